Context: an optimization exercise on an open-source flow, tuned for small area. The choices shown serve that exercise and are no tape-out recipe.
At most, simulation tests tie the RTL to the original design; equivalence was not proved.
Runs are listed by start time; runs that overlapped did not see each other's results, and the first one shown may already differ from the original design.
Some runs may be left out. An edit can pass the tests and still lose a function that they never use.
The RTL of run 11 was laid out without a check of its function.

File: flow/config.mk
export PLATFORM = sky130hd
export DESIGN_NAME = lockInTop
export DESIGN_NICKNAME = lockInTop
export VERILOG_FILES = /design/flow/design.v
export SDC_FILE = /design/flow/constraint.sdc
export NUM_CORES = 4
export LEC_CHECK = 0
export CAP_MARGIN = 20
export CORE_MARGIN = 2
export CORE_UTILIZATION = 40
export SLEW_MARGIN = 20
File: flow/constraint.sdc
create_clock -name core_clock -period 10.0 [get_ports {clk}]
set_input_delay 2.0000 -clock core_clock [delete_from_list [all_inputs] [get_ports {clk}]]
set_output_delay 2.0000 -clock core_clock [all_outputs]
set_load 0.01 [all_outputs]
File: flow/design.v
package lockInPkg;
    typedef logic signed [15:0] sampleT;    
    typedef logic        [15:0] divT;       
    typedef logic        [7:0]  segCountT;  
    typedef logic signed [5:0]  modSlopeT;  
    typedef logic signed [25:0] modIntT;    
    typedef enum logic [3:0] {
        topHoldA,
        downA,
        downB,
        downC,
        bottomHold,
        upA,
        upB,
        upC,
        topHoldB
    } shapeStateT;
    typedef enum logic [2:0] {
        zeroA,
        positive,
        zeroMid,
        negative,
        zeroB
    } windowStateT;
    typedef struct packed {
        logic fastTick;
        logic slowTick;    
    } tickT;
    typedef struct packed {
        modSlopeT slope;
        logic     periodStart;  
    } shapeT;
    localparam int holdLen     = 8;   
    localparam int slowRampLen = 10;
    localparam int fastRampLen = 2;
    localparam int slopeStep   = 1;   
endpackage
`timescale 1ns/100ps
module lockInControl (
    input  logic             clk,
    input  logic             rstN,
    input  lockInPkg::divT   divFast,
    input  lockInPkg::divT   divSlow,
    output lockInPkg::tickT  ticks,
    output lockInPkg::shapeT shape
);
    localparam lockInPkg::modSlopeT topSlope = lockInPkg::modSlopeT'(lockInPkg::slowRampLen + lockInPkg::fastRampLen);
    lockInPkg::divT        fastCount;
    lockInPkg::divT        slowCount;
    logic       fastWrap;
    logic       slowWrap;
    lockInPkg::shapeStateT shapeState;
    lockInPkg::shapeStateT nextState;
    lockInPkg::segCountT   segCount;
    lockInPkg::segCountT   nextCount;
    lockInPkg::modSlopeT   slopeDelta;
    logic       nextPeriodStart;
    assign fastWrap = (fastCount == divFast - lockInPkg::divT'(1));
    assign slowWrap = (slowCount == divSlow - lockInPkg::divT'(1));
    always_ff @(posedge clk or negedge rstN) begin
        if (!rstN) begin
            fastCount <= '0;
            slowCount <= '0;
            ticks     <= '0;
        end else begin
            ticks.fastTick <= fastWrap;
            ticks.slowTick <= fastWrap && slowWrap;  
            if (fastWrap) begin
                fastCount <= '0;
                slowCount <= slowWrap ? lockInPkg::divT'(0) : slowCount + lockInPkg::divT'(1);
            end else begin
                fastCount <= fastCount + lockInPkg::divT'(1);
            end
        end
    end
    function automatic lockInPkg::segCountT segLen(input lockInPkg::shapeStateT s);
        case (s)
            lockInPkg::topHoldA, lockInPkg::topHoldB:     segLen = lockInPkg::segCountT'(lockInPkg::holdLen / 2);
            lockInPkg::downA, lockInPkg::downC, lockInPkg::upA, lockInPkg::upC: segLen = lockInPkg::segCountT'(lockInPkg::slowRampLen);
            lockInPkg::downB, lockInPkg::upB:             segLen = lockInPkg::segCountT'(lockInPkg::fastRampLen);
            default:                segLen = lockInPkg::segCountT'(lockInPkg::holdLen);  
        endcase
    endfunction
    always_comb begin
        if (segCount == segLen(shapeState) - lockInPkg::segCountT'(1)) begin
            nextCount = '0;
            if (shapeState == lockInPkg::topHoldB) begin
                nextState = lockInPkg::topHoldA;
            end else begin
                nextState = lockInPkg::shapeStateT'(shapeState + 4'd1);
            end
        end else begin
            nextCount = segCount + lockInPkg::segCountT'(1);
            nextState = shapeState;
        end
    end
    always_comb begin
        case (nextState)
            lockInPkg::downA, lockInPkg::downC: slopeDelta = lockInPkg::modSlopeT'(-lockInPkg::slopeStep);
            lockInPkg::downB:        slopeDelta = lockInPkg::modSlopeT'(-2 * lockInPkg::slopeStep);  
            lockInPkg::upA, lockInPkg::upC:     slopeDelta = lockInPkg::modSlopeT'(lockInPkg::slopeStep);
            lockInPkg::upB:          slopeDelta = lockInPkg::modSlopeT'(2 * lockInPkg::slopeStep);
            default:      slopeDelta = '0;                          
        endcase
    end
    assign nextPeriodStart = (nextState == lockInPkg::topHoldB) &&
                             (nextCount == lockInPkg::segCountT'(lockInPkg::holdLen / 2 - 1));
    always_ff @(posedge clk or negedge rstN) begin
        if (!rstN) begin
            shapeState <= lockInPkg::topHoldA;
            segCount   <= '0;
            shape      <= '0;
        end else if (ticks.slowTick) begin
            shapeState        <= nextState;
            segCount          <= nextCount;
            shape.periodStart <= nextPeriodStart;
            if (nextState == lockInPkg::topHoldA) begin
                shape.slope <= topSlope;  
            end else begin
                shape.slope <= shape.slope + slopeDelta;
            end
        end
    end
endmodule
`timescale 1ns/100ps
module modulationIntegrator (
    input  logic              clk,
    input  logic              rstN,
    input  lockInPkg::divT    divSlow,
    input  lockInPkg::tickT   ticks,
    input  lockInPkg::shapeT  shape,
    output lockInPkg::modIntT modOut
);
    lockInPkg::modIntT divSlowExt;
    lockInPkg::modIntT offset;
    lockInPkg::modIntT slopeExt;
    assign divSlowExt = lockInPkg::modIntT'({10'd0, divSlow});
    assign offset = (divSlowExt <<< 2) + (divSlowExt <<< 1);
    assign slopeExt = lockInPkg::modIntT'(shape.slope);  
    always_ff @(posedge clk or negedge rstN) begin
        if (!rstN) begin
            modOut <= '0;
        end else if (ticks.fastTick) begin
            if (shape.periodStart) begin
                modOut <= offset;             
            end else begin
                modOut <= modOut + slopeExt;
            end
        end
    end
endmodule
`timescale 1ns/100ps
module demodChannel #(
    parameter int demodWidth = 16,
    parameter int zeroLen    = 10,
    parameter int activeLen  = 20,
    parameter bit quadrature = 1'b0
) (
    input  logic                         clk,
    input  logic                         rstN,
    input  lockInPkg::tickT              ticks,
    input  lockInPkg::sampleT            sIn,
    output logic signed [demodWidth-1:0] demodOut
);
    typedef logic signed [demodWidth-1:0] sumT;
    localparam lockInPkg::windowStateT startState = quadrature ? lockInPkg::positive : lockInPkg::zeroA;
    localparam lockInPkg::segCountT    startCount =
        quadrature ? lockInPkg::segCountT'(activeLen / 2 - 1) : lockInPkg::segCountT'(0);
    lockInPkg::windowStateT winState;
    lockInPkg::windowStateT nextState;
    lockInPkg::segCountT    winCount;
    lockInPkg::segCountT    nextCount;
    logic        lastStep;
    sumT         accSum;
    function automatic lockInPkg::segCountT winLen(input lockInPkg::windowStateT s);
        case (s)
            lockInPkg::positive, lockInPkg::negative: winLen = lockInPkg::segCountT'(activeLen);
            lockInPkg::zeroMid:            winLen = lockInPkg::segCountT'(zeroLen);
            default:            winLen = lockInPkg::segCountT'(zeroLen / 2);  
        endcase
    endfunction
    always_comb begin
        if (winCount == winLen(winState) - lockInPkg::segCountT'(1)) begin
            nextCount = '0;
            case (winState)
                lockInPkg::zeroA:    nextState = lockInPkg::positive;
                lockInPkg::positive: nextState = lockInPkg::zeroMid;
                lockInPkg::zeroMid:  nextState = lockInPkg::negative;
                lockInPkg::negative: nextState = lockInPkg::zeroB;
                default:  nextState = lockInPkg::zeroA;
            endcase
        end else begin
            nextCount = winCount + lockInPkg::segCountT'(1);
            nextState = winState;
        end
    end
    assign lastStep = (nextState == lockInPkg::zeroB) &&
                      (nextCount == lockInPkg::segCountT'(zeroLen / 2 - 1));
    always_ff @(posedge clk or negedge rstN) begin
        if (!rstN) begin
            winState <= startState;
            winCount <= startCount;
            accSum   <= '0;
            demodOut <= '0;
        end else if (ticks.slowTick) begin
            winState <= nextState;
            winCount <= nextCount;
            case (nextState)
                lockInPkg::positive: accSum <= accSum + sumT'(sIn);
                lockInPkg::negative: accSum <= accSum - sumT'(sIn);
                lockInPkg::zeroB: begin
                    if (lastStep) begin
                        demodOut <= accSum;
                        accSum   <= '0;
                    end
                end
                default: begin
                    accSum <= accSum;  
                end
            endcase
        end
    end
endmodule
`timescale 1ns/100ps
module lockInTop #(
    parameter int demodWidth = 16
) (
    input  logic                         clk,
    input  logic                         rstN,
    input  lockInPkg::divT               divFast,
    input  lockInPkg::divT               divSlow,
    input  lockInPkg::sampleT            sIn,
    output lockInPkg::modSlopeT          modSlope,
    output lockInPkg::modIntT            modOut,
    output logic signed [demodWidth-1:0] demodF,
    output logic signed [demodWidth-1:0] demodFQ,
    output logic signed [demodWidth-1:0] demod2f,
    output logic signed [demodWidth-1:0] demod2fQ,
    output logic signed [demodWidth-1:0] demod3f,
    output logic signed [demodWidth-1:0] demod3fQ
);
    localparam int fZeroLen    = 10;
    localparam int fActiveLen  = 20;
    localparam int f2ZeroLen   = 4;
    localparam int f2ActiveLen = 11;
    localparam int f3ZeroLen   = 2;
    localparam int f3ActiveLen = 8;
    lockInPkg::tickT  ticks;
    lockInPkg::shapeT shape;
    lockInControl lockInControl_i (
        .clk     (clk),
        .rstN    (rstN),
        .divFast (divFast),
        .divSlow (divSlow),
        .ticks   (ticks),
        .shape   (shape)
    );
    modulationIntegrator modulationIntegrator_i (
        .clk     (clk),
        .rstN    (rstN),
        .divSlow (divSlow),
        .ticks   (ticks),
        .shape   (shape),
        .modOut  (modOut)
    );
    assign modSlope = shape.slope;
    demodChannel #(.demodWidth(demodWidth), .zeroLen(fZeroLen),
                   .activeLen(fActiveLen), .quadrature(1'b0)) demodF_i (
        .clk(clk), .rstN(rstN), .ticks(ticks), .sIn(sIn), .demodOut(demodF)
    );
    demodChannel #(.demodWidth(demodWidth), .zeroLen(fZeroLen),
                   .activeLen(fActiveLen), .quadrature(1'b1)) demodFQ_i (
        .clk(clk), .rstN(rstN), .ticks(ticks), .sIn(sIn), .demodOut(demodFQ)
    );
    demodChannel #(.demodWidth(demodWidth), .zeroLen(f2ZeroLen),
                   .activeLen(f2ActiveLen), .quadrature(1'b0)) demod2f_i (
        .clk(clk), .rstN(rstN), .ticks(ticks), .sIn(sIn), .demodOut(demod2f)
    );
    demodChannel #(.demodWidth(demodWidth), .zeroLen(f2ZeroLen),
                   .activeLen(f2ActiveLen), .quadrature(1'b1)) demod2fQ_i (
        .clk(clk), .rstN(rstN), .ticks(ticks), .sIn(sIn), .demodOut(demod2fQ)
    );
    demodChannel #(.demodWidth(demodWidth), .zeroLen(f3ZeroLen),
                   .activeLen(f3ActiveLen), .quadrature(1'b0)) demod3f_i (
        .clk(clk), .rstN(rstN), .ticks(ticks), .sIn(sIn), .demodOut(demod3f)
    );
    demodChannel #(.demodWidth(demodWidth), .zeroLen(f3ZeroLen),
                   .activeLen(f3ActiveLen), .quadrature(1'b1)) demod3fQ_i (
        .clk(clk), .rstN(rstN), .ticks(ticks), .sIn(sIn), .demodOut(demod3fQ)
    );
endmodule
File: flow/run.sh
#!/bin/bash
# synth_recipe.tcl (not shown) runs the flow's synth.tcl, then flattens the netlist and writes it again
# the make line also repeats each setting of config.mk as NAME=value (left out here)
make -C /OpenROAD-flow-scripts/flow DESIGN_CONFIG=/design/flow/config.mk WORK_HOME=/design/flow/orfs CLKGATE_MAP_FILE= SYNTH_SCRIPT=/design/flow/synth_recipe.tcl finish
==> results of run 1 <==
==> critical path, stage by stage <==
cell and delay, ns:
clkdlybuf4s50_1 0.74, inv_1 0.16, ha_1 0.33, nand2_2 0.15, or3_1 0.44, or3_1 0.46, or3_1 0.45, or3_1 0.49
or3_1 0.51, nand2_1 0.13, xor2_1 0.18, ha_1 0.31, and4_1 0.18, a221oi_1 0.29, xnor2_1 0.13, o211ai_1 0.16
o31ai_1 0.10
==> path summary, 6_finish.rpt <==
path,from,to,slack [ns],cells after the start
max,sIn[0],demod2fQ_i.accSum[15],3.23,17
max in group asynchronous,rstN,lockInControl_i.ticks[0],6.49,3
max reg2reg,demodFQ_i.winState[2],demodFQ_i.accSum[13],4.17,22
min in group asynchronous,rstN,lockInControl_i.fastCount[4],1.42,1
min,demod3fQ_i.demodOut[0],demod3fQ_i.demodOut[0],0.48,2
min reg2reg,demod3fQ_i.demodOut[0],demod3fQ_i.demodOut[0],0.48,2
==> layer usage <==
metal / share of wire [%] / vias up / track usage [%]
met2: 46 / 379 / 32.5
met1: 48 / 9406 / 28.1
met5: 0.018 / - / 0
met3: 4.3 / 89 / 2.87
met4: 2.5 / 2 / 6.29
li1: - / 9513 / -
==> through the flow <==
stage               utilization [%]  setup WS [ns]  hold slack [ns]  instance area [µm²]  instances
floorplan                         -           3.88            0.433                23700       2628
global placement               44.4           2.83            0.459                26100       3464
detailed placement             44.4           2.69            0.469                26100       3464
CTS                            46.8           3.31            0.484                27500       3538
global route                   46.9           2.99            0.508                27500       3540
finish                         46.9           3.23            0.476                27500       3540
==> area by class of cell <==
| type | instances | area (µm²) |
|---|---|---|
| Clock buffer | 57 | 1220 |
| Timing Repair Buffer | 196 | 1940 |
| Clock inverter | 17 | 224 |
| Antenna cell | 1 | 2.50 |
| Multi-Input combinational cell | 2058 | 14400 |
| Fill cell | 5606 | 31200 |
| Sequential cell | 337 | 8440 |
| Inverter | 101 | 379 |
| Tap cell | 773 | 967 |
==> layout by cell type (no fill, tap or decap), types with 100 or more instances in the layout <==
| master | Yosys | layout |
|---|---|---|
| inv_1 | 100 | 100 |
| xor2_1 | 154 | 154 |
| xnor2_1 | 148 | 148 |
| dfrtp_1 | 329 | 328 |
| clkdlybuf4s50_1 | 0 | 176 |
| nand2_1 | 294 | 294 |
| a21oi_1 | 127 | 126 |
| o21ai_0 | 167 | 167 |
| ha_1 | 179 | 179 |
| nor2_1 | 153 | 152 |
==> kinds of logic (layout without fill, tap and decap cells) <==
logic type	after synthesis	after routing	synth area share (%)
flops	337	337	35.6
mux	109	109	5.07
fa+ha+maj	188	188	10.2
simple gates	862	862	17.7
buf+inv	233	371	3.87
compound gates	595	595	16.2
other cells	0	1	0
xor+xnor	304	304	11.3
==> impl_metrics.env, run 1 <==
export IMPL_hp_class="reg2reg"
export IMPL_finalSetupViolCount=0
export IMPL_synthArstFlopShare_pct=100
export IMPL_die_area_mm2=0.0612
export IMPL_die_x_um=247
export IMPL_synthCells=2628
export IMPL_post_cts_setup_buffer_count=0
export IMPL_drt_iter0_drc=1301
export IMPL_die_y_um=247
export IMPL_cts_made_buffers=42
export IMPL_dominantRegCellSynth="dfrtp_1"
export IMPL_rsz0062_at_grt="no"
export IMPL_core_mm2=0.0588
export IMPL_cts_max_level=2
export IMPL_worstMarginPinSlew_ns=1.03
export IMPL_path_max_fanout=8
export IMPL_syn_avg_cell_area_um2=9.02
export IMPL_synth_most_common_cell="dfrtp_1"
export IMPL_clock_latency_ns=0.59
export IMPL_cts_resized=0
export IMPL_critPathLaunchType="input port"
export IMPL_synth_top_area_share_pct=34.7
export IMPL_grtUsageTotal_pct=20.2
export IMPL_synthesis_nets=2866
export IMPL_cts_tree="done"
export IMPL_skew_ns=0.0309
export IMPL_final_max_slew_viol_count=0
export IMPL_cts_buffer_depth=3
export IMPL_ys_top_cells_by_area="dfrtp_1, ha_1, xor2_1"
export IMPL_ios=178
export IMPL_antenna_left=0
export IMPL_clockRootBuffer="clkbuf_16"
export IMPL_grt_pass1_vias=19100
export IMPL_grt_max_degree=125
export IMPL_gp_congestion=0.921
export IMPL_dp_hpwl_mm=45.6
export IMPL_drc_errors=0
export IMPL_syn_area_mm2=0.0237
export IMPL_first_pass_iters=6
export IMPL_routed_wl_mm=62.5
export IMPL_clkTransAtPathRegs_ns=0.06
export IMPL_start_util_pct=40.3
export IMPL_yosysWarnings=8
export IMPL_synthDistinctLibCells=81
export IMPL_via_per_inst=5.48
export IMPL_largest_reg_flops=26
export IMPL_worstSetupPathType="in2reg"
export IMPL_port_buffers=177
export IMPL_cts_sinks=337
export IMPL_period_needed_ns=6.77
export IMPL_antenna_found_initial=3
export IMPL_ys_seq_area_share_pct=35.6
export IMPL_worst_ep_required_time_ns=10.44
export IMPL_drive_gt1_share_pct=8.10
export IMPL_outcome="timing/DRC/antenna clean"
export IMPL_wl_per_cell_um=17.6
export IMPL_syn_to_final_growth_pct=16.2
export IMPL_hold_viol=0
export IMPL_fp_row_count=89
export IMPL_yosysTopAreaCell="dfrtp_1"
export IMPL_synth_seq_cells=337
export IMPL_cts_hold_buf=0
export IMPL_synth_edf_count=0
export IMPL_grt_pass1_wl_mm=100
export IMPL_final_nets=2974
export IMPL_period_share_pct=67.7
export IMPL_arrival_ns=7.22
export IMPL_crit_path_end_kind="flip-flop"
export IMPL_netlist_top_cells_count="dfrtp_1, nand2_1, ha_1"
export IMPL_grt_overflow=0
export IMPL_fmax_ghz=0.148
export IMPL_regMostFlops="modulationIntegrator_i.modOut"
export IMPL_drv_cap=0
export IMPL_max_slew_margin_pct=29.5
export IMPL_num_vias=19400
export IMPL_tns_ns=0
Power of run 1 is not shown: the default activity estimate is doubtful for this run.
==> run 2, diff against run 1 <==
==> flow/design.v (replaced) <==
`timescale 1ns/100ps
module lockInTop (
    input  logic               clk,
    input  logic               rstN,
    input  logic        [15:0] divFast,
    input  logic        [15:0] divSlow,
    input  logic signed [15:0] sIn,
    output logic signed [5:0]  modSlope,
    output logic signed [25:0] modOut,
    output logic signed [15:0] demodF,
    output logic signed [15:0] demodFQ,
    output logic signed [15:0] demod2f,
    output logic signed [15:0] demod2fQ,
    output logic signed [15:0] demod3f,
    output logic signed [15:0] demod3fQ
);
    function automatic logic [15:0] rca16(input logic [15:0] a, input logic [15:0] b, input logic ci);
        logic c;
        c = ci;
        for (int k = 0; k < 16; k++) begin
            rca16[k] = a[k] ^ b[k] ^ c;
            c = (a[k] & b[k]) | (a[k] & c) | (b[k] & c);
        end
    endfunction
    function automatic logic [16:0] rca16c(input logic [15:0] a, input logic [15:0] b);
        logic c;
        c = 1'b0;
        for (int k = 0; k < 16; k++) begin
            rca16c[k] = a[k] ^ b[k] ^ c;
            c = (a[k] & b[k]) | (a[k] & c) | (b[k] & c);
        end
        rca16c[16] = c;
    endfunction
    function automatic logic [6:0] rca6(input logic [5:0] a, input logic [5:0] b);
        logic c;
        c = 1'b0;
        for (int k = 0; k < 6; k++) begin
            rca6[k] = a[k] ^ b[k] ^ c;
            c = (a[k] & b[k]) | (a[k] & c) | (b[k] & c);
        end
        rca6[6] = c;
    endfunction
    function automatic logic [15:0] inc16(input logic [15:0] a, input logic ci);
        logic c;
        c = ci;
        for (int k = 0; k < 16; k++) begin
            inc16[k] = a[k] ^ c;
            c = a[k] & c;
        end
    endfunction
    logic [15:0] fastCnt1, slowCnt1;
    logic        fastTick, slowTick;
    logic        fastWrap, slowWrap;
    assign fastWrap = (fastCnt1 == divFast);
    assign slowWrap = (slowCnt1 == divSlow);
    always_ff @(posedge clk or negedge rstN) begin
        if (!rstN) begin
            fastCnt1 <= 16'd1;
            slowCnt1 <= 16'd1;
            fastTick <= 1'b0;
            slowTick <= 1'b0;
        end else begin
            fastTick <= fastWrap;
            slowTick <= fastWrap && slowWrap;
            fastCnt1 <= fastWrap ? 16'd1 : inc16(fastCnt1, 1'b1);
            slowCnt1 <= (fastWrap && slowWrap) ? 16'd1 : inc16(slowCnt1, fastWrap);
        end
    end
    logic [5:0] pos;
    always_ff @(posedge clk or negedge rstN) begin
        if (!rstN) pos <= 6'd0;
        else if (slowTick) pos <= (pos == 6'd59) ? 6'd60 : (pos == 6'd60) ? 6'd1 : pos + 6'd1;
    end
    logic [5:0] addW, subW, ldW, cpyW;
    logic signed [5:0] slope;
    logic periodStart;
    always_comb begin
        case (pos)
            6'd0: begin addW = 6'b111010; subW = 6'b000000; ldW = 6'b111010; cpyW = 6'b000000; slope = 6'sd0; periodStart = 1'b0; end
            6'd1: begin addW = 6'b111110; subW = 6'b000000; ldW = 6'b000100; cpyW = 6'b000000; slope = 6'sd12; periodStart = 1'b0; end
            6'd2: begin addW = 6'b111110; subW = 6'b000000; ldW = 6'b000000; cpyW = 6'b000000; slope = 6'sd12; periodStart = 1'b0; end
            6'd3: begin addW = 6'b111110; subW = 6'b000000; ldW = 6'b000000; cpyW = 6'b000000; slope = 6'sd12; periodStart = 1'b0; end
            6'd4: begin addW = 6'b011111; subW = 6'b000000; ldW = 6'b000001; cpyW = 6'b000000; slope = 6'sd11; periodStart = 1'b0; end
            6'd5: begin addW = 6'b011111; subW = 6'b000000; ldW = 6'b000000; cpyW = 6'b000000; slope = 6'sd10; periodStart = 1'b0; end
            6'd6: begin addW = 6'b010111; subW = 6'b100000; ldW = 6'b000000; cpyW = 6'b000000; slope = 6'sd9; periodStart = 1'b0; end
            6'd7: begin addW = 6'b010111; subW = 6'b100000; ldW = 6'b000000; cpyW = 6'b000000; slope = 6'sd8; periodStart = 1'b0; end
            6'd8: begin addW = 6'b000111; subW = 6'b100000; ldW = 6'b000000; cpyW = 6'b000000; slope = 6'sd7; periodStart = 1'b0; end
            6'd9: begin addW = 6'b000111; subW = 6'b100000; ldW = 6'b000000; cpyW = 6'b000000; slope = 6'sd6; periodStart = 1'b0; end
            6'd10: begin addW = 6'b000101; subW = 6'b111000; ldW = 6'b000000; cpyW = 6'b000000; slope = 6'sd5; periodStart = 1'b0; end
            6'd11: begin addW = 6'b000101; subW = 6'b111000; ldW = 6'b000000; cpyW = 6'b000000; slope = 6'sd4; periodStart = 1'b0; end
            6'd12: begin addW = 6'b000001; subW = 6'b111000; ldW = 6'b000000; cpyW = 6'b000000; slope = 6'sd3; periodStart = 1'b0; end
            6'd13: begin addW = 6'b000001; subW = 6'b111000; ldW = 6'b000000; cpyW = 6'b000000; slope = 6'sd2; periodStart = 1'b0; end
            6'd14: begin addW = 6'b000001; subW = 6'b011000; ldW = 6'b000000; cpyW = 6'b100000; slope = 6'sd0; periodStart = 1'b0; end
            6'd15: begin addW = 6'b000001; subW = 6'b011000; ldW = 6'b000000; cpyW = 6'b000000; slope = -6'sd2; periodStart = 1'b0; end
            6'd16: begin addW = 6'b100001; subW = 6'b011100; ldW = 6'b100000; cpyW = 6'b000000; slope = -6'sd3; periodStart = 1'b0; end
            6'd17: begin addW = 6'b100001; subW = 6'b011100; ldW = 6'b000000; cpyW = 6'b000000; slope = -6'sd4; periodStart = 1'b0; end
            6'd18: begin addW = 6'b100001; subW = 6'b001100; ldW = 6'b000000; cpyW = 6'b010000; slope = -6'sd5; periodStart = 1'b0; end
            6'd19: begin addW = 6'b100001; subW = 6'b001100; ldW = 6'b000000; cpyW = 6'b000000; slope = -6'sd6; periodStart = 1'b0; end
            6'd20: begin addW = 6'b110001; subW = 6'b001110; ldW = 6'b010000; cpyW = 6'b000000; slope = -6'sd7; periodStart = 1'b0; end
            6'd21: begin addW = 6'b110001; subW = 6'b000110; ldW = 6'b000000; cpyW = 6'b000000; slope = -6'sd8; periodStart = 1'b0; end
            6'd22: begin addW = 6'b110001; subW = 6'b000110; ldW = 6'b000000; cpyW = 6'b001000; slope = -6'sd9; periodStart = 1'b0; end
            6'd23: begin addW = 6'b110001; subW = 6'b000110; ldW = 6'b000000; cpyW = 6'b000000; slope = -6'sd10; periodStart = 1'b0; end
            6'd24: begin addW = 6'b010000; subW = 6'b000110; ldW = 6'b000000; cpyW = 6'b000000; slope = -6'sd11; periodStart = 1'b0; end
            6'd25: begin addW = 6'b011000; subW = 6'b000110; ldW = 6'b001000; cpyW = 6'b000000; slope = -6'sd12; periodStart = 1'b0; end
            6'd26: begin addW = 6'b011000; subW = 6'b100110; ldW = 6'b000000; cpyW = 6'b000000; slope = -6'sd12; periodStart = 1'b0; end
            6'd27: begin addW = 6'b011000; subW = 6'b100010; ldW = 6'b000000; cpyW = 6'b000000; slope = -6'sd12; periodStart = 1'b0; end
            6'd28: begin addW = 6'b001000; subW = 6'b100010; ldW = 6'b000000; cpyW = 6'b000100; slope = -6'sd12; periodStart = 1'b0; end
            6'd29: begin addW = 6'b001000; subW = 6'b100010; ldW = 6'b000000; cpyW = 6'b000000; slope = -6'sd12; periodStart = 1'b0; end
            6'd30: begin addW = 6'b001000; subW = 6'b110010; ldW = 6'b000000; cpyW = 6'b000000; slope = -6'sd12; periodStart = 1'b0; end
            6'd31: begin addW = 6'b001100; subW = 6'b110010; ldW = 6'b000100; cpyW = 6'b000000; slope = -6'sd12; periodStart = 1'b0; end
            6'd32: begin addW = 6'b001100; subW = 6'b110010; ldW = 6'b000000; cpyW = 6'b000000; slope = -6'sd12; periodStart = 1'b0; end
            6'd33: begin addW = 6'b001100; subW = 6'b110010; ldW = 6'b000000; cpyW = 6'b000000; slope = -6'sd12; periodStart = 1'b0; end
            6'd34: begin addW = 6'b001100; subW = 6'b010011; ldW = 6'b000000; cpyW = 6'b100000; slope = -6'sd11; periodStart = 1'b0; end
            6'd35: begin addW = 6'b001100; subW = 6'b010011; ldW = 6'b000000; cpyW = 6'b000000; slope = -6'sd10; periodStart = 1'b0; end
            6'd36: begin addW = 6'b100100; subW = 6'b010011; ldW = 6'b100000; cpyW = 6'b000000; slope = -6'sd9; periodStart = 1'b0; end
            6'd37: begin addW = 6'b100100; subW = 6'b010011; ldW = 6'b000000; cpyW = 6'b000000; slope = -6'sd8; periodStart = 1'b0; end
            6'd38: begin addW = 6'b100100; subW = 6'b000011; ldW = 6'b000000; cpyW = 6'b010000; slope = -6'sd7; periodStart = 1'b0; end
            6'd39: begin addW = 6'b100100; subW = 6'b000011; ldW = 6'b000000; cpyW = 6'b000000; slope = -6'sd6; periodStart = 1'b0; end
            6'd40: begin addW = 6'b110100; subW = 6'b001001; ldW = 6'b010000; cpyW = 6'b000000; slope = -6'sd5; periodStart = 1'b0; end
            6'd41: begin addW = 6'b110100; subW = 6'b001001; ldW = 6'b000000; cpyW = 6'b000000; slope = -6'sd4; periodStart = 1'b0; end
            6'd42: begin addW = 6'b110000; subW = 6'b001001; ldW = 6'b000000; cpyW = 6'b000000; slope = -6'sd3; periodStart = 1'b0; end
            6'd43: begin addW = 6'b110000; subW = 6'b001001; ldW = 6'b000000; cpyW = 6'b000000; slope = -6'sd2; periodStart = 1'b0; end
            6'd44: begin addW = 6'b010000; subW = 6'b001001; ldW = 6'b000000; cpyW = 6'b000010; slope = 6'sd0; periodStart = 1'b0; end
            6'd45: begin addW = 6'b010000; subW = 6'b001001; ldW = 6'b000000; cpyW = 6'b000000; slope = 6'sd2; periodStart = 1'b0; end
            6'd46: begin addW = 6'b010000; subW = 6'b101101; ldW = 6'b000000; cpyW = 6'b000000; slope = 6'sd3; periodStart = 1'b0; end
            6'd47: begin addW = 6'b010000; subW = 6'b101101; ldW = 6'b000000; cpyW = 6'b000000; slope = 6'sd4; periodStart = 1'b0; end
            6'd48: begin addW = 6'b000000; subW = 6'b101101; ldW = 6'b000000; cpyW = 6'b000000; slope = 6'sd5; periodStart = 1'b0; end
            6'd49: begin addW = 6'b000000; subW = 6'b101101; ldW = 6'b000000; cpyW = 6'b000000; slope = 6'sd6; periodStart = 1'b0; end
            6'd50: begin addW = 6'b000010; subW = 6'b111101; ldW = 6'b000010; cpyW = 6'b000000; slope = 6'sd7; periodStart = 1'b0; end
            6'd51: begin addW = 6'b000010; subW = 6'b110101; ldW = 6'b000000; cpyW = 6'b000000; slope = 6'sd8; periodStart = 1'b0; end
            6'd52: begin addW = 6'b000010; subW = 6'b110101; ldW = 6'b000000; cpyW = 6'b001000; slope = 6'sd9; periodStart = 1'b0; end
            6'd53: begin addW = 6'b000010; subW = 6'b110101; ldW = 6'b000000; cpyW = 6'b000000; slope = 6'sd10; periodStart = 1'b0; end
            6'd54: begin addW = 6'b000010; subW = 6'b010100; ldW = 6'b000000; cpyW = 6'b100000; slope = 6'sd11; periodStart = 1'b0; end
            6'd55: begin addW = 6'b001010; subW = 6'b010100; ldW = 6'b001000; cpyW = 6'b000000; slope = 6'sd12; periodStart = 1'b0; end
            6'd56: begin addW = 6'b101010; subW = 6'b010100; ldW = 6'b100000; cpyW = 6'b000000; slope = 6'sd12; periodStart = 1'b0; end
            6'd57: begin addW = 6'b101010; subW = 6'b010000; ldW = 6'b000000; cpyW = 6'b000000; slope = 6'sd12; periodStart = 1'b0; end
            6'd58: begin addW = 6'b101010; subW = 6'b000000; ldW = 6'b000000; cpyW = 6'b010101; slope = 6'sd12; periodStart = 1'b0; end
            6'd59: begin addW = 6'b101010; subW = 6'b000000; ldW = 6'b000000; cpyW = 6'b000000; slope = 6'sd12; periodStart = 1'b1; end
            6'd60: begin addW = 6'b111010; subW = 6'b000000; ldW = 6'b010000; cpyW = 6'b000000; slope = 6'sd12; periodStart = 1'b0; end
            default: begin addW = '0; subW = '0; ldW = '0; cpyW = '0; slope = '0; periodStart = 1'b0; end
        endcase
    end
    assign modSlope = slope;
    logic        reload;
    logic [5:0]  slopeG;
    logic [6:0]  lowSum;
    logic        upInc, upDec;
    logic [19:0] upper;
    logic [18:0] sixDiv;
    logic        t;
    assign reload = fastTick && periodStart;
    assign slopeG = fastTick ? slope : 6'd0;
    assign lowSum = rca6(modOut[5:0], slopeG);
    assign upInc  = lowSum[6] && !slopeG[5];
    assign upDec  = slopeG[5] && !lowSum[6];
    always_comb begin
        t = upInc || upDec;
        for (int k = 0; k < 20; k++) begin
            upper[k] = modOut[6 + k] ^ t;
            t = t & (modOut[6 + k] ^ upDec);
        end
    end
    assign sixDiv = {rca16c(divSlow, {1'b0, divSlow[15:1]}), divSlow[0], 1'b0};
    always_ff @(posedge clk or negedge rstN) begin
        if (!rstN) modOut <= '0;
        else       modOut <= reload ? {7'd0, sixDiv} : {upper, lowSum[5:0]};
    end
    logic [15:0] acc [6];
    logic [15:0] dout [6];
    for (genvar i = 0; i < 6; i++) begin : g_ch
        logic        addE, subE;
        logic [15:0] x, a;
        assign addE = slowTick && addW[i];
        assign subE = slowTick && subW[i];
        assign x = ~((sIn & {16{subE}}) | (~sIn & {16{addE}}));
        assign a = (slowTick && ldW[i]) ? 16'd0 : acc[i];
        always_ff @(posedge clk) acc[i] <= rca16(a, x, !addE);
        always_ff @(posedge clk or negedge rstN) begin
            if (!rstN) dout[i] <= '0;
            else if (slowTick && cpyW[i]) dout[i] <= acc[i];
        end
    end
    assign demodF   = dout[0];
    assign demodFQ  = dout[1];
    assign demod2f  = dout[2];
    assign demod2fQ = dout[3];
    assign demod3f  = dout[4];
    assign demod3fQ = dout[5];
endmodule
==> flow/flow/run.sh (new file) <==
#!/bin/bash
# The standard layout (standard.sh), with two changes to how it is built:
#  - the port buffers are plain buf_1 cells (every port still gets its buffer);
#  - clock tree synthesis uses small clock buffers and larger sink clusters.
export BUFFER_PORTS_ARGS="-buffer_cell sky130_fd_sc_hd__buf_1"
if [[ -f flow/cts_args.txt ]]; then
  export CTS_ARGS="$(cat flow/cts_args.txt)"
fi
bash standard.sh > standard.log 2>&1
==> flow/standard.sh (new file) <==
#!/bin/bash
# synth_recipe.tcl (not shown) runs the flow's synth.tcl, then flattens the netlist and writes it again
# the make line also repeats each setting of config.mk as NAME=value (left out here)
make -C /OpenROAD-flow-scripts/flow DESIGN_CONFIG=/design/flow/config.mk WORK_HOME=/design/flow/orfs CLKGATE_MAP_FILE= SYNTH_SCRIPT=/design/flow/synth_recipe.tcl "${@:-finish}"
--- a/flow/config.mk
+++ b/flow/config.mk
@@ -7,2 +7,3 @@
 export LEC_CHECK = 0
+export ABC_AREA = 1
 export CAP_MARGIN = 20
removed: flow/run.sh
==> impl_metrics.env, run 2 <==
export IMPL_yosysTopAreaCell="dfrtp_1"
export IMPL_core_mm2=0.0357
export IMPL_fmax_ghz=0.107
export IMPL_clock_latency_ns=0.58
export IMPL_synthDistinctLibCells=59
export IMPL_ios=178
export IMPL_synthesis_nets=1792
export IMPL_rr_worst_depth=24
export IMPL_grt_util_met2_pct=29.3
export IMPL_grt_pass1_wl_mm=56.8
export IMPL_drv_cap=0
export IMPL_skew_ns=0.0201
export IMPL_critPathLaunchType="flip-flop"
export IMPL_crit_path_end_kind="flip-flop"
export IMPL_r2r_end="acc[0][15]"
export IMPL_num_vias=10700
export IMPL_syn_avg_cell_area_um2=9.19
export IMPL_min_to="dout[2][6]"
export IMPL_ys_top_cells_by_area="dfrtp_1, fa_1, dfxtp_1"
export IMPL_synthArstFlopShare_pct=62.8
export IMPL_grtUsageTotal_pct=18.8
export IMPL_outcome="timing/DRC/antenna clean"
export IMPL_antenna_cells=0
export IMPL_place_ws_ns=0.119
export IMPL_max_slew_margin_pct=28.6
export IMPL_hp_class="reg2reg"
export IMPL_die_x_um=195
export IMPL_fp_row_count=69
export IMPL_period_needed_ns=9.37
export IMPL_syn_to_final_growth_pct=14.9
export IMPL_met1_usage_pct=26.6
export IMPL_routed_wl_mm=34.8
export IMPL_port_buffers=177
export IMPL_synthCells=1580
export IMPL_drive_gt1_share_pct=8.71
export IMPL_worstMarginPinSlew_ns=1.07
export IMPL_via_per_inst=4.79
export IMPL_clkTransAtPathRegs_ns=0.06
export IMPL_r2r_start="pos[1]"
export IMPL_synth_most_common_cell="nand2_1"
export IMPL_cts_sinks=258
export IMPL_ys_seq_area_share_pct=41.2
export IMPL_first_pass_iters=5
export IMPL_setup_ws_ns=0.635
export IMPL_cts_made_buffers=29
export IMPL_clockRootBuffer="clkbuf_16"
export IMPL_wl_per_cell_um=15.5
export IMPL_grt_max_degree=66
export IMPL_hold_viol=0
export IMPL_cts_max_level=1
export IMPL_die_area_mm2=0.0378
export IMPL_netlist_top_cells_count="nand2_1, inv_1, nor2_1"
export IMPL_yosysWarnings=3
export IMPL_syn_area_mm2=0.0145
export IMPL_arrival_ns=9.87
export IMPL_final_cell_mix="nand2_1, inv_1, nor2_1"
export IMPL_whs_path_depth=2
export IMPL_path_max_fanout=15
export IMPL_finalSetupViolCount=0
export IMPL_cts_tree="done"
export IMPL_start_util_pct=40.7
export IMPL_top_regs="acc (96), dout (96), modOut (26)"
export IMPL_synth_top_area_share_pct=27.6
export IMPL_dp_hpwl_mm=26.4
export IMPL_grtUsageMet3_pct=4.30
export IMPL_tns_ns=0
export IMPL_worstSetupPathType="reg2reg"
export IMPL_final_nets=1968
export IMPL_regToRegSetupSlack_ns=0.63
export IMPL_cts_hold_buf=0
export IMPL_rsz0062_at_grt="no"
export IMPL_dominantRegCellSynth="dfrtp_1"
export IMPL_cts_buffer_depth=3
export IMPL_die_y_um=195
export IMPL_drc_errors=0
export IMPL_synth_seq_cells=258
export IMPL_drt_iter0_drc=765
export IMPL_antenna_found_initial=0
export IMPL_grt_overflow=0
export IMPL_period_share_pct=93.7
export IMPL_gp_congestion=0.903
export IMPL_top_usage_layer="met2"
export IMPL_grt_pass1_vias=10500
export IMPL_synth_edf_count=0
export IMPL_worst_ep_required_time_ns=10.51
export IMPL_antenna_left=0
export IMPL_final_common_cell="nand2_1"
export IMPL_hp_start="acc[2][6]"
export IMPL_final_max_slew_viol_count=0
-- run 2: cell types whose count changed after synthesis, sizes merged, moves of 96 or more --
cell,delta
dfxtp,+96
ha,-125
xnor2,-120
xor2,-131
inv,+121
dfrtp,-169
fa,+99
-- run 2: how the worst max path moves through the flow --
stage | start | endpoint | slack [ns] | depth (start not counted)
after floorplan | sIn[0] | acc[5][15] | 0.57 | 22
after global placement | sIn[0] | acc[5][15] | 0.17 | 24
after detailed placement | sIn[0] | acc[5][15] | 0.12 | 24
after CTS | pos[1] | acc[3][15] | 0.47 | 27
after global routing | pos[1] | acc[3][15] | 0.13 | 30
final | pos[1] | acc[0][15] | 0.63 | 24
-- run 2: cells by family (layout without fill, tap and decap cells) --
group                    count (synthesis)  in the layout  share of synthesized area, %
AND/OR/NAND/NOR                        540            540                          15.8
XOR/XNOR                                51             51                          3.08
buffers and inverters                  276            475                          7.83
flip-flops                             258            258                          41.2
adder cells (fa/ha/maj)                162            162                          19.5
multiplexers                            24             24                          2.12
AO/OA/AOI/OAI                          269            269                          10.4
-- run 2: per-layer routing --
metal	up-vias	share of wire [%]
li1	5319	-
met1	5078	46
met2	272	45
met3	52	6.6
met4	0	2.4
met5	-	0
-- run 2: worst max-delay path, stage by stage (launching register included) --
cell and delay (ns):
dfrtp_1 0.46, inv_1 0.28, ha_1 0.28, inv_2 0.08, nor2_2 0.19, nand3_1 0.18
inv_1 0.40, nor2_1 0.12, fa_1 0.44, fa_1 0.48, fa_1 0.47, fa_1 0.47
fa_1 0.47, fa_1 0.46, fa_1 0.46, fa_1 0.46, fa_1 0.46, fa_1 0.46
fa_1 0.46, fa_1 0.46, fa_1 0.46, fa_1 0.48, fa_1 0.44, xnor2_1 0.19
xor2_1 0.16
-- run 2: cell type report --
cell class	instances	area, µm²
clock buffers	44	872
clock inverters	10	146
fillers	3443	19000
inverters	221	830
multi-input cells	1046	7430
flip-flops and latches	258	5980
well taps	461	577
repair buffers	200	841
-- run 2: stage by stage --
step	area, µm²	instances	hold WS (ns)	util, %
2_1_floorplan	14500	1580	0.425	-
3_3_place_gp	15600	2186	0.446	43.9
3_5_place_dp	15600	2186	0.448	43.9
4_1_cts	16700	2240	0.457	46.7
5_1_grt	16700	2240	0.478	46.8
6_report	16700	2240	0.455	46.8
-- run 2: what timing repair did --
item | 4_1_cts | 5_1_grt
endpoints found under the setup margin | 0 | 1
gates resized for setup | 0 | 1
setup buffers | 0 | 0
Power of run 2 is not shown: the default activity estimate is doubtful for this run.
==> run 3, diff against run 2 <==
==> flow/flow/cts_args.txt (new file) <==
-sink_clustering_enable -repair_clock_nets -dont_use_dummy_load -buf_list {sky130_fd_sc_hd__clkbuf_8 sky130_fd_sc_hd__clkbuf_16} -root_buf sky130_fd_sc_hd__clkbuf_8 -sink_clustering_buffer sky130_fd_sc_hd__clkbuf_16 -sink_clustering_size 30 -sink_clustering_max_diameter 70
==> impl_metrics.env, run 3 <==
export IMPL_outcome="timing/DRC/antenna clean"
export IMPL_syn_area_mm2=0.0145
export IMPL_hold_viol=0
export IMPL_cts_hold_buf=0
export IMPL_crit_path_end_kind="flip-flop"
export IMPL_cts_resized=0
export IMPL_num_vias=10600
export IMPL_period_share_pct=93.1
export IMPL_syn_avg_cell_area_um2=9.19
export IMPL_die_x_um=195
export IMPL_netlist_top_cells_count="nand2_1, inv_1, nor2_1"
export IMPL_start_util_pct=40.7
export IMPL_synthArstFlopShare_pct=62.8
export IMPL_first_pass_iters=4
export IMPL_clock_latency_ns=0.63
export IMPL_cts_max_level=1
export IMPL_drive_gt1_share_pct=7.44
export IMPL_drt_iter0_drc=624
export IMPL_cts_sinks=258
export IMPL_regArea_mm2=0.00598
export IMPL_routed_wl_mm=34.4
export IMPL_num_fill_cells=3481
export IMPL_final_max_slew_viol_count=0
export IMPL_gp_congestion=0.903
export IMPL_final_nets=1962
export IMPL_hp_class="reg2reg"
export IMPL_yosysWarnings=3
export IMPL_yosysTopAreaCell="dfrtp_1"
export IMPL_wl_per_cell_um=15.6
export IMPL_fp_row_count=69
export IMPL_final_cell_mix="nand2_1, inv_1, nor2_1"
export IMPL_cts_tree="done"
export IMPL_drv_cap=0
export IMPL_dominantRegCellSynth="dfrtp_1"
export IMPL_synth_seq_cells=258
export IMPL_antenna_left=0
export IMPL_die_area_mm2=0.0378
export IMPL_grt_overflow=0
export IMPL_grt_pass1_vias=10400
export IMPL_grt_pass1_wl_mm=56.1
export IMPL_dp_hpwl_mm=26.4
export IMPL_cts_made_buffers=23
export IMPL_clkTransAtPathRegs_ns=0.08
export IMPL_synthesis_nets=1792
export IMPL_period_needed_ns=9.31
export IMPL_ios=178
export IMPL_synthCells=1580
export IMPL_skew_ns=0.0327
export IMPL_core_mm2=0.0357
export IMPL_path_max_fanout=17
export IMPL_final_common_cell="nand2_1"
export IMPL_rsz0062_at_grt="no"
export IMPL_fmax_ghz=0.107
export IMPL_synth_most_common_cell="nand2_1"
export IMPL_tns_ns=0
export IMPL_critPathLaunchType="flip-flop"
export IMPL_synth_top_area_share_pct=27.6
export IMPL_grt_max_degree=66
export IMPL_grtUsageTotal_pct=18.5
export IMPL_worst_ep_required_time_ns=10.49
export IMPL_die_y_um=195
export IMPL_top_regs="acc (96), dout (96), modOut (26)"
export IMPL_cts_buffer_depth=3
export IMPL_cp_slowest_stage_delay_ns=0.47
export IMPL_synthDistinctLibCells=59
export IMPL_via_per_inst=4.80
export IMPL_worstMarginPinSlew_ns=1.08
export IMPL_crit_slowest_cell="fa_1"
export IMPL_max_slew_margin_pct=28.0
export IMPL_synth_edf_count=0
export IMPL_arrival_ns=9.81
export IMPL_antenna_found_initial=0
export IMPL_ys_seq_area_share_pct=41.2
export IMPL_ys_top_cells_by_area="dfrtp_1, fa_1, dfxtp_1"
export IMPL_worstSetupPathType="reg2reg"
export IMPL_post_cts_setup_buffer_count=0
export IMPL_port_buffers=177
export IMPL_finalSetupViolCount=0
export IMPL_drc_errors=0
export IMPL_syn_to_final_growth_pct=11.6
export IMPL_clockRootBuffer="clkbuf_8"
export IMPL_multiInputGateArea_mm2=0.00743
export IMPL_cp_common_cell="fa_1"
run 3: layout make-up:
type / instances / share of cell area [%]
multi-input combinational: 1046 / 45.9
sequential: 258 / 36.9
timing repair buffer: 200 / 5.19
inverter: 221 / 5.12
tap: 461 / 3.56
clock buffer: 23 / 3.34
antenna: 1 / 0.0154
run 3: final timing paths:
check,slack (ns),depth (start not counted),startpoint,endpoint
worst max-delay path,0.69,31,pos[1],acc[4][15]
worst min-delay path,0.42,2,acc[2][0],dout[2][0]
worst max register to register,0.69,31,pos[1],acc[4][15]
worst min register to register,0.42,2,acc[2][0],dout[2][0]
max in group asynchronous,7.30,2,rstN,fastCnt1[8]
min in group asynchronous,1.38,1,rstN,dout[4][9]
run 3: logic make-up after synthesis:
kind of cell,share of synthesized area [%]
AND/OR/NAND/NOR,15.8
buffers and inverters,7.83
AO/OA/AOI/OAI,10.4
flip-flops,41.2
adder cells (fa/ha/maj),19.5
XOR/XNOR,3.08
multiplexers,2.12
run 3: layer usage:
| layer | wire (µm) | track usage, % | vias to the layer above |
|---|---|---|---|
| met2 | 15600 | 29.2 | 242 |
| met3 | 2040 | 4.15 | 47 |
| met5 | 0 | 0 | - |
| li1 | - | - | 5283 |
| met4 | 745 | 3.85 | 0 |
| met1 | 16000 | 26.2 | 5034 |
run 3: per-stage QoR:
step	area [µm²]	utilization (%)	hold WS, ns	setup WS, ns	instances
finish	16200	45.4	0.421	0.688	2210
detailed placement	15600	43.9	0.448	0.119	2186
CTS	16200	45.4	0.422	0.501	2209
global route	16200	45.4	0.449	0.155	2209
floorplan	14500	-	0.425	0.571	1580
global placement	15600	43.9	0.446	0.172	2186
run 3: worst max-delay path, delay by kind of cell, from the launching register on:
family,cells,cell delay [ns]
adders and majority gates,16,6.80
and+or+nand+nor,6,0.98
buffers and inverters,7,0.69
DFF,1,0.46
xor gates and xnor gates,1,0.14
AOI/OAI and AO/OA,1,0.12
Power of run 3 is not shown: the default activity estimate is doubtful for this run.
==> run 4, diff against run 3 <==
==> flow/flow/cts_args.txt (replaced) <==
-sink_clustering_enable -repair_clock_nets -dont_use_dummy_load -buf_list {sky130_fd_sc_hd__clkbuf_8} -root_buf sky130_fd_sc_hd__clkbuf_8 -sink_clustering_size 24 -sink_clustering_max_diameter 50
--- a/flow/config.mk
+++ b/flow/config.mk
@@ -10,3 +10,4 @@
 export CORE_MARGIN = 2
-export CORE_UTILIZATION = 40
+export CORE_UTILIZATION = 70
+export PLACE_DENSITY = 0.8
 export SLEW_MARGIN = 20
==> impl_metrics.env, run 4 <==
export IMPL_dominantRegCellSynth="dfrtp_1"
export IMPL_hp_start="acc[5][10]"
export IMPL_post_cts_setup_buffer_count=0
export IMPL_drc_errors=0
export IMPL_clock_latency_ns=0.61
export IMPL_final_max_slew_viol_count=0
export IMPL_syn_avg_cell_area_um2=9.19
export IMPL_cts_made_buffers=27
export IMPL_worstMarginPinSlew_ns=1.00
export IMPL_die_x_um=148
export IMPL_fmax_ghz=0.106
export IMPL_hold_viol=0
export IMPL_cts_tree="done"
export IMPL_whs_path_depth=2
export IMPL_rsz0062_at_grt="no"
export IMPL_cts_max_level=1
export IMPL_num_vias=11100
export IMPL_drive_gt1_share_pct=8.07
export IMPL_final_nets=1974
export IMPL_path_max_fanout=6
export IMPL_crit_path_end_kind="flip-flop"
export IMPL_grt_pass1_wl_mm=55.1
export IMPL_die_y_um=148
export IMPL_hp_class="reg2reg"
export IMPL_final_cell_mix="nand2_1, inv_1, nor2_1"
export IMPL_synth_most_common_cell="nand2_1"
export IMPL_cts_buffer_depth=3
export IMPL_regToRegSetupSlack_ns=0.65
export IMPL_worstSetupPathType="in2reg"
export IMPL_grt_overflow=0
export IMPL_drv_cap=0
export IMPL_top_regs="acc (96), dout (96), modOut (26)"
export IMPL_gp_congestion=0.931
export IMPL_ys_top_cells_by_area="dfrtp_1, fa_1, dfxtp_1"
export IMPL_syn_to_final_growth_pct=9.22
export IMPL_period_share_pct=94.2
export IMPL_outcome="timing/DRC/antenna clean"
export IMPL_synth_seq_cells=258
export IMPL_via_per_inst=5.47
export IMPL_antenna_found_initial=0
export IMPL_clockRootBuffer="clkbuf_8"
export IMPL_dp_hpwl_mm=25.1
export IMPL_yosysTopAreaCell="dfrtp_1"
export IMPL_grt_max_degree=68
export IMPL_synthesis_nets=1792
export IMPL_drt_iter0_drc=663
export IMPL_synthDistinctLibCells=59
export IMPL_critPathLaunchType="input port"
export IMPL_ios=178
export IMPL_cts_resized=0
export IMPL_start_util_pct=71.5
export IMPL_grt_pass1_vias=11300
export IMPL_first_pass_iters=5
export IMPL_r2r_end="acc[5][15]"
export IMPL_min_to="dout[5][10]"
export IMPL_rr_worst_depth=29
export IMPL_grtUsageTotal_pct=31.4
export IMPL_synth_top_area_share_pct=27.6
export IMPL_netlist_top_cells_count="nand2_1, inv_1, nor2_1"
export IMPL_cts_sinks=258
export IMPL_ys_seq_area_share_pct=41.2
export IMPL_synthArstFlopShare_pct=62.8
export IMPL_final_common_cell="nand2_1"
export IMPL_yosysWarnings=3
export IMPL_period_needed_ns=9.42
export IMPL_cts_hold_buf=0
export IMPL_clkTransAtPathRegs_ns=0.10
export IMPL_tns_ns=0
export IMPL_antenna_cells=0
export IMPL_core_mm2=0.0203
export IMPL_syn_area_mm2=0.0145
export IMPL_wl_per_cell_um=16.3
export IMPL_fp_row_count=52
export IMPL_routed_wl_mm=33.1
export IMPL_antenna_left=0
export IMPL_finalSetupViolCount=0
export IMPL_max_slew_margin_pct=33.0
export IMPL_r2r_start="pos[1]"
export IMPL_worst_ep_required_time_ns=10.49
export IMPL_synthCells=1580
export IMPL_skew_ns=0.0862
export IMPL_port_buffers=177
export IMPL_synth_edf_count=0
export IMPL_arrival_ns=9.92
export IMPL_die_area_mm2=0.0219
==> run 4: cell types whose count changed in the layout (fill, tap and decap cells not counted) <==
| cell | change |
|---|---|
| diode_2 | -1 |
| clkbuf_8 | +24 |
| clkbuf_16 | -20 |
| buf_4 | +7 |
| buf_6 | +1 |
==> run 4: worst max-delay path by stage <==
stage                 end   start  slack, ns  cells after the start
3_5_place_dp   acc[3][15]  sIn[0]       0.03                     26
4_1_cts        acc[3][15]  pos[1]       0.42                     27
6_report       acc[0][15]  sIn[0]       0.58                     20
5_1_grt        acc[5][15]  pos[1]       0.21                     29
2_1_floorplan  acc[5][15]  sIn[0]       0.57                     22
3_3_place_gp   acc[0][15]  sIn[0]       0.25                     21
==> run 4: per-layer routing <==
metal	GRT usage (%)	wire (µm)	vias up
met3	6.14	2910	82
met1	42.8	13600	5293
met5	0	0	-
met4	11.0	1080	0
met2	51.1	15500	413
li1	-	-	5316
==> run 4: final cells by class <==
type,count,area [µm²]
flip-flops and latches,258,5980
repair buffers,208,905
multi-input cells,1046,7430
well taps,270,338
inverters,221,830
clock buffers,27,372
fillers,1449,4440
==> run 4: cells by family (layout without fill, tap and decap cells) <==
logic type               count (synthesis)  after routing  synth area share, %
AND/OR/NAND/NOR                        540            540                 15.8
buffers and inverters                  276            456                 7.83
AO/OA/AOI/OAI                          269            269                 10.4
flip-flops                             258            258                 41.2
adder cells (fa/ha/maj)                162            162                 19.5
XOR/XNOR                                51             51                 3.08
multiplexers                            24             24                 2.12
==> run 4: through the flow <==
stage | utilization [%] | instance area [µm²] | setup WS [ns] | hold slack [ns] | instances
3_5_place_dp | 76.1 | 15500 | 0.0298 | 0.437 | 2002
4_1_cts | 78.0 | 15800 | 0.418 | 0.432 | 2029
5_1_grt | 78.1 | 15900 | 0.206 | 0.446 | 2030
2_1_floorplan | - | 14500 | 0.571 | 0.425 | 1580
6_report | 78.1 | 15900 | 0.576 | 0.430 | 2030
3_3_place_gp | 76.1 | 15500 | 0.253 | 0.435 | 2002
==> run 4: critical path: stages <==
cell	delay, ns
buf_1	0.18
buf_4	0.17
o21ai_0	0.13
fa_1	0.47
fa_1	0.48
fa_1	0.48
fa_1	0.46
fa_1	0.48
fa_1	0.48
fa_1	0.49
fa_1	0.48
fa_1	0.48
fa_1	0.47
fa_1	0.46
fa_1	0.47
fa_1	0.47
fa_1	0.47
fa_1	0.46
xnor2_1	0.20
xor2_1	0.15
Power of run 4 is not shown: the default activity estimate is doubtful for this run.
==> run 5, diff against run 4 <==
==> flow/flow/cts_args.txt (replaced) <==
-sink_clustering_enable -repair_clock_nets -dont_use_dummy_load -buf_list {sky130_fd_sc_hd__clkbuf_8} -root_buf sky130_fd_sc_hd__clkbuf_8 -sink_clustering_size 16 -sink_clustering_max_diameter 60
--- a/flow/config.mk
+++ b/flow/config.mk
@@ -10,4 +10,3 @@
 export CORE_MARGIN = 2
-export CORE_UTILIZATION = 70
-export PLACE_DENSITY = 0.8
+export CORE_UTILIZATION = 40
 export SLEW_MARGIN = 20
==> impl_metrics.env, run 5 <==
export IMPL_outcome="timing/DRC/antenna clean"
export IMPL_setup_ws_ns=0.532
export IMPL_whs_path_depth=2
export IMPL_path_max_fanout=16
export IMPL_hold_viol=0
export IMPL_cts_hold_buf=0
export IMPL_clkTransAtPathRegs_ns=0.10
export IMPL_grt_pass1_wl_mm=56.3
export IMPL_cts_max_level=1
export IMPL_skew_ns=0.0539
export IMPL_synth_most_common_cell="nand2_1"
export IMPL_wl_per_cell_um=15.6
export IMPL_syn_area_mm2=0.0145
export IMPL_final_max_slew_viol_count=0
export IMPL_worstSetupPathType="reg2reg"
export IMPL_port_buffers=177
export IMPL_netlist_top_cells_count="nand2_1, inv_1, nor2_1"
export IMPL_final_nets=1966
export IMPL_max_slew_margin_pct=29.0
export IMPL_top_regs="acc (96), dout (96), modOut (26)"
export IMPL_fp_row_count=69
export IMPL_dominantRegCellSynth="dfrtp_1"
export IMPL_arrival_ns=9.95
export IMPL_synth_edf_count=0
export IMPL_finalSetupViolCount=0
export IMPL_rsz0062_at_grt="no"
export IMPL_grt_max_degree=66
export IMPL_yosysWarnings=3
export IMPL_rr_worst_depth=27
export IMPL_drive_gt1_share_pct=7.65
export IMPL_clock_latency_ns=0.61
export IMPL_hp_class="reg2reg"
export IMPL_grtUsageTotal_pct=18.6
export IMPL_synth_top_area_share_pct=27.6
export IMPL_placed_area_mm2=0.0156
export IMPL_yosysTopAreaCell="dfrtp_1"
export IMPL_cts_tree="done"
export IMPL_worstMarginPinSlew_ns=1.07
export IMPL_cts_resized=0
export IMPL_grt_overflow=0
export IMPL_final_cell_mix="nand2_1, inv_1, nor2_1"
export IMPL_cts_buffer_depth=3
export IMPL_antenna_found_initial=0
export IMPL_antenna_left=0
export IMPL_via_per_inst=4.78
export IMPL_cts_sinks=258
export IMPL_crit_path_end_kind="flip-flop"
export IMPL_drv_cap=0
export IMPL_grtUsageMet3_pct=3.89
export IMPL_synthArstFlopShare_pct=62.8
export IMPL_num_vias=10600
export IMPL_ys_seq_area_share_pct=41.2
export IMPL_worst_ep_required_time_ns=10.49
export IMPL_synthesis_nets=1792
export IMPL_num_fill_cells=3510
export IMPL_clockRootBuffer="clkbuf_8"
export IMPL_synthDistinctLibCells=59
export IMPL_die_y_um=195
export IMPL_tns_ns=0
export IMPL_ys_top_cells_by_area="dfrtp_1, fa_1, dfxtp_1"
export IMPL_post_cts_setup_buffer_count=0
export IMPL_met1_usage_pct=26.3
export IMPL_dp_hpwl_mm=26.4
export IMPL_synthCells=1580
export IMPL_grt_util_met2_pct=29.1
export IMPL_final_common_cell="nand2_1"
export IMPL_drc_errors=0
export IMPL_die_x_um=195
export IMPL_fmax_ghz=0.106
export IMPL_top_usage_layer="met2"
export IMPL_syn_avg_cell_area_um2=9.19
export IMPL_gp_congestion=0.903
export IMPL_drt_iter0_drc=695
export IMPL_core_mm2=0.0357
export IMPL_ios=178
export IMPL_start_util_pct=40.7
export IMPL_place_ws_ns=0.119
export IMPL_finalInstanceArea_mm2=0.0160
export IMPL_synth_seq_cells=258
export IMPL_syn_to_final_growth_pct=10.4
export IMPL_cts_made_buffers=27
export IMPL_routed_wl_mm=34.4
export IMPL_first_pass_iters=7
export IMPL_period_share_pct=94.7
export IMPL_grt_pass1_vias=10400
export IMPL_multiInputGateArea_mm2=0.00742
export IMPL_critPathLaunchType="flip-flop"
export IMPL_regArea_mm2=0.00598
export IMPL_period_needed_ns=9.47
export IMPL_die_area_mm2=0.0378
## run 5: metrics by stage
step / std cells / util [%] / hold slack, ns
after CTS: 2213 / 44.9 / 0.441
after global placement: 2186 / 43.9 / 0.446
after global routing: 2213 / 44.9 / 0.470
after detailed placement: 2186 / 43.9 / 0.448
after floorplan: 1580 / - / 0.425
final: 2214 / 44.9 / 0.435
## run 5: per-layer routing
metal | vias up | part of all wire [%]
met5 | - | 0
met4 | 0 | 2.2
met3 | 51 | 7.1
met1 | 4972 | 46
met2 | 281 | 45
li1 | 5277 | -
## run 5: area by class of cell
class                      count  share of cell area, %
antenna                        1                 0.0156
tap                          461                   3.60
multi-input combinational   1046                   46.3
timing repair buffer         200                   5.25
sequential                   258                   37.3
clock buffer                  27                   2.32
inverter                     221                   5.18
## run 5: path summary, 6_finish.rpt
path | slack [ns] | from | endpoint
setup / recovery | 0.53 | pos[1] | acc[3][15]
hold / removal | 0.43 | acc[2][0] | dout[2][0]
setup reg to reg | 0.53 | pos[1] | acc[3][15]
hold reg to reg | 0.43 | acc[2][0] | dout[2][0]
max in group asynchronous | 7.26 | rstN | pos[0]
min in group asynchronous | 1.40 | rstN | dout[0][15]
## run 5: critical path: stages, from the launching register on
cell and delay, ns:
dfrtp_1 0.46, ha_1 0.29, inv_1 0.12, ha_1 0.16, o21ai_0 0.14, o31ai_2 0.79, o21ai_0 0.27, fa_1 0.46
inv_1 0.09, fa_1 0.16, inv_1 0.05, fa_1 0.45, fa_1 0.46, fa_1 0.46, fa_1 0.46, fa_1 0.46
fa_1 0.47, fa_1 0.47, fa_1 0.46, fa_1 0.46, fa_1 0.46, fa_1 0.47, fa_1 0.46, fa_1 0.44
nand3b_1 0.16, nand2_1 0.09, xnor2_1 0.11, inv_1 0.05
## run 5: cells by family after synthesis
logic type / count (synthesis) / synth area share (%)
adders and majority gates: 162 / 19.5
buffers and inverters: 276 / 7.83
and+or+nand+nor: 540 / 15.8
xor gates and xnor gates: 51 / 3.08
muxes: 24 / 2.12
DFF: 258 / 41.2
AOI/OAI and AO/OA: 269 / 10.4
Power of run 5 is not shown: the default activity estimate is doubtful for this run.
==> run 6, diff against run 5 <==
==> flow/design.v (replaced) <==
`timescale 1ns/100ps
module lockInTop (
    input  logic               clk,
    input  logic               rstN,
    input  logic        [15:0] divFast,
    input  logic        [15:0] divSlow,
    input  logic signed [15:0] sIn,
    output logic signed [5:0]  modSlope,
    output logic signed [25:0] modOut,
    output logic signed [15:0] demodF,
    output logic signed [15:0] demodFQ,
    output logic signed [15:0] demod2f,
    output logic signed [15:0] demod2fQ,
    output logic signed [15:0] demod3f,
    output logic signed [15:0] demod3fQ
);
    function automatic logic [15:0] rca16(input logic [15:0] a, input logic [15:0] b, input logic ci);
        logic c;
        c = ci;
        for (int k = 0; k < 16; k++) begin
            rca16[k] = a[k] ^ b[k] ^ c;
            c = (a[k] & b[k]) | (a[k] & c) | (b[k] & c);
        end
    endfunction
    function automatic logic [16:0] rca16c(input logic [15:0] a, input logic [15:0] b);
        logic c;
        c = 1'b0;
        for (int k = 0; k < 16; k++) begin
            rca16c[k] = a[k] ^ b[k] ^ c;
            c = (a[k] & b[k]) | (a[k] & c) | (b[k] & c);
        end
        rca16c[16] = c;
    endfunction
    function automatic logic [6:0] rca6(input logic [5:0] a, input logic [5:0] b);
        logic c;
        c = 1'b0;
        for (int k = 0; k < 6; k++) begin
            rca6[k] = a[k] ^ b[k] ^ c;
            c = (a[k] & b[k]) | (a[k] & c) | (b[k] & c);
        end
        rca6[6] = c;
    endfunction
    function automatic logic [15:0] inc16(input logic [15:0] a, input logic ci);
        logic c;
        c = ci;
        for (int k = 0; k < 16; k++) begin
            inc16[k] = a[k] ^ c;
            c = a[k] & c;
        end
    endfunction
    logic [15:0] fastCnt1, slowCnt1;
    logic        fastTick, slowTick;
    logic        fastWrap, slowWrap;
    assign fastWrap = (fastCnt1 == divFast);
    assign slowWrap = (slowCnt1 == divSlow);
    always_ff @(posedge clk or negedge rstN) begin
        if (!rstN) begin
            fastCnt1 <= 16'd1;
            slowCnt1 <= 16'd1;
            fastTick <= 1'b0;
            slowTick <= 1'b0;
        end else begin
            fastTick <= fastWrap;
            slowTick <= fastWrap && slowWrap;
            fastCnt1 <= fastWrap ? 16'd1 : inc16(fastCnt1, 1'b1);
            slowCnt1 <= (fastWrap && slowWrap) ? 16'd1 : inc16(slowCnt1, fastWrap);
        end
    end
    logic [3:0] l;
    logic [1:0] third;
    logic       half;
    logic       lWrap;
    assign lWrap = l[3] & l[0];    
    always_ff @(posedge clk or negedge rstN) begin
        if (!rstN) begin
            l     <= 4'd0;
            third <= 2'd3;
            half  <= 1'b0;
        end else if (slowTick) begin
            l <= lWrap ? 4'd0 : l + 4'd1;
            if (lWrap) begin
                third <= third[1] ? 2'd0 : third + 2'd1;
                half  <= half ^ third[1];
            end else if (third == 2'd3) begin
                third <= 2'd0;
            end
        end
    end
    logic z0, z1, z2, rst0, hOdd;
    logic lLe1, lLe3, lLe5, lLe7, lEq0, lEq1, lEq2, lEq4, lEq5, lEq6, lEq8, lEq9;
    assign z0   = third[0] ~^ third[1];        
    assign z1   = ~third[1] & third[0];
    assign z2   = third[1] & ~third[0];
    assign rst0 = third[1] & third[0];
    assign hOdd = half ^ z1;                   
    assign lLe1 = ~l[3] & ~l[2] & ~l[1];
    assign lLe3 = ~l[3] & ~l[2];
    assign lLe5 = ~l[3] & ~(l[2] & l[1]);
    assign lLe7 = ~l[3];
    assign lEq0 = (l == 4'd0);
    assign lEq1 = (l == 4'd1);
    assign lEq2 = (l == 4'd2);
    assign lEq4 = (l == 4'd4);
    assign lEq5 = (l == 4'd5);
    assign lEq6 = (l == 4'd6);
    assign lEq8 = (l == 4'd8);
    assign lEq9 = (l == 4'd9);
    logic [5:0] actW, negW, ldW, cpyW;
    assign actW[0] = (z0 & ~lLe3) | z1 | (z2 & lLe3);
    assign negW[0] = half;
    assign ldW[0]  = z0 & ~half & lEq4;
    assign cpyW[0] = half & z2 & lEq8;
    assign actW[1] = ~z1;
    assign negW[1] = half ^ z2;
    assign ldW[1]  = (half & z2 & lEq0) | rst0;
    assign cpyW[1] = half & z1 & lEq4;
    assign actW[2] = (z0 & ~lEq0) | (z1 & lLe1) | (z1 & ~lLe5) | (z2 & (lLe5 | lEq6));
    assign negW[2] = z2 | (z1 & ~lLe5);
    assign ldW[2]  = z0 & lEq1;
    assign cpyW[2] = z2 & lEq8;
    assign actW[3] = (z2 & ~(lLe3 & ~lEq4)) | (z0 & lLe5) | z1 | (z2 & lEq0);
    assign negW[3] = z1 | (z2 & lEq0);
    assign ldW[3]  = (z2 & lEq5) | rst0;
    assign cpyW[3] = z2 & lEq2;
    assign actW[4] = lLe7;
    assign negW[4] = hOdd;
    assign ldW[4]  = ~hOdd & lEq0;
    assign cpyW[4] = hOdd & lEq8;
    assign actW[5] = ~(lEq4 | lEq5);
    assign negW[5] = hOdd ^ ~lLe5;
    assign ldW[5]  = (hOdd & lEq6) | rst0;
    assign cpyW[5] = hOdd & lEq4;
    logic periodStart;
    assign periodStart = half & z2 & lEq9;
    logic signed [5:0] slope;
    always_comb begin
        case ({half, third, l})
            7'd0: slope = 6'sd12;
            7'd1: slope = 6'sd12;
            7'd2: slope = 6'sd12;
            7'd3: slope = 6'sd12;
            7'd4: slope = 6'sd11;
            7'd5: slope = 6'sd10;
            7'd6: slope = 6'sd9;
            7'd7: slope = 6'sd8;
            7'd8: slope = 6'sd7;
            7'd9: slope = 6'sd6;
            7'd10: slope = 6'sd6;
            7'd11: slope = 6'sd6;
            7'd12: slope = 6'sd6;
            7'd13: slope = 6'sd6;
            7'd14: slope = 6'sd6;
            7'd15: slope = 6'sd6;
            7'd16: slope = 6'sd5;
            7'd17: slope = 6'sd4;
            7'd18: slope = 6'sd3;
            7'd19: slope = 6'sd2;
            7'd20: slope = 6'sd0;
            7'd21: slope = -6'sd2;
            7'd22: slope = -6'sd3;
            7'd23: slope = -6'sd4;
            7'd24: slope = -6'sd5;
            7'd25: slope = -6'sd6;
            7'd26: slope = -6'sd6;
            7'd27: slope = -6'sd6;
            7'd28: slope = -6'sd6;
            7'd29: slope = -6'sd6;
            7'd30: slope = -6'sd6;
            7'd31: slope = -6'sd6;
            7'd32: slope = -6'sd7;
            7'd33: slope = -6'sd8;
            7'd34: slope = -6'sd9;
            7'd35: slope = -6'sd10;
            7'd36: slope = -6'sd11;
            7'd37: slope = -6'sd12;
            7'd38: slope = -6'sd12;
            7'd39: slope = -6'sd12;
            7'd40: slope = -6'sd12;
            7'd41: slope = -6'sd12;
            7'd42: slope = -6'sd12;
            7'd43: slope = -6'sd12;
            7'd44: slope = -6'sd12;
            7'd45: slope = -6'sd12;
            7'd46: slope = -6'sd12;
            7'd47: slope = -6'sd12;
            7'd48: slope = 6'sd0;
            7'd49: slope = 6'sd0;
            7'd50: slope = 6'sd0;
            7'd51: slope = 6'sd0;
            7'd52: slope = 6'sd0;
            7'd53: slope = 6'sd0;
            7'd54: slope = 6'sd0;
            7'd55: slope = 6'sd0;
            7'd56: slope = 6'sd0;
            7'd57: slope = 6'sd0;
            7'd58: slope = 6'sd0;
            7'd59: slope = 6'sd0;
            7'd60: slope = 6'sd0;
            7'd61: slope = 6'sd0;
            7'd62: slope = 6'sd0;
            7'd63: slope = 6'sd0;
            7'd64: slope = -6'sd12;
            7'd65: slope = -6'sd12;
            7'd66: slope = -6'sd12;
            7'd67: slope = -6'sd12;
            7'd68: slope = -6'sd11;
            7'd69: slope = -6'sd10;
            7'd70: slope = -6'sd9;
            7'd71: slope = -6'sd8;
            7'd72: slope = -6'sd7;
            7'd73: slope = -6'sd6;
            7'd74: slope = -6'sd6;
            7'd75: slope = -6'sd6;
            7'd76: slope = -6'sd6;
            7'd77: slope = -6'sd6;
            7'd78: slope = -6'sd6;
            7'd79: slope = -6'sd6;
            7'd80: slope = -6'sd5;
            7'd81: slope = -6'sd4;
            7'd82: slope = -6'sd3;
            7'd83: slope = -6'sd2;
            7'd84: slope = 6'sd0;
            7'd85: slope = 6'sd2;
            7'd86: slope = 6'sd3;
            7'd87: slope = 6'sd4;
            7'd88: slope = 6'sd5;
            7'd89: slope = 6'sd6;
            7'd90: slope = 6'sd6;
            7'd91: slope = 6'sd6;
            7'd92: slope = 6'sd6;
            7'd93: slope = 6'sd6;
            7'd94: slope = 6'sd6;
            7'd95: slope = 6'sd6;
            7'd96: slope = 6'sd7;
            7'd97: slope = 6'sd8;
            7'd98: slope = 6'sd9;
            7'd99: slope = 6'sd10;
            7'd100: slope = 6'sd11;
            7'd101: slope = 6'sd12;
            7'd102: slope = 6'sd12;
            7'd103: slope = 6'sd12;
            7'd104: slope = 6'sd12;
            7'd105: slope = 6'sd12;
            7'd106: slope = 6'sd12;
            7'd107: slope = 6'sd12;
            7'd108: slope = 6'sd12;
            7'd109: slope = 6'sd12;
            7'd110: slope = 6'sd12;
            7'd111: slope = 6'sd12;
            7'd112: slope = 6'sd0;
            7'd113: slope = 6'sd0;
            7'd114: slope = 6'sd0;
            7'd115: slope = 6'sd0;
            7'd116: slope = 6'sd0;
            7'd117: slope = 6'sd0;
            7'd118: slope = 6'sd0;
            7'd119: slope = 6'sd0;
            7'd120: slope = 6'sd0;
            7'd121: slope = 6'sd0;
            7'd122: slope = 6'sd0;
            7'd123: slope = 6'sd0;
            7'd124: slope = 6'sd0;
            7'd125: slope = 6'sd0;
            7'd126: slope = 6'sd0;
            7'd127: slope = 6'sd0;
            default: slope = 6'sd0;
        endcase
    end
    assign modSlope = slope;
    logic        reload;
    logic [5:0]  slopeG;
    logic [6:0]  lowSum;
    logic        upInc, upDec;
    logic [19:0] upper;
    logic [18:0] sixDiv;
    logic        t;
    assign reload = fastTick && periodStart;
    assign slopeG = fastTick ? slope : 6'd0;
    assign lowSum = rca6(modOut[5:0], slopeG);
    assign upInc  = lowSum[6] && !slopeG[5];
    assign upDec  = slopeG[5] && !lowSum[6];
    always_comb begin
        t = upInc || upDec;
        for (int k = 0; k < 20; k++) begin
            upper[k] = modOut[6 + k] ^ t;
            t = t & (modOut[6 + k] ^ upDec);
        end
    end
    assign sixDiv = {rca16c(divSlow, {1'b0, divSlow[15:1]}), divSlow[0], 1'b0};
    always_ff @(posedge clk or negedge rstN) begin
        if (!rstN) modOut <= '0;
        else       modOut <= reload ? {7'd0, sixDiv} : {upper, lowSum[5:0]};
    end
    logic [15:0] acc [6];
    logic [15:0] dout [6];
    for (genvar i = 0; i < 6; i++) begin : g_ch
        logic        addE, subE;
        logic [15:0] x, a;
        assign addE = slowTick && actW[i] && !negW[i];
        assign subE = slowTick && actW[i] && negW[i];
        assign x = ~((sIn & {16{subE}}) | (~sIn & {16{addE}}));
        assign a = (slowTick && ldW[i]) ? 16'd0 : acc[i];
        always_ff @(posedge clk) acc[i] <= rca16(a, x, !addE);
        always_ff @(posedge clk or negedge rstN) begin
            if (!rstN) dout[i] <= '0;
            else if (slowTick && cpyW[i]) dout[i] <= acc[i];
        end
    end
    assign demodF   = dout[0];
    assign demodFQ  = dout[1];
    assign demod2f  = dout[2];
    assign demod2fQ = dout[3];
    assign demod3f  = dout[4];
    assign demod3fQ = dout[5];
endmodule
==> flow/flow/cts_args.txt (replaced) <==
-sink_clustering_enable -repair_clock_nets -dont_use_dummy_load -buf_list {sky130_fd_sc_hd__clkbuf_8} -root_buf sky130_fd_sc_hd__clkbuf_8
==> impl_metrics.env, run 6 <==
export IMPL_die_area_mm2=0.0366
export IMPL_die_x_um=191
export IMPL_grt_pass1_wl_mm=52.9
export IMPL_crit_path_end_kind="flip-flop"
export IMPL_antenna_left=0
export IMPL_first_pass_iters=6
export IMPL_hold_ws_ns=0.414
export IMPL_hold_viol=0
export IMPL_rr_worst_depth=25
export IMPL_fmax_ghz=0.105
export IMPL_critPathLaunchType="flip-flop"
export IMPL_synth_fa_ha_area_share_pct=19.7
export IMPL_max_slew_margin_pct=36.3
export IMPL_r2r_start="third[1]"
export IMPL_worst_ep_required_time_ns=10.52
export IMPL_final_cell_mix="nor2_1, nand2_1, inv_1"
export IMPL_path_max_fanout=16
export IMPL_setup_ws_ns=0.490
export IMPL_drt_iter0_drc=568
export IMPL_grt_overflow=0
export IMPL_clockRootBuffer="clkbuf_8"
export IMPL_muxShareOfSynthArea_pct=0.401
export IMPL_path_buf_inv=3
export IMPL_dominantRegCellSynth="dfrtp_1"
export IMPL_wl_per_cell_um=14.7
export IMPL_synth_seq_cells=259
export IMPL_ys_top_cells_by_area="dfrtp_1, fa_1, dfxtp_1"
export IMPL_skew_ns=0.0700
export IMPL_cts_buffer_depth=3
export IMPL_num_vias=10400
export IMPL_synth_edf_count=0
export IMPL_synthDistinctLibCells=51
export IMPL_grt_max_degree=70
export IMPL_drive_gt1_share_pct=7.10
export IMPL_clock_latency_ns=0.60
export IMPL_yosysWarnings=3
export IMPL_cts_sinks=259
export IMPL_start_util_pct=40.7
export IMPL_cts_resized=0
export IMPL_tns_ns=0
export IMPL_top_regs="acc (96), dout (96), modOut (26)"
export IMPL_die_y_um=191
export IMPL_worstSetupPathType="reg2reg"
export IMPL_grt_pass1_vias=10300
export IMPL_grtUsageTotal_pct=18.3
export IMPL_hp_start="acc[2][5]"
export IMPL_drv_cap=0
export IMPL_synth_most_common_cell="nor2_1"
export IMPL_synthArstFlopShare_pct=62.9
export IMPL_period_share_pct=95.1
export IMPL_via_per_inst=4.70
export IMPL_synth_compound_area_share_pct=9.82
export IMPL_syn_to_final_growth_pct=13.1
export IMPL_syn_avg_cell_area_um2=9.06
export IMPL_final_max_slew_viol_count=0
export IMPL_period_needed_ns=9.51
export IMPL_place_ws_ns=0.0133
export IMPL_synth_comb_area_leader="adder cells"
export IMPL_syn_area_mm2=0.0140
export IMPL_gp_congestion=0.888
export IMPL_cts_hold_buf=0
export IMPL_finalSetupViolCount=0
export IMPL_clkTransAtPathRegs_ns=0.05
export IMPL_cp_common_cell="fa_1"
export IMPL_core_mm2=0.0345
export IMPL_final_nets=1956
export IMPL_routed_wl_mm=32.4
export IMPL_cp_top_family="adder cells"
export IMPL_worstMarginPinSlew_ns=0.956
export IMPL_final_common_cell="nor2_1"
export IMPL_antenna_found_initial=1
export IMPL_port_buffers=177
export IMPL_r2r_end="acc[5][15]"
export IMPL_netlist_top_cells_count="nor2_1, nand2_1, inv_1"
export IMPL_synthesis_nets=1757
export IMPL_rsz0062_at_grt="no"
export IMPL_yosys_area_share_simple_pct=16.5
export IMPL_synth_top_area_share_pct=28.3
export IMPL_whs_path_depth=2
export IMPL_synthCells=1550
export IMPL_regToRegSetupSlack_ns=0.49
export IMPL_cts_max_level=2
export IMPL_cp_slowest_stage_delay_ns=0.60
export IMPL_crit_slowest_cell="dfstp_2"
export IMPL_dp_hpwl_mm=24.4
export IMPL_cts_made_buffers=46
export IMPL_drc_errors=0
export IMPL_ys_seq_area_share_pct=42.8
export IMPL_yosysTopAreaCell="dfrtp_1"
export IMPL_post_cts_setup_buffer_count=0
export IMPL_fp_row_count=68
export IMPL_synth_xor_area_share_pct=3.24
export IMPL_outcome="timing/DRC/antenna clean"
export IMPL_cts_tree="done"
export IMPL_ios=178
export IMPL_arrival_ns=10.03
export IMPL_min_to="dout[2][5]"
export IMPL_hp_class="reg2reg"
## run 6: changes by cell type after synthesis, sizes merged, moves of 4 or more
| cell | change |
|---|---|
| clkbuf | +6 |
| o2111ai | -4 |
| or2 | +4 |
| nor2 | +47 |
| nor3 | +4 |
| o21ai | -25 |
| inv | -9 |
| a21oi | +29 |
| buf | -9 |
| nand2 | -46 |
| mux2 | -19 |
## run 6: logic make-up (layout without fill, tap and decap cells)
logic type / count (synthesis) / count (layout)
DFF: 259 / 259
and+or+nand+nor: 551 / 551
adders and majority gates: 157 / 157
buffers and inverters: 267 / 464
xor gates and xnor gates: 52 / 52
other: 0 / 1
muxes: 5 / 5
AOI/OAI and AO/OA: 259 / 259
## run 6: worst reg2reg max path, stage by stage (launching register included)
cell,delay [ns]
dfstp_2,0.60
clkinv_1,0.11
ha_1,0.28
ha_1,0.34
inv_1,0.10
xor2_1,0.17
nand2_1,0.07
inv_1,0.31
o21ai_0,0.21
fa_1,0.49
fa_1,0.47
fa_1,0.46
fa_1,0.46
fa_1,0.46
fa_1,0.47
fa_1,0.46
fa_1,0.46
fa_1,0.46
fa_1,0.46
fa_1,0.47
fa_1,0.47
fa_1,0.46
fa_1,0.47
fa_1,0.45
xnor2_1,0.20
xnor2_1,0.14
## run 6: worst max path at each step
stage / from / endpoint / slack, ns / depth (start not counted)
2_1_floorplan: third[1] / acc[4][15] / 0.55 / 25
3_3_place_gp: sIn[0] / acc[4][15] / 0.1 / 21
3_5_place_dp: sIn[0] / acc[5][15] / 0.01 / 21
4_1_cts: third[1] / acc[5][15] / 0.46 / 25
5_1_grt: third[1] / acc[5][15] / 0.02 / 25
6_report: third[1] / acc[5][15] / 0.49 / 25
## run 6: final cells by class
type / count / area, µm²
repair buffers: 203 / 875
well taps: 455 / 569
diodes: 1 / 2.50
clock buffers: 46 / 633
multi-input cells: 1024 / 6990
fillers: 3451 / 18700
inverters: 215 / 807
flip-flops and latches: 259 / 6010
## run 6: metal layers
| layer | global-route usage [%] | share of wire, % | up-vias |
|---|---|---|---|
| met4 | 6.21 | 2.9 | 0 |
| met2 | 29.3 | 46 | 267 |
| met5 | 0 | 0 | - |
| met1 | 24.4 | 45 | 4811 |
| met3 | 4.55 | 6.9 | 60 |
| li1 | - | - | 5215 |
## run 6: stage by stage
step | cells | util, % | area, µm²
finish | 2203 | 46.0 | 15900
global route | 2203 | 46.0 | 15900
CTS | 2201 | 45.9 | 15900
detailed placement | 2155 | 44.1 | 15200
global placement | 2154 | 44.0 | 15200
floorplan | 1550 | - | 14000
Power of run 6 is not shown: the default activity estimate is doubtful for this run.
==> run 7, diff against run 6 <==
==> flow/flow/cts_args.txt (replaced) <==
-sink_clustering_enable -repair_clock_nets -dont_use_dummy_load -buf_list {sky130_fd_sc_hd__clkbuf_8} -root_buf sky130_fd_sc_hd__clkbuf_8 -sink_clustering_size 16 -sink_clustering_max_diameter 60
==> impl_metrics.env, run 7 <==
export IMPL_outcome="timing/DRC/antenna clean"
export IMPL_grt_pass1_vias=10200
export IMPL_die_y_um=191
export IMPL_via_per_inst=4.70
export IMPL_ys_top_cells_by_area="dfrtp_1, fa_1, dfxtp_1"
export IMPL_final_common_cell="nor2_1"
export IMPL_worstMarginPinSlew_ns=0.955
export IMPL_netlist_top_cells_count="nor2_1, nand2_1, inv_1"
export IMPL_arrival_ns=9.97
export IMPL_grt_overflow=0
export IMPL_die_area_mm2=0.0366
export IMPL_cts_max_level=1
export IMPL_gp_congestion=0.888
export IMPL_final_max_slew_viol_count=0
export IMPL_dp_hpwl_mm=24.4
export IMPL_synth_top_area_share_pct=28.3
export IMPL_synth_most_common_cell="nor2_1"
export IMPL_critPathLaunchType="flip-flop"
export IMPL_core_mm2=0.0345
export IMPL_syn_area_mm2=0.0140
export IMPL_port_buffers=177
export IMPL_period_share_pct=94.2
export IMPL_yosysTopAreaCell="dfrtp_1"
export IMPL_cts_tree="done"
export IMPL_top_regs="acc (96), dout (96), modOut (26)"
export IMPL_worstSetupStartpoint="third[1]"
export IMPL_final_cell_mix="nor2_1, nand2_1, inv_1"
export IMPL_finalCoreUtilization_pct=45.3
export IMPL_placed_area_mm2=0.0152
export IMPL_drc_errors=0
export IMPL_dominantRegCellSynth="dfrtp_1"
export IMPL_grt_max_degree=70
export IMPL_yosysWarnings=3
export IMPL_synth_edf_count=0
export IMPL_start_util_pct=40.7
export IMPL_die_x_um=191
export IMPL_clkTransAtPathRegs_ns=0.09
export IMPL_syn_avg_cell_area_um2=9.06
export IMPL_crit_path_end_kind="flip-flop"
export IMPL_synthCells=1550
export IMPL_hold_viol=0
export IMPL_hp_class="reg2reg"
export IMPL_ys_seq_area_share_pct=42.8
export IMPL_grt_pass1_wl_mm=52.6
export IMPL_cts_buffer_depth=3
export IMPL_clock_latency_ns=0.62
export IMPL_r2r_start="third[1]"
export IMPL_synthesis_nets=1757
export IMPL_max_slew_margin_pct=36.3
export IMPL_cts_made_buffers=29
export IMPL_skew_ns=0.0702
export IMPL_drv_cap=0
export IMPL_fp_row_count=68
export IMPL_drive_gt1_share_pct=6.24
export IMPL_num_vias=10300
export IMPL_synth_seq_cells=259
export IMPL_rsz0062_at_grt="no"
export IMPL_path_max_fanout=16
export IMPL_wl_per_cell_um=14.7
export IMPL_first_pass_iters=6
export IMPL_finalInstanceArea_mm2=0.0157
export IMPL_clockRootBuffer="clkbuf_8"
export IMPL_synthDistinctLibCells=51
export IMPL_cts_sinks=259
export IMPL_period_needed_ns=9.42
export IMPL_syn_to_final_growth_pct=11.4
export IMPL_drt_iter0_drc=528
export IMPL_tns_ns=0
export IMPL_fmax_ghz=0.106
export IMPL_synthArstFlopShare_pct=62.9
export IMPL_ios=178
export IMPL_worstSetupPathType="reg2reg"
export IMPL_worst_ep_required_time_ns=10.54
export IMPL_grtUsageTotal_pct=18.2
export IMPL_finalSetupViolCount=0
export IMPL_antenna_found_initial=1
export IMPL_final_nets=1939
export IMPL_routed_wl_mm=32.3
export IMPL_antenna_left=0
export IMPL_hp_start="acc[4][11]"
-- run 7: cell counts after synthesis --
Identical to the previous run, type by type.
-- run 7: metrics by stage --
step	hold slack (ns)	cells	setup slack (ns)
after global placement	0.440	2154	0.0988
after floorplan	0.425	1550	0.554
after detailed placement	0.443	2155	0.0133
after CTS	0.422	2184	0.437
final	0.415	2187	0.577
after global routing	0.444	2186	0.0887
-- run 7: layer usage --
metal  global-route usage (%)  part of all wire, %
met5                        0                    0
met4                     5.06                  2.8
met3                     4.20                  6.6
met2                     29.3                   46
met1                     24.5                   45
-- run 7: path summary, 6_finish.rpt --
path	end	slack, ns	depth (start not counted)
min in group asynchronous	dout[1][3]	1.31	1
worst max register to register	acc[5][15]	0.58	25
worst min register to register	dout[4][11]	0.41	2
worst min-delay path	dout[4][11]	0.41	2
max in group asynchronous	modOut[9]	7.30	2
worst max-delay path	acc[5][15]	0.58	25
-- run 7: critical path, stage by stage (launching register included) --
cell	delay, ns
dfstp_2	0.60
clkinv_1	0.11
ha_1	0.28
ha_1	0.34
inv_1	0.10
xor2_1	0.17
nand2_1	0.11
clkinvlp_4	0.20
o21ai_0	0.15
fa_1	0.48
fa_1	0.47
fa_1	0.47
fa_1	0.47
fa_1	0.46
fa_1	0.46
fa_1	0.46
fa_1	0.46
fa_1	0.46
fa_1	0.46
fa_1	0.47
fa_1	0.47
fa_1	0.46
fa_1	0.47
fa_1	0.45
xnor2_1	0.20
xnor2_1	0.14
-- run 7: area by class of cell --
class / instances / area (µm²)
inverter: 215 / 811
tap: 455 / 569
clock buffer: 29 / 399
multi-input combinational: 1024 / 6990
fill: 3446 / 18900
timing repair buffer: 203 / 875
sequential: 259 / 6010
antenna: 2 / 5.00
-- run 7: kinds of logic after synthesis --
group	synth area share, %
flip-flops	42.8
multiplexers	0.401
XOR/XNOR	3.24
buffers and inverters	7.66
adder cells (fa/ha/maj)	19.7
AND/OR/NAND/NOR	16.5
AO/OA/AOI/OAI	9.82
-- run 7: repair_timing --
action                                  4_1_cts  5_1_grt
setup buffers                                 0        0
gates resized for setup                       0        1
hold buffers                                  0        0
endpoints found under the setup margin        0        1
hold endpoints to repair                      0        0
Power of run 7 is not shown: the default activity estimate is doubtful for this run.
==> run 8, diff against run 7 <==
--- a/flow/config.mk
+++ b/flow/config.mk
@@ -11,2 +11,3 @@
 export CORE_UTILIZATION = 40
+export GPL_TIMING_DRIVEN = 0
 export SLEW_MARGIN = 20
==> impl_metrics.env, run 8 <==
export IMPL_outcome="timing/DRC/antenna clean"
export IMPL_grt_pass1_wl_mm=53.5
export IMPL_die_area_mm2=0.0366
export IMPL_syn_avg_cell_area_um2=9.06
export IMPL_yosysTopAreaCell="dfrtp_1"
export IMPL_skew_ns=0.0399
export IMPL_cts_made_buffers=28
export IMPL_ys_seq_area_share_pct=42.8
export IMPL_worstSetupStartpoint="sIn[0]"
export IMPL_port_buffers=176
export IMPL_netlist_top_cells_count="nor2_1, nand2_1, inv_1"
export IMPL_synthesis_nets=1757
export IMPL_period_needed_ns=9.67
export IMPL_core_mm2=0.0345
export IMPL_via_per_inst=4.71
export IMPL_rr_worst_depth=25
export IMPL_crit_end="acc[4][15]"
export IMPL_num_vias=10400
export IMPL_final_cell_mix="nor2_1, nand2_1, inv_1"
export IMPL_drive_gt1_share_pct=7.22
export IMPL_yosysWarnings=3
export IMPL_start_util_pct=40.7
export IMPL_worst_ep_required_time_ns=10.47
export IMPL_crit_path_end_kind="flip-flop"
export IMPL_synth_most_common_cell="nor2_1"
export IMPL_antenna_found_initial=1
export IMPL_arrival_ns=10.14
export IMPL_clkTransAtPathRegs_ns=0.09
export IMPL_final_common_cell="nor2_1"
export IMPL_cts_max_level=1
export IMPL_synth_seq_cells=259
export IMPL_grt_overflow=0
export IMPL_r2r_start="third[1]"
export IMPL_grt_pass1_vias=10300
export IMPL_fp_row_count=68
export IMPL_synth_edf_count=0
export IMPL_max_slew_margin_pct=54.4
export IMPL_routed_wl_mm=32.8
export IMPL_path_max_fanout=7
export IMPL_cts_sinks=259
export IMPL_dp_cells=2186
export IMPL_die_y_um=191
export IMPL_synthCells=1550
export IMPL_dp_hpwl_mm=25.7
export IMPL_finalSetupViolCount=0
export IMPL_gp_congestion=0.908
export IMPL_wl_per_cell_um=14.8
export IMPL_ios=178
export IMPL_synthArstFlopShare_pct=62.9
export IMPL_syn_to_final_growth_pct=12.6
export IMPL_clockRootBuffer="clkbuf_8"
export IMPL_syn_area_mm2=0.0140
export IMPL_cts_tree="done"
export IMPL_final_max_slew_viol_count=0
export IMPL_first_pass_iters=5
export IMPL_synthDistinctLibCells=51
export IMPL_clock_latency_ns=0.59
export IMPL_final_nets=1969
export IMPL_hold_viol=0
export IMPL_r2r_end="acc[4][15]"
export IMPL_fmax_ghz=0.103
export IMPL_final_cells=2216
export IMPL_whs_path_depth=2
export IMPL_drc_errors=0
export IMPL_drt_iter0_drc=545
export IMPL_dominantRegCellSynth="dfrtp_1"
export IMPL_cts_hold_buf=0
export IMPL_hp_class="reg2reg"
export IMPL_drv_cap=0
export IMPL_period_share_pct=96.7
export IMPL_cts_buffer_depth=3
export IMPL_synth_top_area_share_pct=28.3
export IMPL_grt_max_degree=33
export IMPL_top_regs="acc (96), dout (96), modOut (26)"
export IMPL_die_x_um=191
export IMPL_worstSetupPathType="in2reg"
export IMPL_worstMarginPinSlew_ns=0.683
export IMPL_regToRegSetupSlack_ns=0.41
export IMPL_ys_top_cells_by_area="dfrtp_1, fa_1, dfxtp_1"
export IMPL_grtUsageTotal_pct=18.4
export IMPL_antenna_left=0
export IMPL_critPathLaunchType="input port"
run 8: cell counts after synthesis:
Identical to the previous run, type by type.
run 8: cell type report:
cell class	count	area (µm²)
antenna	1	2.50
tap	455	569
multi-input combinational	1024	6990
sequential	259	6010
clock buffer	28	385
inverter	215	815
timing repair buffer	183	777
fill	3464	18700
buffer	51	273
run 8: how the worst min path moves through the flow:
stage	startpoint	end	slack (ns)
CTS	acc[1][14]	dout[1][14]	0.43
detailed placement	acc[2][10]	dout[2][10]	0.44
global placement	acc[1][15]	dout[1][15]	0.44
global route	acc[1][3]	dout[1][3]	0.46
floorplan	acc[1][0]	dout[1][0]	0.42
finish	acc[0][11]	dout[0][11]	0.42
run 8: stage by stage:
stage | utilization, % | hold WS (ns) | TNS, ns | setup slack (ns) | instance area (µm²)
after global routing | 45.8 | 0.456 | -0.00101 | -0.00101 | 15800
after global placement | 44.2 | 0.437 | -189.82 | -1.22 | 15300
final | 45.8 | 0.423 | 0 | 0.334 | 15800
after CTS | 45.7 | 0.430 | -0.00198 | -0.00198 | 15800
after detailed placement | 44.5 | 0.444 | -0.791 | -0.258 | 15400
after floorplan | - | 0.425 | 0 | 0.554 | 14000
run 8: routing by layer:
layer | global-route usage, % | part of all wire, % | up-vias
li1 | - | - | 5242
met1 | 24.5 | 43 | 4864
met2 | 30.4 | 47 | 262
met3 | 3.86 | 6.6 | 59
met4 | 5.50 | 3.0 | 0
met5 | 0 | 0 | -
run 8: cell families (layout without fill, tap and decap cells):
| family | count (synthesis) | after routing | synth area share, % |
|---|---|---|---|
| AOI/OAI and AO/OA | 259 | 259 | 9.82 |
| muxes | 5 | 5 | 0.401 |
| buffers and inverters | 267 | 477 | 7.66 |
| xor gates and xnor gates | 52 | 52 | 3.24 |
| other | 0 | 1 | 0 |
| and+or+nand+nor | 551 | 551 | 16.5 |
| DFF | 259 | 259 | 42.8 |
| adders and majority gates | 157 | 157 | 19.7 |
run 8: worst max-delay path: stages:
cell	delay [ns]
buf_1	0.34
inv_1	0.25
nand2_1	0.11
o21ai_0	0.14
fa_1	0.48
fa_1	0.46
fa_1	0.48
fa_1	0.47
fa_1	0.46
fa_1	0.46
fa_1	0.47
fa_1	0.48
fa_1	0.46
fa_1	0.46
fa_1	0.46
fa_1	0.47
fa_1	0.47
fa_1	0.47
fa_1	0.45
xor2_1	0.18
xnor2_1	0.13
run 8: repair_timing:
item | in CTS | in global routing
setup endpoints to repair | 3 | 8
pin swaps | 0 | 1
setup buffers | 0 | 2
resized for setup | 4 | 12
Power of run 8 is not shown: the default activity estimate is doubtful for this run.
==> run 9, diff against run 8 <==
--- a/flow/config.mk
+++ b/flow/config.mk
@@ -8,6 +8,5 @@
 export ABC_AREA = 1
-export CAP_MARGIN = 20
+export CAP_MARGIN = 0
 export CORE_MARGIN = 2
 export CORE_UTILIZATION = 40
-export GPL_TIMING_DRIVEN = 0
-export SLEW_MARGIN = 20
+export SLEW_MARGIN = 0
==> impl_metrics.env, run 9 <==
export IMPL_crit_path_end_kind="flip-flop"
export IMPL_drc_errors=0
export IMPL_cts_buffer_depth=3
export IMPL_via_per_inst=4.68
export IMPL_synth_compound_area_share_pct=9.82
export IMPL_hold_viol=0
export IMPL_synth_top_area_share_pct=28.3
export IMPL_syn_to_final_growth_pct=10.9
export IMPL_final_common_cell="nor2_1"
export IMPL_dominantRegCellSynth="dfrtp_1"
export IMPL_yosys_area_share_simple_pct=16.5
export IMPL_antenna_left=0
export IMPL_synthArstFlopShare_pct=62.9
export IMPL_cts_max_level=1
export IMPL_core_mm2=0.0345
export IMPL_antenna_found_initial=0
export IMPL_synth_fa_ha_area_share_pct=19.7
export IMPL_worstMarginPinSlew_ns=1.15
export IMPL_worstSetupStartpoint="third[1]"
export IMPL_syn_avg_cell_area_um2=9.06
export IMPL_ys_top_cells_by_area="dfrtp_1, fa_1, dfxtp_1"
export IMPL_netlist_top_cells_count="nor2_1, nand2_1, inv_1"
export IMPL_gp_congestion=0.888
export IMPL_antenna_cells=0
export IMPL_top_regs="acc (96), dout (96), modOut (26)"
export IMPL_drive_gt1_share_pct=6.03
export IMPL_dp_hpwl_mm=24.5
export IMPL_wl_per_cell_um=14.7
export IMPL_hold_ws_ns=0.412
export IMPL_critPathLaunchType="flip-flop"
export IMPL_fp_row_count=68
export IMPL_worstSetupPathType="reg2reg"
export IMPL_hp_class="reg2reg"
export IMPL_cts_sinks=259
export IMPL_crit_end="acc[5][15]"
export IMPL_outcome="timing/DRC/antenna clean"
export IMPL_path_max_fanout=16
export IMPL_regToRegSetupSlack_ns=0.55
export IMPL_synth_most_common_cell="nor2_1"
export IMPL_final_max_slew_viol_count=0
export IMPL_grt_overflow=0
export IMPL_final_nets=1935
export IMPL_yosysWarnings=3
export IMPL_period_share_pct=94.5
export IMPL_cts_made_buffers=27
export IMPL_arrival_ns=9.96
export IMPL_grt_pass1_vias=10200
export IMPL_setup_ws_ns=0.549
export IMPL_rr_worst_depth=25
export IMPL_first_pass_iters=5
export IMPL_synthesis_nets=1757
export IMPL_r2r_end="acc[5][15]"
export IMPL_synth_xor_area_share_pct=3.24
export IMPL_ys_seq_area_share_pct=42.8
export IMPL_tns_ns=0
export IMPL_synth_comb_area_leader="adder cells"
export IMPL_grt_pass1_wl_mm=52.6
export IMPL_die_y_um=191
export IMPL_routed_wl_mm=32.1
export IMPL_finalCoreUtilization_pct=45.1
export IMPL_drt_iter0_drc=505
export IMPL_synthCells=1550
export IMPL_r2r_start="third[1]"
export IMPL_rsz0062_at_grt="no"
export IMPL_finalSetupViolCount=0
export IMPL_grtUsageTotal_pct=18.1
export IMPL_clock_latency_ns=0.59
export IMPL_grt_max_degree=70
export IMPL_max_slew_margin_pct=23.5
export IMPL_die_area_mm2=0.0366
export IMPL_worst_ep_required_time_ns=10.51
export IMPL_synth_edf_count=0
export IMPL_post_cts_setup_buffer_count=0
export IMPL_muxShareOfSynthArea_pct=0.401
export IMPL_num_fill_cells=3466
export IMPL_place_ws_ns=0.0308
export IMPL_num_vias=10200
export IMPL_drv_cap=0
export IMPL_fmax_ghz=0.106
export IMPL_cts_tree="done"
export IMPL_cts_hold_buf=0
export IMPL_start_util_pct=40.7
export IMPL_yosysTopAreaCell="dfrtp_1"
export IMPL_port_buffers=177
export IMPL_clockRootBuffer="clkbuf_8"
export IMPL_synth_seq_cells=259
export IMPL_period_needed_ns=9.45
export IMPL_die_x_um=191
export IMPL_ios=178
export IMPL_cts_resized=0
export IMPL_final_cell_mix="nor2_1, nand2_1, inv_1"
export IMPL_synthDistinctLibCells=51
export IMPL_syn_area_mm2=0.0140
export IMPL_clkTransAtPathRegs_ns=0.10
export IMPL_skew_ns=0.0399
run 9: cell type report:
| class | count | area [µm²] | area share, % |
|---|---|---|---|
| inverters | 215 | 811 | 5.20 |
| repair buffers | 201 | 848 | 5.44 |
| well taps | 455 | 569 | 3.65 |
| multi-input cells | 1024 | 6980 | 44.8 |
| clock buffers | 27 | 372 | 2.38 |
| flip-flops and latches | 259 | 6010 | 38.5 |
run 9: cells by family after synthesis:
| family | after synthesis |
|---|---|
| flip-flops | 259 |
| AO/OA/AOI/OAI | 259 |
| adder cells (fa/ha/maj) | 157 |
| AND/OR/NAND/NOR | 551 |
| multiplexers | 5 |
| buffers and inverters | 267 |
| XOR/XNOR | 52 |
run 9: how the worst min path moves through the flow:
| stage | to | slack [ns] | start | cells after the start |
|---|---|---|---|---|
| final | dout[4][11] | 0.41 | acc[4][11] | 2 |
| after global routing | dout[2][11] | 0.43 | acc[2][11] | 2 |
| after CTS | dout[4][11] | 0.41 | acc[4][11] | 2 |
| after detailed placement | dout[4][10] | 0.44 | acc[4][10] | 2 |
| after global placement | dout[4][1] | 0.44 | acc[4][1] | 2 |
| after floorplan | dout[1][0] | 0.42 | acc[1][0] | 2 |
run 9: worst max-delay path: stages (launching register included):
cell        delay, ns
dfstp_2          0.62
clkinv_1         0.11
ha_1             0.28
ha_1             0.34
inv_1            0.09
xor2_1           0.17
nand2_1          0.11
clkinvlp_4       0.20
o21ai_0          0.14
fa_1             0.47
fa_1             0.47
fa_1             0.46
fa_1             0.46
fa_1             0.46
fa_1             0.47
fa_1             0.46
fa_1             0.46
fa_1             0.46
fa_1             0.46
fa_1             0.47
fa_1             0.48
fa_1             0.46
fa_1             0.47
fa_1             0.45
xnor2_1          0.20
xnor2_1          0.14
run 9: metal layers:
layer | routed length (µm) | vias up | track usage, %
met5 | 0 | - | 0
met1 | 14700 | 4794 | 24.2
met2 | 14700 | 193 | 29.4
met3 | 1850 | 50 | 4.31
met4 | 810 | 0 | 4.85
li1 | - | 5173 | -
run 9: per-stage QoR:
stage               cells  instance area [µm²]
floorplan            1550                14000
global placement     2154                15200
detailed placement   2154                15200
CTS                  2181                15600
global route         2181                15600
finish               2181                15600
Power of run 9 is not shown: the default activity estimate is doubtful for this run.
==> run 10, diff against run 9 <==
--- a/flow/design.v
+++ b/flow/design.v
@@ -275,3 +275,3 @@
     logic [18:0] sixDiv;
-    logic        t;
+    logic        p1, p0;
     assign reload = fastTick && periodStart;
@@ -282,6 +282,8 @@
     always_comb begin
-        t = upInc || upDec;
+        p1 = 1'b1;
+        p0 = 1'b1;
         for (int k = 0; k < 20; k++) begin
-            upper[k] = modOut[6 + k] ^ t;
-            t = t & (modOut[6 + k] ^ upDec);
+            upper[k] = modOut[6 + k] ^ ((upInc & p1) | (upDec & p0));
+            p1 = p1 & modOut[6 + k];
+            p0 = p0 & ~modOut[6 + k];
         end
==> flow/flow/run.sh (replaced) <==
#!/bin/bash
# The standard layout (standard.sh), with these changes to how it is built:
#  - synthesis is the standard flow's own script, with an area-oriented ABC mapping script
#    (flow/synth_wrap.tcl, flow/abc_area_map.script); flip-flops are mapped as before;
#  - the port buffers are plain buf_1 cells (every port still gets its buffer);
#  - clock tree synthesis uses small clock buffers (flow/cts_args.txt).
set -euo pipefail
here="$(pwd)"
export BUFFER_PORTS_ARGS="-buffer_cell sky130_fd_sc_hd__buf_1"
export CTS_ARGS="$(cat flow/cts_args.txt)"
export MY_ABC_SCRIPT="$here/flow/abc_area_map.script"
export FLOW_SYNTH_TCL="$here/synth_recipe.tcl"
sed "s|SYNTH_SCRIPT=[^ ]*|SYNTH_SCRIPT=$here/flow/synth_wrap.tcl|" standard.sh > my_standard.sh
bash my_standard.sh > standard.log 2>&1
==> flow/flow/abc_area_map.script (new file) <==
strash
dch -f
amap
topo
==> flow/flow/cts_args.txt (replaced) <==
-sink_clustering_enable -repair_clock_nets -dont_use_dummy_load -buf_list {sky130_fd_sc_hd__clkbuf_4 sky130_fd_sc_hd__clkbuf_8} -root_buf sky130_fd_sc_hd__clkbuf_8 -sink_clustering_buffer sky130_fd_sc_hd__clkbuf_4 -sink_clustering_size 12 -sink_clustering_max_diameter 50
==> flow/flow/synth_wrap.tcl (new file) <==
# The standard flow's synthesis script (synth_recipe.tcl), with one change: the ABC mapping step
# uses flow/abc_area_map.script (area-oriented amap) instead of ORFS's ABC script.
# Everything before and after ABC, flip-flop mapping included, is unchanged.
proc abc {args} {
  set i [lsearch $args -script]
  if {$i >= 0} {
    lset args [expr {$i + 1}] $::env(MY_ABC_SCRIPT)
  }
  puts "synth_wrap: abc $args"
  yosys abc {*}$args
}
source $::env(FLOW_SYNTH_TCL)
==> impl_metrics.env, run 10 <==
export IMPL_yosysWarnings=3
export IMPL_cts_buffer_depth=3
export IMPL_start_util_pct=40.5
export IMPL_synthCells=1163
export IMPL_gp_congestion=0.866
export IMPL_ys_seq_area_share_pct=45.8
export IMPL_synth_seq_cells=259
export IMPL_dp_hpwl_mm=25.1
export IMPL_drt_iter0_drc=555
export IMPL_worstMarginPinSlew_ns=1.02
export IMPL_antenna_left=0
export IMPL_outcome="timing/DRC/antenna clean"
export IMPL_skew_ns=0.0864
export IMPL_final_nets=1611
export IMPL_arrival_ns=9.98
export IMPL_synthesis_nets=1371
export IMPL_r2r_start="third[1]"
export IMPL_worstSetupPathType="reg2reg"
export IMPL_synth_xor_area_share_pct=0.668
export IMPL_via_per_inst=5.28
export IMPL_netlist_top_cells_count="dfrtp_1, nor2b_1, o22a_1"
export IMPL_dominantRegCellSynth="dfrtp_1"
export IMPL_rsz0062_at_grt="no"
export IMPL_hold_viol=0
export IMPL_final_cell_mix="buf_1, dfrtp_1, nor2b_1"
export IMPL_yosys_area_share_simple_pct=12.4
export IMPL_cts_max_level=2
export IMPL_ys_top_cells_by_area="dfrtp_1, fa_1, dfxtp_1"
export IMPL_crit_path_end_kind="flip-flop"
export IMPL_yosysTopAreaCell="dfrtp_1"
export IMPL_max_slew_margin_pct=31.5
export IMPL_first_pass_iters=6
export IMPL_syn_to_final_growth_pct=13.3
export IMPL_grt_pass1_vias=9827
export IMPL_cts_tree="done"
export IMPL_synthDistinctLibCells=43
export IMPL_routed_wl_mm=32.6
export IMPL_cts_hold_buf=0
export IMPL_antenna_found_initial=0
export IMPL_core_mm2=0.0324
export IMPL_wl_per_cell_um=17.7
export IMPL_post_cts_setup_buffer_count=0
export IMPL_die_x_um=185
export IMPL_antenna_cells=0
export IMPL_tns_ns=0
export IMPL_worst_ep_required_time_ns=10.49
export IMPL_period_share_pct=94.9
export IMPL_cts_made_buffers=34
export IMPL_grt_overflow=0
export IMPL_muxShareOfSynthArea_pct=0
export IMPL_drv_cap=0
export IMPL_path_max_fanout=16
export IMPL_cts_resized=0
export IMPL_num_vias=9726
export IMPL_synthArstFlopShare_pct=62.9
export IMPL_final_max_slew_viol_count=0
export IMPL_period_needed_ns=9.49
export IMPL_clockRootBuffer="clkbuf_8"
export IMPL_finalSetupViolCount=0
export IMPL_port_buffers=177
export IMPL_fmax_ghz=0.105
export IMPL_cts_sinks=259
export IMPL_final_common_cell="buf_1"
export IMPL_synth_top_area_share_pct=30.3
export IMPL_drive_gt1_share_pct=5.28
export IMPL_synth_fa_ha_area_share_pct=21.1
export IMPL_clock_latency_ns=0.55
export IMPL_syn_area_mm2=0.0131
export IMPL_hp_class="reg2reg"
export IMPL_ios=178
export IMPL_drc_errors=0
export IMPL_top_regs="acc (96), dout (96), modOut (26)"
export IMPL_worstSetupStartpoint="third[1]"
export IMPL_grt_max_degree=66
export IMPL_die_y_um=185
export IMPL_synth_comb_area_leader="adder cells"
export IMPL_grtUsageTotal_pct=19.6
export IMPL_clkTransAtPathRegs_ns=0.11
export IMPL_critPathLaunchType="flip-flop"
export IMPL_syn_avg_cell_area_um2=11.3
export IMPL_die_area_mm2=0.0342
export IMPL_synth_edf_count=0
export IMPL_hp_start="acc[3][8]"
export IMPL_grt_pass1_wl_mm=52.8
export IMPL_synth_most_common_cell="dfrtp_1"
export IMPL_synth_compound_area_share_pct=17.6
export IMPL_fp_row_count=66
run 10: cell types whose count changed after synthesis, sizes merged, moves of 21 or more:
cell	previous run	this run
nor2	250	104
xnor2	30	2
clkinv	3	81
nand3	33	12
buf	33	1
o21ai	152	30
nand2	232	41
o22a	0	110
a21oi	91	61
o22ai	1	89
nor2b	0	135
inv	212	0
run 10: cell type report:
| class | count | area (µm²) |
|---|---|---|
| timing repair buffer | 205 | 878 |
| sequential | 259 | 6010 |
| fill | 3135 | 17500 |
| inverter | 81 | 304 |
| tap | 442 | 553 |
| multi-input combinational | 822 | 6830 |
| clock buffer | 34 | 287 |
run 10: worst max-delay path: stages (launching register included):
cell	delay (ns)
dfstp_2	0.61
clkinv_1	0.28
ha_1	0.35
ha_1	0.35
nand2_1	0.07
o21ai_0	0.10
nor2_1	0.14
buf_4	0.24
clkinv_1	0.11
fa_1	0.42
fa_1	0.47
fa_1	0.46
fa_1	0.46
fa_1	0.47
fa_1	0.46
fa_1	0.46
fa_1	0.47
fa_1	0.46
fa_1	0.46
fa_1	0.46
fa_1	0.46
fa_1	0.46
fa_1	0.46
fa_1	0.44
xor2_1	0.21
nor2_1	0.06
a21oi_1	0.11
run 10: path summary, 6_finish.rpt:
kind                       cells past startpoint  slack (ns)           end
setup / recovery                              26        0.51    acc[5][15]
hold / removal                                 1        0.43    dout[3][8]
setup reg to reg                              26        0.51    acc[5][15]
hold reg to reg                                1        0.43    dout[3][8]
max in group asynchronous                      2        7.14  slowCnt1[15]
min in group asynchronous                      1        1.49    dout[5][7]
run 10: logic make-up after synthesis:
kind of cell | after synthesis
XOR/XNOR | 10
buffers and inverters | 82
flip-flops | 259
adder cells (fa/ha/maj) | 158
AO/OA/AOI/OAI | 331
AND/OR/NAND/NOR | 323
run 10: routing by layer:
metal | up-vias | track usage, % | routed length, µm
met5 | - | 0 | 0
met4 | 0 | 5.21 | 756
met3 | 55 | 3.89 | 2020
met2 | 265 | 30.9 | 14900
met1 | 4776 | 27.7 | 14900
li1 | 4630 | - | -
run 10: through the flow:
stage | hold WS, ns | worst slack (ns) | std cells | instance area [µm²] | util [%]
finish | 0.434 | 0.515 | 1843 | 14900 | 45.9
global route | 0.438 | 0.0213 | 1843 | 14900 | 45.9
CTS | 0.441 | 0.495 | 1843 | 14900 | 45.9
detailed placement | 0.456 | 0.0859 | 1809 | 14600 | 45.0
global placement | 0.450 | 0.181 | 1809 | 14600 | 45.0
floorplan | 0.433 | 0.153 | 1163 | 13100 | -
Power of run 10 is not shown: the default activity estimate is doubtful for this run.
==> run 11, diff against run 10 <==
--- a/flow/design.v
+++ b/flow/design.v
@@ -33,2 +33,11 @@
     endfunction
+    function automatic logic [19:0] rca19(input logic [18:0] a, input logic [18:0] b);
+        logic c;
+        c = 1'b0;
+        for (int k = 0; k < 19; k++) begin
+            rca19[k] = a[k] ^ b[k] ^ c;
+            c = (a[k] & b[k]) | (a[k] & c) | (b[k] & c);
+        end
+        rca19[19] = c;
+    endfunction
     function automatic logic [6:0] rca6(input logic [5:0] a, input logic [5:0] b);
@@ -271,39 +280,41 @@
     logic [5:0]  slopeG;
-    logic [6:0]  lowSum;
+    logic        sgn;
+    logic [18:0] addA, addB;
+    logic [19:0] sum19;
     logic        upInc, upDec;
-    logic [19:0] upper;
-    logic [18:0] sixDiv;
-    logic        p1, p0;
+    logic [6:0]  upper;
+    logic        t;
     assign reload = fastTick && periodStart;
     assign slopeG = fastTick ? slope : 6'd0;
-    assign lowSum = rca6(modOut[5:0], slopeG);
-    assign upInc  = lowSum[6] && !slopeG[5];
-    assign upDec  = slopeG[5] && !lowSum[6];
+    assign sgn    = slopeG[5];
+    assign addA   = reload ? {1'b0, divSlow, 2'b00} : modOut[18:0];
+    assign addB   = reload ? {2'b00, divSlow, 1'b0} : {{13{sgn}}, slopeG};
+    assign sum19  = rca19(addA, addB);
+    assign upInc  = sum19[19] && !sgn && !reload;
+    assign upDec  = sgn && !sum19[19] && !reload;
     always_comb begin
-        p1 = 1'b1;
-        p0 = 1'b1;
-        for (int k = 0; k < 20; k++) begin
-            upper[k] = modOut[6 + k] ^ ((upInc & p1) | (upDec & p0));
-            p1 = p1 & modOut[6 + k];
-            p0 = p0 & ~modOut[6 + k];
+        t = upInc || upDec;
+        for (int k = 0; k < 7; k++) begin
+            upper[k] = (modOut[19 + k] & !reload) ^ t;
+            t = t & (modOut[19 + k] ^ upDec);
         end
     end
-    assign sixDiv = {rca16c(divSlow, {1'b0, divSlow[15:1]}), divSlow[0], 1'b0};
     always_ff @(posedge clk or negedge rstN) begin
         if (!rstN) modOut <= '0;
-        else       modOut <= reload ? {7'd0, sixDiv} : {upper, lowSum[5:0]};
+        else       modOut <= {upper, sum19[18:0]};
     end
-    logic [15:0] acc [6];
+    logic [15:0] accN [6];
     logic [15:0] dout [6];
     for (genvar i = 0; i < 6; i++) begin : g_ch
-        logic        addE, subE;
-        logic [15:0] x, a;
+        logic        addE, subE, ldE;
+        logic [15:0] xc, an;
         assign addE = slowTick && actW[i] && !negW[i];
         assign subE = slowTick && actW[i] && negW[i];
-        assign x = ~((sIn & {16{subE}}) | (~sIn & {16{addE}}));
-        assign a = (slowTick && ldW[i]) ? 16'd0 : acc[i];
-        always_ff @(posedge clk) acc[i] <= rca16(a, x, !addE);
+        assign ldE  = slowTick && ldW[i];
+        assign xc = (sIn & {16{subE}}) | (~sIn & {16{addE}});
+        assign an = accN[i] | {16{ldE}};
+        always_ff @(posedge clk) accN[i] <= rca16(an, xc, addE);
         always_ff @(posedge clk or negedge rstN) begin
             if (!rstN) dout[i] <= '0;
-            else if (slowTick && cpyW[i]) dout[i] <= acc[i];
+            else if (slowTick && cpyW[i]) dout[i] <= ~accN[i];
         end
==> flow/flow/cts_args.txt (replaced) <==
-sink_clustering_enable -repair_clock_nets -dont_use_dummy_load -buf_list {sky130_fd_sc_hd__clkbuf_4 sky130_fd_sc_hd__clkbuf_8} -root_buf sky130_fd_sc_hd__clkbuf_8 -sink_clustering_buffer sky130_fd_sc_hd__clkbuf_4 -sink_clustering_size 10 -sink_clustering_max_diameter 50
==> impl_metrics.env, run 11 <==
export IMPL_outcome="timing/DRC/antenna clean"
export IMPL_clockRootBuffer="clkbuf_8"
export IMPL_worstSetupPathType="in2reg"
export IMPL_cts_sinks=259
export IMPL_synth_most_common_cell="nor2_1"
export IMPL_drv_cap=0
export IMPL_placed_area_mm2=0.0144
export IMPL_max_slew_margin_pct=20.0
export IMPL_dp_cells=1816
export IMPL_grt_max_degree=73
export IMPL_finalInstanceArea_mm2=0.0148
export IMPL_crit_path_end_kind="flip-flop"
export IMPL_die_y_um=183
export IMPL_die_area_mm2=0.0333
export IMPL_die_x_um=183
export IMPL_synthArstFlopShare_pct=62.9
export IMPL_start_util_pct=40.5
export IMPL_cp_common_cell="fa_2"
export IMPL_final_common_cell="buf_1"
export IMPL_syn_to_final_growth_pct=15.9
export IMPL_synth_edf_count=0
export IMPL_port_buffers=177
export IMPL_critPathLaunchType="input port"
export IMPL_via_per_inst=5.10
export IMPL_fp_row_count=65
export IMPL_crit_slowest_cell="fa_1"
export IMPL_cts_made_buffers=36
export IMPL_finalCoreUtilization_pct=47.0
export IMPL_clkTransAtPathRegs_ns=0.11
export IMPL_grt_overflow=0
export IMPL_fmax_ghz=0.102
export IMPL_hp_class="reg2reg"
export IMPL_grt_pass1_vias=9468
export IMPL_synth_seq_cells=259
export IMPL_drc_errors=0
export IMPL_yosysTopAreaCell="dfrtp_1"
export IMPL_drive_gt1_share_pct=9.48
export IMPL_final_cells=1858
export IMPL_syn_avg_cell_area_um2=10.7
export IMPL_cts_tree="done"
export IMPL_antenna_left=0
export IMPL_period_share_pct=97.7
export IMPL_arrival_ns=10.17
export IMPL_synthDistinctLibCells=38
export IMPL_hold_viol=0
export IMPL_routed_wl_mm=31.6
export IMPL_gp_congestion=0.909
export IMPL_path_max_fanout=4
export IMPL_top_regs="accN (96), dout (96), modOut (26)"
export IMPL_final_max_slew_viol_count=0
export IMPL_synth_top_area_share_pct=31.2
export IMPL_wl_per_cell_um=17.0
export IMPL_hold_ws_ns=0.411
export IMPL_cp_slowest_stage_delay_ns=0.44
export IMPL_num_vias=9484
export IMPL_ys_top_cells_by_area="dfrtp_1, fa_1, dfxtp_1"
export IMPL_dominantRegCellSynth="dfrtp_1"
export IMPL_grtUsageTotal_pct=19.3
export IMPL_cts_buffer_depth=3
export IMPL_first_pass_iters=7
export IMPL_core_mm2=0.0315
export IMPL_yosysWarnings=3
export IMPL_drt_iter0_drc=549
export IMPL_dp_hpwl_mm=23.8
export IMPL_cts_max_level=2
export IMPL_period_needed_ns=9.77
export IMPL_ios=178
export IMPL_final_cell_mix="buf_1, nor2_1, dfrtp_1"
export IMPL_worstMarginPinSlew_ns=1.20
export IMPL_grt_pass1_wl_mm=50.9
export IMPL_syn_area_mm2=0.0127
export IMPL_antenna_found_initial=0
export IMPL_synthCells=1188
export IMPL_finalSetupViolCount=0
export IMPL_final_nets=1661
export IMPL_clock_latency_ns=0.57
export IMPL_synthesis_nets=1392
export IMPL_netlist_top_cells_count="nor2_1, dfrtp_1, a21oi_1"
export IMPL_ys_seq_area_share_pct=47.1
export IMPL_worst_ep_required_time_ns=10.39
export IMPL_skew_ns=0.118
run 11: critical path, delay by kind of cell:
family | cells | cell delay (ns)
AOI/OAI and AO/OA | 8 | 1.14
adders and majority gates | 18 | 6.30
buffers and inverters | 3 | 0.35
and+or+nand+nor | 3 | 0.34
run 11: metrics by stage:
step                setup TNS [ns]  worst slack, ns
floorplan                        0           0.0319
global placement            -0.468           -0.294
detailed placement          -0.805           -0.392
CTS                              0           0.0190
global route               -0.0664          -0.0338
finish                           0            0.229
run 11: final timing paths:
kind / from / to / slack (ns) / cells past startpoint
max: divSlow[0] / modOut[25] / 0.23 / 32
min: accN[3][14] / dout[3][14] / 0.41 / 1
max reg2reg: l[2] / modOut[25] / 0.25 / 36
min reg2reg: accN[3][14] / dout[3][14] / 0.41 / 1
max in group asynchronous: rstN / slowCnt1[6] / 7.18 / 2
min in group asynchronous: rstN / dout[1][5] / 1.43 / 1
run 11: kinds of logic after synthesis:
family,share of synthesized area (%)
AOI/OAI and AO/OA,14.7
xor gates and xnor gates,0.824
adders and majority gates,21.5
buffers and inverters,2.86
DFF,47.1
and+or+nand+nor,13.1
run 11: routing by layer:
metal / track usage (%) / part of all wire [%] / vias to the layer above
met2: 31.2 / 47 / 270
met3: 3.91 / 5.8 / 50
met1: 26.5 / 45 / 4535
met5: 0 / 0 / -
li1: - / - / 4629
met4: 4.97 / 2.0 / 0
run 11: final cells by class:
| class | count | area (µm²) |
|---|---|---|
| fill | 3031 | 16700 |
| sequential | 259 | 6010 |
| antenna | 1 | 2.50 |
| tap | 402 | 503 |
| inverter | 95 | 367 |
| clock buffer | 36 | 302 |
| multi-input combinational | 833 | 6500 |
| timing repair buffer | 232 | 1090 |
run 11: what timing repair did:
action | CTS | global route
resized for setup | 0 | 18
endpoints found under the setup margin | 0 | 3
setup buffers | 0 | 5
hold buffers | 0 | 0
Power of run 11 is not shown: the default activity estimate is doubtful for this run.
==> run 12, diff against run 11 <==
--- a/flow/design.v
+++ b/flow/design.v
@@ -33,11 +33,2 @@
     endfunction
-    function automatic logic [19:0] rca19(input logic [18:0] a, input logic [18:0] b);
-        logic c;
-        c = 1'b0;
-        for (int k = 0; k < 19; k++) begin
-            rca19[k] = a[k] ^ b[k] ^ c;
-            c = (a[k] & b[k]) | (a[k] & c) | (b[k] & c);
-        end
-        rca19[19] = c;
-    endfunction
     function automatic logic [6:0] rca6(input logic [5:0] a, input logic [5:0] b);
@@ -280,7 +271,6 @@
     logic [5:0]  slopeG;
-    logic        sgn;
-    logic [18:0] addA, addB;
-    logic [19:0] sum19;
+    logic [6:0]  lowSum;
     logic        upInc, upDec;
-    logic [6:0]  upper;
+    logic [19:0] upper;
+    logic [18:0] sixDiv;
     logic        t;
@@ -288,18 +278,16 @@
     assign slopeG = fastTick ? slope : 6'd0;
-    assign sgn    = slopeG[5];
-    assign addA   = reload ? {1'b0, divSlow, 2'b00} : modOut[18:0];
-    assign addB   = reload ? {2'b00, divSlow, 1'b0} : {{13{sgn}}, slopeG};
-    assign sum19  = rca19(addA, addB);
-    assign upInc  = sum19[19] && !sgn && !reload;
-    assign upDec  = sgn && !sum19[19] && !reload;
+    assign lowSum = rca6(modOut[5:0], slopeG);
+    assign upInc  = lowSum[6] && !slopeG[5];
+    assign upDec  = slopeG[5] && !lowSum[6];
     always_comb begin
         t = upInc || upDec;
-        for (int k = 0; k < 7; k++) begin
-            upper[k] = (modOut[19 + k] & !reload) ^ t;
-            t = t & (modOut[19 + k] ^ upDec);
+        for (int k = 0; k < 20; k++) begin
+            upper[k] = modOut[6 + k] ^ t;
+            t = t & (modOut[6 + k] ^ upDec);
         end
     end
+    assign sixDiv = {rca16c(divSlow, {1'b0, divSlow[15:1]}), divSlow[0], 1'b0};
     always_ff @(posedge clk or negedge rstN) begin
         if (!rstN) modOut <= '0;
-        else       modOut <= {upper, sum19[18:0]};
+        else       modOut <= reload ? {7'd0, sixDiv} : {upper, lowSum[5:0]};
     end
==> flow/flow/cts_args.txt (replaced) <==
-sink_clustering_enable -repair_clock_nets -dont_use_dummy_load -buf_list {sky130_fd_sc_hd__clkbuf_8} -root_buf sky130_fd_sc_hd__clkbuf_8 -sink_clustering_size 16 -sink_clustering_max_diameter 60
==> impl_metrics.env, run 12 <==
export IMPL_path_buf_inv=2
export IMPL_cts_max_level=1
export IMPL_final_cell_mix="buf_1, nor2_1, dfrtp_1"
export IMPL_period_share_pct=94.1
export IMPL_regToRegSetupSlack_ns=0.59
export IMPL_fp_row_count=66
export IMPL_worstMarginPinSlew_ns=1.15
export IMPL_cts_sinks=259
export IMPL_dp_hpwl_mm=23.4
export IMPL_ys_seq_area_share_pct=46.2
export IMPL_worst_ep_required_time_ns=10.46
export IMPL_cp_common_cell="fa_1"
export IMPL_grt_overflow=0
export IMPL_first_pass_iters=7
export IMPL_ios=178
export IMPL_crit_end="accN[2][15]"
export IMPL_grt_max_degree=61
export IMPL_gp_congestion=0.859
export IMPL_synthArstFlopShare_pct=62.9
export IMPL_cp_slowest_stage_delay_ns=0.64
export IMPL_final_max_slew_viol_count=0
export IMPL_grt_pass1_wl_mm=50.7
export IMPL_hold_viol=0
export IMPL_synthDistinctLibCells=40
export IMPL_max_slew_margin_pct=23.1
export IMPL_rr_worst_depth=26
export IMPL_final_nets=1659
export IMPL_r2r_end="accN[2][15]"
export IMPL_syn_to_final_growth_pct=13.8
export IMPL_start_util_pct=40.3
export IMPL_die_y_um=184
export IMPL_r2r_start="third[0]"
export IMPL_grt_pass1_vias=9724
export IMPL_drc_errors=0
export IMPL_synth_seq_cells=259
export IMPL_top_regs="accN (96), dout (96), modOut (26)"
export IMPL_worstSetupStartpoint="third[0]"
export IMPL_final_common_cell="buf_1"
export IMPL_dominantRegCellSynth="dfrtp_1"
export IMPL_fmax_ghz=0.106
export IMPL_crit_slowest_cell="dfstp_2"
export IMPL_num_vias=9627
export IMPL_clkTransAtPathRegs_ns=0.09
export IMPL_drv_cap=0
export IMPL_die_area_mm2=0.0340
export IMPL_cts_buffer_depth=3
export IMPL_cts_tree="done"
export IMPL_cts_resized=0
export IMPL_crit_path_end_kind="flip-flop"
export IMPL_port_buffers=177
export IMPL_synthesis_nets=1431
export IMPL_antenna_left=0
export IMPL_setup_ws_ns=0.593
export IMPL_netlist_top_cells_count="nor2_1, dfrtp_1, a21oi_1"
export IMPL_synth_most_common_cell="nor2_1"
export IMPL_drt_iter0_drc=416
export IMPL_cts_hold_buf=0
export IMPL_final_cells=1894
export IMPL_ys_top_cells_by_area="dfrtp_1, fa_1, dfxtp_1"
export IMPL_skew_ns=0.0858
export IMPL_die_x_um=184
export IMPL_via_per_inst=5.08
export IMPL_cp_top_family="adder cells"
export IMPL_clockRootBuffer="clkbuf_8"
export IMPL_yosysTopAreaCell="dfrtp_1"
export IMPL_core_mm2=0.0323
export IMPL_arrival_ns=9.87
export IMPL_grtUsageTotal_pct=18.6
export IMPL_worstSetupPathType="reg2reg"
export IMPL_synth_edf_count=0
export IMPL_post_cts_setup_buffer_count=0
export IMPL_tns_ns=0
export IMPL_syn_avg_cell_area_um2=10.6
export IMPL_path_max_fanout=10
export IMPL_synthCells=1224
export IMPL_finalCoreUtilization_pct=45.9
export IMPL_outcome="timing/DRC/antenna clean"
export IMPL_place_ws_ns=0.0991
export IMPL_critPathLaunchType="flip-flop"
export IMPL_clock_latency_ns=0.60
export IMPL_rsz0062_at_grt="no"
export IMPL_syn_area_mm2=0.0130
export IMPL_wl_per_cell_um=16.1
export IMPL_cts_made_buffers=27
export IMPL_finalSetupViolCount=0
export IMPL_period_needed_ns=9.41
export IMPL_antenna_found_initial=2
export IMPL_yosysWarnings=3
export IMPL_dp_cells=1865
export IMPL_drive_gt1_share_pct=4.55
export IMPL_cp_depth=26
export IMPL_num_fill_cells=3152
export IMPL_synth_top_area_share_pct=30.6
export IMPL_hp_class="reg2reg"
export IMPL_routed_wl_mm=30.6
==> run 12: cell types whose count changed after synthesis, sizes merged, moves of 3 or more <==
cell and change:
a211oi +4, o22a +11, o221ai +7, nand2 +11, ha +3, nor2b +4
a21oi -8, nor3 +8
==> run 12: worst min-delay path by stage <==
stage          cells after the start     endpoint         from
2_1_floorplan                      1   dout[0][0]   accN[0][0]
3_3_place_gp                       1   dout[0][5]   accN[0][5]
3_5_place_dp                       1  dout[4][12]  accN[4][12]
4_1_cts                            1   dout[0][2]   accN[0][2]
5_1_grt                            1   dout[0][1]   accN[0][1]
6_report                           1   dout[0][2]   accN[0][2]
==> run 12: cells by family (layout without fill, tap and decap cells) <==
kind of cell    Yosys count  after routing  synth area share (%)
flops                   259            259                  46.2
fa+ha+maj               157            157                  21.3
buf+inv                  94            320                  2.74
xor+xnor                 12             12                 0.808
simple gates            373            373                  13.7
other cells               0              2                     0
compound gates          329            329                  15.2
==> run 12: area by class of cell <==
cell class                 count  area (µm²)  share of cell area [%]
multi-input combinational    871        6670                    45.1
sequential                   259        6010                    40.6
timing repair buffer         200         841                    5.68
tap                          442         553                    3.74
clock buffer                  27         372                    2.51
inverter                      93         353                    2.38
antenna                        2        5.00                  0.0338
==> run 12: through the flow <==
| step | hold WS [ns] | instance area [µm²] |
|---|---|---|
| floorplan | 0.393 | 13000 |
| finish | 0.397 | 14800 |
| CTS | 0.405 | 14800 |
| global placement | 0.404 | 14400 |
| detailed placement | 0.409 | 14400 |
| global route | 0.417 | 14800 |
==> run 12: per-layer routing <==
metal  up-vias  track usage [%]  routed length [µm]
met3        39             3.73                1730
met4         0             3.81                 538
met5         -                0                   0
met2       222             31.4               14800
li1       4721                -                   -
met1      4645             24.9               13500
Power of run 12 is not shown: the default activity estimate is doubtful for this run.
==> run 13, diff against run 12 <==
--- a/flow/config.mk
+++ b/flow/config.mk
@@ -11,2 +11,3 @@
 export CORE_UTILIZATION = 40
+export GPL_TIMING_DRIVEN = 0
 export SLEW_MARGIN = 0
==> impl_metrics.env, run 13 <==
export IMPL_outcome="timing/DRC/antenna clean"
export IMPL_place_ws_ns=-0.266
export IMPL_cts_sinks=259
export IMPL_critPathLaunchType="flip-flop"
export IMPL_first_pass_iters=7
export IMPL_top_regs="accN (96), dout (96), modOut (26)"
export IMPL_finalSetupViolCount=0
export IMPL_path_max_fanout=7
export IMPL_clock_latency_ns=0.60
export IMPL_final_nets=1660
export IMPL_fp_row_count=66
export IMPL_synth_edf_count=0
export IMPL_ios=178
export IMPL_cts_made_buffers=28
export IMPL_drt_iter0_drc=500
export IMPL_routed_wl_mm=31.7
export IMPL_synthArstFlopShare_pct=62.9
export IMPL_cts_buffer_depth=3
export IMPL_synthDistinctLibCells=40
export IMPL_finalCoreUtilization_pct=46.3
export IMPL_hp_class="reg2reg"
export IMPL_cts_max_level=1
export IMPL_drive_gt1_share_pct=5.10
export IMPL_drv_cap=0
export IMPL_synth_most_common_cell="nor2_1"
export IMPL_drc_errors=0
export IMPL_die_area_mm2=0.0340
export IMPL_clkTransAtPathRegs_ns=0.09
export IMPL_cp_slowest_stage_delay_ns=0.49
export IMPL_rsz0062_at_grt="yes"
export IMPL_final_common_cell="buf_1"
export IMPL_dominantRegCellSynth="dfrtp_1"
export IMPL_synth_top_area_share_pct=30.6
export IMPL_via_per_inst=5.12
export IMPL_core_mm2=0.0323
export IMPL_clockRootBuffer="clkbuf_8"
export IMPL_gp_congestion=0.872
export IMPL_netlist_top_cells_count="nor2_1, dfrtp_1, a21oi_1"
export IMPL_hold_viol=0
export IMPL_synthesis_nets=1431
export IMPL_die_y_um=184
export IMPL_port_buffers=177
export IMPL_dp_hpwl_mm=24.1
export IMPL_grt_pass1_vias=9727
export IMPL_worst_ep_required_time_ns=10.47
export IMPL_grt_max_degree=41
export IMPL_placed_area_mm2=0.0145
export IMPL_period_share_pct=95.8
export IMPL_arrival_ns=10.04
export IMPL_max_slew_margin_pct=27.4
export IMPL_num_vias=9700
export IMPL_yosysTopAreaCell="dfrtp_1"
export IMPL_skew_ns=0.0665
export IMPL_crit_slowest_cell="fa_1"
export IMPL_yosysWarnings=3
export IMPL_cts_tree="done"
export IMPL_final_max_slew_viol_count=0
export IMPL_finalInstanceArea_mm2=0.0149
export IMPL_syn_avg_cell_area_um2=10.6
export IMPL_grt_overflow=0
export IMPL_ys_top_cells_by_area="dfrtp_1, fa_1, dfxtp_1"
export IMPL_start_util_pct=40.3
export IMPL_die_x_um=184
export IMPL_final_cell_mix="buf_1, nor2_1, dfrtp_1"
export IMPL_grt_pass1_wl_mm=52.2
export IMPL_worstSetupPathType="reg2reg"
export IMPL_worstMarginPinSlew_ns=1.09
export IMPL_ys_seq_area_share_pct=46.2
export IMPL_antenna_left=0
export IMPL_period_needed_ns=9.58
export IMPL_setup_ws_ns=0.421
export IMPL_crit_path_end_kind="flip-flop"
export IMPL_synthCells=1224
export IMPL_syn_area_mm2=0.0130
export IMPL_cp_common_cell="fa_1"
export IMPL_synth_seq_cells=259
export IMPL_antenna_found_initial=2
export IMPL_num_fill_cells=3131
export IMPL_fmax_ghz=0.104
export IMPL_grtUsageTotal_pct=19.3
export IMPL_syn_to_final_growth_pct=14.9
export IMPL_wl_per_cell_um=16.7
==> run 13: worst max-delay path: cells and delay by family, from the launching register on <==
| family | cells | cell delay, ns |
|---|---|---|
| AO/OA/AOI/OAI | 4 | 0.60 |
| flip-flops | 1 | 0.44 |
| adder cells (fa/ha/maj) | 16 | 7.20 |
| buffers and inverters | 4 | 0.54 |
| AND/OR/NAND/NOR | 6 | 0.71 |
==> run 13: what timing repair did <==
action,4_1_cts,5_1_grt
hold buffers,0,0
gates cloned,0,0
endpoints found under the setup margin,1,7
setup buffers,0,8
pin swaps,0,0
gates resized for setup,1,7
==> run 13: layout make-up <==
type	instances	area [µm²]	share of cell area (%)
Clock buffer	28	385	2.58
Antenna cell	2	5.00	0.0335
Inverter	93	353	2.36
Timing Repair Buffer	199	922	6.17
Sequential cell	259	6010	40.2
Tap cell	442	553	3.70
Buffer	1	7.51	0.0502
Multi-Input combinational cell	871	6720	44.9
==> run 13: through the flow <==
step / instances / TNS [ns] / hold WS [ns]
final: 1895 / 0 / 0.383
after global placement: 1843 / -204.26 / 0.404
after CTS: 1885 / 0 / 0.375
after floorplan: 1224 / 0 / 0.393
after detailed placement: 1857 / -0.266 / 0.408
after global routing: 1893 / -0.101 / 0.398
==> run 13: cells by family (layout without fill, tap and decap cells) <==
family | count (synthesis) | count (layout) | share of synthesized area [%]
adder cells (fa/ha/maj) | 157 | 157 | 21.3
flip-flops | 259 | 259 | 46.2
AND/OR/NAND/NOR | 373 | 373 | 13.7
other | 0 | 2 | 0
buffers and inverters | 94 | 321 | 2.74
XOR/XNOR | 12 | 12 | 0.808
AO/OA/AOI/OAI | 329 | 329 | 15.2
==> run 13: routing by layer <==
metal,wire length (µm),vias to the layer above,track usage (%),share of wire [%]
met2,15600,248,32.6,49
met5,0,-,0,0
met4,563,0,4.13,1.8
li1,-,4686,-,-
met1,13800,4726,26.0,44
met3,1760,40,3.44,5.5
==> run 13: worst paths after layout <==
check,from,cells after the start,slack (ns),end
setup / recovery,l[0],30,0.42,accN[2][15]
hold / removal,accN[2][0],1,0.38,dout[2][0]
setup reg to reg,l[0],30,0.42,accN[2][15]
hold reg to reg,accN[2][0],1,0.38,dout[2][0]
max in group asynchronous,rstN,3,7.57,slowTick
min in group asynchronous,rstN,1,1.49,modOut[12]
Power of run 13 is not shown: the default activity estimate is doubtful for this run.
==> run 14, diff against run 13 <==
--- a/flow/flow/run.sh
+++ b/flow/flow/run.sh
@@ -5,3 +5,3 @@
 #  - the port buffers are plain buf_1 cells (every port still gets its buffer);
-#  - clock tree synthesis uses small clock buffers (flow/cts_args.txt).
+#  - clock tree synthesis uses small clock buffers and no dummy loads (flow/cts_args.txt).
 set -euo pipefail
==> flow/flow/cts_args.txt (replaced) <==
-sink_clustering_enable -repair_clock_nets -dont_use_dummy_load -buf_list {sky130_fd_sc_hd__clkbuf_4} -root_buf sky130_fd_sc_hd__clkbuf_4 -sink_clustering_buffer sky130_fd_sc_hd__clkbuf_4 -sink_clustering_size 10 -sink_clustering_max_diameter 50
--- a/flow/config.mk
+++ b/flow/config.mk
@@ -11,3 +11,2 @@
 export CORE_UTILIZATION = 40
-export GPL_TIMING_DRIVEN = 0
 export SLEW_MARGIN = 0
==> impl_metrics.env, run 14 <==
export IMPL_outcome="timing/DRC/antenna clean"
export IMPL_clockRootBuffer="clkbuf_4"
export IMPL_rsz0062_at_grt="no"
export IMPL_grt_pass1_wl_mm=50.8
export IMPL_final_common_cell="buf_1"
export IMPL_fp_row_count=66
export IMPL_cts_tree="done"
export IMPL_crit_slowest_cell="dfstp_2"
export IMPL_whs_path_depth=1
export IMPL_multiInputGateArea_mm2=0.00667
export IMPL_gp_congestion=0.859
export IMPL_clock_latency_ns=0.63
export IMPL_critPathLaunchType="flip-flop"
export IMPL_hold_viol=0
export IMPL_cp_common_cell="fa_1"
export IMPL_regToRegSetupSlack_ns=0.59
export IMPL_yosysWarnings=3
export IMPL_die_x_um=184
export IMPL_num_vias=9627
export IMPL_cts_sinks=259
export IMPL_worst_ep_required_time_ns=10.52
export IMPL_via_per_inst=5.06
export IMPL_met3_wirelength_mm=1.87
export IMPL_num_fill_cells=3164
export IMPL_synthDistinctLibCells=40
export IMPL_path_max_fanout=10
export IMPL_core_mm2=0.0323
export IMPL_synth_comb_area_leader="adder cells"
export IMPL_hp_start="accN[0][6]"
export IMPL_dp_hpwl_mm=23.4
export IMPL_dp_cells=1865
export IMPL_synth_fa_ha_area_share_pct=21.3
export IMPL_rr_worst_depth=26
export IMPL_yosysTopAreaCell="dfrtp_1"
export IMPL_synthArstFlopShare_pct=62.9
export IMPL_die_y_um=184
export IMPL_maxUsedRoutingLayer="met4"
export IMPL_grt_overflow=0
export IMPL_final_cells=1904
export IMPL_synth_xor_area_share_pct=0.808
export IMPL_netlist_top_cells_count="nor2_1, dfrtp_1, a21oi_1"
export IMPL_met2WireLength_mm=14.9
export IMPL_r2r_start="third[0]"
export IMPL_clkTransAtPathRegs_ns=0.10
export IMPL_ys_top_cells_by_area="dfrtp_1, fa_1, dfxtp_1"
export IMPL_max_slew_margin_pct=23.1
export IMPL_ios=178
export IMPL_top_regs="accN (96), dout (96), modOut (26)"
export IMPL_wl_per_cell_um=16.1
export IMPL_drv_cap=0
export IMPL_grtUsageTotal_pct=18.7
export IMPL_hp_class="reg2reg"
export IMPL_r2r_end="accN[2][15]"
export IMPL_final_max_slew_viol_count=0
export IMPL_grt_pass1_vias=9888
export IMPL_dominantRegCellSynth="dfrtp_1"
export IMPL_synth_seq_cells=259
export IMPL_worstMarginPinSlew_ns=1.15
export IMPL_skew_ns=0.0511
export IMPL_finalSetupViolCount=0
export IMPL_routed_wl_mm=30.6
export IMPL_drt_iter0_drc=441
export IMPL_drc_errors=0
export IMPL_arrival_ns=9.92
export IMPL_crit_path_end_kind="flip-flop"
export IMPL_synthesis_nets=1431
export IMPL_worstSetupStartpoint="third[0]"
export IMPL_syn_avg_cell_area_um2=10.6
export IMPL_die_area_mm2=0.0340
export IMPL_final_nets=1668
export IMPL_antenna_found_initial=3
export IMPL_cts_max_level=2
export IMPL_worstSetupPathType="reg2reg"
export IMPL_synth_most_common_cell="nor2_1"
export IMPL_drive_gt1_share_pct=5.21
export IMPL_fmax_ghz=0.106
export IMPL_syn_to_final_growth_pct=13.1
export IMPL_synth_edf_count=0
export IMPL_syn_area_mm2=0.0130
export IMPL_cp_slowest_stage_delay_ns=0.64
export IMPL_synth_top_area_share_pct=30.6
export IMPL_start_util_pct=40.3
export IMPL_final_cell_mix="buf_1, nor2_1, dfrtp_1"
export IMPL_grt_max_degree=61
export IMPL_regArea_mm2=0.00601
export IMPL_cts_made_buffers=36
export IMPL_synthCells=1224
export IMPL_cts_hold_buf=0
export IMPL_tns_ns=0
export IMPL_muxShareOfSynthArea_pct=0
export IMPL_antenna_left=0
export IMPL_min_to="dout[0][6]"
export IMPL_port_buffers=177
export IMPL_wl_met1_mm=13.4
export IMPL_synth_compound_area_share_pct=15.2
export IMPL_yosys_area_share_simple_pct=13.7
export IMPL_first_pass_iters=7
export IMPL_period_share_pct=94.1
export IMPL_ys_seq_area_share_pct=46.2
export IMPL_period_needed_ns=9.41
export IMPL_cts_buffer_depth=3
[run 14: cell counts after synthesis]
Identical to the previous run, type by type.
[run 14: layer usage]
metal,vias up,global-route usage (%)
met5,-,0
met3,44,3.97
li1,4754,-
met2,249,31.3
met4,0,4.99
met1,4580,24.7
[run 14: worst max path at each step]
stage                        to  slack (ns)  cells after the start
global route        accN[2][15]        0.02                     25
finish              accN[2][15]        0.59                     26
detailed placement  accN[2][15]         0.1                     22
CTS                 accN[2][15]        0.37                     29
global placement    accN[2][15]        0.20                     22
floorplan           accN[2][15]        0.62                     21
[run 14: logic make-up (layout without fill, tap and decap cells)]
family,after synthesis,in the layout
and+or+nand+nor,373,373
AOI/OAI and AO/OA,329,329
DFF,259,259
adders and majority gates,157,157
buffers and inverters,94,329
xor gates and xnor gates,12,12
other,0,3
[run 14: timing repair]
action / 4_1_cts / 5_1_grt
setup endpoints to repair: 0 / 1
setup buffers: 0 / 0
resized for setup: 0 / 6
[run 14: per-stage QoR]
stage / hold slack (ns) / util (%) / setup WS (ns) / cell area, µm²
final: 0.428 / 45.6 / 0.593 / 14700
after global routing: 0.440 / 45.5 / 0.0240 / 14700
after CTS: 0.421 / 45.5 / 0.375 / 14700
after detailed placement: 0.409 / 44.6 / 0.0991 / 14400
after global placement: 0.404 / 44.6 / 0.196 / 14400
after floorplan: 0.393 / - / 0.615 / 13000
[run 14: critical path, delay by kind of cell, from the launching register on]
family | cells | cell delay (ns)
buffers and inverters | 2 | 0.34
AND/OR/NAND/NOR | 3 | 0.22
flip-flops | 1 | 0.64
AO/OA/AOI/OAI | 5 | 0.84
adder cells (fa/ha/maj) | 16 | 7.29
[run 14: final cells by class]
cell class,instances,share of cell area [%]
Antenna cell,3,0.0510
Clock buffer,36,1.84
Inverter,93,2.42
Multi-Input combinational cell,871,45.4
Sequential cell,259,40.8
Tap cell,442,3.76
Timing Repair Buffer,200,5.72
Power of run 14 is not shown: the default activity estimate is doubtful for this run.
==> run 15, diff against run 14 <==
--- a/flow/config.mk
+++ b/flow/config.mk
@@ -10,3 +10,4 @@
 export CORE_MARGIN = 2
-export CORE_UTILIZATION = 40
+export CORE_UTILIZATION = 55
+export PLACE_DENSITY = 0.7
 export SLEW_MARGIN = 0
==> impl_metrics.env, run 15 <==
export IMPL_die_x_um=158
export IMPL_worstMarginPinSlew_ns=1.29
export IMPL_drv_cap=0
export IMPL_cts_made_buffers=31
export IMPL_period_needed_ns=9.46
export IMPL_tns_ns=0
export IMPL_crit_slowest_cell="fa_1"
export IMPL_rsz0062_at_grt="no"
export IMPL_yosysTopAreaCell="dfrtp_1"
export IMPL_grt_pass1_vias=9836
export IMPL_dominantRegCellSynth="dfrtp_1"
export IMPL_syn_to_final_growth_pct=11.8
export IMPL_cts_sinks=259
export IMPL_arrival_ns=10.03
export IMPL_outcome="timing/DRC/antenna clean"
export IMPL_die_y_um=158
export IMPL_port_buffers=177
export IMPL_antenna_found_initial=2
export IMPL_clockRootBuffer="clkbuf_4"
export IMPL_grt_overflow=0
export IMPL_clock_latency_ns=0.70
export IMPL_regToRegSetupSlack_ns=0.54
export IMPL_fmax_ghz=0.106
export IMPL_max_slew_margin_pct=14.0
export IMPL_hp_class="reg2reg"
export IMPL_final_max_slew_viol_count=0
export IMPL_r2r_start="l[1]"
export IMPL_routed_wl_mm=30.0
export IMPL_wl_per_cell_um=16.9
export IMPL_worstSetupPathType="reg2reg"
export IMPL_finalCoreUtilization_pct=62.3
export IMPL_rr_worst_depth=29
export IMPL_grt_max_degree=74
export IMPL_via_per_inst=5.51
export IMPL_hp_start="accN[0][0]"
export IMPL_cp_common_cell="fa_1"
export IMPL_syn_avg_cell_area_um2=10.6
export IMPL_first_pass_iters=5
export IMPL_whs_path_depth=1
export IMPL_synthArstFlopShare_pct=62.9
export IMPL_hold_viol=0
export IMPL_yosysWarnings=3
export IMPL_min_to="dout[0][0]"
export IMPL_drive_gt1_share_pct=5.01
export IMPL_path_max_fanout=6
export IMPL_grt_pass1_wl_mm=49.3
export IMPL_gp_congestion=0.858
export IMPL_period_share_pct=94.6
export IMPL_start_util_pct=55.7
export IMPL_ys_top_cells_by_area="dfrtp_1, fa_1, dfxtp_1"
export IMPL_ys_seq_area_share_pct=46.2
export IMPL_antenna_left=0
export IMPL_cp_slowest_stage_delay_ns=0.50
export IMPL_core_mm2=0.0233
export IMPL_grtUsageTotal_pct=24.9
export IMPL_cts_max_level=1
export IMPL_cts_hold_buf=0
export IMPL_num_vias=9799
export IMPL_cts_tree="done"
export IMPL_synth_edf_count=0
export IMPL_critPathLaunchType="flip-flop"
export IMPL_cts_buffer_depth=3
export IMPL_final_common_cell="buf_1"
export IMPL_synthesis_nets=1431
export IMPL_dp_hpwl_mm=23.0
export IMPL_synthCells=1224
export IMPL_worst_ep_required_time_ns=10.57
export IMPL_final_nets=1667
export IMPL_drc_errors=0
export IMPL_synth_seq_cells=259
export IMPL_ios=178
export IMPL_final_cell_mix="buf_1, nor2_1, dfrtp_1"
export IMPL_finalSetupViolCount=0
export IMPL_clkTransAtPathRegs_ns=0.10
export IMPL_skew_ns=0.0442
export IMPL_synthDistinctLibCells=40
export IMPL_r2r_end="accN[2][15]"
export IMPL_synth_most_common_cell="nor2_1"
export IMPL_syn_area_mm2=0.0130
export IMPL_netlist_top_cells_count="nor2_1, dfrtp_1, a21oi_1"
export IMPL_drt_iter0_drc=600
export IMPL_die_area_mm2=0.0249
export IMPL_crit_path_end_kind="flip-flop"
export IMPL_synth_top_area_share_pct=30.6
export IMPL_fp_row_count=56
export IMPL_top_regs="accN (96), dout (96), modOut (26)"
## run 15: changes by cell type in the layout (fill, tap and decap cells not counted)
cell | before | now
buf_4 | 23 | 27
clkinvlp_4 | 2 | 0
diode_2 | 3 | 2
nor2_1 | 169 | 168
clkbuf_4 | 37 | 32
clkinv_1 | 90 | 91
dfrtp_2 | 2 | 0
dfrtp_1 | 157 | 159
inv_2 | 1 | 2
nor2_2 | 3 | 4
## run 15: kinds of logic after synthesis
| logic type | share of synthesized area, % |
|---|---|
| flops | 46.2 |
| buf+inv | 2.74 |
| simple gates | 13.7 |
| fa+ha+maj | 21.3 |
| compound gates | 15.2 |
| xor+xnor | 0.808 |
## run 15: what timing repair did
action                                 4_1_cts  5_1_grt
endpoints found under the hold margin        0        0
setup endpoints to repair                    0        2
resized for setup                            0        4
setup buffers                                0        0
## run 15: per-layer routing
metal / part of all wire, % / track usage [%] / up-vias
met3: 6.2 / 4.63 / 38
met5: 0 / 0 / -
met2: 50 / 43.1 / 263
met1: 42 / 32.8 / 4772
li1: - / - / 4726
met4: 1.6 / 5.58 / 0
## run 15: worst max-delay path by stage
stage,from,end,slack (ns)
after global routing,l[1],accN[2][15],0.0009
after global placement,sIn[0],accN[0][15],0.27
after floorplan,sIn[0],accN[2][15],0.62
after detailed placement,sIn[0],accN[2][15],0.06
final,l[1],accN[2][15],0.54
after CTS,l[0],accN[2][15],0.33
## run 15: layout make-up
type | count | area [µm²]
Fill cell | 2033 | 8790
Multi-Input combinational cell | 871 | 6680
Sequential cell | 259 | 6010
Timing Repair Buffer | 204 | 871
Tap cell | 319 | 399
Inverter | 93 | 349
Clock buffer | 31 | 233
Antenna cell | 2 | 5.00
## run 15: through the flow
stage / cells / setup WS, ns / instance area [µm²] / hold slack, ns
global placement: 1746 / 0.274 / 14300 / 0.400
finish: 1779 / 0.538 / 14500 / 0.418
global route: 1778 / 0.000946 / 14500 / 0.432
detailed placement: 1746 / 0.0566 / 14300 / 0.406
CTS: 1777 / 0.330 / 14500 / 0.413
floorplan: 1224 / 0.615 / 13000 / 0.393
## run 15: worst max-delay path: cells and delay by family, from the launching register on
family | cells | cell delay (ns)
DFF | 1 | 0.45
buffers and inverters | 3 | 0.32
AOI/OAI and AO/OA | 5 | 0.84
and+or+nand+nor | 5 | 0.51
adders and majority gates | 16 | 7.20
Power of run 15 is not shown: the default activity estimate is doubtful for this run.
==> run 16, diff against run 15 <==
--- a/flow/flow/run.sh
+++ b/flow/flow/run.sh
@@ -8,2 +8,3 @@
 here="$(pwd)"
+export GPL_KEEP_OVERFLOW=0
 export BUFFER_PORTS_ARGS="-buffer_cell sky130_fd_sc_hd__buf_1"
--- a/flow/config.mk
+++ b/flow/config.mk
@@ -10,4 +10,3 @@
 export CORE_MARGIN = 2
-export CORE_UTILIZATION = 55
-export PLACE_DENSITY = 0.7
+export CORE_UTILIZATION = 40
 export SLEW_MARGIN = 0
==> impl_metrics.env, run 16 <==
export IMPL_grt_max_degree=40
export IMPL_drv_cap=0
export IMPL_cts_buffer_depth=3
export IMPL_final_max_slew_viol_count=0
export IMPL_worstSetupPathType="reg2reg"
export IMPL_ys_top_cells_by_area="dfrtp_1, fa_1, dfxtp_1"
export IMPL_core_mm2=0.0323
export IMPL_gp_congestion=0.853
export IMPL_path_buf_inv=2
export IMPL_drc_errors=0
export IMPL_num_vias=9675
export IMPL_whs_path_depth=1
export IMPL_skew_ns=0.0723
export IMPL_clockRootBuffer="clkbuf_4"
export IMPL_synth_most_common_cell="nor2_1"
export IMPL_synthDistinctLibCells=40
export IMPL_first_pass_iters=7
export IMPL_grt_pass1_vias=9653
export IMPL_cp_slowest_stage_delay_ns=0.61
export IMPL_critPathLaunchType="flip-flop"
export IMPL_cp_depth=28
export IMPL_synth_edf_count=0
export IMPL_cts_tree="done"
export IMPL_finalSetupViolCount=0
export IMPL_period_needed_ns=9.47
export IMPL_place_ws_ns=-0.0893
export IMPL_antenna_found_initial=4
export IMPL_cp_top_family="adder cells"
export IMPL_synthCells=1224
export IMPL_synth_seq_cells=259
export IMPL_worst_ep_required_time_ns=10.49
export IMPL_fmax_ghz=0.106
export IMPL_cp_common_cell="fa_1"
export IMPL_yosysTopAreaCell="dfrtp_1"
export IMPL_crit_path_end_kind="flip-flop"
export IMPL_arrival_ns=9.96
export IMPL_worstMarginPinSlew_ns=1.05
export IMPL_grt_pass1_wl_mm=51.1
export IMPL_synthesis_nets=1431
export IMPL_port_buffers=177
export IMPL_grtUsageTotal_pct=18.8
export IMPL_die_y_um=184
export IMPL_clkTransAtPathRegs_ns=0.10
export IMPL_drive_gt1_share_pct=5.30
export IMPL_final_common_cell="buf_1"
export IMPL_final_nets=1662
export IMPL_period_share_pct=94.7
export IMPL_wl_per_cell_um=16.3
export IMPL_yosysWarnings=3
export IMPL_crit_slowest_cell="dfrtp_1"
export IMPL_top_regs="accN (96), dout (96), modOut (26)"
export IMPL_synth_top_area_share_pct=30.6
export IMPL_ios=178
export IMPL_outcome="timing/DRC/antenna clean"
export IMPL_dp_hpwl_mm=23.9
export IMPL_fp_row_count=66
export IMPL_dominantRegCellSynth="dfrtp_1"
export IMPL_start_util_pct=40.3
export IMPL_path_max_fanout=15
export IMPL_final_cell_mix="buf_1, nor2_1, dfrtp_1"
export IMPL_netlist_top_cells_count="nor2_1, dfrtp_1, a21oi_1"
export IMPL_cts_sinks=259
export IMPL_cts_hold_buf=0
export IMPL_syn_to_final_growth_pct=13.7
export IMPL_antenna_left=0
export IMPL_die_area_mm2=0.0340
export IMPL_rr_worst_depth=28
export IMPL_die_x_um=184
export IMPL_hp_class="reg2reg"
export IMPL_synthArstFlopShare_pct=62.9
export IMPL_setup_ws_ns=0.527
export IMPL_clock_latency_ns=0.67
export IMPL_cts_max_level=2
export IMPL_drt_iter0_drc=399
export IMPL_num_fill_cells=3148
export IMPL_hold_viol=0
export IMPL_syn_avg_cell_area_um2=10.6
export IMPL_max_slew_margin_pct=29.8
export IMPL_cts_made_buffers=36
export IMPL_via_per_inst=5.10
export IMPL_routed_wl_mm=31.0
export IMPL_syn_area_mm2=0.0130
export IMPL_ys_seq_area_share_pct=46.2
export IMPL_grt_overflow=0
-- run 16: cell count changes in the layout (fill, tap and decap cells not counted), moves of 3 or more --
| cell | previous run | this run |
|---|---|---|
| buf_8 | 0 | 3 |
| buf_12 | 0 | 4 |
| buf_6 | 0 | 4 |
| clkbuf_4 | 32 | 36 |
| buf_4 | 27 | 6 |
-- run 16: layout make-up --
type	count	area, µm²	area share (%)
antenna	3	7.51	0.0508
clock buffer	36	270	1.83
inverter	93	353	2.39
multi-input combinational	871	6720	45.4
sequential	259	6010	40.6
tap	442	553	3.74
timing repair buffer	194	881	5.96
-- run 16: worst paths after layout --
check                      slack [ns]     endpoint   startpoint
hold / removal                   0.41  dout[4][15]  accN[4][15]
setup / recovery                 0.53  accN[2][15]         l[2]
hold reg to reg                  0.41  dout[4][15]  accN[4][15]
max in group asynchronous        7.47  dout[2][12]         rstN
min in group asynchronous        1.35   dout[3][4]         rstN
setup reg to reg                 0.53  accN[2][15]         l[2]
-- run 16: worst reg2reg max path: cells and delay by family, from the launching register on --
kind	cells	cell delay, ns
compound gates	5	0.79
buf+inv	2	0.26
fa+ha+maj	15	6.92
simple gates	6	0.79
flops	1	0.61
-- run 16: per-layer routing --
layer	wire, µm	track usage, %	up-vias	part of all wire (%)
li1	-	-	4729	-
met2	15000	31.2	235	48
met5	11	0	-	0.036
met4	529	4.58	2	1.7
met1	13500	25.2	4658	44
met3	1910	4.17	51	6.2
-- run 16: logic make-up after synthesis --
family / count (synthesis) / share of synthesized area (%)
AOI/OAI and AO/OA: 329 / 15.2
xor gates and xnor gates: 12 / 0.808
adders and majority gates: 157 / 21.3
buffers and inverters: 94 / 2.74
DFF: 259 / 46.2
and+or+nand+nor: 373 / 13.7
-- run 16: repair_timing --
item	CTS	global route
setup endpoints to repair	1	6
pin swaps	0	1
resized for setup	1	8
setup buffers	0	4
-- run 16: metrics by stage --
stage | cells | setup TNS, ns | hold slack (ns) | util [%] | instance area [µm²]
2_1_floorplan | 1224 | 0 | 0.393 | - | 13000
3_3_place_gp | 1842 | -212.00 | 0.403 | 44.0 | 14200
3_5_place_dp | 1855 | -0.0893 | 0.406 | 44.7 | 14400
4_1_cts | 1891 | 0 | 0.419 | 45.6 | 14700
5_1_grt | 1896 | -0.0489 | 0.446 | 45.8 | 14800
6_report | 1898 | 0 | 0.414 | 45.8 | 14800
Power of run 16 is not shown: the default activity estimate is doubtful for this run.
==> run 17, diff against run 16 <==
--- a/flow/design.v
+++ b/flow/design.v
@@ -1,2 +1,31 @@
 `timescale 1ns/100ps
+module demodChannel (
+    input  logic               clk,
+    input  logic               rstN,
+    input  logic               addE,      
+    input  logic               subE,      
+    input  logic               ldE,       
+    input  logic               cpyE,      
+    input  logic signed [15:0] sIn,
+    output logic signed [15:0] demodOut
+);
+    function automatic logic [15:0] rca16(input logic [15:0] a, input logic [15:0] b, input logic ci);
+        logic c;
+        c = ci;
+        for (int k = 0; k < 16; k++) begin
+            rca16[k] = a[k] ^ b[k] ^ c;
+            c = (a[k] & b[k]) | (a[k] & c) | (b[k] & c);
+        end
+    endfunction
+    logic [15:0] accN;
+    logic [15:0] xc, an;
+    assign xc = (sIn & {16{subE}}) | (~sIn & {16{addE}});
+    assign an = accN | {16{ldE}};
+    always_ff @(posedge clk) accN <= rca16(an, xc, addE);
+    always_ff @(posedge clk or negedge rstN) begin
+        if (!rstN)     demodOut <= '0;
+        else if (cpyE) demodOut <= ~accN;
+    end
+endmodule
+`timescale 1ns/100ps
 module lockInTop (
@@ -293,24 +322,31 @@
     end
-    logic [15:0] accN [6];
-    logic [15:0] dout [6];
-    for (genvar i = 0; i < 6; i++) begin : g_ch
-        logic        addE, subE, ldE;
-        logic [15:0] xc, an;
-        assign addE = slowTick && actW[i] && !negW[i];
-        assign subE = slowTick && actW[i] && negW[i];
-        assign ldE  = slowTick && ldW[i];
-        assign xc = (sIn & {16{subE}}) | (~sIn & {16{addE}});
-        assign an = accN[i] | {16{ldE}};
-        always_ff @(posedge clk) accN[i] <= rca16(an, xc, addE);
-        always_ff @(posedge clk or negedge rstN) begin
-            if (!rstN) dout[i] <= '0;
-            else if (slowTick && cpyW[i]) dout[i] <= ~accN[i];
-        end
-    end
-    assign demodF   = dout[0];
-    assign demodFQ  = dout[1];
-    assign demod2f  = dout[2];
-    assign demod2fQ = dout[3];
-    assign demod3f  = dout[4];
-    assign demod3fQ = dout[5];
+    logic [5:0] addE, subE, ldE, cpyE;
+    assign addE = {6{slowTick}} & actW & ~negW;
+    assign subE = {6{slowTick}} & actW & negW;
+    assign ldE  = {6{slowTick}} & ldW;
+    assign cpyE = {6{slowTick}} & cpyW;
+    demodChannel demodF_i (
+        .clk(clk), .rstN(rstN), .addE(addE[0]), .subE(subE[0]), .ldE(ldE[0]), .cpyE(cpyE[0]),
+        .sIn(sIn), .demodOut(demodF)
+    );
+    demodChannel demodFQ_i (
+        .clk(clk), .rstN(rstN), .addE(addE[1]), .subE(subE[1]), .ldE(ldE[1]), .cpyE(cpyE[1]),
+        .sIn(sIn), .demodOut(demodFQ)
+    );
+    demodChannel demod2f_i (
+        .clk(clk), .rstN(rstN), .addE(addE[2]), .subE(subE[2]), .ldE(ldE[2]), .cpyE(cpyE[2]),
+        .sIn(sIn), .demodOut(demod2f)
+    );
+    demodChannel demod2fQ_i (
+        .clk(clk), .rstN(rstN), .addE(addE[3]), .subE(subE[3]), .ldE(ldE[3]), .cpyE(cpyE[3]),
+        .sIn(sIn), .demodOut(demod2fQ)
+    );
+    demodChannel demod3f_i (
+        .clk(clk), .rstN(rstN), .addE(addE[4]), .subE(subE[4]), .ldE(ldE[4]), .cpyE(cpyE[4]),
+        .sIn(sIn), .demodOut(demod3f)
+    );
+    demodChannel demod3fQ_i (
+        .clk(clk), .rstN(rstN), .addE(addE[5]), .subE(subE[5]), .ldE(ldE[5]), .cpyE(cpyE[5]),
+        .sIn(sIn), .demodOut(demod3fQ)
+    );
 endmodule
--- a/flow/flow/run.sh
+++ b/flow/flow/run.sh
@@ -8,3 +8,2 @@
 here="$(pwd)"
-export GPL_KEEP_OVERFLOW=0
 export BUFFER_PORTS_ARGS="-buffer_cell sky130_fd_sc_hd__buf_1"
==> impl_metrics.env, run 17 <==
export IMPL_dominantRegCellSynth="dfrtp_1"
export IMPL_synth_comb_area_leader="adder cells"
export IMPL_yosysTopAreaCell="dfrtp_1"
export IMPL_die_area_mm2=0.0339
export IMPL_hp_class="reg2reg"
export IMPL_yosysWarnings=2
export IMPL_gp_congestion=0.896
export IMPL_finalInstanceArea_mm2=0.0146
export IMPL_arrival_ns=9.93
export IMPL_cts_sinks=259
export IMPL_grtUsageTotal_pct=19.3
export IMPL_grt_max_degree=71
export IMPL_worstMarginPinSlew_ns=1.12
export IMPL_synthDistinctLibCells=39
export IMPL_outcome="timing/DRC/antenna clean"
export IMPL_clockRootBuffer="clkbuf_4"
export IMPL_final_max_slew_viol_count=0
export IMPL_die_x_um=184
export IMPL_num_vias=9707
export IMPL_clock_latency_ns=0.65
export IMPL_period_needed_ns=9.39
export IMPL_num_fill_cells=3089
export IMPL_ys_top_cells_by_area="dfrtp_1, fa_1, dfxtp_1"
export IMPL_grt_pass1_vias=9817
export IMPL_drv_cap=0
export IMPL_period_share_pct=93.9
export IMPL_synth_fa_ha_area_share_pct=21.4
export IMPL_worst_ep_required_time_ns=10.53
export IMPL_port_buffers=177
export IMPL_grt_pass1_wl_mm=51.9
export IMPL_final_common_cell="buf_1"
export IMPL_placed_area_mm2=0.0144
export IMPL_clkTransAtPathRegs_ns=0.10
export IMPL_cts_max_level=2
export IMPL_start_util_pct=40.9
export IMPL_antenna_left=0
export IMPL_synthesis_nets=1431
export IMPL_syn_to_final_growth_pct=12.8
export IMPL_cp_slowest_stage_delay_ns=0.49
export IMPL_grt_overflow=0
export IMPL_synth_compound_area_share_pct=15.3
export IMPL_netlist_top_cells_count="nor2_1, dfrtp_1, a21oi_1"
export IMPL_final_nets=1669
export IMPL_cts_buffer_depth=3
export IMPL_syn_avg_cell_area_um2=10.6
export IMPL_drc_errors=0
export IMPL_synth_edf_count=0
export IMPL_routed_wl_mm=31.4
export IMPL_cts_made_buffers=35
export IMPL_synth_xor_area_share_pct=0.742
export IMPL_yosys_area_share_simple_pct=13.6
export IMPL_syn_area_mm2=0.0130
export IMPL_final_cell_mix="buf_1, nor2_1, dfrtp_1"
export IMPL_worstSetupPathType="reg2reg"
export IMPL_drive_gt1_share_pct=5.14
export IMPL_crit_path_end_kind="flip-flop"
export IMPL_critPathLaunchType="flip-flop"
export IMPL_first_pass_iters=7
export IMPL_synth_seq_cells=259
export IMPL_fmax_ghz=0.106
export IMPL_synthCells=1224
export IMPL_synthArstFlopShare_pct=62.9
export IMPL_max_slew_margin_pct=25.1
export IMPL_cp_top_family="adder cells"
export IMPL_hold_viol=0
export IMPL_path_max_fanout=7
export IMPL_regMostFlops="modOut"
export IMPL_cp_common_cell="fa_1"
export IMPL_cts_hold_buf=0
export IMPL_ios=178
export IMPL_largest_reg_flops=26
export IMPL_tns_ns=0
export IMPL_wl_per_cell_um=16.8
export IMPL_via_per_inst=5.20
export IMPL_muxShareOfSynthArea_pct=0
export IMPL_rsz0062_at_grt="no"
export IMPL_skew_ns=0.0837
export IMPL_antenna_found_initial=2
export IMPL_core_mm2=0.0317
export IMPL_path_buf_inv=3
export IMPL_fp_row_count=65
export IMPL_ys_seq_area_share_pct=46.3
export IMPL_finalSetupViolCount=0
export IMPL_post_cts_setup_buffer_count=0
export IMPL_dp_hpwl_mm=24.0
export IMPL_cts_tree="done"
export IMPL_drt_iter0_drc=558
export IMPL_die_y_um=184
export IMPL_synth_top_area_share_pct=30.7
export IMPL_crit_slowest_cell="fa_1"
export IMPL_synth_most_common_cell="nor2_1"
==> run 17: cell types whose count changed in the layout (fill, tap and decap cells not counted), moves of 4 or more <==
cell / previous run / this run
buf_12: 4 / 0
a21oi_1: 123 / 129
nor2_1: 168 / 175
buf_6: 4 / 0
nor3_1: 14 / 7
buf_4: 6 / 25
==> run 17: stage by stage <==
| step | hold WS [ns] | cells | worst slack, ns | util (%) |
|---|---|---|---|---|
| finish | 0.390 | 1865 | 0.606 | 46.1 |
| global route | 0.432 | 1863 | 0.00920 | 46.1 |
| CTS | 0.387 | 1862 | 0.406 | 46.1 |
| detailed placement | 0.411 | 1827 | 0.142 | 45.2 |
| global placement | 0.406 | 1827 | 0.239 | 45.2 |
| floorplan | 0.393 | 1224 | 0.570 | - |
==> run 17: final timing paths <==
| check | start | to | slack [ns] | depth (start not counted) |
|---|---|---|---|---|
| setup / recovery | l[1] | demod2f_i.accN[15] | 0.61 | 29 |
| hold / removal | demod2fQ_i.accN[15] | demod2fQ_i.demodOut[15] | 0.39 | 1 |
| setup reg to reg | l[1] | demod2f_i.accN[15] | 0.61 | 29 |
| hold reg to reg | demod2fQ_i.accN[15] | demod2fQ_i.demodOut[15] | 0.39 | 1 |
| max in group asynchronous | rstN | demod3f_i.demodOut[14] | 7.26 | 2 |
| min in group asynchronous | rstN | demodF_i.demodOut[4] | 1.38 | 1 |
==> run 17: kinds of logic (layout without fill, tap and decap cells) <==
group / after synthesis / count (layout)
and+or+nand+nor: 373 / 373
AOI/OAI and AO/OA: 332 / 332
DFF: 259 / 259
adders and majority gates: 157 / 157
buffers and inverters: 92 / 328
xor gates and xnor gates: 11 / 11
other: 0 / 3
==> run 17: routing by layer <==
metal	GRT usage [%]	part of all wire [%]	vias to the layer above
li1	-	-	4749
met1	26.8	45	4682
met3	4.62	6.6	39
met4	4.00	1.3	0
met5	0	0	-
met2	30.9	47	237
==> run 17: cell type report <==
| cell class | count | area (µm²) | area share (%) |
|---|---|---|---|
| multi-input combinational | 873 | 6660 | 45.5 |
| timing repair buffer | 202 | 856 | 5.85 |
| tap | 402 | 503 | 3.44 |
| sequential | 259 | 6010 | 41.0 |
| clock buffer | 35 | 263 | 1.80 |
| inverter | 91 | 345 | 2.36 |
| antenna | 3 | 7.51 | 0.0513 |
==> run 17: repair_timing <==
item                                    4_1_cts  5_1_grt
hold endpoints to repair                      0        0
endpoints found under the setup margin        0        2
gates resized for setup                       0        4
==> run 17: worst reg2reg max path: cells and delay by family (launching register included) <==
family | cells | cell delay [ns]
compound gates | 5 | 0.82
buf+inv | 3 | 0.42
flops | 1 | 0.45
simple gates | 5 | 0.56
fa+ha+maj | 16 | 7.10
Power of run 17 is not shown: the default activity estimate is doubtful for this run.
==> run 18, diff against run 17 <==
--- a/flow/config.mk
+++ b/flow/config.mk
@@ -10,3 +10,4 @@
 export CORE_MARGIN = 2
-export CORE_UTILIZATION = 40
+export CORE_UTILIZATION = 55
+export PLACE_DENSITY = 0.7
 export SLEW_MARGIN = 0
==> impl_metrics.env, run 18 <==
export IMPL_dp_hpwl_mm=23.3
export IMPL_wl_met1_mm=13.6
export IMPL_hp_start="demod3f_i.accN[0]"
export IMPL_synthDistinctLibCells=39
export IMPL_wl_per_cell_um=17.0
export IMPL_synth_xor_area_share_pct=0.742
export IMPL_arrival_ns=9.94
export IMPL_start_util_pct=55.6
export IMPL_skew_ns=0.0632
export IMPL_via_per_inst=5.51
export IMPL_synth_comb_area_leader="adder cells"
export IMPL_cts_buffer_depth=3
export IMPL_r2r_end="demod2f_i.accN[15]"
export IMPL_rr_worst_depth=29
export IMPL_met3_wirelength_mm=1.88
export IMPL_fp_row_count=56
export IMPL_ys_seq_area_share_pct=46.3
export IMPL_yosys_area_share_simple_pct=13.6
export IMPL_crit_path_end_kind="flip-flop"
export IMPL_clkTransAtPathRegs_ns=0.11
export IMPL_max_slew_margin_pct=19.6
export IMPL_synthCells=1224
export IMPL_grtUsageTotal_pct=25.1
export IMPL_critPathLaunchType="flip-flop"
export IMPL_synth_compound_area_share_pct=15.3
export IMPL_clock_latency_ns=0.64
export IMPL_final_max_slew_viol_count=0
export IMPL_drt_iter0_drc=612
export IMPL_grt_overflow=0
export IMPL_period_needed_ns=9.45
export IMPL_die_y_um=158
export IMPL_tns_ns=0
export IMPL_period_share_pct=94.5
export IMPL_grt_max_degree=72
export IMPL_port_buffers=177
export IMPL_cts_tree="done"
export IMPL_rsz0062_at_grt="no"
export IMPL_grt_pass1_wl_mm=48.9
export IMPL_regMostFlops="modOut"
export IMPL_path_max_fanout=6
export IMPL_hp_class="reg2reg"
export IMPL_yosysTopAreaCell="dfrtp_1"
export IMPL_largest_reg_flops=26
export IMPL_drv_cap=0
export IMPL_syn_to_final_growth_pct=12.0
export IMPL_yosysWarnings=2
export IMPL_cp_common_cell="fa_1"
export IMPL_ys_top_cells_by_area="dfrtp_1, fa_1, dfxtp_1"
export IMPL_synthesis_nets=1431
export IMPL_synth_fa_ha_area_share_pct=21.4
export IMPL_first_pass_iters=4
export IMPL_cts_max_level=2
export IMPL_finalSetupViolCount=0
export IMPL_synth_seq_cells=259
export IMPL_synth_edf_count=0
export IMPL_maxUsedRoutingLayer="met4"
export IMPL_cp_slowest_stage_delay_ns=0.47
export IMPL_routed_wl_mm=30.2
export IMPL_antenna_left=0
export IMPL_synth_most_common_cell="nor2_1"
export IMPL_drc_errors=0
export IMPL_gp_congestion=0.932
export IMPL_netlist_top_cells_count="nor2_1, dfrtp_1, a21oi_1"
export IMPL_syn_area_mm2=0.0130
export IMPL_die_area_mm2=0.0248
export IMPL_worstSetupPathType="reg2reg"
export IMPL_regToRegSetupSlack_ns=0.55
export IMPL_syn_avg_cell_area_um2=10.6
export IMPL_ios=178
export IMPL_clockRootBuffer="clkbuf_4"
export IMPL_muxShareOfSynthArea_pct=0
export IMPL_grt_pass1_vias=9523
export IMPL_hold_ws_ns=0.403
export IMPL_min_to="demod3f_i.demodOut[0]"
export IMPL_antenna_found_initial=1
export IMPL_final_nets=1670
export IMPL_cts_sinks=259
export IMPL_met2WireLength_mm=13.9
export IMPL_synth_top_area_share_pct=30.7
export IMPL_num_vias=9822
export IMPL_r2r_start="l[1]"
export IMPL_hold_viol=0
export IMPL_worstMarginPinSlew_ns=1.20
export IMPL_outcome="timing/DRC/antenna clean"
export IMPL_die_x_um=158
export IMPL_post_cts_setup_buffer_count=0
export IMPL_core_mm2=0.0233
export IMPL_dominantRegCellSynth="dfrtp_1"
export IMPL_worst_ep_required_time_ns=10.50
export IMPL_cts_hold_buf=0
export IMPL_whs_path_depth=1
export IMPL_drive_gt1_share_pct=5.13
export IMPL_cts_made_buffers=34
export IMPL_fmax_ghz=0.106
export IMPL_final_cell_mix="nor2_1, buf_1, dfrtp_1"
export IMPL_synthArstFlopShare_pct=62.9
export IMPL_crit_slowest_cell="dfrtp_1"
-- run 18: changes by cell type in the layout (fill, tap and decap cells not counted) --
cell | before | now
buf_4 | 25 | 26
clkinv_1 | 90 | 91
clkinvlp_4 | 1 | 0
diode_2 | 3 | 2
nor2_1 | 175 | 176
nor2_2 | 6 | 5
or3_1 | 2 | 1
or3_4 | 0 | 1
-- run 18: final cells by class --
class | count | area [µm²]
Inverter | 91 | 342
Fill cell | 2032 | 8790
Antenna cell | 2 | 5.00
Clock buffer | 34 | 255
Multi-Input combinational cell | 873 | 6660
Sequential cell | 259 | 6010
Tap cell | 319 | 399
Timing Repair Buffer | 204 | 871
-- run 18: repair_timing --
| action | 4_1_cts | 5_1_grt |
|---|---|---|
| hold endpoints to repair | 0 | 0 |
| resized for setup | 0 | 3 |
| endpoints found under the setup margin | 0 | 2 |
-- run 18: metal layers --
metal  up-vias  track usage [%]
met4         0             7.49
li1       4734                -
met5         -                0
met3        57             4.85
met1      4731             36.3
met2       300             39.0
-- run 18: through the flow --
stage	setup slack, ns	util [%]	cell area (µm²)	std cells
2_1_floorplan	0.570	-	13000	1224
3_3_place_gp	0.421	61.1	14300	1745
3_5_place_dp	0.286	61.1	14300	1745
4_1_cts	0.396	62.2	14500	1779
5_1_grt	0.0326	62.3	14500	1782
6_report	0.554	62.3	14500	1782
-- run 18: kinds of logic after synthesis --
group	after synthesis
AND/OR/NAND/NOR	373
buffers and inverters	92
adder cells (fa/ha/maj)	157
XOR/XNOR	11
flip-flops	259
AO/OA/AOI/OAI	332
-- run 18: worst max-delay path by stage --
stage	slack, ns	end	start	cells after the start
3_5_place_dp	0.29	demod3f_i.accN[15]	sIn[0]	24
3_3_place_gp	0.42	demod2f_i.accN[15]	sIn[0]	22
4_1_cts	0.40	demod3f_i.accN[15]	third[1]	26
5_1_grt	0.03	demod2f_i.accN[15]	l[1]	29
2_1_floorplan	0.57	demod2f_i.accN[15]	l[0]	29
6_report	0.55	demod2f_i.accN[15]	l[1]	29
-- run 18: worst max-delay path, delay by kind of cell, from the launching register on --
kind / cells / cell delay (ns)
AO/OA/AOI/OAI: 5 / 0.81
buffers and inverters: 3 / 0.32
flip-flops: 1 / 0.47
adder cells (fa/ha/maj): 16 / 7.08
AND/OR/NAND/NOR: 5 / 0.63
Power of run 18 is not shown: the default activity estimate is doubtful for this run.
==> run 19, diff against run 18 <==
--- a/flow/design.v
+++ b/flow/design.v
@@ -45,10 +45,2 @@
 );
-    function automatic logic [15:0] rca16(input logic [15:0] a, input logic [15:0] b, input logic ci);
-        logic c;
-        c = ci;
-        for (int k = 0; k < 16; k++) begin
-            rca16[k] = a[k] ^ b[k] ^ c;
-            c = (a[k] & b[k]) | (a[k] & c) | (b[k] & c);
-        end
-    endfunction
     function automatic logic [16:0] rca16c(input logic [15:0] a, input logic [15:0] b);
==> flow/flow/cts_args.txt (replaced) <==
-sink_clustering_enable -repair_clock_nets -dont_use_dummy_load -buf_list {sky130_fd_sc_hd__clkbuf_4} -root_buf sky130_fd_sc_hd__clkbuf_4 -sink_clustering_buffer sky130_fd_sc_hd__clkbuf_4 -sink_clustering_size 9 -sink_clustering_max_diameter 50
==> impl_metrics.env, run 19 <==
export IMPL_outcome="timing/DRC/antenna clean"
export IMPL_largest_reg_flops=26
export IMPL_arrival_ns=9.92
export IMPL_synthArstFlopShare_pct=62.9
export IMPL_synth_edf_count=0
export IMPL_port_buffers=177
export IMPL_crit_path_end_kind="flip-flop"
export IMPL_grtUsageTotal_pct=25.2
export IMPL_synthesis_nets=1431
export IMPL_max_slew_margin_pct=19.8
export IMPL_syn_area_mm2=0.0130
export IMPL_clkTransAtPathRegs_ns=0.10
export IMPL_hold_viol=0
export IMPL_skew_ns=0.0419
export IMPL_antenna_left=0
export IMPL_finalSetupViolCount=0
export IMPL_syn_avg_cell_area_um2=10.6
export IMPL_drive_gt1_share_pct=5.20
export IMPL_syn_to_final_growth_pct=12.1
export IMPL_cp_slowest_stage_delay_ns=0.47
export IMPL_gp_congestion=0.932
export IMPL_num_vias=9871
export IMPL_final_max_slew_viol_count=0
export IMPL_antenna_found_initial=1
export IMPL_ios=178
export IMPL_synth_seq_cells=259
export IMPL_die_area_mm2=0.0248
export IMPL_worstSetupPathType="reg2reg"
export IMPL_yosysWarnings=2
export IMPL_synth_fa_ha_area_share_pct=21.4
export IMPL_cts_hold_buf=0
export IMPL_regToRegSetupSlack_ns=0.60
export IMPL_synth_most_common_cell="nor2_1"
export IMPL_period_needed_ns=9.40
export IMPL_crit_slowest_cell="dfrtp_1"
export IMPL_drt_iter0_drc=558
export IMPL_worst_ep_required_time_ns=10.52
export IMPL_start_util_pct=55.6
export IMPL_synthCells=1224
export IMPL_post_cts_setup_buffer_count=0
export IMPL_wl_per_cell_um=17.0
export IMPL_synth_top_area_share_pct=30.7
export IMPL_path_max_fanout=6
export IMPL_core_mm2=0.0233
export IMPL_fmax_ghz=0.106
export IMPL_via_per_inst=5.54
export IMPL_cp_common_cell="fa_1"
export IMPL_cts_tree="done"
export IMPL_rsz0062_at_grt="no"
export IMPL_cts_sinks=259
export IMPL_netlist_top_cells_count="nor2_1, dfrtp_1, a21oi_1"
export IMPL_critPathLaunchType="flip-flop"
export IMPL_fp_row_count=56
export IMPL_dominantRegCellSynth="dfrtp_1"
export IMPL_period_share_pct=94.0
export IMPL_finalCoreUtilization_pct=62.3
export IMPL_num_fill_cells=2029
export IMPL_ys_top_cells_by_area="dfrtp_1, fa_1, dfxtp_1"
export IMPL_clock_latency_ns=0.64
export IMPL_final_nets=1671
export IMPL_worstMarginPinSlew_ns=1.20
export IMPL_finalInstanceArea_mm2=0.0145
export IMPL_cts_made_buffers=35
export IMPL_ys_seq_area_share_pct=46.3
export IMPL_first_pass_iters=5
export IMPL_routed_wl_mm=30.3
export IMPL_tns_ns=0
export IMPL_die_y_um=158
export IMPL_muxShareOfSynthArea_pct=0
export IMPL_cts_resized=0
export IMPL_clockRootBuffer="clkbuf_4"
export IMPL_synth_xor_area_share_pct=0.742
export IMPL_grt_pass1_vias=9500
export IMPL_die_x_um=158
export IMPL_cts_buffer_depth=3
export IMPL_regMostFlops="modOut"
export IMPL_placed_area_mm2=0.0143
export IMPL_final_cell_mix="nor2_1, buf_1, dfrtp_1"
export IMPL_hp_class="reg2reg"
export IMPL_grt_pass1_wl_mm=49.2
export IMPL_drc_errors=0
export IMPL_drv_cap=0
export IMPL_dp_hpwl_mm=23.3
export IMPL_grt_overflow=0
export IMPL_cts_max_level=2
export IMPL_synth_comb_area_leader="adder cells"
export IMPL_synthDistinctLibCells=39
export IMPL_yosys_area_share_simple_pct=13.6
export IMPL_synth_compound_area_share_pct=15.3
export IMPL_grt_max_degree=72
export IMPL_yosysTopAreaCell="dfrtp_1"
-- run 19: logic make-up after synthesis --
family | Yosys count
XOR/XNOR | 11
AND/OR/NAND/NOR | 373
buffers and inverters | 92
adder cells (fa/ha/maj) | 157
AO/OA/AOI/OAI | 332
flip-flops | 259
-- run 19: final cells by class --
type | instances | area [µm²] | area share (%)
tap | 319 | 399 | 2.74
clock buffer | 35 | 263 | 1.81
sequential | 259 | 6010 | 41.3
multi-input combinational | 873 | 6660 | 45.8
antenna | 2 | 5.00 | 0.0344
inverter | 91 | 342 | 2.35
timing repair buffer | 204 | 871 | 5.99
-- run 19: through the flow --
stage	worst slack, ns	instances	hold slack (ns)
2_1_floorplan	0.570	1224	0.393
3_3_place_gp	0.421	1745	0.399
3_5_place_dp	0.286	1745	0.407
4_1_cts	0.377	1780	0.422
5_1_grt	0.0784	1783	0.425
6_report	0.599	1783	0.410
-- run 19: final timing paths --
| check | to | startpoint | depth (start not counted) |
|---|---|---|---|
| max in group asynchronous | fastCnt1[14] | rstN | 2 |
| min in group asynchronous | demod2f_i.demodOut[0] | rstN | 1 |
| min | demod3f_i.demodOut[0] | demod3f_i.accN[0] | 1 |
| max | demod2f_i.accN[15] | l[1] | 29 |
| max reg2reg | demod2f_i.accN[15] | l[1] | 29 |
| min reg2reg | demod3f_i.demodOut[0] | demod3f_i.accN[0] | 1 |
-- run 19: critical path, delay by kind of cell, from the launching register on --
family	cells	cell delay, ns
adders and majority gates	16	7.07
DFF	1	0.47
AOI/OAI and AO/OA	5	0.81
and+or+nand+nor	5	0.63
buffers and inverters	3	0.32
-- run 19: layer usage --
| metal | wire, µm | track usage [%] | share of wire, % | vias to the layer above |
|---|---|---|---|---|
| met1 | 13600 | 36.4 | 45 | 4790 |
| met4 | 694 | 7.01 | 2.3 | 0 |
| met5 | 0 | 0 | 0 | - |
| li1 | - | - | - | 4734 |
| met2 | 14100 | 39.3 | 47 | 296 |
| met3 | 1960 | 5.04 | 6.5 | 51 |
Power of run 19 is not shown: the default activity estimate is doubtful for this run.

-- what the ideal ports hide --
No port has a modelled driver above. Below, the same layouts with a new extraction and two added sets of constraints.
Step 1, drivers: a clkbuf_16 drives clk and a buf_2 each remaining input, both assumed.
Step 2 times the ports against the registers' clock, not the clock port: input delays grow and output delays shrink by t, the midpoint of the rising clock arrivals with the driver on.
Slacks: no drivers / after step 1 / after step 2; pairs: no drivers / after step 1.
run | t, ns | setup WS [ns] | pins driven straight from the clock port
run 1 | 0.629 | 3.226 / 3.264 / 2.635 | 1
run 2 | 0.623 | 0.635 / 0.635 / 0.072 | 1
run 3 | 0.655 | 0.688 / 0.688 / 0.065 | 1
run 4 | 0.605 | 0.576 / 0.575 / -0.030 | 1
run 5 | 0.629 | 0.532 / 0.532 / 0.051 | 1
run 6 | 0.605 | 0.490 / 0.490 / -0.019 | 1
run 7 | 0.635 | 0.577 / 0.577 / 0.015 | 1
run 8 | 0.616 | 0.334 / 0.336 / -0.280 | 1
run 9 | 0.619 | 0.549 / 0.549 / 0.014 | 1
run 10 | 0.554 | 0.515 / 0.515 / 0.110 | 1
run 11 | 0.557 | 0.229 / 0.249 / -0.302 | 1
run 12 | 0.602 | 0.593 / 0.592 / 0.200 | 1
run 13 | 0.614 | 0.421 / 0.421 / 0.049 | 1
run 14 | 0.657 | 0.593 / 0.593 / 0.193 | 1
run 15 | 0.722 | 0.538 / 0.538 / 0.054 | 1
run 16 | 0.667 | 0.527 / 0.527 / 0.138 | 1
run 17 | 0.646 | 0.606 / 0.606 / 0.226 | 1
run 18 | 0.651 | 0.554 / 0.554 / 0.346 | 1
run 19 | 0.655 | 0.599 / 0.599 / 0.329 | 1
Met with ideal ports but missed after step 2: setup timing in run 4, run 6, run 8 and run 11. The setup slack of run 3, which loses most, moves by 0.000 ns with the drivers and by -0.623 ns with both steps.
